What follows belongs to an exercise in optimizing a design on an open flow for small area; a production flow would make more cautious choices. At most, simulation tests tie the RTL to the original design; equivalence was not proved. Order is by start time. A run may have started before the one above it ended, and the first run may already hold edits. Not every run is shown, and edits may drop behaviour that the tests do not exercise. No functional check of the RTL was part of runs 3 to 7, 11, 20 and 21. Power figures rest on the tool's default switching activity, not on a simulated workload.

==> design/flow/run.sh <==
#!/bin/bash
# synth_recipe.tcl (not shown) runs the flow's synth.tcl, then flattens the netlist and writes it again
# the make line also repeats each setting of config.mk as NAME=value (left out here)
make -C /OpenROAD-flow-scripts/flow DESIGN_CONFIG=/design/flow/config.mk WORK_HOME=/design/flow/orfs CLKGATE_MAP_FILE= SYNTH_SCRIPT=/design/flow/synth_recipe.tcl finish
==> design/flow/design.v <==
module port_ingress_buffer #(
  parameter  int DATA_WIDTH = 128,
  parameter  int PORT_NUB   = 16,
  parameter  int PORT_ID    = 3,
  parameter  int FIFO_DEPTH = 8,
  localparam int PW         = $clog2(PORT_NUB),
  localparam int CW         = $clog2(FIFO_DEPTH) + 1,
  localparam int WIDTH_PORT = 2*PW + DATA_WIDTH
) (
  input  logic                         clk,
  input  logic                         rst_n,
  input  logic                         in_valid,
  output logic                         in_ready,
  input  logic [PW-1:0]                in_rx_port,
  input  logic [DATA_WIDTH-1:0]        in_data,
  input  logic                         slot_start,
  input  logic                         grant,
  output logic [WIDTH_PORT-1:0]        port_out,
  output logic                         req_valid,
  output logic [CW-1:0]                fifo_count,
  output logic                         drop_err,
  output logic [7:0]                   stall_cnt
);
  localparam int                    PTRW     = CW - 1;
  localparam int                    EW       = PW + DATA_WIDTH;
  localparam logic [PW-1:0]         MY_ID    = PW'(PORT_ID);
  localparam logic [WIDTH_PORT-1:0] IDLE_PKT = {MY_ID, MY_ID, {DATA_WIDTH{1'b0}}};
  typedef enum logic {S_IDLE, S_OFFER} state_t;
  logic [EW-1:0]         r_mem [FIFO_DEPTH];
  logic [PTRW-1:0]       r_wr_ptr, r_rd_ptr;
  logic [CW-1:0]         r_count;
  logic                  r_drop_err;
  state_t                r_state;
  logic [WIDTH_PORT-1:0] r_port_out;
  logic                  r_req_valid;
  logic [7:0]            r_stall;
  logic                  w_in_ready;
  logic                  w_push;
  logic                  w_loopback;
  logic                  w_store;
  logic                  w_pop;
  logic [PTRW-1:0]       w_rd_nxt;
  function automatic logic [WIDTH_PORT-1:0] fmt(input logic [EW-1:0] e);
    fmt = {e[EW-1:DATA_WIDTH], MY_ID, e[DATA_WIDTH-1:0]};
  endfunction
  assign w_in_ready = (r_count != CW'(FIFO_DEPTH)) && rst_n;
  assign w_push     = in_valid && w_in_ready;
  assign w_loopback = (in_rx_port == MY_ID);
  assign w_store    = w_push && !w_loopback;
  assign w_pop      = (r_state == S_OFFER) && grant;
  assign w_rd_nxt   = r_rd_ptr + 1'b1;
  always_ff @(posedge clk) begin
    if (w_store) r_mem[r_wr_ptr] <= {in_rx_port, in_data};
  end
  always_ff @(posedge clk) begin
    if (!rst_n) begin
      r_wr_ptr   <= '0;
      r_rd_ptr   <= '0;
      r_count    <= '0;
      r_drop_err <= 1'b0;
    end else begin
      if (w_store) r_wr_ptr <= r_wr_ptr + 1'b1;
      if (w_pop)   r_rd_ptr <= w_rd_nxt;
      r_count    <= r_count + CW'(w_store) - CW'(w_pop);
      r_drop_err <= w_push && w_loopback;
    end
  end
  always_ff @(posedge clk) begin
    if (!rst_n) begin
      r_state     <= S_IDLE;
      r_port_out  <= IDLE_PKT;
      r_req_valid <= 1'b0;
      r_stall     <= 8'd0;
    end else begin
      case (r_state)
        S_IDLE: begin
          if (slot_start && (r_count != '0)) begin
            r_port_out  <= fmt(r_mem[r_rd_ptr]);
            r_req_valid <= 1'b1;
            r_state     <= S_OFFER;
          end
        end
        S_OFFER: begin
          if (grant) begin
            r_stall <= 8'd0;
            if (slot_start && (r_count > CW'(1))) begin
              r_port_out <= fmt(r_mem[w_rd_nxt]);
            end else begin
              r_port_out  <= IDLE_PKT;
              r_req_valid <= 1'b0;
              r_state     <= S_IDLE;
            end
          end else if (slot_start) begin
            if (r_stall != 8'hFF) r_stall <= r_stall + 8'd1;
          end
        end
        default: begin
          r_state     <= S_IDLE;
          r_port_out  <= IDLE_PKT;
          r_req_valid <= 1'b0;
        end
      endcase
    end
  end
  assign in_ready  = w_in_ready;
  assign port_out  = r_port_out;
  assign req_valid = r_req_valid;
  assign fifo_count    = r_count;
  assign drop_err      = r_drop_err;
  assign stall_cnt     = r_stall;
endmodule
==> design/flow/constraint.sdc <==
create_clock -name core_clock -period 4.0 [get_ports {clk}]
set_input_delay 0.8000 -clock core_clock [delete_from_list [all_inputs] [get_ports {clk}]]
set_output_delay 0.8000 -clock core_clock [all_outputs]
set_load 0.01 [all_outputs]
==> design/flow/config.mk <==
export PLATFORM = sky130hd
export DESIGN_NAME = port_ingress_buffer
export DESIGN_NICKNAME = port_ingress_buffer
export VERILOG_FILES = /design/flow/design.v
export SDC_FILE = /design/flow/constraint.sdc
export NUM_CORES = 4
export LEC_CHECK = 0
export CAP_MARGIN = 20
export CORE_MARGIN = 2
export CORE_UTILIZATION = 40
export SLEW_MARGIN = 20
==> results.py, run 1 <==
metrics = {
    "routing": {
        "drc": 0,
        "wl_met3_um": 13200,
        "routed_wl_um": 153000,
        "drt_iter0_drc": 3724,
        "post_drt_wl_per_cell_um": 29.5,
        "ant_nets": 0,
        "drt_pass1_iterations": 9,
        "wl_met1_um": 65800,
        "highest_layer": "met5",
        "wl_met2_um": 71100,
        "vias": 32400,
        "via_per_inst": 6.22,
    },
    "final_layout": {
        "fillers": 11000,
        "area_growth_pct": 18.8,
        "utilization_pct": 47.9,
        "final_common_cell": "edfxtp_1",
        "fin_nets": 3474,
        "drive_above_1_share_pct": 17.3,
        "layout_common_cells": "edfxtp_1 (1056), mux2i_1 (530), clkdlybuf4s50_1 (283)",
    },
    "synth": {
        "ys_types": 50,
        "yosys.area.top_type": "edfxtp_1",
        "synthXorXnorAreaFrac_pct": 0.165,
        "syn-mean-instance-area_um2": 17.2,
        "synth_comb_area_leader": "multiplexers",
        "syn_area_um2": 53000,
        "ys.flop_type": "edfxtp_1",
        "yosys.area.top_type_share_pct": 59.8,
        "synth_edf_count": 1056,
        "syn_inst": 3075,
        "yosysSeqAreaShare_pct": 65.7,
        "ys_ff_latch": 1212,
        "synth_simple_gate_area_share_pct": 0.835,
        "synth_fa_ha_area_share_pct": 0.250,
        "async_flop_share_pct": 0,
        "synthTopCellsByArea": "edfxtp_1 (60%), mux4_2 (11%), mux2i_1 (10%)",
        "yosys_warnings": 1,
        "synth_compound_area_share_pct": 9.36,
        "synth_mux_area_share_pct": 21.2,
    },
    "floorplan": {
        "fp.coreArea_um2": 131000,
        "die_w_um": 368,
        "initial_core_util_pct": 40.3,
        "io_pins": 288,
        "dieArea_um2": 135000,
        "rows": 133,
        "fp.dieH_um": 368,
    },
    "clock_tree": {
        "cts.sinks": 1212,
        "cts_buffer_depth": 3,
        "post_cts_buffers": 0,
        "hold_buffers": 0,
        "cts.htree.levels": 4,
        "cts_resized": 0,
        "clkLatencyLatePin_ps": 770,
        "clk_pin_slew_worst_paths_ps": 60,
        "root_buffer": "clkbuf_16",
        "cts_tree": "built",
        "cts_made_buffers": 136,
    },
    "pwr": {
        "ir_worst_vdd_mv": 0.444,
        "seqPwrFrac_pct": 44.9,
        "sw_frac_of_total_pct": 27.0,
        "p_switching_uw": 9040,
        "combPwrFrac_pct": 18.9,
        "finalPower_uw": 33400,
        "leakagePower_uw": 0.0186,
        "internal_power_uw": 24400,
        "clkPwrFrac_pct": 36.3,
        "power.density_nw_per_um2": 531,
    },
    "place": {
        "gp_congestion": 0.762,
        "pre_cts_slack_ps": 394,
        "port_buffers": 283,
        "hpwlAfterDp_um": 82100,
    },
    "worst_setup_path": {
        "timing.rr.end": "r_mem[6][119]$_DFFE_PP_",
        "cp_slowest_stage_delay_ps": 610,
        "cp_num_buf_inv": 1,
        "cp-endpoint": "in_ready",
        "end_kind": "primary output",
        "cp_max_fo": 3,
        "rr_startpoint": "r_count[2]$_SDFF_PN0_",
        "path_cells": "ha_1, or3b_2, and2_1, clkdlybuf4s50_1",
        "crit_family": "simple AND/OR/NAND/NOR gates",
        "arrival_ps": 2800,
        "crit_required_ps": 3200,
        "path_class": "register to primary output",
        "reg2reg_depth": 8,
        "startpoint": "r_count[3]$_SDFF_PN0_",
        "crit_path_top_delay_cell": "clkdlybuf4s50_1",
        "crit_path_start_kind": "register",
        "crit_cells": 4,
        "ff2ff_setup_slack_ps": 1040,
    },
    "sta": {
        "period_minus_slack_ps": 3600,
        "clock.fmax_mhz": 278,
        "holdWs_ps": 466,
        "slew_headroom_pct": 25.7,
        "finClkSkew_ps": 37.7,
        "finalCritPeriodShare_pct": 90.1,
        "drv_slew": 0,
        "hold_violations": 0,
        "tightest_slew_ps": 1110,
        "rsz0062_at_grt": "false",
        "setup_slack_ps": 396,
        "finalSetupViolations": 0,
    },
    "grt": {
        "grt_pass1_wl_um": 223000,
        "antenna_found_initial": 16,
        "grt_pass1_vias": 32900,
        "grt_use_total_pct": 22.3,
        "grt-ovfl-total": 0,
        "grt_max_degree": 157,
    },
    "run_status": {
        "status": "no timing/DRC/antenna violations",
    },
    "run": {
        "max_cap_viol_count": 0,
    },
    "worst_hold_path": {
        "hp-class": "register to register",
    },
}
[layer usage]
layer | up-vias | global-route usage (%)
met5 | - | 0
met4 | 22 | 5.93
met3 | 243 | 5.07
met2 | 1500 | 34.6
met1 | 17000 | 31.7
li1 | 13600 | -
[synth_stat cells, types with 3 or more instances]
| master | instances |
|---|---|
| buf_2 | 114 |
| nand3_1 | 9 |
| nand2b_1 | 5 |
| nor3_1 | 5 |
| a222oi_1 | 130 |
| ha_1 | 9 |
| o21ai_1 | 80 |
| mux4_2 | 264 |
| a311oi_1 | 5 |
| edfxtp_1 | 1056 |
| mux2i_1 | 530 |
| nand2_1 | 15 |
| clkbuf_1 | 142 |
| and2_1 | 11 |
| dfxtp_1 | 156 |
| a21boi_0 | 4 |
| buf_1 | 5 |
| nor2_1 | 6 |
| a32oi_1 | 131 |
| nor2b_1 | 7 |
| nor3b_1 | 5 |
| a21oi_1 | 135 |
| buf_6 | 9 |
| nand3b_1 | 3 |
| buf_4 | 5 |
| a22oi_1 | 134 |
| inv_1 | 11 |
| xnor2_1 | 8 |
| o21ai_0 | 53 |
[cell families after synthesis]
group / after synthesis
xor gates and xnor gates: 10
and+or+nand+nor: 77
buffers and inverters: 287
AOI/OAI and AO/OA: 683
other: 2
muxes: 794
DFF: 1212
adders and majority gates: 10
[power groups by stage]
stage               clock network, uW  registers [uW]  logic [uW]
CTS                             12400           15000        6330
global placement                    0           15300        6270
finish                          12100           15000        6310
floorplan                           0           15100        3620
global route                    12900           15100        6710
detailed placement                  0           15300        6300
[stage by stage]
step	cells	instance area, um2	setup TNS (ps)
6_report	5198	63000	0
5_1_grt	5195	63000	0
4_1_cts	5193	63000	0
3_5_place_dp	4944	58600	0
3_3_place_gp	4944	58600	0
2_1_floorplan	3077	53100	-1385680
[registers in the layout (all words and copies together) (netlist names), named ones only]
name,flops
r_port_out,132
r_mem,1056
r_drop_err,1
r_stall,8
r_rd_ptr,3
r_wr_ptr,3
r_state,1
r_req_valid,1
r_count,4
[how the worst min path moves through the flow]
stage / from / end / slack, ps / depth (start not counted)
2_1_floorplan: r_rd_ptr[1]$_SDFFE_PN0P_ / register / 470 / 2
3_3_place_gp: r_port_out[127]$_SDFFE_PN0P_ / r_port_out[127]$_SDFFE_PN0P_ / 450 / 2
3_5_place_dp: r_port_out[14]$_SDFFE_PN0P_ / r_port_out[14]$_SDFFE_PN0P_ / 450 / 2
4_1_cts: r_port_out[14]$_SDFFE_PN0P_ / r_port_out[14]$_SDFFE_PN0P_ / 470 / 2
5_1_grt: r_port_out[121]$_SDFFE_PN0P_ / r_port_out[121]$_SDFFE_PN0P_ / 500 / 2
6_report: r_port_out[14]$_SDFFE_PN0P_ / r_port_out[14]$_SDFFE_PN0P_ / 470 / 2
[final cells by class]
cell class / count / area (um2) / area share, %
multi-input cells: 1578 / 17100 / 27.1
inverters: 12 / 50.0 / 0.0795
flip-flops and latches: 1212 / 34800 / 55.3
clock inverters: 61 / 524 / 0.832
repair buffers: 387 / 4460 / 7.09
clock buffers: 188 / 3830 / 6.09
well taps: 1755 / 2200 / 3.49
diodes: 5 / 12.5 / 0.0199
[worst min-delay path, cell delays in order, from the launching register on]
cell and delay [ps]:
dfxtp_1 320, a32oi_1 50, o21ai_0 60
==> run 2, diff against run 1 <==
==> design/flow/design.v (replaced) <==
module port_ingress_buffer #(
  parameter  int DATA_WIDTH = 128,
  parameter  int PORT_NUB   = 16,
  parameter  int PORT_ID    = 3,
  parameter  int FIFO_DEPTH = 8,
  localparam int PW         = $clog2(PORT_NUB),
  localparam int CW         = $clog2(FIFO_DEPTH) + 1,
  localparam int WIDTH_PORT = 2*PW + DATA_WIDTH
) (
  input  logic                         clk,
  input  logic                         rst_n,
  input  logic                         in_valid,
  output logic                         in_ready,
  input  logic [PW-1:0]                in_rx_port,
  input  logic [DATA_WIDTH-1:0]        in_data,
  input  logic                         slot_start,
  input  logic                         grant,
  output logic [WIDTH_PORT-1:0]        port_out,
  output logic                         req_valid,
  output logic [CW-1:0]                fifo_count,
  output logic                         drop_err,
  output logic [7:0]                   stall_cnt
);
  localparam int                    PTRW  = CW - 1;
  localparam int                    EW    = PW + DATA_WIDTH;
  localparam logic [PW-1:0]         MY_ID = PW'(PORT_ID);
  logic [EW-1:0]         r_mem [FIFO_DEPTH];
  logic [PTRW-1:0]       r_wr_ptr;
  logic [FIFO_DEPTH-1:0] r_rd_oh;      
  logic [CW-1:0]         r_count;
  logic                  r_drop_err;
  logic                  r_req_valid;
  logic [7:0]            r_stall;
  logic                  w_in_ready;
  logic                  w_push;
  logic                  w_loopback;
  logic                  w_store;
  logic                  w_pop;
  logic                  w_offer;
  logic [FIFO_DEPTH-1:0] w_sel;
  logic [EW-1:0]         w_head;
  assign w_in_ready = !r_count[CW-1] && rst_n;
  assign w_push     = in_valid && w_in_ready;
  assign w_loopback = (in_rx_port == MY_ID);
  assign w_store    = w_push && !w_loopback;
  assign w_pop      = r_req_valid && grant;
  assign w_offer    = slot_start && (r_req_valid ? (grant && (r_count > CW'(1)))
                                                 : (r_count != '0));
  always_ff @(posedge clk) begin
    for (int i = 0; i < FIFO_DEPTH; i++)
      if (w_store && (r_wr_ptr == PTRW'(i))) r_mem[i] <= {in_rx_port, in_data};
  end
  always_ff @(posedge clk) begin
    if (!rst_n) begin
      r_wr_ptr    <= '0;
      r_rd_oh     <= FIFO_DEPTH'(1);
      r_count     <= '0;
      r_drop_err  <= 1'b0;
      r_req_valid <= 1'b0;
      r_stall     <= 8'd0;
    end else begin
      if (w_store) r_wr_ptr <= r_wr_ptr + 1'b1;
      if (w_pop)   r_rd_oh  <= {r_rd_oh[FIFO_DEPTH-2:0], r_rd_oh[FIFO_DEPTH-1]};
      r_count    <= r_count + CW'(w_store) - CW'(w_pop);
      r_drop_err <= w_push && w_loopback;
      if (!r_req_valid || grant) r_req_valid <= w_offer;
      if (w_pop)
        r_stall <= 8'd0;
      else if (r_req_valid && slot_start && (r_stall != 8'hFF))
        r_stall <= r_stall + 8'd1;
    end
  end
  assign w_sel = r_rd_oh & {FIFO_DEPTH{r_req_valid}};
  always_comb begin
    w_head = '0;
    for (int i = 0; i < FIFO_DEPTH; i++)
      w_head = w_head | (r_mem[i] & {EW{w_sel[i]}});
  end
  assign in_ready   = w_in_ready;
  assign port_out   = {w_head[EW-1:DATA_WIDTH] | (MY_ID & {PW{!r_req_valid}}),
                       MY_ID, w_head[DATA_WIDTH-1:0]};
  assign req_valid  = r_req_valid;
  assign fifo_count = r_count;
  assign drop_err   = r_drop_err;
  assign stall_cnt  = r_stall;
endmodule
==> run 2 against run 1 <==
Net effect:
- largest cell class unchanged
- highest routed layer unchanged
- via count shrank 33%
- critical endpoint is now port_out[87]
- sequential power shrank 15%
- register-to-register slack gained 360 ps
- utilization grew 1.2 points
- clock power shrank 17%
- global-route usage shrank 2.0 points
==> results.py, run 2 <==
metrics = {
    "clock_tree": {
        "cts.sinks": 1081,
        "clk_pin_slew_worst_paths_ps": 60,
        "hold_buffers": 0,
        "cts_resized": 0,
        "cts_buffer_depth": 3,
        "clkLatencyLatePin_ps": 690,
        "post_cts_buffers": 0,
        "root_buffer": "clkbuf_16",
        "cts_made_buffers": 109,
        "cts_tree": "built",
        "cts.htree.levels": 3,
    },
    "final_layout": {
        "largest_reg_flops": 1056,
        "layout_common_cells": "edfxtp_1 (1056), clkdlybuf4s50_1 (283), a22oi_1 (264)",
        "fin_nets": 2614,
        "final_common_cell": "edfxtp_1",
        "top_regs": "r_mem (1056), r_rd_oh (8), r_stall (8)",
        "fillers": 7947,
        "drive_above_1_share_pct": 9.80,
        "utilization_pct": 49.1,
        "final_cells": 3831,
        "area_growth_pct": 21.3,
        "largest_register": "r_mem",
    },
    "synth": {
        "syn_inst": 2139,
        "async_flop_share_pct": 0,
        "syn-mean-instance-area_um2": 18.4,
        "yosys_warnings": 2,
        "yosys-top-cells-count": "edfxtp_1 (1056), a22oi_1 (264), a22o_1 (262), nand3_1 (136), o21ai_0 (107)",
        "ys.flop_type": "edfxtp_1",
        "yosys.area.top_type_share_pct": 80.7,
        "yosysSeqAreaShare_pct": 82.0,
        "ys_types": 40,
        "ys_ff_latch": 1081,
        "yosys.area.top_type": "edfxtp_1",
        "synthTopCellsByArea": "edfxtp_1 (81%), a22o_1 (5.8%), a22oi_1 (5.0%)",
        "yosysMostFrequentCell": "edfxtp_1",
        "syn_area_um2": 39300,
        "synth_edf_count": 1056,
    },
    "worst_setup_path": {
        "path_class": "register to primary output",
        "arrival_ps": 2990,
        "cp_max_fo": 36,
        "ff2ff_setup_slack_ps": 1400,
        "crit_path_start_kind": "register",
        "crit_required_ps": 3200,
        "end_kind": "primary output",
    },
    "grt": {
        "grt_pass1_wl_um": 149000,
        "antenna_found_initial": 15,
        "grt_use_total_pct": 20.3,
        "grt_max_degree": 80,
        "met2_usage_pct": 33.9,
        "grt-ovfl-total": 0,
        "grt_pass1_vias": 21700,
        "gr-usage-met3_pct": 4.55,
        "grt.busiest_layer": "met2",
        "use_met1_pct": 26.9,
    },
    "pwr": {
        "ir_worst_vdd_mv": 0.355,
        "power.density_nw_per_um2": 524,
        "leakagePower_uw": 0.0152,
        "finalPower_uw": 25000,
    },
    "routing": {
        "drc": 0,
        "via_per_inst": 5.68,
        "drt_iter0_drc": 1930,
        "vias": 21800,
        "ant_nets": 0,
        "drt_pass1_iterations": 5,
        "routed_wl_um": 104000,
        "post_drt_wl_per_cell_um": 27.1,
    },
    "floorplan": {
        "die_w_um": 317,
        "fp.dieH_um": 317,
        "dieArea_um2": 101000,
        "initial_core_util_pct": 40.5,
        "rows": 114,
        "io_pins": 288,
        "fp.coreArea_um2": 97000,
    },
    "run": {
        "max_cap_viol_count": 0,
    },
    "place": {
        "gp_congestion": 0.738,
        "port_buffers": 283,
        "hpwlAfterDp_um": 56800,
        "dp.cells": 3629,
    },
    "sta": {
        "slew_headroom_pct": 48.7,
        "tightest_slew_ps": 770,
        "drv_slew": 0,
        "finalCritPeriodShare_pct": 94.7,
        "period_minus_slack_ps": 3790,
        "rsz0062_at_grt": "false",
        "finalSetupViolations": 0,
        "clock.fmax_mhz": 264,
        "finClkSkew_ps": 24.7,
        "hold_violations": 0,
        "setup_tns_ps": 0,
    },
    "run_status": {
        "status": "no timing/DRC/antenna violations",
    },
    "worst_hold_path": {
        "hp-class": "register to register",
    },
}
run 2: final cells by class:
cell class              instances  area (um2)  share of cell area [%]
repair buffers                355        3800                    7.97
well taps                    1276        1600                    3.35
clock inverters                53         609                    1.28
clock buffers                 146        2920                    6.12
flip-flops and latches       1081       32200                    67.6
diodes                          3        7.51                  0.0158
inverters                      12        45.0                  0.0945
multi-input cells             905        6450                    13.5
run 2: worst max-delay path: stages (launching register included):
cell,delay (ps)
dfxtp_4,480
and2_4,450
buf_12,330
a22oi_1,140
nand3_1,250
clkdlybuf4s50_1,600
run 2: power by group:
part | total [uW] | internal, uW | switching [uW] | leakage (uW)
sequential | 12800 | 12700 | 87.3 | 0.00973
combinational | 2150 | 918 | 1230 | 0.00375
clock | 10000 | 5840 | 4190 | 0.00171
total | 25000 | 19500 | 5510 | 0.0152
run 2: routing by layer:
metal	vias to the layer above	share of wire, %
met3	152	7.3
met5	-	0.14
met4	24	2.0
met1	11300	41
met2	822	49
li1	9508	-
run 2: cell families after synthesis:
kind of cell,after synthesis,share of synthesized area (%)
flops,1081,82.0
buf+inv,155,1.73
compound gates,680,13.0
xor+xnor,6,0.134
other cells,2,0.0191
mux,2,0.0510
fa+ha+maj,13,0.433
simple gates,200,2.58
run 2: final timing paths:
kind              cells after the start                 endpoint                startpoint
setup / recovery                      5             port_out[87]  r_req_valid$_SDFFE_PN0P_
hold / removal                        2  r_stall[6]$_SDFFE_PP0P_   r_stall[6]$_SDFFE_PP0P_
setup reg to reg                      9    r_count[2]$_SDFF_PN0_  r_req_valid$_SDFFE_PN0P_
hold reg to reg                       2  r_stall[6]$_SDFFE_PP0P_   r_stall[6]$_SDFFE_PP0P_
run 2: metrics by stage:
step                hold WS (ps)  setup slack (ps)  instance area [um2]
floorplan                    498               486                39300
global placement             476               529                44100
detailed placement           503               500                44100
CTS                          513               150                47700
global route                 576               107                47700
finish                       510               212                47700
==> run 3, diff against run 2 <==
--- a/design/flow/design.v
+++ b/design/flow/design.v
@@ -73,7 +73,9 @@
   assign w_sel = r_rd_oh & {FIFO_DEPTH{r_req_valid}};
-  always_comb begin
-    w_head = '0;
-    for (int i = 0; i < FIFO_DEPTH; i++)
-      w_head = w_head | (r_mem[i] & {EW{w_sel[i]}});
-  end
+  logic [EW-1:0] w_g0_n, w_g1_n, w_g2_n;
+  assign w_g0_n = ~((r_mem[0] & {EW{w_sel[0]}}) | (r_mem[1] & {EW{w_sel[1]}}) |
+                    (r_mem[2] & {EW{w_sel[2]}}));
+  assign w_g1_n = ~((r_mem[3] & {EW{w_sel[3]}}) | (r_mem[4] & {EW{w_sel[4]}}) |
+                    (r_mem[5] & {EW{w_sel[5]}}));
+  assign w_g2_n = ~((r_mem[6] & {EW{w_sel[6]}}) | (r_mem[7] & {EW{w_sel[7]}}));
+  assign w_head = ~(w_g0_n & w_g1_n & w_g2_n);
   assign in_ready   = w_in_ready;
--- a/design/flow/config.mk
+++ b/design/flow/config.mk
@@ -10,2 +10,3 @@
 export CORE_UTILIZATION = 40
+export CTS_BUF_LIST = sky130_fd_sc_hd__clkbuf_8
 export SLEW_MARGIN = 20
==> run 3 against run 2 <==
Net effect:
- power decreased by 6.7%
- sequential power hardly changed
- global-route usage grew 0.36 points
- highest routed layer unchanged
- still clean on timing, DRC and antenna
- setup slack got worse by 150 ps
- register-to-register slack better by 270 ps
==> results.py, run 3 <==
metrics = {
    "run": {
        "max_cap_viol_count": 0,
    },
    "clock_tree": {
        "cts_buffer_depth": 3,
        "root_buffer": "clkbuf_8",
        "cts_tree": "built",
        "cts_made_buffers": 172,
        "cts.sinks": 1081,
        "clk_pin_slew_worst_paths_ps": 60,
        "cts.htree.levels": 4,
        "clkLatencyLatePin_ps": 820,
        "hold_buffers": 0,
    },
    "worst_setup_path": {
        "cp_num_buf_inv": 2,
        "crit_path_start_kind": "register",
        "crit_required_ps": 3200,
        "crit_family": "buffers and inverters",
        "end_kind": "primary output",
        "reg2reg_depth": 9,
        "crit_path_top_delay_cell": "clkdlybuf4s50_1",
        "path_class": "register to primary output",
        "cp_max_fo": 50,
        "rr_startpoint": "r_req_valid$_SDFFE_PN0P_",
        "arrival_ps": 3140,
        "cp_slowest_stage_delay_ps": 650,
        "ff2ff_setup_slack_ps": 1670,
        "timing.rr.end": "r_count[2]$_SDFF_PN0_",
        "path_cells": "buf_12, a22oi_1, a41oi_1, clkdlybuf4s50_1",
    },
    "routing": {
        "drt_pass1_iterations": 5,
        "drt_iter0_drc": 2106,
        "via_per_inst": 5.78,
        "vias": 22200,
        "ant_nets": 0,
        "routed_wl_um": 104000,
        "post_drt_wl_per_cell_um": 27.1,
        "drc": 0,
    },
    "final_layout": {
        "seqCellArea_um2": 32200,
        "top_regs": "r_mem (1056), r_rd_oh (8), r_stall (8)",
        "drive_above_1_share_pct": 12.6,
        "area_growth_pct": 21.2,
        "fin_nets": 2575,
        "largest_reg_flops": 1056,
        "fillers": 8034,
        "final_cells": 3839,
        "largest_register": "r_mem",
        "layout_common_cells": "edfxtp_1 (1056), a22oi_1 (520), clkdlybuf4s50_1 (283)",
        "multi_input_area_um2": 5960,
        "final_common_cell": "edfxtp_1",
    },
    "sta": {
        "finalCritPeriodShare_pct": 98.5,
        "finClkSkew_ps": 24.2,
        "clock.fmax_mhz": 254,
        "slew_headroom_pct": 57.4,
        "setup_tns_ps": 0,
        "period_minus_slack_ps": 3940,
        "finalSetupViolations": 0,
        "drv_slew": 0,
        "tightest_slew_ps": 639,
        "hold_violations": 0,
        "rsz0062_at_grt": "false",
    },
    "synth": {
        "yosysSeqAreaShare_pct": 83.1,
        "synthTopCellsByArea": "edfxtp_1 (82%), a22oi_1 (10%), a41oi_1 (2.9%)",
        "yosys.area.top_type": "edfxtp_1",
        "syn-mean-instance-area_um2": 19.3,
        "syn_inst": 2012,
        "ys_ff_latch": 1081,
        "ys_types": 47,
        "synth_edf_count": 1056,
        "yosys.area.top_type_share_pct": 81.8,
        "syn_area_um2": 38800,
        "ys.flop_type": "edfxtp_1",
        "yosys_warnings": 2,
        "async_flop_share_pct": 0,
        "yosysMostFrequentCell": "edfxtp_1",
        "yosys-top-cells-count": "edfxtp_1 (1056), a22oi_1 (520), a41oi_1 (130), clkbuf_1 (71), buf_2 (59)",
    },
    "worst_hold_path": {
        "whs_path_depth": 2,
        "hp-start": "r_wr_ptr[0]$_SDFFE_PN0P_",
        "min_to": "r_wr_ptr[0]$_SDFFE_PN0P_",
        "hp-class": "register to register",
    },
    "floorplan": {
        "dieArea_um2": 99500,
        "fp.dieH_um": 315,
        "io_pins": 288,
        "die_w_um": 315,
        "rows": 114,
        "fp.coreArea_um2": 96400,
        "initial_core_util_pct": 40.2,
    },
    "place": {
        "gp_congestion": 0.810,
        "dp.cells": 3524,
        "hpwlAfterDp_um": 56600,
        "port_buffers": 283,
    },
    "pwr": {
        "p_switching_uw": 5530,
        "seqPwrFrac_pct": 54.8,
        "combPwrFrac_pct": 9.1,
        "leakagePower_uw": 0.0141,
        "clkPwrFrac_pct": 36.1,
        "sw_frac_of_total_pct": 23.7,
        "internal_power_uw": 17800,
        "ir_worst_vdd_mv": 0.243,
        "power.density_nw_per_um2": 496,
    },
    "grt": {
        "grt-ovfl-total": 0,
        "grt_use_total_pct": 20.7,
        "grt_pass1_wl_um": 152000,
        "grt_max_degree": 77,
        "grt_pass1_vias": 23100,
        "antenna_found_initial": 5,
    },
    "run_status": {
        "status": "no timing/DRC/antenna violations",
    },
}
[run 3: worst max-delay path by stage]
stage / start / to / slack (ps) / cells past startpoint
after floorplan: rst_n / r_mem[0][0]$_DFFE_PP_ / 580 / 4
after global placement: in_rx_port[2] / r_count[2]$_SDFF_PN0_ / 610 / 10
final: r_rd_oh[1]$_SDFFE_PN0P_ / port_out[72] / 60 / 4
after global routing: r_rd_oh[1]$_SDFFE_PN0P_ / port_out[40] / 3 / 5
after CTS: r_rd_oh[2]$_SDFFE_PN0P_ / port_out[4] / 20 / 5
after detailed placement: in_rx_port[2] / r_mem[4][36]$_DFFE_PP_ / 610 / 6
[run 3: worst reg2reg max path: cells and delay by family, from the launching register on]
kind                     cells  cell delay [ps]
XOR/XNOR                     1              170
adder cells (fa/ha/maj)      3              980
buffers and inverters        3              480
AND/OR/NAND/NOR              2              230
flip-flops                   1              330
[run 3: cell type report]
cell class	instances	share of cell area (%)
clock inverter	135	1.37
clock buffer	174	5.09
tap	1276	3.40
sequential	1081	68.6
inverter	16	0.133
antenna	3	0.0160
timing repair buffer	378	8.72
multi-input combinational	776	12.7
[run 3: kinds of logic after synthesis]
family	after synthesis	synth area share, %
AOI/OAI and AO/OA	685	13.6
xor gates and xnor gates	1	0.0226
adders and majority gates	13	0.439
buffers and inverters	157	1.80
DFF	1081	83.1
muxes	5	0.129
other	2	0.0194
and+or+nand+nor	68	0.945
[run 3: routing by layer]
layer  GRT usage (%)  part of all wire [%]  wire (um)
met5               0                 0.025         26
met4            6.10                   1.6       1650
met3            4.15                   6.9       7180
met2            34.9                    50      52100
met1            27.3                    41      42900
[run 3: power by group through the flow]
| stage | sequential [uW] | combinational [uW] | clock (uW) |
|---|---|---|---|
| after CTS | 12800 | 2140 | 8610 |
| after global routing | 12800 | 2250 | 9100 |
| final | 12800 | 2120 | 8400 |
| after floorplan | 13000 | 853 | 0 |
| after global placement | 13000 | 2110 | 0 |
| after detailed placement | 13000 | 2130 | 0 |
[run 3: repair_timing]
item                                   CTS  global route
setup endpoints to repair               11             5
gates resized for setup                  4             2
setup buffers                            1             2
pin swaps                                0             0
endpoints found under the hold margin    0             0
[run 3: metrics by stage]
stage	area [um2]	power (uW)	util [%]	hold WS, ps	setup slack, ps
2_1_floorplan	38800	13900	-	484	580
3_3_place_gp	43900	15100	45.5	503	607
3_5_place_dp	43900	15100	45.5	528	610
4_1_cts	47000	23500	48.7	538	15.2
5_1_grt	47000	24100	48.8	570	2.99
6_report	47000	23300	48.8	536	59.8
==> run 4, diff against run 3 <==
--- a/design/flow/config.mk
+++ b/design/flow/config.mk
@@ -10,3 +10,3 @@
 export CORE_UTILIZATION = 40
-export CTS_BUF_LIST = sky130_fd_sc_hd__clkbuf_8
+export CTS_BUF_LIST = sky130_fd_sc_hd__clkbuf_4
 export SLEW_MARGIN = 20
==> run 4 against run 3 <==
Net effect:
- combinational power grew 8%
- highest routed layer unchanged
- largest power group unchanged
- first-iteration DRC count grew 2.0%
- critical path depth is the same
- utilization grew 1.6 points
- critical path type unchanged
- still clean
- power grew 2.7%
==> results.py, run 4 <==
metrics = {
    "place": {
        "gp_congestion": 0.810,
        "hpwlAfterDp_um": 56600,
        "port_buffers": 283,
        "dp.cells": 3524,
    },
    "pwr": {
        "power.density_nw_per_um2": 493,
        "p_switching_uw": 5600,
        "clkPwrFrac_pct": 37.1,
        "combPwrFrac_pct": 9.5,
        "leakagePower_uw": 0.0151,
        "seqPwrFrac_pct": 53.3,
        "ir_worst_vdd_mv": 0.241,
        "internal_power_uw": 18300,
        "sw_frac_of_total_pct": 23.4,
        "finalPower_uw": 23900,
    },
    "synth": {
        "syn_inst": 2012,
        "ys_ff_latch": 1081,
        "synth_edf_count": 1056,
        "yosys.area.top_type_share_pct": 81.8,
        "syn-mean-instance-area_um2": 19.3,
        "ys_types": 47,
        "yosys-top-cells-count": "edfxtp_1 (1056), a22oi_1 (520), a41oi_1 (130), clkbuf_1 (71), buf_2 (59)",
        "yosysSeqAreaShare_pct": 83.1,
        "async_flop_share_pct": 0,
        "yosys_warnings": 2,
        "ys.flop_type": "edfxtp_1",
        "synthTopCellsByArea": "edfxtp_1 (82%), a22oi_1 (10%), a41oi_1 (2.9%)",
        "yosysMostFrequentCell": "edfxtp_1",
        "syn_area_um2": 38800,
        "yosys.area.top_type": "edfxtp_1",
    },
    "clock_tree": {
        "cts.htree.levels": 5,
        "cts.sinks": 1081,
        "cts_buffer_depth": 4,
        "root_buffer": "clkbuf_4",
        "cts_made_buffers": 292,
        "clkLatencyLatePin_ps": 1140,
        "clk_pin_slew_worst_paths_ps": 70,
        "cts_tree": "built",
        "hold_buffers": 0,
    },
    "sta": {
        "tightest_slew_ps": 648,
        "hold_violations": 0,
        "slew_headroom_pct": 56.8,
        "holdWs_ps": 388,
        "finalCritPeriodShare_pct": 97.3,
        "finalSetupViolations": 0,
        "finClkSkew_ps": 98.5,
        "drv_slew": 0,
        "rsz0062_at_grt": "true",
        "period_minus_slack_ps": 3890,
        "clock.fmax_mhz": 257,
    },
    "routing": {
        "post_drt_wl_per_cell_um": 27.8,
        "ant_nets": 0,
        "drt_pass1_iterations": 7,
        "vias": 23300,
        "via_per_inst": 5.80,
        "drt_iter0_drc": 2148,
        "drc": 0,
        "routed_wl_um": 112000,
    },
    "final_layout": {
        "largest_register": "r_mem",
        "drive_above_1_share_pct": 22.3,
        "area_growth_pct": 25.1,
        "layout_common_cells": "edfxtp_1 (1056), a22oi_1 (520), clkbuf_4 (388)",
        "fin_nets": 2733,
        "largest_reg_flops": 1056,
        "final_common_cell": "edfxtp_1",
        "top_regs": "r_mem (1056), r_rd_oh (8), r_stall (8)",
        "final_cells": 4019,
    },
    "grt": {
        "grt_pass1_wl_um": 162000,
        "grt_pass1_vias": 24400,
        "antenna_found_initial": 11,
        "grt_use_total_pct": 22.3,
        "grt-ovfl-total": 0,
        "grt_max_degree": 69,
    },
    "run_status": {
        "status": "no timing/DRC/antenna violations",
    },
    "worst_setup_path": {
        "startpoint": "r_rd_oh[0]$_SDFFE_PN1P_",
        "cp_max_fo": 38,
        "cp_num_buf_inv": 2,
        "crit_family": "buffers and inverters",
        "arrival_ps": 3090,
        "crit_path_start_kind": "register",
        "end_kind": "primary output",
        "crit_path_top_delay_cell": "clkdlybuf4s50_1",
        "cp_slowest_stage_delay_ps": 610,
        "path_cells": "buf_16, a22oi_1, a41oi_2, clkdlybuf4s50_1",
        "path_class": "register to primary output",
        "rr_startpoint": "r_req_valid$_SDFFE_PN0P_",
        "crit_required_ps": 3200,
    },
    "floorplan": {
        "rows": 114,
        "fp.dieH_um": 315,
        "die_w_um": 315,
        "initial_core_util_pct": 40.2,
        "io_pins": 288,
        "fp.coreArea_um2": 96400,
        "dieArea_um2": 99500,
    },
    "worst_hold_path": {
        "hp-class": "input pin to register",
        "hp-start": "in_data[62]",
    },
    "run": {
        "max_cap_viol_count": 0,
    },
}
-- run 4: cell counts after synthesis --
No cell type changed its count.
-- run 4: what timing repair did --
action	in CTS	in global routing
endpoints found under the setup margin	131	53
cloned	14	1
setup buffers	25	2
gates resized for setup	83	36
pin swaps	5	10
-- run 4: routing by layer --
| metal | global-route usage [%] | up-vias | routed length (um) |
|---|---|---|---|
| met1 | 28.7 | 12100 | 45400 |
| met3 | 5.27 | 165 | 8390 |
| li1 | - | 9935 | - |
| met4 | 7.82 | 8 | 2450 |
| met2 | 37.1 | 1153 | 55500 |
| met5 | 0 | - | 54 |
-- run 4: area by class of cell --
type,instances,area [um2]
diodes,7,17.5
clock buffers,388,2910
clock inverters,59,337
fillers,7941,47900
inverters,16,65.1
multi-input cells,776,6360
flip-flops and latches,1081,32200
well taps,1276,1600
repair buffers,416,4990
-- run 4: worst paths after layout --
path,end,slack [ps],cells past startpoint
hold / removal,r_mem[3][62]$_DFFE_PP_,390,1
setup / recovery,port_out[57],110,4
hold reg to reg,r_wr_ptr[0]$_SDFFE_PN0P_,530,2
setup reg to reg,r_count[2]$_SDFF_PN0_,1630,9
-- run 4: through the flow --
| stage | setup TNS, ps | area (um2) | util [%] | setup slack (ps) |
|---|---|---|---|---|
| floorplan | 0 | 38800 | - | 580 |
| finish | 0 | 48500 | 50.3 | 107 |
| global route | -182 | 48500 | 50.3 | -44.4 |
| global placement | 0 | 43900 | 45.5 | 607 |
| CTS | -458 | 48300 | 50.1 | -62.7 |
| detailed placement | 0 | 43900 | 45.5 | 610 |
-- run 4: cell families (layout without fill, tap and decap cells) --
family	count (synthesis)	count (layout)	synth area share, %
DFF	1081	1081	83.1
AOI/OAI and AO/OA	685	685	13.6
buffers and inverters	157	879	1.80
and+or+nand+nor	68	68	0.945
adders and majority gates	13	13	0.439
muxes	5	5	0.129
other	2	11	0.0194
xor gates and xnor gates	1	1	0.0226
-- run 4: power groups by stage --
stage / Combinational, uW / Sequential, uW / Clock [uW]
after detailed placement: 2130 / 13000 / 0
after global routing: 2410 / 12800 / 9760
final: 2280 / 12800 / 8890
after CTS: 2290 / 12800 / 9130
after floorplan: 853 / 13000 / 0
after global placement: 2110 / 13000 / 0
==> run 5, diff against run 4 <==
--- a/design/flow/design.v
+++ b/design/flow/design.v
@@ -29,2 +29,3 @@
   logic [FIFO_DEPTH-1:0] r_rd_oh;      
+  logic [FIFO_DEPTH-1:0] r_sel;        
   logic [CW-1:0]         r_count;
@@ -39,3 +40,3 @@
   logic                  w_offer;
-  logic [FIFO_DEPTH-1:0] w_sel;
+  logic [FIFO_DEPTH-1:0] w_rd_oh_nxt;
   logic [EW-1:0]         w_head;
@@ -56,2 +57,3 @@
       r_rd_oh     <= FIFO_DEPTH'(1);
+      r_sel       <= '0;
       r_count     <= '0;
@@ -62,6 +64,9 @@
       if (w_store) r_wr_ptr <= r_wr_ptr + 1'b1;
-      if (w_pop)   r_rd_oh  <= {r_rd_oh[FIFO_DEPTH-2:0], r_rd_oh[FIFO_DEPTH-1]};
+      r_rd_oh    <= w_rd_oh_nxt;
       r_count    <= r_count + CW'(w_store) - CW'(w_pop);
       r_drop_err <= w_push && w_loopback;
-      if (!r_req_valid || grant) r_req_valid <= w_offer;
+      if (!r_req_valid || grant) begin
+        r_req_valid <= w_offer;
+        r_sel       <= w_offer ? w_rd_oh_nxt : '0;
+      end
       if (w_pop)
@@ -72,9 +77,9 @@
   end
-  assign w_sel = r_rd_oh & {FIFO_DEPTH{r_req_valid}};
+  assign w_rd_oh_nxt = w_pop ? {r_rd_oh[FIFO_DEPTH-2:0], r_rd_oh[FIFO_DEPTH-1]} : r_rd_oh;
   logic [EW-1:0] w_g0_n, w_g1_n, w_g2_n;
-  assign w_g0_n = ~((r_mem[0] & {EW{w_sel[0]}}) | (r_mem[1] & {EW{w_sel[1]}}) |
-                    (r_mem[2] & {EW{w_sel[2]}}));
-  assign w_g1_n = ~((r_mem[3] & {EW{w_sel[3]}}) | (r_mem[4] & {EW{w_sel[4]}}) |
-                    (r_mem[5] & {EW{w_sel[5]}}));
-  assign w_g2_n = ~((r_mem[6] & {EW{w_sel[6]}}) | (r_mem[7] & {EW{w_sel[7]}}));
+  assign w_g0_n = ~((r_mem[0] & {EW{r_sel[0]}}) | (r_mem[1] & {EW{r_sel[1]}}) |
+                    (r_mem[2] & {EW{r_sel[2]}}));
+  assign w_g1_n = ~((r_mem[3] & {EW{r_sel[3]}}) | (r_mem[4] & {EW{r_sel[4]}}) |
+                    (r_mem[5] & {EW{r_sel[5]}}));
+  assign w_g2_n = ~((r_mem[6] & {EW{r_sel[6]}}) | (r_mem[7] & {EW{r_sel[7]}}));
   assign w_head = ~(w_g0_n & w_g1_n & w_g2_n);
--- a/design/flow/config.mk
+++ b/design/flow/config.mk
@@ -10,3 +10,5 @@
 export CORE_UTILIZATION = 40
-export CTS_BUF_LIST = sky130_fd_sc_hd__clkbuf_4
+export CTS_BUF_LIST = sky130_fd_sc_hd__clkbuf_16
+export CTS_CLUSTER_DIAMETER = 60
+export CTS_CLUSTER_SIZE = 28
 export SLEW_MARGIN = 20
==> run 5 against run 4 <==
Net effect:
- still clean on timing, DRC and antenna
- final cell count down 10%
- critical endpoint is now port_out[20]
- die area down 0.45%
- global-route usage down 2.9 points
- first-iteration DRC count down 9.8%
- critical path type unchanged
==> results.py, run 5 <==
metrics = {
    "floorplan": {
        "initial_core_util_pct": 40.5,
        "dieArea_um2": 99000,
        "fp.dieH_um": 315,
        "fp.coreArea_um2": 95300,
        "rows": 113,
        "die_w_um": 315,
        "io_pins": 288,
    },
    "clock_tree": {
        "cts.htree.levels": 3,
        "cts_buffer_depth": 3,
        "cts_resized": 0,
        "root_buffer": "clkbuf_16",
        "post_cts_buffers": 0,
        "cts_made_buffers": 72,
        "hold_buffers": 0,
        "cts_tree": "built",
        "clkLatencyLatePin_ps": 640,
        "clk_pin_slew_worst_paths_ps": 80,
        "cts.sinks": 1089,
    },
    "place": {
        "port_buffers": 283,
        "hpwlAfterDp_um": 54200,
        "pre_cts_slack_ps": 618,
        "gp_congestion": 0.761,
        "dp.cells": 3481,
    },
    "final_layout": {
        "fillers": 7865,
        "seqCellArea_um2": 32400,
        "fin_nets": 2440,
        "utilization_pct": 48.4,
        "final_cells": 3615,
        "largest_register": "r_mem",
        "area_growth_pct": 19.5,
        "drive_above_1_share_pct": 8.90,
        "final_common_cell": "edfxtp_1",
        "multi_input_area_um2": 5680,
        "layout_common_cells": "edfxtp_1 (1056), a22oi_1 (520), clkdlybuf4s50_1 (283)",
        "largest_reg_flops": 1056,
    },
    "synth": {
        "ys_types": 50,
        "yosys-top-cells-count": "edfxtp_1 (1056), a22oi_1 (520), nand4_1 (132), clkbuf_1 (72), dfxtp_1 (33)",
        "syn_area_um2": 38600,
        "synth_edf_count": 1056,
        "syn-mean-instance-area_um2": 19.2,
        "yosys.area.top_type": "edfxtp_1",
        "yosysSeqAreaShare_pct": 83.9,
        "yosysMostFrequentCell": "edfxtp_1",
        "ys_ff_latch": 1089,
        "syn_inst": 2006,
        "async_flop_share_pct": 0,
        "ys.flop_type": "edfxtp_1",
        "yosys.area.top_type_share_pct": 82.1,
        "synthTopCellsByArea": "edfxtp_1 (82%), a22oi_1 (10%), nand4_1 (2.1%)",
        "yosys_warnings": 2,
    },
    "sta": {
        "rsz0062_at_grt": "false",
        "clock.fmax_mhz": 281,
        "finalSetupViolations": 0,
        "setup_slack_ps": 437,
        "drv_slew": 0,
        "finalCritPeriodShare_pct": 89.1,
        "hold_violations": 0,
        "slew_headroom_pct": 53.2,
        "finClkSkew_ps": 21.5,
        "tightest_slew_ps": 702,
        "period_minus_slack_ps": 3560,
        "setup_tns_ps": 0,
    },
    "pwr": {
        "ir_worst_vdd_mv": 0.333,
        "leakagePower_uw": 0.0140,
        "power.density_nw_per_um2": 503,
    },
    "routing": {
        "routed_wl_um": 98400,
        "ant_nets": 0,
        "vias": 20900,
        "drt_iter0_drc": 1937,
        "post_drt_wl_per_cell_um": 27.2,
        "drc": 0,
        "via_per_inst": 5.79,
        "drt_pass1_iterations": 5,
    },
    "run_status": {
        "status": "no timing/DRC/antenna violations",
    },
    "worst_setup_path": {
        "ff2ff_setup_slack_ps": 1610,
        "path_class": "register to primary output",
        "end_kind": "primary output",
        "cp_slowest_stage_delay_ps": 790,
        "crit_path_top_delay_cell": "dfxtp_4",
        "startpoint": "r_sel[4]$_SDFFE_PN0P_",
        "crit_path_start_kind": "register",
        "crit_required_ps": 3200,
        "timing.rr.end": "r_count[2]$_SDFF_PN0_",
        "arrival_ps": 2760,
        "rr_startpoint": "r_req_valid$_SDFFE_PN0P_",
        "path_cells": "buf_12, a22oi_1, nand4_1, clkdlybuf4s50_1",
        "reg2reg_depth": 8,
        "cp_max_fo": 42,
    },
    "run": {
        "max_cap_viol_count": 0,
    },
    "worst_hold_path": {
        "hp-class": "register to register",
        "hp-start": "r_rd_oh[6]$_SDFF_PN0_",
        "whs_path_depth": 2,
        "min_to": "r_rd_oh[6]$_SDFF_PN0_",
    },
    "grt": {
        "grt_use_total_pct": 19.4,
        "antenna_found_initial": 4,
        "grt_pass1_wl_um": 143000,
        "grt_pass1_vias": 21400,
        "grt-ovfl-total": 0,
        "grt_max_degree": 77,
    },
}
run 5: layer usage:
metal | global-route usage, % | vias up | share of wire [%]
met4 | 4.63 | 2 | 1.7
met1 | 25.9 | 11000 | 41
li1 | - | 9039 | -
met2 | 33.7 | 805 | 51
met5 | 0 | - | 0.013
met3 | 2.72 | 105 | 6.0
run 5: worst max-delay path, delay by kind of cell, from the launching register on:
kind | cells | cell delay, ps
buffers and inverters | 2 | 950
AO/OA/AOI/OAI | 1 | 110
AND/OR/NAND/NOR | 1 | 250
flip-flops | 1 | 790
run 5: per-stage QoR:
step           area, um2  total power [uW]  hold WS [ps]
6_report           46100             23200           476
5_1_grt            46100             23900           510
4_1_cts            46100             23400           482
3_5_place_dp       43500             15200           471
3_3_place_gp       43500             15200           465
2_1_floorplan      38600             13900           450
run 5: worst max path at each step:
stage                         endpoint  slack [ps]  depth (start not counted)
2_1_floorplan    r_mem[0][0]$_DFFE_PP_         540                          4
3_3_place_gp   r_mem[3][130]$_DFFE_PP_         640                          6
3_5_place_dp   r_mem[3][130]$_DFFE_PP_         620                          6
4_1_cts                   port_out[50]         390                          4
5_1_grt                   port_out[26]         330                          4
6_report                  port_out[20]         440                          4
run 5: logic make-up (layout without fill, tap and decap cells):
logic type               count (synthesis)  in the layout  synth area share [%]
AO/OA/AOI/OAI                          556            556                  10.9
XOR/XNOR                                 6              6                 0.136
adder cells (fa/ha/maj)                 13             13                 0.441
buffers and inverters                  143            483                  1.55
flip-flops                            1089           1089                  83.9
multiplexers                             3              3                0.0778
other                                    2              6                0.0195
AND/OR/NAND/NOR                        194            194                  3.02
run 5: area by class of cell:
class	instances	share of cell area, %
flip-flops and latches	1089	70.3
multi-input cells	776	12.3
repair buffers	340	8.13
diodes	2	0.0109
inverters	11	0.0895
clock inverters	55	1.60
clock buffers	77	4.18
well taps	1265	3.43
run 5: report_power, final:
group | internal [uW] | switching (uW) | total (uW)
Clock | 3960 | 4290 | 8240
Sequential | 12800 | 119 | 12900
Combinational | 884 | 1180 | 2070
Total | 17600 | 5590 | 23200
==> run 6, diff against run 5 <==
--- a/design/flow/config.mk
+++ b/design/flow/config.mk
@@ -10,5 +10,5 @@
 export CORE_UTILIZATION = 40
-export CTS_BUF_LIST = sky130_fd_sc_hd__clkbuf_16
+export CTS_BUF_LIST = sky130_fd_sc_hd__clkbuf_8
 export CTS_CLUSTER_DIAMETER = 60
-export CTS_CLUSTER_SIZE = 28
+export CTS_CLUSTER_SIZE = 18
 export SLEW_MARGIN = 20
==> run 6 against run 5 <==
Net effect:
- sequential power barely moved
- count of clock-buffer cells in the layout rose by 6
- global-route usage rose by 0.076 points
- final cell count fell by 0.11%
- hold slack improved by 4.9 ps
- register-to-register slack improved by 30 ps
- utilization fell by 1.1 points
- largest cell class unchanged
- fmax fell by 3.3%
- clock power fell by 28%
==> results.py, run 6 <==
metrics = {
    "run_status": {
        "status": "no timing/DRC/antenna violations",
    },
    "run": {
        "max_cap_viol_count": 0,
    },
    "synth": {
        "yosys.area.top_type": "edfxtp_1",
        "synthTopCellsByArea": "edfxtp_1 (82%), a22oi_1 (10%), nand4_1 (2.1%)",
        "ys_types": 50,
        "ys_ff_latch": 1089,
        "ys.flop_type": "edfxtp_1",
        "yosys.area.top_type_share_pct": 82.1,
        "syn_area_um2": 38600,
        "synth_edf_count": 1056,
        "yosys-top-cells-count": "edfxtp_1 (1056), a22oi_1 (520), nand4_1 (132), clkbuf_1 (72), dfxtp_1 (33)",
        "async_flop_share_pct": 0,
        "syn-mean-instance-area_um2": 19.2,
        "yosysSeqAreaShare_pct": 83.9,
        "yosys_warnings": 2,
        "syn_inst": 2006,
        "yosysMostFrequentCell": "edfxtp_1",
    },
    "sta": {
        "slew_headroom_pct": 52.9,
        "finalSetupViolations": 0,
        "setup_tns_ps": 0,
        "hold_violations": 0,
        "period_minus_slack_ps": 3680,
        "clock.fmax_mhz": 271,
        "finalCritPeriodShare_pct": 92.1,
        "tightest_slew_ps": 706,
        "rsz0062_at_grt": "false",
        "drv_slew": 0,
        "finClkSkew_ps": 32.3,
        "holdWs_ps": 481,
    },
    "floorplan": {
        "fp.coreArea_um2": 95300,
        "io_pins": 288,
        "rows": 113,
        "dieArea_um2": 99000,
        "initial_core_util_pct": 40.5,
        "die_w_um": 315,
        "fp.dieH_um": 315,
    },
    "place": {
        "place_area_um2": 43500,
        "dp.cells": 3481,
        "port_buffers": 283,
        "gp_congestion": 0.761,
        "hpwlAfterDp_um": 54200,
    },
    "worst_hold_path": {
        "hp-class": "register to register",
        "hp-start": "r_rd_oh[6]$_SDFF_PN0_",
    },
    "final_layout": {
        "drive_above_1_share_pct": 8.38,
        "area_growth_pct": 16.7,
        "final_common_cell": "edfxtp_1",
        "final_cells": 3611,
        "design_area_um2": 45000,
        "layout_common_cells": "edfxtp_1 (1056), a22oi_1 (520), clkdlybuf4s50_1 (283)",
        "largest_register": "r_mem",
        "fillers": 7943,
        "largest_reg_flops": 1056,
        "fin_nets": 2449,
    },
    "worst_setup_path": {
        "crit_required_ps": 3200,
        "crit_path_start_kind": "register",
        "end_kind": "primary output",
        "rr_startpoint": "r_req_valid$_SDFFE_PN0P_",
        "path_class": "register to primary output",
        "startpoint": "r_sel[4]$_SDFFE_PN0P_",
        "cp_max_fo": 38,
        "arrival_ps": 2880,
    },
    "routing": {
        "vias": 20800,
        "ant_nets": 0,
        "drt_iter0_drc": 2026,
        "drt_pass1_iterations": 6,
        "via_per_inst": 5.77,
        "routed_wl_um": 98700,
        "post_drt_wl_per_cell_um": 27.3,
        "drc": 0,
    },
    "pwr": {
        "finalPower_uw": 20900,
        "ir_worst_vdd_mv": 0.267,
        "power.density_nw_per_um2": 464,
        "leakagePower_uw": 0.0135,
    },
    "clock_tree": {
        "cts.sinks": 1089,
        "cts_buffer_depth": 3,
        "clkLatencyLatePin_ps": 730,
        "post_cts_buffers": 0,
        "root_buffer": "clkbuf_8",
        "cts_made_buffers": 81,
        "cts.htree.levels": 3,
        "clk_pin_slew_worst_paths_ps": 100,
        "hold_buffers": 0,
        "cts_tree": "built",
        "cts_resized": 0,
    },
    "grt": {
        "grt-ovfl-total": 0,
        "antenna_found_initial": 9,
        "grt_pass1_wl_um": 142000,
        "grt_max_degree": 77,
        "grt_use_total_pct": 19.5,
        "grt_pass1_vias": 21500,
    },
}
==> run 6: cell counts after synthesis <==
Identical to the previous run, type by type.
==> run 6: metal layers <==
layer | GRT usage (%) | vias to the layer above | share of wire [%]
met5 | 0 | - | 0.038
met2 | 33.7 | 791 | 50
met3 | 3.59 | 113 | 6.7
met1 | 25.3 | 10900 | 41
li1 | - | 9003 | -
met4 | 5.15 | 6 | 1.9
==> run 6: metrics by stage <==
| stage | setup slack (ps) | util [%] |
|---|---|---|
| global route | 181 | 47.3 |
| CTS | 256 | 47.2 |
| finish | 316 | 47.3 |
| detailed placement | 618 | 45.6 |
| global placement | 640 | 45.6 |
| floorplan | 539 | - |
==> run 6: report_power, final <==
| part | internal, uW | total (uW) | switching [uW] |
|---|---|---|---|
| Sequential | 12800 | 12900 | 118 |
| Clock | 2290 | 5950 | 3650 |
| Combinational | 884 | 2070 | 1180 |
==> run 6: logic make-up (layout without fill, tap and decap cells) <==
logic type	after synthesis	count (layout)	synth area share, %
XOR/XNOR	6	6	0.136
AND/OR/NAND/NOR	194	194	3.02
AO/OA/AOI/OAI	556	556	10.9
buffers and inverters	143	474	1.55
other	2	11	0.0195
adder cells (fa/ha/maj)	13	13	0.441
multiplexers	3	3	0.0778
flip-flops	1089	1089	83.9
==> run 6: worst max-delay path, cell delays in order, from the launching register on <==
cell and delay (ps):
dfxtp_4 810, buf_4 400, a22oi_1 150, nand4_1 210, clkdlybuf4s50_1 580
==> run 6: area by class of cell <==
cell class	count	area (um2)	area share (%)
clock buffers	83	1140	2.54
inverters	11	41.3	0.0917
multi-input cells	776	5680	12.6
well taps	1265	1580	3.51
clock inverters	40	428	0.950
diodes	7	17.5	0.0389
repair buffers	340	3750	8.32
flip-flops and latches	1089	32400	71.9
==> run 6: path summary, 6_finish.rpt <==
check                                to  slack [ps]  depth (start not counted)
setup / recovery          port_out[118]         320                          4
hold / removal    r_rd_oh[6]$_SDFF_PN0_         480                          2
setup reg to reg  r_count[2]$_SDFF_PN0_        1640                          8
hold reg to reg   r_rd_oh[6]$_SDFF_PN0_         480                          2
==> run 7, diff against run 6 <==
--- a/design/flow/config.mk
+++ b/design/flow/config.mk
@@ -9,6 +9,6 @@
 export CORE_MARGIN = 2
-export CORE_UTILIZATION = 40
+export CORE_UTILIZATION = 65
 export CTS_BUF_LIST = sky130_fd_sc_hd__clkbuf_8
-export CTS_CLUSTER_DIAMETER = 60
-export CTS_CLUSTER_SIZE = 18
+export CTS_CLUSTER_DIAMETER = 50
+export CTS_CLUSTER_SIZE = 22
 export SLEW_MARGIN = 20
==> run 7 against run 6 <==
Net effect:
- final cell count shrank 13%
- clock power grew 6.9%
- sequential share of layout area grew 0.60 points
- die area shrank 38%
- power grew 1.7%
- fmax shrank 0.65%
- global-route usage grew 10 points
- sequential cell count is the same
- critical path depth is the same
- setup slack lost 24 ps
- via count grew 1.3%
- utilization grew 29 points
==> results.py, run 7 <==
metrics = {
    "run_status": {
        "status": "no timing/DRC/antenna violations",
    },
    "routing": {
        "drt_pass1_iterations": 5,
        "via_per_inst": 6.72,
        "vias": 21100,
        "drc": 0,
        "routed_wl_um": 90000,
        "ant_nets": 0,
        "drt_iter0_drc": 1981,
        "post_drt_wl_per_cell_um": 28.6,
    },
    "worst_setup_path": {
        "crit_path_start_kind": "register",
        "crit_path_top_delay_cell": "dfxtp_4",
        "rr_startpoint": "r_req_valid$_SDFFE_PN0P_",
        "cp_slowest_stage_delay_ps": 830,
        "path_cells": "buf_4, a22oi_1, nand4_1, clkdlybuf4s50_1",
        "ff2ff_setup_slack_ps": 1580,
        "startpoint": "r_sel[4]$_SDFFE_PN0P_",
        "cp-endpoint": "port_out[116]",
        "arrival_ps": 2910,
        "crit_family": "buffers and inverters",
        "path_class": "register to primary output",
        "crit_cells": 4,
        "cp_max_fo": 45,
        "timing.rr.end": "r_count[2]$_SDFF_PN0_",
        "reg2reg_depth": 8,
        "end_kind": "primary output",
        "cp_num_buf_inv": 2,
        "crit_required_ps": 3200,
    },
    "final_layout": {
        "drive_above_1_share_pct": 9.31,
        "fin_nets": 2448,
        "fillers": 3330,
        "area_growth_pct": 15.7,
        "layout_common_cells": "edfxtp_1 (1056), a22oi_1 (520), clkdlybuf4s50_1 (283)",
        "largest_register": "r_mem",
        "final_common_cell": "edfxtp_1",
        "largest_reg_flops": 1056,
        "final_cells": 3142,
    },
    "floorplan": {
        "initial_core_util_pct": 65.5,
        "fp.coreArea_um2": 58900,
        "rows": 89,
        "fp.dieH_um": 248,
        "dieArea_um2": 61400,
        "io_pins": 288,
        "die_w_um": 248,
    },
    "clock_tree": {
        "hold_buffers": 0,
        "clk_pin_slew_worst_paths_ps": 100,
        "cts_resized": 0,
        "cts.htree.levels": 3,
        "cts_tree": "built",
        "post_cts_buffers": 0,
        "cts_made_buffers": 80,
        "cts_buffer_depth": 3,
        "cts.sinks": 1089,
        "root_buffer": "clkbuf_8",
        "clkLatencyLatePin_ps": 720,
    },
    "synth": {
        "yosys.area.top_type_share_pct": 82.1,
        "yosysSeqAreaShare_pct": 83.9,
        "syn_inst": 2006,
        "synthTopCellsByArea": "edfxtp_1 (82%), a22oi_1 (10%), nand4_1 (2.1%)",
        "yosys.area.top_type": "edfxtp_1",
        "ys_ff_latch": 1089,
        "yosys-top-cells-count": "edfxtp_1 (1056), a22oi_1 (520), nand4_1 (132), clkbuf_1 (72), dfxtp_1 (33)",
        "syn_area_um2": 38600,
        "yosys_warnings": 2,
        "ys.flop_type": "edfxtp_1",
        "syn-mean-instance-area_um2": 19.2,
        "synth_edf_count": 1056,
        "ys_types": 50,
        "yosysMostFrequentCell": "edfxtp_1",
        "async_flop_share_pct": 0,
    },
    "sta": {
        "drv_slew": 0,
        "hold_violations": 0,
        "tightest_slew_ps": 886,
        "slew_headroom_pct": 40.9,
        "clock.fmax_mhz": 270,
        "period_minus_slack_ps": 3710,
        "rsz0062_at_grt": "false",
        "finalCritPeriodShare_pct": 92.7,
        "finClkSkew_ps": 45.6,
        "finalSetupViolations": 0,
        "setup_tns_ps": 0,
    },
    "grt": {
        "grt_pass1_vias": 21200,
        "grt_max_degree": 76,
        "grt_use_total_pct": 29.5,
        "grt-ovfl-total": 0,
        "grt_pass1_wl_um": 132000,
        "antenna_found_initial": 10,
    },
    "pwr": {
        "leakagePower_uw": 0.0136,
        "finalPower_uw": 21300,
        "power.density_nw_per_um2": 476,
        "ir_worst_vdd_mv": 0.437,
    },
    "worst_hold_path": {
        "hp-start": "r_rd_oh[5]$_SDFF_PN0_",
        "hp-class": "register to register",
    },
    "place": {
        "hpwlAfterDp_um": 48500,
        "dp.cells": 2989,
        "port_buffers": 283,
        "gp_congestion": 0.771,
    },
    "run": {
        "max_cap_viol_count": 0,
    },
}
run 7: cell counts after synthesis:
Identical to the previous run, type by type.
run 7: per-stage QoR:
stage               setup slack (ps)  hold slack, ps  util [%]  cell area, um2
floorplan                        539             450         -           38600
finish                           292             499      75.8           44700
detailed placement               582             482      72.6           42800
global route                     210             525      75.8           44700
global placement                 623             472      72.6           42800
CTS                              237             498      75.8           44600
run 7: worst min-delay path by stage:
stage                                  endpoint  slack [ps]  cells past startpoint
final                     r_rd_oh[5]$_SDFF_PN0_         500                      2
after global placement    r_rd_oh[4]$_SDFF_PN0_         470                      2
after global routing      r_rd_oh[7]$_SDFF_PN0_         530                      2
after detailed placement  r_rd_oh[4]$_SDFF_PN0_         480                      2
after CTS                 r_rd_oh[7]$_SDFF_PN0_         500                      2
after floorplan           r_rd_oh[7]$_SDFF_PN0_         450                      2
run 7: cell type report:
type	instances	area (um2)	area share, %
timing repair buffer	340	3700	8.28
tap	773	967	2.17
inverter	11	41.3	0.0924
multi-input combinational	776	5680	12.7
antenna	6	15.0	0.0336
clock inverter	62	693	1.55
sequential	1089	32400	72.5
clock buffer	85	1170	2.62
run 7: logic make-up after synthesis:
group / after synthesis / synth area share, %
AOI/OAI and AO/OA: 556 / 10.9
xor gates and xnor gates: 6 / 0.136
adders and majority gates: 13 / 0.441
buffers and inverters: 143 / 1.55
DFF: 1089 / 83.9
muxes: 3 / 0.0778
other: 2 / 0.0195
and+or+nand+nor: 194 / 3.02
run 7: where the power goes:
group	switching [uW]	total (uW)	internal [uW]	leakage (uW)
registers	146	12900	12800	0.00980
logic	1090	1970	882	0.00286
clock network	3830	6360	2540	0.000950
run 7: routing by layer:
layer,GRT usage [%],part of all wire [%]
met1,41.8,40
met2,48.2,50
met4,8.40,2.0
met5,0,0.041
met3,5.19,8.5
run 7: worst min-delay path: stages (launching register included):
cell,delay (ps)
dfxtp_1,320
nand2_1,50
a21boi_1,80
==> run 8, diff against run 7 <==
--- a/design/flow/design.v
+++ b/design/flow/design.v
@@ -78,9 +78,11 @@
   assign w_rd_oh_nxt = w_pop ? {r_rd_oh[FIFO_DEPTH-2:0], r_rd_oh[FIFO_DEPTH-1]} : r_rd_oh;
-  logic [EW-1:0] w_g0_n, w_g1_n, w_g2_n;
-  assign w_g0_n = ~((r_mem[0] & {EW{r_sel[0]}}) | (r_mem[1] & {EW{r_sel[1]}}) |
-                    (r_mem[2] & {EW{r_sel[2]}}));
-  assign w_g1_n = ~((r_mem[3] & {EW{r_sel[3]}}) | (r_mem[4] & {EW{r_sel[4]}}) |
-                    (r_mem[5] & {EW{r_sel[5]}}));
-  assign w_g2_n = ~((r_mem[6] & {EW{r_sel[6]}}) | (r_mem[7] & {EW{r_sel[7]}}));
-  assign w_head = ~(w_g0_n & w_g1_n & w_g2_n);
+  logic [EW-1:0] w_g0_n, w_g1_n;
+  for (genvar b = 0; b < EW; b++) begin : g_rd
+    pib_aoi222 u_g0 (.a0(r_mem[0][b]), .s0(r_sel[0]), .a1(r_mem[1][b]), .s1(r_sel[1]),
+                     .a2(r_mem[2][b]), .s2(r_sel[2]), .y(w_g0_n[b]));
+    pib_aoi222 u_g1 (.a0(r_mem[3][b]), .s0(r_sel[3]), .a1(r_mem[4][b]), .s1(r_sel[4]),
+                     .a2(r_mem[5][b]), .s2(r_sel[5]), .y(w_g1_n[b]));
+    pib_rd_tail u_t (.g0_n(w_g0_n[b]), .g1_n(w_g1_n[b]), .a0(r_mem[6][b]), .s0(r_sel[6]),
+                     .a1(r_mem[7][b]), .s1(r_sel[7]), .y(w_head[b]));
+  end
   assign in_ready   = w_in_ready;
@@ -93 +95,13 @@
 endmodule
+module pib_aoi222 (
+  input  logic a0, s0, a1, s1, a2, s2,
+  output logic y
+);
+  assign y = ~((a0 & s0) | (a1 & s1) | (a2 & s2));
+endmodule
+module pib_rd_tail (
+  input  logic g0_n, g1_n, a0, s0, a1, s1,
+  output logic y
+);
+  assign y = ~(g0_n & g1_n & ~((a0 & s0) | (a1 & s1)));
+endmodule
--- a/design/flow/config.mk
+++ b/design/flow/config.mk
@@ -11,4 +11,6 @@
 export CTS_BUF_LIST = sky130_fd_sc_hd__clkbuf_8
-export CTS_CLUSTER_DIAMETER = 50
-export CTS_CLUSTER_SIZE = 22
+export CTS_CLUSTER_DIAMETER = 60
+export CTS_CLUSTER_SIZE = 18
 export SLEW_MARGIN = 20
+export SYNTH_HIERARCHICAL = 1
+export SYNTH_MINIMUM_KEEP_SIZE = 0
==> run 8 against run 7 <==
Net effect:
- synthesized cell count shrank 5.5%
- sequential power is essentially flat
- synthesized area grew 0.32%
- combinational power grew 14%
- sequential cell count is the same
- first-iteration DRC count grew 49%
- via count shrank 3.2%
- utilization shrank 2.1 points
- largest cell class unchanged
- largest power group unchanged
==> results.py, run 8 <==
metrics = {
    "pwr": {
        "finalPower_uw": 20000,
        "ir_worst_vdd_mv": 0.373,
        "power.density_nw_per_um2": 460,
        "leakagePower_uw": 0.0136,
    },
    "worst_setup_path": {
        "crit_path_start_kind": "register",
        "crit_path_top_delay_cell": "dfxtp_4",
        "cp_max_fo": 43,
        "end_kind": "primary output",
        "cp_num_buf_inv": 2,
        "path_class": "register to primary output",
        "arrival_ps": 2970,
        "crit_required_ps": 3200,
        "crit_family": "buffers and inverters",
        "path_cells": "buf_4, a222oi_1, nand3_1, clkdlybuf4s50_1",
        "cp_slowest_stage_delay_ps": 790,
    },
    "clock_tree": {
        "post_cts_buffers": 0,
        "cts_resized": 0,
        "clk_pin_slew_worst_paths_ps": 100,
        "cts_made_buffers": 71,
        "hold_buffers": 0,
        "cts.sinks": 1089,
        "root_buffer": "clkbuf_8",
        "cts_tree": "built",
        "clkLatencyLatePin_ps": 690,
        "cts_buffer_depth": 3,
        "cts.htree.levels": 3,
    },
    "place": {
        "pre_cts_slack_ps": 562,
        "dp.cells": 2875,
        "place_area_um2": 42400,
        "port_buffers": 283,
        "hpwlAfterDp_um": 50100,
        "gp_congestion": 0.798,
    },
    "sta": {
        "finalSetupViolations": 0,
        "setup_tns_ps": 0,
        "finalCritPeriodShare_pct": 94.3,
        "period_minus_slack_ps": 3770,
        "tightest_slew_ps": 823,
        "slew_headroom_pct": 45.2,
        "setup_slack_ps": 228,
        "clock.fmax_mhz": 265,
        "hold_violations": 0,
        "finClkSkew_ps": 31.8,
        "drv_slew": 0,
        "rsz0062_at_grt": "false",
    },
    "synth": {
        "async_flop_share_pct": 0,
        "synth_comb_area_leader": "compound AO/OA/AOI/OAI gates",
        "ys_ff_latch": 1089,
        "yosys.area.top_type_share_pct": 81.9,
        "yosys-top-cells-count": "edfxtp_1 (1056), a222oi_1 (264), nand3_1 (135), buf_4 (134), a22oi_1 (132)",
        "synth_fa_ha_area_share_pct": 0.439,
        "synth_simple_gate_area_share_pct": 2.77,
        "syn-mean-instance-area_um2": 20.4,
        "ys_types": 51,
        "synthXorXnorAreaFrac_pct": 0.0226,
        "synthTopCellsByArea": "edfxtp_1 (82%), a222oi_1 (6.8%), buf_4 (2.6%)",
        "yosys.area.top_type": "edfxtp_1",
        "synth_compound_area_share_pct": 10.0,
        "synth_edf_count": 1056,
        "syn_area_um2": 38700,
        "yosys_warnings": 9,
        "syn_inst": 1896,
        "yosysMostFrequentCell": "edfxtp_1",
        "yosysSeqAreaShare_pct": 83.6,
        "ys.flop_type": "edfxtp_1",
        "synth_mux_area_share_pct": 0.336,
    },
    "final_layout": {
        "design_area_um2": 43500,
        "layout_common_cells": "edfxtp_1 (1056), clkdlybuf4s50_1 (283), a222oi_1 (264)",
        "area_growth_pct": 12.4,
        "largest_register": "r_mem",
        "final_cells": 2967,
        "final_common_cell": "edfxtp_1",
        "drive_above_1_share_pct": 7.71,
        "largest_reg_flops": 1056,
        "fin_nets": 2325,
    },
    "floorplan": {
        "initial_core_util_pct": 65.6,
        "fp.dieH_um": 248,
        "die_w_um": 248,
        "rows": 89,
        "fp.coreArea_um2": 59000,
        "io_pins": 288,
        "dieArea_um2": 61600,
    },
    "run_status": {
        "status": "no timing/DRC/antenna violations",
    },
    "run": {
        "max_cap_viol_count": 0,
    },
    "routing": {
        "drc": 0,
        "ant_nets": 0,
        "post_drt_wl_per_cell_um": 29.3,
        "vias": 20400,
        "routed_wl_um": 87000,
        "via_per_inst": 6.89,
        "drt_pass1_iterations": 10,
        "drt_iter0_drc": 2958,
    },
    "grt": {
        "antenna_found_initial": 3,
        "grt_use_total_pct": 28.3,
        "grt-ovfl-total": 0,
        "grt_max_degree": 72,
        "grt_pass1_wl_um": 128000,
        "grt_pass1_vias": 20300,
    },
    "worst_hold_path": {
        "hp-class": "register to register",
    },
}
==> run 8: final cells by class <==
class	count	area [um2]
flip-flops and latches	1089	32400
fillers	3466	15500
multi-input cells	656	5310
repair buffers	343	3710
clock buffers	73	1000
well taps	773	967
clock inverters	17	78.8
inverters	14	57.6
diodes	2	5.00
==> run 8: kinds of logic (layout without fill, tap and decap cells) <==
logic type	count (synthesis)	count (layout)
and+or+nand+nor	200	200
xor gates and xnor gates	1	1
muxes	13	13
buffers and inverters	153	447
AOI/OAI and AO/OA	425	425
DFF	1089	1089
other	2	6
adders and majority gates	13	13
==> run 8: Yosys stat by module (local to each module, per instance) <==
module	copies in the design	cell area [um2]
pib_aoi222	264	10.0
pib_rd_tail	132	12.5
port_ingress_buffer	1	34400
==> run 8: where the power goes <==
group / total (uW) / internal [uW] / switching [uW]
Combinational: 2250 / 1060 / 1190
Clock: 4850 / 1680 / 3170
Sequential: 12900 / 12800 / 168
Total: 20000 / 15500 / 4540
==> run 8: final timing paths <==
kind | endpoint | start | cells after the start | slack [ps]
worst min-delay path | r_rd_oh[0]$_SDFF_PN1_ | r_rd_oh[0]$_SDFF_PN1_ | 2 | 540
worst min register to register | r_rd_oh[0]$_SDFF_PN1_ | r_rd_oh[0]$_SDFF_PN1_ | 2 | 540
worst max-delay path | port_out[43] | r_sel[2]$_SDFFE_PN0P_ | 4 | 230
worst max register to register | r_mem[6][67]$_DFFE_PP_ | r_count[3]$_SDFF_PN0_ | 5 | 1770
==> run 8: metrics by stage <==
step,util (%),hold slack [ps]
after global routing,73.8,569
after CTS,73.7,535
after detailed placement,71.9,510
after floorplan,-,462
final,73.8,538
after global placement,71.9,502
==> run 8: per-layer routing <==
layer | routed length [um] | GRT usage (%)
met5 | 16 | 0
met3 | 8400 | 4.93
met2 | 42000 | 44.4
met1 | 34700 | 42.2
met4 | 1820 | 7.58
==> run 8: worst reg2reg max path: stages, from the launching register on <==
cell and delay [ps]:
dfxtp_1 370, nand3b_1 230, nor2_1 180, buf_4 180, and3_4 620, buf_12 320
==> run 9, diff against run 8 <==
==> design/flow/flow/run.sh (new file) <==
#!/bin/bash
# Standard ORFS layout (standard.sh, standard synthesis unchanged), with
# every input and output port buffered by a minimum-size buffer cell instead
# of the cell buffer_ports picks by default.
set -euo pipefail
export BUFFER_PORTS_ARGS="-buffer_cell sky130_fd_sc_hd__buf_1"
bash standard.sh > standard.log 2>&1
==> design/flow/standard.sh (new file) <==
#!/bin/bash
# synth_recipe.tcl (not shown) runs the flow's synth.tcl, then flattens the netlist and writes it again
# the make line also repeats each setting of config.mk as NAME=value (left out here)
make -C /OpenROAD-flow-scripts/flow DESIGN_CONFIG=/design/flow/config.mk WORK_HOME=/design/flow/orfs CLKGATE_MAP_FILE= SYNTH_SCRIPT=/design/flow/synth_recipe.tcl "${@:-finish}"
removed: design/flow/run.sh
==> run 9 against run 8 <==
Net effect:
- non-clock buffer count grew 1
- synthesized area unchanged
- register-to-register slack got worse by 220 ps
- sequential cell count unchanged
- largest power group unchanged
- sequential share of layout area is 3.3 points higher
- still clean on timing, DRC and antenna
- via count fell by 1.4%
- combinational power decreased by 24%
- power shrank 2.8%
- fmax is 8.5% higher
==> results.py, run 9 <==
metrics = {
    "run_status": {
        "status": "no timing/DRC/antenna violations",
    },
    "synth": {
        "yosys_warnings": 9,
        "ys_types": 51,
        "ys_ff_latch": 1089,
        "async_flop_share_pct": 0,
        "ys.flop_type": "edfxtp_1",
        "yosys.area.top_type_share_pct": 81.9,
        "syn_area_um2": 38700,
        "syn-mean-instance-area_um2": 20.4,
        "yosysSeqAreaShare_pct": 83.6,
        "synthTopCellsByArea": "edfxtp_1 (82%), a222oi_1 (6.8%), buf_4 (2.6%)",
        "yosysMostFrequentCell": "edfxtp_1",
        "yosys.area.top_type": "edfxtp_1",
        "yosys-top-cells-count": "edfxtp_1 (1056), a222oi_1 (264), nand3_1 (135), buf_4 (134), a22oi_1 (132)",
        "synth_edf_count": 1056,
        "syn_inst": 1896,
    },
    "sta": {
        "slew_headroom_pct": 31.6,
        "tightest_slew_ps": 1030,
        "finClkSkew_ps": 26.6,
        "rsz0062_at_grt": "false",
        "finalSetupViolations": 0,
        "drv_slew": 0,
        "finalCritPeriodShare_pct": 87.0,
        "setup_slack_ps": 522,
        "period_minus_slack_ps": 3480,
        "hold_violations": 0,
        "setup_tns_ps": 0,
        "clock.fmax_mhz": 288,
    },
    "place": {
        "pre_cts_slack_ps": 735,
        "gp_congestion": 0.791,
        "dp.cells": 2876,
        "hpwlAfterDp_um": 48400,
        "port_buffers": 283,
    },
    "final_layout": {
        "layout_common_cells": "edfxtp_1 (1056), buf_1 (283), a222oi_1 (264)",
        "largest_reg_flops": 1056,
        "drive_above_1_share_pct": 7.74,
        "multi_input_area_um2": 5310,
        "largest_register": "r_mem",
        "fillers": 3773,
        "final_common_cell": "edfxtp_1",
        "area_growth_pct": 7.64,
        "final_cells": 2968,
        "seqCellArea_um2": 32400,
        "fin_nets": 2326,
    },
    "clock_tree": {
        "post_cts_buffers": 0,
        "clkLatencyLatePin_ps": 680,
        "cts_buffer_depth": 3,
        "cts_tree": "built",
        "cts.sinks": 1089,
        "cts.htree.levels": 3,
        "hold_buffers": 0,
        "clk_pin_slew_worst_paths_ps": 100,
        "cts_made_buffers": 71,
        "root_buffer": "clkbuf_8",
        "cts_resized": 0,
    },
    "worst_setup_path": {
        "arrival_ps": 2680,
        "crit_family": "flip-flops",
        "path_class": "register to primary output",
        "crit_path_top_delay_cell": "dfxtp_4",
        "cp_max_fo": 48,
        "end_kind": "primary output",
        "crit_required_ps": 3200,
        "cp_slowest_stage_delay_ps": 850,
        "path_cells": "buf_4, a222oi_1, nand3_1, buf_1",
        "crit_path_start_kind": "register",
        "cp_num_buf_inv": 2,
    },
    "pwr": {
        "ir_worst_vdd_mv": 0.341,
        "power.density_nw_per_um2": 467,
        "leakagePower_uw": 0.0128,
        "internal_power_uw": 15000,
        "seqPwrFrac_pct": 66.4,
        "sw_frac_of_total_pct": 23.0,
        "clkPwrFrac_pct": 24.7,
        "p_switching_uw": 4470,
        "combPwrFrac_pct": 8.9,
        "finalPower_uw": 19500,
    },
    "routing": {
        "via_per_inst": 6.79,
        "drt_pass1_iterations": 12,
        "routed_wl_um": 84100,
        "ant_nets": 0,
        "post_drt_wl_per_cell_um": 28.3,
        "vias": 20100,
        "drc": 0,
        "drt_iter0_drc": 2896,
    },
    "grt": {
        "grt_pass1_vias": 19800,
        "grt_max_degree": 77,
        "met2_usage_pct": 42.3,
        "antenna_found_initial": 13,
        "grt_pass1_wl_um": 123000,
        "use_met1_pct": 40.6,
        "grt-ovfl-total": 0,
        "gr-usage-met3_pct": 5.20,
        "grt.busiest_layer": "met2",
        "grt_use_total_pct": 27.3,
    },
    "floorplan": {
        "io_pins": 288,
        "die_w_um": 248,
        "fp.dieH_um": 248,
        "fp.coreArea_um2": 59000,
        "rows": 89,
        "dieArea_um2": 61600,
        "initial_core_util_pct": 65.6,
    },
    "worst_hold_path": {
        "hp-class": "input pin to register",
    },
    "run": {
        "max_cap_viol_count": 0,
    },
}
==> run 9: per-module statistics from Yosys, one instance, submodules excluded <==
module | area, um2 | flops+latches | times used | cells inside
pib_rd_tail | 12.5 | 0 | 132 | 2
pib_aoi222 | 10.0 | 0 | 264 | 1
port_ingress_buffer | 34400 | 1089 | 1 | 1368
==> run 9: logic make-up (layout without fill, tap and decap cells) <==
group,after synthesis,after routing,synth area share (%)
adder cells (fa/ha/maj),13,13,0.439
flip-flops,1089,1089,83.6
multiplexers,13,13,0.336
AND/OR/NAND/NOR,200,200,2.77
other,2,15,0.0194
XOR/XNOR,1,1,0.0226
buffers and inverters,153,439,2.84
AO/OA/AOI/OAI,425,425,10.0
==> run 9: routing by layer <==
layer	routed length, um	vias to the layer above
met2	40900	978
met3	7780	103
met4	1480	12
li1	-	8766
met5	77	-
met1	33800	10300
==> run 9: worst paths after layout <==
| check | startpoint | endpoint | slack (ps) | cells past startpoint |
|---|---|---|---|---|
| worst max register to register | r_count[3]$_SDFF_PN0_ | r_mem[0][34]$_DFFE_PP_ | 1550 | 4 |
| worst min-delay path | in_data[35] | r_mem[5][35]$_DFFE_PP_ | 460 | 1 |
| worst max-delay path | r_sel[5]$_SDFFE_PN0P_ | port_out[126] | 520 | 4 |
| worst min register to register | r_rd_oh[0]$_SDFF_PN1_ | r_rd_oh[0]$_SDFF_PN1_ | 540 | 2 |
==> run 9: cell type report <==
class,count,share of cell area (%)
inverters,14,0.138
clock inverters,8,0.126
well taps,773,2.32
multi-input cells,656,12.7
diodes,11,0.0660
clock buffers,73,2.41
repair buffers,344,4.49
flip-flops and latches,1089,77.7
==> run 9: power by group through the flow <==
stage / clock network, uW / logic [uW] / registers, uW
after floorplan: 0 / 1250 / 13200
after global placement: 0 / 1730 / 13200
after detailed placement: 0 / 1740 / 13200
after CTS: 4930 / 1750 / 12900
after global routing: 5300 / 1870 / 13000
final: 4820 / 1720 / 12900
==> run 9: stage by stage <==
| step | utilization (%) | area, um2 | hold WS (ps) |
|---|---|---|---|
| after floorplan | - | 38700 | 462 |
| after global placement | 68.8 | 40600 | 498 |
| after detailed placement | 68.8 | 40600 | 516 |
| after CTS | 70.6 | 41700 | 399 |
| after global routing | 70.6 | 41700 | 435 |
| final | 70.6 | 41700 | 458 |
==> run 10, diff against run 9 <==
--- a/design/flow/config.mk
+++ b/design/flow/config.mk
@@ -9,3 +9,3 @@
 export CORE_MARGIN = 2
-export CORE_UTILIZATION = 65
+export CORE_UTILIZATION = 80
 export CTS_BUF_LIST = sky130_fd_sc_hd__clkbuf_8
==> run 10 against run 9 <==
Net effect:
- count of clock-buffer cells in the layout is the same
- setup slack better by 20 ps
- sequential power about the same
- critical path type unchanged
==> results.py, run 10 <==
metrics = {
    "synth": {
        "yosys-top-cells-count": "edfxtp_1 (1056), a222oi_1 (264), nand3_1 (135), buf_4 (134), a22oi_1 (132)",
        "syn-mean-instance-area_um2": 20.4,
        "ys_types": 51,
        "yosys.area.top_type": "edfxtp_1",
        "synth_simple_gate_area_share_pct": 2.77,
        "synth_fa_ha_area_share_pct": 0.439,
        "synth_comb_area_leader": "compound AO/OA/AOI/OAI gates",
        "syn_inst": 1896,
        "synth_mux_area_share_pct": 0.336,
        "syn_area_um2": 38700,
        "synthXorXnorAreaFrac_pct": 0.0226,
        "ys.flop_type": "edfxtp_1",
        "ys_ff_latch": 1089,
        "async_flop_share_pct": 0,
        "yosysMostFrequentCell": "edfxtp_1",
        "synth_edf_count": 1056,
        "yosys_warnings": 9,
        "yosys.area.top_type_share_pct": 81.9,
        "synth_compound_area_share_pct": 10.0,
        "yosysSeqAreaShare_pct": 83.6,
        "synthTopCellsByArea": "edfxtp_1 (82%), a222oi_1 (6.8%), buf_4 (2.6%)",
    },
    "worst_setup_path": {
        "path_class": "register to primary output",
        "end_kind": "primary output",
        "cp_max_fo": 44,
        "rr_startpoint": "r_count[3]$_SDFF_PN0_",
        "crit_path_start_kind": "register",
        "crit_required_ps": 3200,
        "reg2reg_depth": 9,
        "ff2ff_setup_slack_ps": 1570,
        "arrival_ps": 2660,
        "timing.rr.end": "r_count[2]$_SDFF_PN0_",
    },
    "sta": {
        "setup_tns_ps": 0,
        "finalCritPeriodShare_pct": 86.5,
        "drv_slew": 0,
        "period_minus_slack_ps": 3460,
        "hold_violations": 0,
        "slew_headroom_pct": 45.0,
        "rsz0062_at_grt": "false",
        "holdWs_ps": 462,
        "clock.fmax_mhz": 289,
        "finClkSkew_ps": 17.7,
        "finalSetupViolations": 0,
        "tightest_slew_ps": 825,
    },
    "run": {
        "max_cap_viol_count": 0,
    },
    "final_layout": {
        "final_common_cell": "edfxtp_1",
        "area_growth_pct": 6.71,
        "largest_reg_flops": 1056,
        "fin_nets": 2311,
        "design_area_um2": 41300,
        "layout_common_cells": "edfxtp_1 (1056), buf_1 (283), a222oi_1 (264)",
        "largest_register": "r_mem",
        "final_cells": 2796,
        "drive_above_1_share_pct": 6.99,
    },
    "floorplan": {
        "fp.coreArea_um2": 47700,
        "die_w_um": 224,
        "initial_core_util_pct": 81.1,
        "io_pins": 288,
        "rows": 80,
        "dieArea_um2": 50200,
        "fp.dieH_um": 224,
    },
    "routing": {
        "drt_pass1_iterations": 11,
        "drc": 0,
        "ant_nets": 0,
        "vias": 21000,
        "via_per_inst": 7.52,
        "post_drt_wl_per_cell_um": 29.8,
        "drt_iter0_drc": 3616,
        "routed_wl_um": 83400,
    },
    "pwr": {
        "p_switching_uw": 4420,
        "combPwrFrac_pct": 9.1,
        "seqPwrFrac_pct": 66.4,
        "internal_power_uw": 15000,
        "ir_worst_vdd_mv": 0.453,
        "leakagePower_uw": 0.0127,
        "finalPower_uw": 19400,
        "clkPwrFrac_pct": 24.4,
        "power.density_nw_per_um2": 469,
        "sw_frac_of_total_pct": 22.8,
    },
    "clock_tree": {
        "root_buffer": "clkbuf_8",
        "cts.htree.levels": 3,
        "clk_pin_slew_worst_paths_ps": 100,
        "cts_resized": 0,
        "clkLatencyLatePin_ps": 680,
        "hold_buffers": 0,
        "cts_made_buffers": 70,
        "cts_tree": "built",
        "cts.sinks": 1089,
        "post_cts_buffers": 0,
        "cts_buffer_depth": 3,
    },
    "grt": {
        "grt_pass1_wl_um": 123000,
        "grt_pass1_vias": 20700,
        "grt_use_total_pct": 33.3,
        "grt_max_degree": 75,
        "antenna_found_initial": 11,
        "grt-ovfl-total": 0,
    },
    "run_status": {
        "status": "no timing/DRC/antenna violations",
    },
    "worst_hold_path": {
        "whs_path_depth": 1,
        "min_to": "r_mem[6][19]$_DFFE_PP_",
        "hp-class": "input pin to register",
        "hp-start": "in_data[19]",
    },
    "place": {
        "gp_congestion": 0.827,
        "dp.cells": 2704,
        "place_area_um2": 40300,
        "port_buffers": 283,
        "hpwlAfterDp_um": 47700,
    },
}
-- run 10: power groups by stage --
stage | Clock, uW | Sequential, uW | Combinational (uW)
after global placement | 0 | 13100 | 1720
after CTS | 4790 | 12900 | 1760
after detailed placement | 0 | 13100 | 1750
final | 4740 | 12900 | 1770
after global routing | 5100 | 12900 | 1890
after floorplan | 0 | 13200 | 1250
-- run 10: worst max-delay path, stage by stage (launching register included) --
cell and delay, ps:
dfxtp_4 820, buf_4 510, a222oi_1 190, nand3_1 260, buf_1 190
-- run 10: worst max path at each step --
stage	from	endpoint	slack [ps]	depth (start not counted)
finish	r_sel[3]$_SDFFE_PN0P_	port_out[35]	540	4
floorplan	r_sel[7]$_SDFFE_PN0P_	port_out[132]	200	3
global route	r_sel[5]$_SDFFE_PN0P_	port_out[125]	500	4
detailed placement	in_rx_port[2]	r_count[2]$_SDFF_PN0_	780	10
CTS	r_sel[3]$_SDFFE_PN0P_	port_out[35]	560	4
global placement	in_rx_port[3]	r_count[2]$_SDFF_PN0_	790	10
-- run 10: modules after synthesis (local to each module, per instance) --
module	copies in the design	flip-flops and latches	area, um2	cells
pib_aoi222	264	0	10.0	1
pib_rd_tail	132	0	12.5	2
port_ingress_buffer	1	1089	34400	1368
-- run 10: cells by family (layout without fill, tap and decap cells) --
group,count (synthesis),count (layout)
adder cells (fa/ha/maj),13,13
AO/OA/AOI/OAI,425,425
AND/OR/NAND/NOR,200,200
XOR/XNOR,1,1
other,2,12
multiplexers,13,13
flip-flops,1089,1089
buffers and inverters,153,428
-- run 10: metal layers --
| metal | track usage, % | up-vias | share of wire (%) |
|---|---|---|---|
| li1 | - | 8728 | - |
| met4 | 12.3 | 12 | 2.9 |
| met3 | 6.81 | 184 | 13 |
| met2 | 53.6 | 1647 | 49 |
| met1 | 46.6 | 10400 | 35 |
| met5 | 0 | - | 0.090 |
-- run 10: area by class of cell --
cell class,instances,area (um2)
repair buffers,330,1730
inverters,14,57.6
diodes,8,20.0
multi-input cells,656,5310
clock buffers,73,1000
fillers,1954,6420
flip-flops and latches,1089,32400
clock inverters,11,42.5
well taps,615,769
-- run 10: through the flow --
stage / setup WS (ps) / util [%]
2_1_floorplan: 196 / -
3_5_place_dp: 783 / 84.3
5_1_grt: 500 / 86.5
3_3_place_gp: 788 / 84.3
4_1_cts: 562 / 86.5
6_report: 542 / 86.6
==> run 11, diff against run 10 <==
--- a/design/flow/design.v
+++ b/design/flow/design.v
@@ -49,5 +49,16 @@
                                                  : (r_count != '0));
-  always_ff @(posedge clk) begin
-    for (int i = 0; i < FIFO_DEPTH; i++)
-      if (w_store && (r_wr_ptr == PTRW'(i))) r_mem[i] <= {in_rx_port, in_data};
+  localparam int NWQ = 4;
+  localparam int WQW = (EW + NWQ - 1) / NWQ;
+  logic [EW-1:0] w_wdata;
+  assign w_wdata = {in_rx_port, in_data};
+  for (genvar i = 0; i < FIFO_DEPTH; i++) begin : g_wr
+    for (genvar q = 0; q < NWQ; q++) begin : g_q
+      localparam int LO = q * WQW;
+      localparam int HI = ((q + 1) * WQW < EW) ? (q + 1) * WQW - 1 : EW - 1;
+      logic w_we;
+      pib_wdec #(.PTRW(PTRW), .IDX(i)) u_dec (.store(w_store), .ptr(r_wr_ptr), .en(w_we));
+      always_ff @(posedge clk) begin
+        if (w_we) r_mem[i][HI:LO] <= w_wdata[HI:LO];
+      end
+    end
   end
@@ -107 +118,11 @@
 endmodule
+module pib_wdec #(
+  parameter int PTRW = 3,
+  parameter int IDX  = 0
+) (
+  input  logic            store,
+  input  logic [PTRW-1:0] ptr,
+  output logic            en
+);
+  assign en = store && (ptr == PTRW'(IDX));
+endmodule
--- a/design/flow/config.mk
+++ b/design/flow/config.mk
@@ -9,3 +9,3 @@
 export CORE_MARGIN = 2
-export CORE_UTILIZATION = 80
+export CORE_UTILIZATION = 65
 export CTS_BUF_LIST = sky130_fd_sc_hd__clkbuf_8
==> run 11 against run 10 <==
Net effect:
- still clean
- count of clock-buffer cells in the layout is 1 higher
- non-clock buffer count increased by 6
- setup slack better by 24 ps
- wire length decreased by 2.1%
- combinational power down 13%
- sequential power hardly changed
- critical path depth up 1
- utilization is 16 points lower
- synthesized area up 0.23%
- synthesized cell count up 0.37%
- largest cell class unchanged
==> results.py, run 11 <==
metrics = {
    "clock_tree": {
        "cts_buffer_depth": 3,
        "clkLatencyLatePin_ps": 670,
        "cts_resized": 0,
        "cts.htree.levels": 3,
        "hold_buffers": 0,
        "cts_tree": "built",
        "cts_made_buffers": 70,
        "cts.sinks": 1089,
        "root_buffer": "clkbuf_8",
        "post_cts_buffers": 0,
        "clk_pin_slew_worst_paths_ps": 100,
    },
    "synth": {
        "async_flop_share_pct": 0,
        "yosys-top-cells-count": "edfxtp_1 (1056), a222oi_1 (264), nand3_1 (140), buf_4 (134), a22oi_1 (132)",
        "yosys.area.top_type": "edfxtp_1",
        "syn_inst": 1903,
        "ys_types": 43,
        "ys_ff_latch": 1089,
        "synthTopCellsByArea": "edfxtp_1 (82%), a222oi_1 (6.8%), buf_4 (2.6%)",
        "syn-mean-instance-area_um2": 20.4,
        "ys.flop_type": "edfxtp_1",
        "yosysMostFrequentCell": "edfxtp_1",
        "yosys_warnings": 9,
        "yosys.area.top_type_share_pct": 81.7,
        "synth_edf_count": 1056,
        "yosysSeqAreaShare_pct": 83.4,
        "syn_area_um2": 38800,
    },
    "grt": {
        "grt_use_total_pct": 26.4,
        "antenna_found_initial": 11,
        "grt-ovfl-total": 0,
        "grt_pass1_wl_um": 120000,
        "grt_pass1_vias": 19700,
        "grt_max_degree": 68,
    },
    "routing": {
        "wl_met2_um": 40200,
        "routed_wl_um": 81700,
        "wl_met1_um": 32800,
        "drt_iter0_drc": 2709,
        "wl_met3_um": 7050,
        "drt_pass1_iterations": 9,
        "post_drt_wl_per_cell_um": 27.5,
        "via_per_inst": 6.80,
        "drc": 0,
        "highest_layer": "met5",
        "vias": 20200,
        "ant_nets": 0,
    },
    "floorplan": {
        "dieArea_um2": 61700,
        "fp.dieH_um": 248,
        "die_w_um": 248,
        "initial_core_util_pct": 65.8,
        "io_pins": 288,
        "rows": 89,
        "fp.coreArea_um2": 59000,
    },
    "worst_setup_path": {
        "end_kind": "primary output",
        "arrival_ps": 2630,
        "crit_path_top_delay_cell": "dfxtp_4",
        "cp_max_fo": 56,
        "cp_slowest_stage_delay_ps": 900,
        "crit_path_start_kind": "register",
        "path_cells": "buf_4, a222oi_1, nand3_1, nand2b_1, buf_1",
        "path_class": "register to primary output",
        "crit_required_ps": 3200,
    },
    "place": {
        "port_buffers": 283,
        "hpwlAfterDp_um": 46700,
        "gp_congestion": 0.801,
        "dp.cells": 2875,
    },
    "sta": {
        "rsz0062_at_grt": "false",
        "clock.fmax_mhz": 291,
        "hold_violations": 0,
        "drv_slew": 0,
        "tightest_slew_ps": 844,
        "slew_headroom_pct": 43.7,
        "finalSetupViolations": 0,
        "period_minus_slack_ps": 3430,
        "finalCritPeriodShare_pct": 85.9,
        "setup_tns_ps": 0,
        "finClkSkew_ps": 26.2,
    },
    "pwr": {
        "ir_worst_vdd_mv": 0.395,
        "power.density_nw_per_um2": 461,
        "finalPower_uw": 19200,
        "leakagePower_uw": 0.0128,
    },
    "final_layout": {
        "area_growth_pct": 7.46,
        "seqCellArea_um2": 32400,
        "fin_nets": 2319,
        "fillers": 3755,
        "largest_register": "r_mem",
        "multi_input_area_um2": 5440,
        "largest_reg_flops": 1056,
        "final_cells": 2967,
        "utilization_pct": 70.7,
        "final_common_cell": "edfxtp_1",
        "drive_above_1_share_pct": 7.90,
        "layout_common_cells": "edfxtp_1 (1056), buf_1 (283), a222oi_1 (264)",
    },
    "run": {
        "max_cap_viol_count": 0,
    },
    "run_status": {
        "status": "no timing/DRC/antenna violations",
    },
    "worst_hold_path": {
        "hp-class": "input pin to register",
    },
}
[run 11: cell types whose count changed after synthesis, sizes merged, moves of 4 or more]
cell and delta:
ha -5, inv -5, mux2i -9, and4b +12
o31ai -7, nand3 +5, xor2 +5, buf +4
a32o +7, and4bb +12, and3 -9, clkbuf -4
[run 11: kinds of logic (layout without fill, tap and decap cells)]
logic type / Yosys count / count (layout) / synth area share (%)
xor gates and xnor gates: 8 / 8 / 0.181
DFF: 1089 / 1089 / 83.4
AOI/OAI and AO/OA: 421 / 421 / 9.85
and+or+nand+nor: 223 / 223 / 3.42
buffers and inverters: 148 / 432 / 2.76
adders and majority gates: 8 / 8 / 0.277
other: 2 / 9 / 0.0193
muxes: 4 / 4 / 0.103
[run 11: worst paths after layout]
check,from,end,slack (ps),cells after the start
hold / removal,in_valid,r_drop_err$_SDFF_PN0_,420,3
hold reg to reg,r_rd_oh[3]$_SDFF_PN0_,r_rd_oh[3]$_SDFF_PN0_,490,2
setup / recovery,r_sel[5]$_SDFFE_PN0P_,port_out[132],570,5
setup reg to reg,r_count[3]$_SDFF_PN0_,r_count[2]$_SDFF_PN0_,1590,11
[run 11: modules after synthesis (local to each module, per instance), excerpt]
module / flip-flops and latches / copies in the design / cells
pib_aoi222: 0 / 264 / 1
pib_rd_tail: 0 / 132 / 2
port_ingress_buffer: 1089 / 1 / 1343
[run 11: cell type report]
class | instances | share of cell area (%)
clock buffers | 74 | 2.44
inverters | 9 | 0.0810
clock inverters | 13 | 0.126
multi-input cells | 668 | 13.0
flip-flops and latches | 1089 | 77.7
diodes | 5 | 0.0300
well taps | 773 | 2.32
repair buffers | 336 | 4.28
[run 11: routing by layer]
metal	track usage [%]	vias to the layer above
met4	7.09	16
li1	-	8815
met1	38.1	10300
met3	4.79	113
met5	0	-
met2	42.3	902
[run 11: power by group]
group / leakage (uW) / switching, uW / internal (uW)
Sequential: 0.00980 / 164 / 12700
Clock: 0.000592 / 3110 / 1690
Combinational: 0.00243 / 1030 / 509
Total: 0.0128 / 4310 / 14900
[run 11: critical path: cells and delay by family (launching register included)]
family | cells | cell delay (ps)
AOI/OAI and AO/OA | 1 | 170
DFF | 1 | 900
buffers and inverters | 2 | 630
and+or+nand+nor | 2 | 240
[run 11: through the flow]
step                cell area, um2  hold WS [ps]  setup WS (ps)
finish                       41700           422            566
detailed placement           40600           476            804
CTS                          41700           366            504
global route                 41700           387            449
floorplan                    38800           454            151
global placement             40600           471            820
==> run 12, diff against run 11 <==
--- a/design/flow/design.v
+++ b/design/flow/design.v
@@ -49,16 +49,5 @@
                                                  : (r_count != '0));
-  localparam int NWQ = 4;
-  localparam int WQW = (EW + NWQ - 1) / NWQ;
-  logic [EW-1:0] w_wdata;
-  assign w_wdata = {in_rx_port, in_data};
-  for (genvar i = 0; i < FIFO_DEPTH; i++) begin : g_wr
-    for (genvar q = 0; q < NWQ; q++) begin : g_q
-      localparam int LO = q * WQW;
-      localparam int HI = ((q + 1) * WQW < EW) ? (q + 1) * WQW - 1 : EW - 1;
-      logic w_we;
-      pib_wdec #(.PTRW(PTRW), .IDX(i)) u_dec (.store(w_store), .ptr(r_wr_ptr), .en(w_we));
-      always_ff @(posedge clk) begin
-        if (w_we) r_mem[i][HI:LO] <= w_wdata[HI:LO];
-      end
-    end
+  always_ff @(posedge clk) begin
+    for (int i = 0; i < FIFO_DEPTH; i++)
+      if (w_store && (r_wr_ptr == PTRW'(i))) r_mem[i] <= {in_rx_port, in_data};
   end
@@ -118,11 +107 @@
 endmodule
-module pib_wdec #(
-  parameter int PTRW = 3,
-  parameter int IDX  = 0
-) (
-  input  logic            store,
-  input  logic [PTRW-1:0] ptr,
-  output logic            en
-);
-  assign en = store && (ptr == PTRW'(IDX));
-endmodule
--- a/design/flow/config.mk
+++ b/design/flow/config.mk
@@ -10,5 +10,5 @@
 export CORE_UTILIZATION = 65
-export CTS_BUF_LIST = sky130_fd_sc_hd__clkbuf_8
-export CTS_CLUSTER_DIAMETER = 60
-export CTS_CLUSTER_SIZE = 18
+export CTS_BUF_LIST = sky130_fd_sc_hd__clkbuf_4 sky130_fd_sc_hd__clkbuf_16
+export CTS_CLUSTER_DIAMETER = 45
+export CTS_CLUSTER_SIZE = 12
 export SLEW_MARGIN = 20
==> run 12 against run 11 <==
Net effect:
- still clean
- synthesized area decreased by 0.23%
- sequential cell count unchanged
- final cell count increased by 3.1%
- wire length increased by 5.0%
- largest cell class unchanged
- largest power group unchanged
==> results.py, run 12 <==
metrics = {
    "worst_setup_path": {
        "ff2ff_setup_slack_ps": 1530,
        "crit_cells": 4,
        "crit_path_top_delay_cell": "a222oi_1",
        "timing.rr.end": "r_mem[0][74]$_DFFE_PP_",
        "reg2reg_depth": 4,
        "path_cells": "buf_12, a222oi_1, nand3_1, buf_1",
        "cp_num_buf_inv": 2,
        "cp_slowest_stage_delay_ps": 640,
        "rr_startpoint": "r_count[3]$_SDFF_PN0_",
        "arrival_ps": 2680,
        "startpoint": "r_sel[0]$_SDFFE_PN0P_",
        "cp-endpoint": "port_out[13]",
        "crit_path_start_kind": "register",
        "cp_max_fo": 66,
        "path_class": "register to primary output",
        "crit_family": "compound AO/OA/AOI/OAI gates",
        "end_kind": "primary output",
        "crit_required_ps": 3200,
    },
    "run": {
        "max_cap_viol_count": 0,
    },
    "synth": {
        "yosysMostFrequentCell": "edfxtp_1",
        "yosysSeqAreaShare_pct": 83.6,
        "synth_mux_area_share_pct": 0.336,
        "syn-mean-instance-area_um2": 20.4,
        "synth_compound_area_share_pct": 10.0,
        "async_flop_share_pct": 0,
        "synth_edf_count": 1056,
        "yosys-top-cells-count": "edfxtp_1 (1056), a222oi_1 (264), nand3_1 (135), buf_4 (134), a22oi_1 (132)",
        "synth_comb_area_leader": "compound AO/OA/AOI/OAI gates",
        "synth_fa_ha_area_share_pct": 0.439,
        "yosys.area.top_type": "edfxtp_1",
        "synth_simple_gate_area_share_pct": 2.77,
        "syn_area_um2": 38700,
        "ys_ff_latch": 1089,
        "synthTopCellsByArea": "edfxtp_1 (82%), a222oi_1 (6.8%), buf_4 (2.6%)",
        "ys_types": 51,
        "syn_inst": 1896,
        "yosys.area.top_type_share_pct": 81.9,
        "synthXorXnorAreaFrac_pct": 0.0226,
        "ys.flop_type": "edfxtp_1",
        "yosys_warnings": 9,
    },
    "clock_tree": {
        "clk_pin_slew_worst_paths_ps": 60,
        "cts_resized": 0,
        "cts.sinks": 1089,
        "post_cts_buffers": 0,
        "cts_tree": "built",
        "root_buffer": "clkbuf_16",
        "hold_buffers": 0,
        "cts_made_buffers": 111,
        "cts.htree.levels": 3,
        "cts_buffer_depth": 3,
        "clkLatencyLatePin_ps": 660,
    },
    "grt": {
        "antenna_found_initial": 17,
        "grt-ovfl-total": 0,
        "grt_use_total_pct": 27.9,
        "grt_pass1_wl_um": 127000,
        "grt_max_degree": 77,
        "grt_pass1_vias": 20600,
    },
    "run_status": {
        "status": "no timing/DRC/antenna violations",
    },
    "sta": {
        "period_minus_slack_ps": 3480,
        "clock.fmax_mhz": 287,
        "slew_headroom_pct": 31.5,
        "finalSetupViolations": 0,
        "drv_slew": 0,
        "finClkSkew_ps": 19.0,
        "rsz0062_at_grt": "false",
        "tightest_slew_ps": 1030,
        "hold_violations": 0,
        "setup_slack_ps": 519,
        "setup_tns_ps": 0,
        "finalCritPeriodShare_pct": 87.0,
    },
    "final_layout": {
        "drive_above_1_share_pct": 11.3,
        "largest_reg_flops": 1056,
        "area_growth_pct": 13.9,
        "fin_nets": 2366,
        "final_cells": 3059,
        "final_common_cell": "edfxtp_1",
        "layout_common_cells": "edfxtp_1 (1056), buf_1 (283), a222oi_1 (264)",
        "largest_register": "r_mem",
    },
    "floorplan": {
        "rows": 89,
        "fp.dieH_um": 248,
        "die_w_um": 248,
        "fp.coreArea_um2": 59000,
        "io_pins": 288,
        "initial_core_util_pct": 65.6,
        "dieArea_um2": 61600,
    },
    "routing": {
        "routed_wl_um": 85800,
        "post_drt_wl_per_cell_um": 28.0,
        "drt_pass1_iterations": 10,
        "drc": 0,
        "vias": 20700,
        "drt_iter0_drc": 2987,
        "via_per_inst": 6.75,
        "ant_nets": 0,
    },
    "place": {
        "gp_congestion": 0.791,
        "pre_cts_slack_ps": 735,
        "dp.cells": 2876,
        "port_buffers": 283,
        "hpwlAfterDp_um": 48400,
    },
    "pwr": {
        "leakagePower_uw": 0.0140,
        "ir_worst_vdd_mv": 0.433,
        "power.density_nw_per_um2": 558,
    },
    "worst_hold_path": {
        "hp-class": "input pin to register",
    },
}
-- run 12: changes by cell type after synthesis, moves of 4 or more --
| cell | previous run | this run |
|---|---|---|
| and4b_1 | 12 | 0 |
| and4bb_2 | 13 | 1 |
| mux2i_1 | 4 | 13 |
| a32o_1 | 7 | 0 |
| and3_1 | 1 | 8 |
| o31ai_1 | 1 | 7 |
| ha_1 | 7 | 12 |
| nand3_1 | 140 | 135 |
| xor2_1 | 5 | 0 |
| buf_2 | 4 | 0 |
| inv_1 | 9 | 13 |
-- run 12: per-module statistics from Yosys, one instance, submodules excluded --
module	area, um2	cells inside	times used
pib_rd_tail	12.5	2	132
pib_aoi222	10.0	1	264
port_ingress_buffer	34400	1368	1
-- run 12: area by class of cell --
type | count | area, um2
flip-flops and latches | 1089 | 32400
clock buffers | 135 | 3030
clock inverters | 37 | 462
inverters | 14 | 57.6
fillers | 3502 | 14900
well taps | 773 | 967
repair buffers | 344 | 1870
diodes | 11 | 27.5
multi-input cells | 656 | 5310
-- run 12: report_power, final --
group | leakage (uW) | internal, uW | switching, uW
logic | 0.00244 | 582 | 1150
clock network | 0.00173 | 5940 | 3960
registers | 0.00980 | 12800 | 183
-- run 12: worst min-delay path by stage --
stage / cells after the start / end / startpoint / slack [ps]
after detailed placement: 2 / r_rd_oh[0]$_SDFF_PN1_ / r_rd_oh[0]$_SDFF_PN1_ / 520
after global placement: 2 / r_stall[4]$_SDFFE_PP0P_ / r_stall[4]$_SDFFE_PP0P_ / 500
final: 1 / r_mem[7][80]$_DFFE_PP_ / in_data[80] / 500
after floorplan: 2 / r_rd_oh[0]$_SDFF_PN1_ / r_rd_oh[0]$_SDFF_PN1_ / 460
after global routing: 1 / r_mem[7][44]$_DFFE_PP_ / in_data[44] / 480
after CTS: 1 / r_mem[4][62]$_DFFE_PP_ / in_data[62] / 460
-- run 12: kinds of logic after synthesis --
kind of cell / after synthesis
xor gates and xnor gates: 1
and+or+nand+nor: 200
other: 2
buffers and inverters: 153
AOI/OAI and AO/OA: 425
DFF: 1089
muxes: 13
adders and majority gates: 13
-- run 12: through the flow --
step                hold slack (ps)  cell area (um2)  total power [uW]  util (%)
floorplan                       462            38700             14400         -
global placement                498            40600             14900      68.8
detailed placement              516            40600             14900      68.8
CTS                             456            44100             24800      74.7
global route                    482            44100             25300      74.7
finish                          496            44100             24600      74.8
-- run 12: metal layers --
layer	wire length, um	GRT usage [%]	vias up
met4	2020	9.63	16
met1	34500	40.9	10500
li1	-	-	8934
met5	109	0	-
met3	8110	5.87	134
met2	41000	42.7	1044
==> run 13, diff against run 12 <==
--- a/design/flow/design.v
+++ b/design/flow/design.v
@@ -28,3 +28,3 @@
   logic [PTRW-1:0]       r_wr_ptr;
-  logic [FIFO_DEPTH-1:0] r_rd_oh;      
+  logic [PTRW-1:0]       r_rd_ptr;
   logic [FIFO_DEPTH-1:0] r_sel;        
@@ -40,3 +40,3 @@
   logic                  w_offer;
-  logic [FIFO_DEPTH-1:0] w_rd_oh_nxt;
+  logic [PTRW-1:0]       w_rd_nxt;
   logic [EW-1:0]         w_head;
@@ -49,5 +49,22 @@
                                                  : (r_count != '0));
-  always_ff @(posedge clk) begin
-    for (int i = 0; i < FIFO_DEPTH; i++)
-      if (w_store && (r_wr_ptr == PTRW'(i))) r_mem[i] <= {in_rx_port, in_data};
+  localparam int NWQ = 4;
+  localparam int WQW = (EW + NWQ - 1) / NWQ;
+  logic [EW-1:0] w_wdata;
+  logic [1:0]    w_we_hi;
+  logic [3:0]    w_we_lo;
+  assign w_wdata = {in_rx_port, in_data};
+  assign w_we_hi = {w_store && r_wr_ptr[2], w_store && !r_wr_ptr[2]};
+  for (genvar j = 0; j < 4; j++) begin : g_lo
+    assign w_we_lo[j] = (r_wr_ptr[1:0] == 2'(j));
+  end
+  for (genvar i = 0; i < FIFO_DEPTH; i++) begin : g_wr
+    for (genvar q = 0; q < NWQ; q++) begin : g_q
+      localparam int LO = q * WQW;
+      localparam int HI = ((q + 1) * WQW < EW) ? (q + 1) * WQW - 1 : EW - 1;
+      logic w_we;
+      pib_and2 u_en (.a(w_we_hi[i / 4]), .b(w_we_lo[i % 4]), .y(w_we));
+      always_ff @(posedge clk) begin
+        if (w_we) r_mem[i][HI:LO] <= w_wdata[HI:LO];
+      end
+    end
   end
@@ -56,3 +73,3 @@
       r_wr_ptr    <= '0;
-      r_rd_oh     <= FIFO_DEPTH'(1);
+      r_rd_ptr    <= '0;
       r_sel       <= '0;
@@ -64,3 +81,3 @@
       if (w_store) r_wr_ptr <= r_wr_ptr + 1'b1;
-      r_rd_oh    <= w_rd_oh_nxt;
+      r_rd_ptr   <= w_rd_nxt;
       r_count    <= r_count + CW'(w_store) - CW'(w_pop);
@@ -69,3 +86,4 @@
         r_req_valid <= w_offer;
-        r_sel       <= w_offer ? w_rd_oh_nxt : '0;
+        for (int i = 0; i < FIFO_DEPTH; i++)
+          r_sel[i] <= w_offer && (w_rd_nxt == PTRW'(i));
       end
@@ -77,3 +95,3 @@
   end
-  assign w_rd_oh_nxt = w_pop ? {r_rd_oh[FIFO_DEPTH-2:0], r_rd_oh[FIFO_DEPTH-1]} : r_rd_oh;
+  assign w_rd_nxt = r_rd_ptr + PTRW'(w_pop);
   logic [EW-1:0] w_g0_n, w_g1_n;
@@ -107 +125,7 @@
 endmodule
+module pib_and2 (
+  input  logic a, b,
+  output logic y
+);
+  assign y = a & b;
+endmodule
--- a/design/flow/config.mk
+++ b/design/flow/config.mk
@@ -10,5 +10,5 @@
 export CORE_UTILIZATION = 65
-export CTS_BUF_LIST = sky130_fd_sc_hd__clkbuf_4 sky130_fd_sc_hd__clkbuf_16
-export CTS_CLUSTER_DIAMETER = 45
-export CTS_CLUSTER_SIZE = 12
+export CTS_BUF_LIST = sky130_fd_sc_hd__clkbuf_8
+export CTS_CLUSTER_DIAMETER = 60
+export CTS_CLUSTER_SIZE = 18
 export SLEW_MARGIN = 20
==> run 13 against run 12 <==
Net effect:
- critical path depth did not move
- sequential share of layout area is 4.5 points higher
- cell area shrank 6.1%
- synthesized area is 0.44% lower
- power down 21%
- global-route usage down 0.48 points
- sequential power hardly changed
- fmax increased by 1.8%
- die area shrank 0.43%
- combinational power fell by 6%
- final cell count decreased by 2.7%
==> results.py, run 13 <==
metrics = {
    "run_status": {
        "status": "no timing/DRC/antenna violations",
    },
    "final_layout": {
        "seqCellArea_um2": 32300,
        "fin_nets": 2318,
        "multi_input_area_um2": 5280,
        "largest_register": "r_mem",
        "drive_above_1_share_pct": 8.03,
        "final_cells": 2975,
        "top_regs": "r_mem (1056), r_sel (8), r_stall (8)",
        "fillers": 3673,
        "final_common_cell": "edfxtp_1",
        "layout_common_cells": "edfxtp_1 (1056), buf_1 (283), a222oi_1 (264)",
        "area_growth_pct": 7.46,
        "largest_reg_flops": 1056,
    },
    "worst_setup_path": {
        "arrival_ps": 2620,
        "crit_required_ps": 3200,
        "cp_max_fo": 40,
        "rr_startpoint": "r_count[3]$_SDFF_PN0_",
        "end_kind": "primary output",
        "ff2ff_setup_slack_ps": 1830,
        "reg2reg_depth": 6,
        "timing.rr.end": "r_mem[7][7]$_DFFE_PP_",
        "crit_path_start_kind": "register",
        "path_class": "register to primary output",
    },
    "place": {
        "gp_congestion": 0.757,
        "dp.cells": 2869,
        "port_buffers": 283,
        "hpwlAfterDp_um": 46100,
        "pre_cts_slack_ps": 894,
    },
    "clock_tree": {
        "cts.htree.levels": 3,
        "cts_made_buffers": 70,
        "clkLatencyLatePin_ps": 680,
        "cts.sinks": 1084,
        "root_buffer": "clkbuf_8",
        "cts_buffer_depth": 3,
        "cts_resized": 0,
        "clk_pin_slew_worst_paths_ps": 120,
        "hold_buffers": 0,
        "cts_tree": "built",
        "post_cts_buffers": 0,
    },
    "synth": {
        "ys_types": 42,
        "yosys_warnings": 9,
        "ys_ff_latch": 1084,
        "yosys.area.top_type_share_pct": 82.2,
        "synthTopCellsByArea": "edfxtp_1 (82%), a222oi_1 (6.9%), buf_4 (2.6%)",
        "yosys-top-cells-count": "edfxtp_1 (1056), a222oi_1 (264), nand3_1 (135), buf_4 (134), a22oi_1 (132)",
        "yosys.area.top_type": "edfxtp_1",
        "synth_mux_area_share_pct": 0.0519,
        "synth_fa_ha_area_share_pct": 0.441,
        "async_flop_share_pct": 0,
        "synth_simple_gate_area_share_pct": 2.98,
        "ys.flop_type": "edfxtp_1",
        "syn_area_um2": 38600,
        "synth_edf_count": 1056,
        "synthXorXnorAreaFrac_pct": 0.159,
        "yosysSeqAreaShare_pct": 83.7,
        "syn-mean-instance-area_um2": 20.4,
        "yosysMostFrequentCell": "edfxtp_1",
        "synth_compound_area_share_pct": 9.91,
        "syn_inst": 1892,
        "synth_comb_area_leader": "compound AO/OA/AOI/OAI gates",
    },
    "grt": {
        "grt-ovfl-total": 0,
        "grt_max_degree": 68,
        "grt_pass1_vias": 19700,
        "grt_use_total_pct": 27.4,
        "antenna_found_initial": 11,
        "grt_pass1_wl_um": 123000,
    },
    "sta": {
        "tightest_slew_ps": 903,
        "clock.fmax_mhz": 292,
        "setup_slack_ps": 580,
        "rsz0062_at_grt": "false",
        "finalCritPeriodShare_pct": 85.5,
        "period_minus_slack_ps": 3420,
        "hold_violations": 0,
        "finalSetupViolations": 0,
        "slew_headroom_pct": 39.8,
        "setup_tns_ps": 0,
        "drv_slew": 0,
        "finClkSkew_ps": 26.8,
    },
    "pwr": {
        "finalPower_uw": 19400,
        "power.density_nw_per_um2": 469,
        "ir_worst_vdd_mv": 0.397,
        "leakagePower_uw": 0.0128,
    },
    "worst_hold_path": {
        "min_to": "r_drop_err$_SDFF_PN0_",
        "hp-start": "in_valid",
        "hp-class": "input pin to register",
        "whs_path_depth": 3,
    },
    "routing": {
        "post_drt_wl_per_cell_um": 28.3,
        "drc": 0,
        "routed_wl_um": 84300,
        "ant_nets": 0,
        "drt_iter0_drc": 2761,
        "vias": 20000,
        "drt_pass1_iterations": 14,
        "via_per_inst": 6.74,
    },
    "floorplan": {
        "dieArea_um2": 61300,
        "die_w_um": 248,
        "fp.dieH_um": 248,
        "initial_core_util_pct": 65.6,
        "fp.coreArea_um2": 58800,
        "rows": 89,
        "io_pins": 288,
    },
    "run": {
        "max_cap_viol_count": 0,
    },
}
==> run 13: kinds of logic after synthesis <==
group           after synthesis
buf+inv                     148
flops                      1084
simple gates                217
mux                           2
compound gates              419
xor+xnor                      7
fa+ha+maj                    13
other cells                   2
==> run 13: worst max path at each step <==
stage | startpoint | endpoint | slack [ps] | depth (start not counted)
final | r_sel[2]$_SDFFE_PN0P_ | port_out[95] | 580 | 4
after global routing | r_sel[2]$_SDFFE_PN0P_ | port_out[82] | 480 | 4
after CTS | r_sel[2]$_SDFFE_PN0P_ | port_out[71] | 530 | 4
after detailed placement | rst_n | r_mem[7][0]$_DFFE_PP_ | 890 | 8
after global placement | rst_n | r_mem[7][89]$_DFFE_PP_ | 970 | 8
after floorplan | r_sel[7]$_SDFFE_PN0P_ | port_out[132] | 200 | 3
==> run 13: power by group <==
part / internal (uW) / switching (uW) / total, uW
Sequential: 12800 / 168 / 12900
Combinational: 534 / 1090 / 1630
Clock: 1700 / 3170 / 4870
==> run 13: area by class of cell <==
class / count / share of cell area [%]
clock buffers: 74 / 2.46
flip-flops and latches: 1084 / 78.0
repair buffers: 339 / 4.15
diodes: 10 / 0.0604
clock inverters: 22 / 0.211
inverters: 11 / 0.0996
well taps: 773 / 2.33
multi-input cells: 662 / 12.7
==> run 13: metal layers <==
| metal | vias up | GRT usage, % | wire [um] |
|---|---|---|---|
| met2 | 915 | 43.8 | 41400 |
| met5 | - | 0 | 68 |
| met4 | 10 | 9.26 | 2130 |
| met3 | 146 | 5.28 | 7700 |
| li1 | 8731 | - | - |
| met1 | 10200 | 38.9 | 33000 |
==> run 13: critical path, stage by stage (launching register included) <==
cell and delay, ps:
dfxtp_4 710, buf_4 620, a222oi_1 190, nand3_1 130, buf_1 270
==> run 13: per-module statistics from Yosys (local to each module, per instance) <==
module               flip-flops and latches  times used  cells
pib_and2                                  0          32      1
pib_rd_tail                               0         132      2
pib_aoi222                                0         264      1
port_ingress_buffer                    1084           1   1332
==> run 13: metrics by stage <==
stage	hold slack, ps	util, %	area, um2
finish	379	70.5	41400
global route	357	70.5	41400
CTS	325	70.4	41400
detailed placement	536	68.6	40300
global placement	508	68.6	40300
floorplan	506	-	38600
==> run 14, diff against run 13 <==
--- a/design/flow/config.mk
+++ b/design/flow/config.mk
@@ -13,2 +13,3 @@
 export CTS_CLUSTER_SIZE = 18
+export GPL_TIMING_DRIVEN = 0
 export SLEW_MARGIN = 20
==> run 14 against run 13 <==
Net effect:
- setup slack improved by 6.0 ps
- final cell count increased by 4.3%
- count of clock-buffer cells in the layout decreased by 1
- sequential cell count unchanged
- clock skew increased by 7.0 ps
- global-route usage increased by 1.1 points
- register-to-register slack got worse by 550 ps
- synthesized cell count unchanged
- power increased by 2.3%
- critical path type unchanged
- largest cell class unchanged
- highest routed layer unchanged
==> results.py, run 14 <==
metrics = {
    "synth": {
        "syn-mean-instance-area_um2": 20.4,
        "yosysSeqAreaShare_pct": 83.7,
        "ys_ff_latch": 1084,
        "yosys.area.top_type": "edfxtp_1",
        "yosys_warnings": 9,
        "async_flop_share_pct": 0,
        "synth_edf_count": 1056,
        "syn_area_um2": 38600,
        "synthTopCellsByArea": "edfxtp_1 (82%), a222oi_1 (6.9%), buf_4 (2.6%)",
        "ys.flop_type": "edfxtp_1",
        "syn_inst": 1892,
        "ys_types": 42,
        "yosys-top-cells-count": "edfxtp_1 (1056), a222oi_1 (264), nand3_1 (135), buf_4 (134), a22oi_1 (132)",
        "yosysMostFrequentCell": "edfxtp_1",
        "yosys.area.top_type_share_pct": 82.2,
    },
    "grt": {
        "grt_max_degree": 51,
        "grt_pass1_wl_um": 128000,
        "grt_use_total_pct": 28.6,
        "antenna_found_initial": 14,
        "grt-ovfl-total": 0,
        "grt_pass1_vias": 20700,
    },
    "clock_tree": {
        "cts.sinks": 1084,
        "post_cts_buffers": 0,
        "cts.htree.levels": 3,
        "hold_buffers": 0,
        "cts_made_buffers": 70,
        "clkLatencyLatePin_ps": 690,
        "root_buffer": "clkbuf_8",
        "cts_tree": "built",
        "cts_buffer_depth": 3,
        "cts_resized": 0,
        "clk_pin_slew_worst_paths_ps": 110,
    },
    "routing": {
        "vias": 20700,
        "drc": 0,
        "routed_wl_um": 87500,
        "drt_iter0_drc": 2722,
        "post_drt_wl_per_cell_um": 28.2,
        "ant_nets": 0,
        "drt_pass1_iterations": 14,
        "via_per_inst": 6.68,
    },
    "worst_hold_path": {
        "whs_path_depth": 3,
        "hp-class": "input pin to register",
    },
    "final_layout": {
        "final_common_cell": "edfxtp_1",
        "fillers": 3531,
        "fin_nets": 2453,
        "top_regs": "r_mem (1056), r_sel (8), r_stall (8)",
        "largest_register": "r_mem",
        "area_growth_pct": 11.6,
        "layout_common_cells": "edfxtp_1 (1056), buf_1 (283), a222oi_1 (264)",
        "largest_reg_flops": 1056,
        "drive_above_1_share_pct": 13.3,
    },
    "sta": {
        "clock.fmax_mhz": 293,
        "tightest_slew_ps": 839,
        "hold_violations": 0,
        "period_minus_slack_ps": 3410,
        "slew_headroom_pct": 43.9,
        "finalCritPeriodShare_pct": 85.4,
        "setup_tns_ps": 0,
        "drv_slew": 0,
        "finalSetupViolations": 0,
        "finClkSkew_ps": 33.8,
        "rsz0062_at_grt": "false",
    },
    "pwr": {
        "leakagePower_uw": 0.0137,
        "ir_worst_vdd_mv": 0.377,
        "finalPower_uw": 19900,
        "power.density_nw_per_um2": 461,
    },
    "worst_setup_path": {
        "cp_slowest_stage_delay_ps": 650,
        "crit_path_top_delay_cell": "dfxtp_4",
        "ff2ff_setup_slack_ps": 1280,
        "crit_path_start_kind": "register",
        "reg2reg_depth": 5,
        "cp_max_fo": 41,
        "path_cells": "buf_16, buf_12, a22oi_1, nand3_1, buf_4, buf_1",
        "arrival_ps": 2610,
        "end_kind": "primary output",
        "crit_required_ps": 3200,
        "path_class": "register to primary output",
    },
    "floorplan": {
        "die_w_um": 248,
        "fp.coreArea_um2": 58800,
        "initial_core_util_pct": 65.6,
        "rows": 89,
        "dieArea_um2": 61300,
        "io_pins": 288,
        "fp.dieH_um": 248,
    },
    "place": {
        "port_buffers": 283,
        "gp_congestion": 0.731,
        "hpwlAfterDp_um": 50300,
    },
    "run_status": {
        "status": "no timing/DRC/antenna violations",
    },
    "run": {
        "max_cap_viol_count": 0,
    },
}
run 14: changes by cell type in the layout (fill, tap and decap cells not counted), sizes merged:
| cell | before | now |
|---|---|---|
| buf | 339 | 472 |
| clkbuf | 74 | 75 |
| diode | 10 | 9 |
| inv | 32 | 25 |
| clkinv | 1 | 3 |
| bufinv | 0 | 1 |
run 14: logic make-up after synthesis:
group	share of synthesized area, %
AOI/OAI and AO/OA	9.91
xor gates and xnor gates	0.159
adders and majority gates	0.441
buffers and inverters	2.75
DFF	83.7
muxes	0.0519
other	0.0195
and+or+nand+nor	2.98
run 14: per-layer routing:
layer,vias up,GRT usage (%),part of all wire [%]
li1,9005,-,-
met5,-,0,0.094
met4,14,9.81,2.6
met1,10600,39.2,38
met3,145,6.04,9.8
met2,975,46.4,49
run 14: worst max-delay path: cells and delay by family, from the launching register on:
kind | cells | cell delay (ps)
buffers and inverters | 4 | 980
DFF | 1 | 650
AOI/OAI and AO/OA | 1 | 130
and+or+nand+nor | 1 | 110
run 14: worst paths after layout:
kind | endpoint | from
worst min-delay path | r_drop_err$_SDFF_PN0_ | in_valid
worst max register to register | r_mem[6][5]$_DFFE_PP_ | r_count[3]$_SDFF_PN0_
worst max-delay path | port_out[112] | r_sel[7]$_SDFFE_PN0P_
worst min register to register | r_stall[3]$_SDFFE_PP0P_ | r_stall[3]$_SDFFE_PP0P_
run 14: through the flow:
step,instances,utilization [%],hold WS (ps),setup WS [ps],area [um2]
floorplan,1894,-,506,196,38600
CTS,3095,73.2,299,564,43000
detailed placement,3004,71.3,530,97.9,41900
global placement,2950,69.0,515,-3450,40600
finish,3104,73.2,343,586,43000
global route,3102,73.2,327,475,43000
run 14: layout make-up:
type                    count  area (um2)  share of cell area (%)
plain buffers             137        1020                    2.37
diodes                      9        22.5                  0.0523
clock inverters            18        95.1                   0.221
well taps                 773         967                    2.25
clock buffers              73        1000                    2.33
flip-flops and latches   1084       32300                    75.1
repair buffers            337        2310                    5.36
multi-input cells         662        5280                    12.3
inverters                  11        41.3                  0.0959
run 14: power by group:
part	switching (uW)	total [uW]	internal, uW
clock network	3170	4900	1740
registers	123	12900	12700
logic	1220	2080	864
run 14: Yosys stat by module, one instance, submodules excluded:
| module | flip-flops and latches | copies in the design | area, um2 | cells inside |
|---|---|---|---|---|
| pib_rd_tail | 0 | 132 | 12.5 | 2 |
| pib_aoi222 | 0 | 264 | 10.0 | 1 |
| port_ingress_buffer | 1084 | 1 | 34100 | 1332 |
| pib_and2 | 0 | 32 | 6.26 | 1 |
==> run 15, diff against run 14 <==
==> design/flow/flow/run.sh (replaced) <==
#!/bin/bash
# Standard ORFS layout (standard.sh, standard synthesis unchanged), with
# every input and output port buffered by a minimum-size buffer cell instead
# of the cell buffer_ports picks by default, and no dummy clock loads in CTS.
set -euo pipefail
export BUFFER_PORTS_ARGS="-buffer_cell sky130_fd_sc_hd__buf_1"
export CTS_ARGS="-sink_clustering_enable -repair_clock_nets -dont_use_dummy_load -buf_list sky130_fd_sc_hd__clkbuf_8 -sink_clustering_size 20 -sink_clustering_max_diameter 70"
bash standard.sh > standard.log 2>&1
--- a/design/flow/config.mk
+++ b/design/flow/config.mk
@@ -11,5 +11,4 @@
 export CTS_BUF_LIST = sky130_fd_sc_hd__clkbuf_8
-export CTS_CLUSTER_DIAMETER = 60
-export CTS_CLUSTER_SIZE = 18
-export GPL_TIMING_DRIVEN = 0
+export CTS_CLUSTER_DIAMETER = 70
+export CTS_CLUSTER_SIZE = 20
 export SLEW_MARGIN = 20
==> run 15 against run 14 <==
Net effect:
- first-iteration DRC count up 1.5%
- wire length down 3.7%
- synthesized cell count unchanged
- setup slack worse by 77 ps
- critical path type unchanged
- utilization down 3.2 points
- combinational power down 22%
- clock skew up 6.2 ps
- power down 4.7%
- sequential share of layout area up 3.4 points
- highest routed layer unchanged
==> results.py, run 15 <==
metrics = {
    "final_layout": {
        "layout_common_cells": "edfxtp_1 (1056), buf_1 (283), a222oi_1 (264)",
        "fillers": 3730,
        "drive_above_1_share_pct": 7.47,
        "largest_register": "r_mem",
        "top_regs": "r_mem (1056), r_sel (8), r_stall (8)",
        "largest_reg_flops": 1056,
        "design_area_um2": 41100,
        "fin_nets": 2308,
        "final_common_cell": "edfxtp_1",
        "area_growth_pct": 6.71,
    },
    "sta": {
        "finalCritPeriodShare_pct": 87.3,
        "setup_slack_ps": 509,
        "clock.fmax_mhz": 286,
        "period_minus_slack_ps": 3490,
        "setup_tns_ps": 0,
        "finalSetupViolations": 0,
        "drv_slew": 0,
        "hold_violations": 0,
        "tightest_slew_ps": 915,
        "finClkSkew_ps": 40.0,
        "rsz0062_at_grt": "false",
        "slew_headroom_pct": 39.0,
    },
    "synth": {
        "ys_types": 42,
        "yosysSeqAreaShare_pct": 83.7,
        "synthTopCellsByArea": "edfxtp_1 (82%), a222oi_1 (6.9%), buf_4 (2.6%)",
        "yosys-top-cells-count": "edfxtp_1 (1056), a222oi_1 (264), nand3_1 (135), buf_4 (134), a22oi_1 (132)",
        "yosys_warnings": 9,
        "yosysMostFrequentCell": "edfxtp_1",
        "async_flop_share_pct": 0,
        "syn_area_um2": 38600,
        "syn_inst": 1892,
        "yosys.area.top_type_share_pct": 82.2,
        "synth_edf_count": 1056,
        "ys.flop_type": "edfxtp_1",
        "syn-mean-instance-area_um2": 20.4,
        "yosys.area.top_type": "edfxtp_1",
        "ys_ff_latch": 1084,
    },
    "clock_tree": {
        "root_buffer": "clkbuf_8",
        "cts_resized": 0,
        "post_cts_buffers": 0,
        "clkLatencyLatePin_ps": 730,
        "cts_tree": "built",
        "cts.sinks": 1084,
        "hold_buffers": 0,
        "cts.htree.levels": 2,
        "cts_made_buffers": 60,
        "clk_pin_slew_worst_paths_ps": 120,
        "cts_buffer_depth": 3,
    },
    "worst_setup_path": {
        "arrival_ps": 2690,
        "crit_required_ps": 3200,
        "cp_max_fo": 40,
        "path_class": "register to primary output",
        "path_cells": "buf_4, a222oi_1, nand3_1, buf_1",
        "crit_path_start_kind": "register",
        "crit_path_top_delay_cell": "dfxtp_4",
        "end_kind": "primary output",
        "cp_slowest_stage_delay_ps": 700,
    },
    "floorplan": {
        "initial_core_util_pct": 65.6,
        "die_w_um": 248,
        "fp.dieH_um": 248,
        "fp.coreArea_um2": 58800,
        "io_pins": 288,
        "rows": 89,
        "dieArea_um2": 61300,
    },
    "routing": {
        "via_per_inst": 6.85,
        "vias": 20100,
        "post_drt_wl_per_cell_um": 28.7,
        "drt_iter0_drc": 2764,
        "routed_wl_um": 84300,
        "ant_nets": 0,
        "drc": 0,
        "drt_pass1_iterations": 14,
    },
    "place": {
        "pre_cts_slack_ps": 894,
        "place_area_um2": 40300,
        "gp_congestion": 0.757,
        "port_buffers": 283,
        "hpwlAfterDp_um": 46100,
    },
    "worst_hold_path": {
        "hp-class": "input pin to register",
    },
    "grt": {
        "grt_pass1_vias": 19500,
        "use_met1_pct": 38.9,
        "grt_pass1_wl_um": 123000,
        "grt_max_degree": 68,
        "antenna_found_initial": 10,
        "grt.busiest_layer": "met2",
        "gr-usage-met3_pct": 5.45,
        "grt-ovfl-total": 0,
        "met2_usage_pct": 44.0,
        "grt_use_total_pct": 27.3,
    },
    "pwr": {
        "ir_worst_vdd_mv": 0.412,
        "leakagePower_uw": 0.0126,
        "power.density_nw_per_um2": 460,
    },
    "run_status": {
        "status": "no timing/DRC/antenna violations",
    },
    "run": {
        "max_cap_viol_count": 0,
    },
}
-- run 15: cell count changes in the layout (fill, tap and decap cells not counted), sizes merged --
cell,previous run,this run
buf,472,339
bufinv,1,0
clkbuf,75,60
clkinv,3,0
diode,9,6
inv,25,11
-- run 15: critical path, delay by kind of cell (launching register included) --
kind,cells,cell delay [ps]
AO/OA/AOI/OAI,1,200
flip-flops,1,700
AND/OR/NAND/NOR,1,130
buffers and inverters,2,900
-- run 15: power breakdown --
| group | leakage (uW) | internal, uW | switching [uW] |
|---|---|---|---|
| registers | 0.00976 | 12800 | 170 |
| logic | 0.00243 | 534 | 1090 |
| clock network | 0.000431 | 1350 | 3030 |
-- run 15: final timing paths --
check                          start                       to  slack (ps)  cells after the start
max            r_sel[2]$_SDFFE_PN0P_             port_out[71]         510                      4
min                         in_valid    r_drop_err$_SDFF_PN0_         320                      3
max reg2reg    r_count[3]$_SDFF_PN0_   r_mem[7][18]$_DFFE_PP_        1820                      6
min reg2reg  r_stall[3]$_SDFFE_PP0P_  r_stall[3]$_SDFFE_PP0P_         550                      2
-- run 15: logic make-up after synthesis --
kind of cell    synth area share [%]
fa+ha+maj                      0.441
mux                           0.0519
compound gates                  9.91
flops                           83.7
other cells                   0.0195
simple gates                    2.98
xor+xnor                       0.159
buf+inv                         2.75
-- run 15: layout make-up --
class                           instances  area [um2]  share of cell area, %
Antenna cell                            6        15.0                 0.0365
Clock buffer                           60         826                   2.01
Inverter                               11        41.3                  0.100
Multi-Input combinational cell        662        5280                   12.8
Sequential cell                      1084       32300                   78.5
Tap cell                              773         967                   2.35
Timing Repair Buffer                  339        1720                   4.18
-- run 15: per-module statistics from Yosys (local to each module, per instance) --
| module | cells inside | flip-flops and latches | copies in the design | area (um2) |
|---|---|---|---|---|
| port_ingress_buffer | 1332 | 1084 | 1 | 34100 |
| pib_and2 | 1 | 0 | 32 | 6.26 |
| pib_rd_tail | 2 | 0 | 132 | 12.5 |
| pib_aoi222 | 1 | 0 | 264 | 10.0 |
-- run 15: through the flow --
stage	cells	power [uW]	hold WS, ps	utilization (%)
after floorplan	1894	14300	506	-
after global placement	2869	14800	508	68.6
after detailed placement	2869	14800	536	68.6
after CTS	2929	19000	256	70.0
after global routing	2934	19500	280	70.0
final	2935	18900	318	70.0
-- run 15: metal layers --
| layer | share of wire, % | up-vias | routed length (um) |
|---|---|---|---|
| li1 | - | 8681 | - |
| met1 | 39 | 10300 | 32600 |
| met2 | 49 | 1011 | 41600 |
| met3 | 9.7 | 121 | 8150 |
| met4 | 2.2 | 10 | 1850 |
| met5 | 0.081 | - | 68 |
==> run 16, diff against run 15 <==
--- a/design/flow/flow/run.sh
+++ b/design/flow/flow/run.sh
@@ -6,3 +6,3 @@
 export BUFFER_PORTS_ARGS="-buffer_cell sky130_fd_sc_hd__buf_1"
-export CTS_ARGS="-sink_clustering_enable -repair_clock_nets -dont_use_dummy_load -buf_list sky130_fd_sc_hd__clkbuf_8 -sink_clustering_size 20 -sink_clustering_max_diameter 70"
+export CTS_ARGS="-sink_clustering_enable -repair_clock_nets -dont_use_dummy_load -buf_list sky130_fd_sc_hd__clkbuf_8 -sink_clustering_size 19 -sink_clustering_max_diameter 65"
 bash standard.sh > standard.log 2>&1
--- a/design/flow/config.mk
+++ b/design/flow/config.mk
@@ -11,4 +11,4 @@
 export CTS_BUF_LIST = sky130_fd_sc_hd__clkbuf_8
-export CTS_CLUSTER_DIAMETER = 70
-export CTS_CLUSTER_SIZE = 20
+export CTS_CLUSTER_DIAMETER = 65
+export CTS_CLUSTER_SIZE = 19
 export SLEW_MARGIN = 20
==> run 16 against run 15 <==
Net effect:
- count of clock-buffer cells in the layout up 7
- critical path depth stayed put
- synthesized cell count stayed put
- die area is the same
- sequential share of layout area fell by 0.19 points
- synthesized area stayed put
- non-clock buffer count is the same
- wire length about the same
- hold slack improved by 50 ps
- critical endpoint unchanged
- utilization grew 0.17 points
- largest power group unchanged
- final cell count up 0.31%
==> results.py, run 16 <==
metrics = {
    "run_status": {
        "status": "no timing/DRC/antenna violations",
    },
    "floorplan": {
        "rows": 89,
        "fp.dieH_um": 248,
        "fp.coreArea_um2": 58800,
        "initial_core_util_pct": 65.6,
        "dieArea_um2": 61300,
        "die_w_um": 248,
        "io_pins": 288,
    },
    "sta": {
        "setup_tns_ps": 0,
        "finalCritPeriodShare_pct": 85.5,
        "tightest_slew_ps": 911,
        "hold_violations": 0,
        "period_minus_slack_ps": 3420,
        "drv_slew": 0,
        "finClkSkew_ps": 47.1,
        "rsz0062_at_grt": "false",
        "setup_slack_ps": 582,
        "finalSetupViolations": 0,
        "slew_headroom_pct": 39.3,
        "clock.fmax_mhz": 293,
    },
    "routing": {
        "ant_nets": 0,
        "vias": 20000,
        "drt_iter0_drc": 2839,
        "post_drt_wl_per_cell_um": 28.6,
        "drt_pass1_iterations": 11,
        "via_per_inst": 6.81,
        "drc": 0,
        "routed_wl_um": 84200,
    },
    "synth": {
        "ys.flop_type": "edfxtp_1",
        "syn-mean-instance-area_um2": 20.4,
        "yosys.area.top_type_share_pct": 82.2,
        "ys_types": 42,
        "yosys_warnings": 9,
        "synth_edf_count": 1056,
        "yosysMostFrequentCell": "edfxtp_1",
        "syn_inst": 1892,
        "yosys-top-cells-count": "edfxtp_1 (1056), a222oi_1 (264), nand3_1 (135), buf_4 (134), a22oi_1 (132)",
        "ys_ff_latch": 1084,
        "async_flop_share_pct": 0,
        "syn_area_um2": 38600,
        "synthTopCellsByArea": "edfxtp_1 (82%), a222oi_1 (6.9%), buf_4 (2.6%)",
        "yosys.area.top_type": "edfxtp_1",
        "yosysSeqAreaShare_pct": 83.7,
    },
    "grt": {
        "grt_use_total_pct": 27.4,
        "grt_pass1_vias": 19700,
        "grt_max_degree": 68,
        "grt-ovfl-total": 0,
        "antenna_found_initial": 11,
        "grt_pass1_wl_um": 123000,
    },
    "place": {
        "port_buffers": 283,
        "hpwlAfterDp_um": 46100,
        "place_area_um2": 40300,
        "gp_congestion": 0.757,
        "pre_cts_slack_ps": 894,
        "dp.cells": 2869,
    },
    "worst_setup_path": {
        "cp_max_fo": 40,
        "crit_required_ps": 3200,
        "path_class": "register to primary output",
        "arrival_ps": 2620,
        "crit_path_start_kind": "register",
        "end_kind": "primary output",
    },
    "run": {
        "max_cap_viol_count": 0,
    },
    "clock_tree": {
        "cts.htree.levels": 3,
        "post_cts_buffers": 0,
        "cts_buffer_depth": 3,
        "cts.sinks": 1084,
        "hold_buffers": 0,
        "clkLatencyLatePin_ps": 670,
        "cts_made_buffers": 67,
        "root_buffer": "clkbuf_8",
        "clk_pin_slew_worst_paths_ps": 110,
        "cts_resized": 0,
        "cts_tree": "built",
    },
    "pwr": {
        "power.density_nw_per_um2": 464,
        "leakagePower_uw": 0.0127,
        "ir_worst_vdd_mv": 0.348,
    },
    "final_layout": {
        "largest_register": "r_mem",
        "utilization_pct": 70.2,
        "top_regs": "r_mem (1056), r_sel (8), r_stall (8)",
        "drive_above_1_share_pct": 7.77,
        "layout_common_cells": "edfxtp_1 (1056), buf_1 (283), a222oi_1 (264)",
        "final_common_cell": "edfxtp_1",
        "fin_nets": 2315,
        "fillers": 3699,
        "largest_reg_flops": 1056,
        "area_growth_pct": 6.97,
        "final_cells": 2944,
        "design_area_um2": 41200,
    },
    "worst_hold_path": {
        "hp-class": "input pin to register",
    },
}
-- run 16: worst max-delay path: stages, from the launching register on --
cell	delay [ps]
dfxtp_4	690
buf_4	620
a222oi_1	190
nand3_1	120
buf_1	270
-- run 16: worst paths after layout --
check,startpoint,endpoint,slack [ps],cells after the start
max,r_sel[2]$_SDFFE_PN0P_,port_out[71],580,4
min,in_valid,r_drop_err$_SDFF_PN0_,370,3
max reg2reg,r_count[3]$_SDFF_PN0_,r_mem[7][81]$_DFFE_PP_,1810,6
min reg2reg,r_stall[3]$_SDFFE_PP0P_,r_stall[3]$_SDFFE_PP0P_,550,2
-- run 16: logic make-up (layout without fill, tap and decap cells) --
kind of cell               after synthesis  in the layout  share of synthesized area, %
AOI/OAI and AO/OA                      419            419                          9.91
xor gates and xnor gates                 7              7                         0.159
adders and majority gates               13             13                         0.441
buffers and inverters                  148            417                          2.75
DFF                                   1084           1084                          83.7
muxes                                    2              2                        0.0519
other                                    2             12                        0.0195
and+or+nand+nor                        217            217                          2.98
-- run 16: metal layers --
metal / global-route usage (%) / part of all wire [%]
met3: 5.45 / 9.7
met4: 8.40 / 2.3
met2: 44.1 / 49
met1: 38.9 / 39
met5: 0 / 0.064
-- run 16: area by class of cell --
type	instances	area [um2]	area share (%)
multi-input cells	662	5280	12.8
inverters	11	41.3	0.100
repair buffers	339	1720	4.17
clock buffers	67	922	2.24
flip-flops and latches	1084	32300	78.3
diodes	8	20.0	0.0485
well taps	773	967	2.34
-- run 16: modules after synthesis, one instance, submodules excluded --
module | flip-flops and latches | times used | cells
port_ingress_buffer | 1084 | 1 | 1332
pib_and2 | 0 | 32 | 1
pib_aoi222 | 0 | 264 | 1
pib_rd_tail | 0 | 132 | 2
-- run 16: power breakdown --
part | switching, uW | total, uW | internal [uW]
combinational | 1090 | 1620 | 534
clock | 3080 | 4600 | 1520
sequential | 168 | 12900 | 12800
total | 4340 | 19100 | 14800
-- run 16: per-stage QoR --
| step | hold slack, ps | power, uW |
|---|---|---|
| 2_1_floorplan | 506 | 14300 |
| 3_3_place_gp | 508 | 14800 |
| 3_5_place_dp | 536 | 14800 |
| 4_1_cts | 310 | 19300 |
| 5_1_grt | 338 | 19800 |
| 6_report | 368 | 19100 |
==> run 17, diff against run 16 <==
--- a/design/flow/config.mk
+++ b/design/flow/config.mk
@@ -9,3 +9,3 @@
 export CORE_MARGIN = 2
-export CORE_UTILIZATION = 65
+export CORE_UTILIZATION = 80
 export CTS_BUF_LIST = sky130_fd_sc_hd__clkbuf_8
==> run 17 against run 16 <==
Net effect:
- wire length barely moved
- largest power group unchanged
- global-route usage rose by 6.3 points
- sequential cell count did not move
- final cell count fell by 4.9%
- critical endpoint is now port_out[60]
- hold slack improved by 70 ps
- critical path depth did not move
==> results.py, run 17 <==
metrics = {
    "worst_setup_path": {
        "crit_required_ps": 3200,
        "ff2ff_setup_slack_ps": 1650,
        "cp_slowest_stage_delay_ps": 910,
        "reg2reg_depth": 6,
        "timing.rr.end": "r_mem[6][91]$_DFFE_PP_",
        "end_kind": "primary output",
        "crit_path_top_delay_cell": "dfxtp_4",
        "cp_max_fo": 57,
        "crit_path_start_kind": "register",
        "path_cells": "buf_4, a222oi_1, nand3_1, buf_1",
        "rr_startpoint": "r_count[3]$_SDFF_PN0_",
        "path_class": "register to primary output",
        "arrival_ps": 2620,
    },
    "clock_tree": {
        "hold_buffers": 0,
        "post_cts_buffers": 0,
        "cts_made_buffers": 67,
        "cts_tree": "built",
        "clk_pin_slew_worst_paths_ps": 100,
        "cts_buffer_depth": 3,
        "cts.htree.levels": 3,
        "cts.sinks": 1084,
        "root_buffer": "clkbuf_8",
        "clkLatencyLatePin_ps": 690,
        "cts_resized": 0,
    },
    "place": {
        "dp.cells": 2729,
        "port_buffers": 283,
        "gp_congestion": 0.836,
        "pre_cts_slack_ps": 808,
        "hpwlAfterDp_um": 49600,
    },
    "synth": {
        "async_flop_share_pct": 0,
        "ys.flop_type": "edfxtp_1",
        "yosys.area.top_type_share_pct": 82.2,
        "synth_compound_area_share_pct": 9.91,
        "yosys-top-cells-count": "edfxtp_1 (1056), a222oi_1 (264), nand3_1 (135), buf_4 (134), a22oi_1 (132)",
        "synth_fa_ha_area_share_pct": 0.441,
        "synth_mux_area_share_pct": 0.0519,
        "synth_edf_count": 1056,
        "synth_simple_gate_area_share_pct": 2.98,
        "syn_area_um2": 38600,
        "syn-mean-instance-area_um2": 20.4,
        "synthXorXnorAreaFrac_pct": 0.159,
        "synthTopCellsByArea": "edfxtp_1 (82%), a222oi_1 (6.9%), buf_4 (2.6%)",
        "ys_types": 42,
        "syn_inst": 1892,
        "yosys.area.top_type": "edfxtp_1",
        "yosysMostFrequentCell": "edfxtp_1",
        "yosysSeqAreaShare_pct": 83.7,
        "synth_comb_area_leader": "compound AO/OA/AOI/OAI gates",
        "yosys_warnings": 9,
        "ys_ff_latch": 1084,
    },
    "floorplan": {
        "fp.dieH_um": 224,
        "dieArea_um2": 50000,
        "rows": 80,
        "initial_core_util_pct": 80.9,
        "die_w_um": 224,
        "fp.coreArea_um2": 47600,
        "io_pins": 288,
    },
    "routing": {
        "drc": 0,
        "drt_pass1_iterations": 13,
        "vias": 20900,
        "routed_wl_um": 84200,
        "drt_iter0_drc": 3933,
        "ant_nets": 0,
        "via_per_inst": 7.47,
        "post_drt_wl_per_cell_um": 30.1,
    },
    "final_layout": {
        "seqCellArea_um2": 32300,
        "fin_nets": 2333,
        "layout_common_cells": "edfxtp_1 (1056), buf_1 (283), a222oi_1 (264)",
        "multi_input_area_um2": 5280,
        "area_growth_pct": 6.69,
        "largest_register": "r_mem",
        "fillers": 1984,
        "largest_reg_flops": 1056,
        "drive_above_1_share_pct": 8.53,
        "top_regs": "r_mem (1056), r_sel (8), r_stall (8)",
        "final_cells": 2801,
        "final_common_cell": "edfxtp_1",
    },
    "grt": {
        "grt_pass1_vias": 20400,
        "grt_pass1_wl_um": 124000,
        "antenna_found_initial": 8,
        "grt_max_degree": 67,
        "grt-ovfl-total": 0,
        "grt_use_total_pct": 33.7,
    },
    "pwr": {
        "ir_worst_vdd_mv": 0.509,
        "power.density_nw_per_um2": 465,
        "p_switching_uw": 4320,
        "leakagePower_uw": 0.0128,
        "clkPwrFrac_pct": 23.7,
        "combPwrFrac_pct": 8.6,
        "internal_power_uw": 14800,
        "seqPwrFrac_pct": 67.6,
        "sw_frac_of_total_pct": 22.6,
    },
    "sta": {
        "finalCritPeriodShare_pct": 85.5,
        "rsz0062_at_grt": "false",
        "setup_tns_ps": 0,
        "setup_slack_ps": 581,
        "drv_slew": 0,
        "clock.fmax_mhz": 292,
        "hold_violations": 0,
        "slew_headroom_pct": 38.6,
        "tightest_slew_ps": 921,
        "finClkSkew_ps": 70.0,
        "period_minus_slack_ps": 3420,
        "finalSetupViolations": 0,
    },
    "run": {
        "max_cap_viol_count": 0,
    },
    "worst_hold_path": {
        "whs_path_depth": 2,
        "hp-class": "input pin to register",
        "min_to": "r_count[0]$_SDFF_PN0_",
        "hp-start": "rst_n",
    },
    "run_status": {
        "status": "no timing/DRC/antenna violations",
    },
}
-- run 17: cell count changes in the layout (fill, tap and decap cells not counted), sizes merged --
cell and change:
buf +18, diode -3
-- run 17: metrics by stage --
| stage | hold WS, ps | utilization, % | cell area, um2 | power [uW] |
|---|---|---|---|---|
| detailed placement | 556 | 84.4 | 40200 | 14800 |
| global route | 413 | 86.3 | 41100 | 19600 |
| floorplan | 506 | - | 38600 | 14300 |
| CTS | 393 | 86.3 | 41100 | 19100 |
| global placement | 518 | 84.4 | 40200 | 14700 |
| finish | 438 | 86.3 | 41100 | 19100 |
-- run 17: critical path: cells and delay by family, from the launching register on --
kind / cells / cell delay (ps)
buf+inv: 2 / 610
compound gates: 1 / 130
simple gates: 1 / 200
flops: 1 / 910
-- run 17: cell type report --
class                      instances  area share [%]
timing repair buffer             357            4.42
clock buffer                      67            2.24
sequential                      1084            78.5
antenna                            5          0.0304
multi-input combinational        662            12.8
tap                              615            1.87
inverter                          11           0.100
-- run 17: worst max-delay path by stage --
stage                                from                endpoint  slack, ps  cells past startpoint
floorplan           r_sel[7]$_SDFFE_PN0P_           port_out[132]        200                      3
global route        r_sel[1]$_SDFFE_PN0P_            port_out[99]        480                      4
CTS                 r_sel[1]$_SDFFE_PN0P_            port_out[97]        530                      4
finish              r_sel[1]$_SDFFE_PN0P_            port_out[60]        580                      4
detailed placement          in_rx_port[2]  r_mem[3][89]$_DFFE_PP_        810                      7
global placement            in_rx_port[3]  r_mem[3][69]$_DFFE_PP_        890                      7
-- run 17: cells by family after synthesis --
| kind of cell | after synthesis |
|---|---|
| DFF | 1084 |
| AOI/OAI and AO/OA | 419 |
| and+or+nand+nor | 217 |
| buffers and inverters | 148 |
| adders and majority gates | 13 |
| xor gates and xnor gates | 7 |
| other | 2 |
| muxes | 2 |
-- run 17: per-layer routing --
layer	track usage, %	share of wire (%)
met5	0	0.031
met4	11.1	2.5
met3	8.07	12
met2	54.4	50
met1	47.0	35
-- run 17: power by group through the flow --
stage	combinational, uW	sequential, uW	clock [uW]
floorplan	1130	13200	0
global placement	1570	13200	0
detailed placement	1630	13200	0
CTS	1640	12900	4560
global route	1750	13000	4870
finish	1650	12900	4540
-- run 17: per-module statistics from Yosys (local to each module, per instance) --
| module | area (um2) | flops+latches | cells |
|---|---|---|---|
| pib_and2 | 6.26 | 0 | 1 |
| pib_rd_tail | 12.5 | 0 | 2 |
| pib_aoi222 | 10.0 | 0 | 1 |
| port_ingress_buffer | 34100 | 1084 | 1332 |
==> run 18, diff against run 17 <==
--- a/design/flow/config.mk
+++ b/design/flow/config.mk
@@ -7,5 +7,5 @@
 export LEC_CHECK = 0
-export CAP_MARGIN = 20
+export CAP_MARGIN = 0
 export CORE_MARGIN = 2
-export CORE_UTILIZATION = 80
+export CORE_UTILIZATION = 65
 export CTS_BUF_LIST = sky130_fd_sc_hd__clkbuf_8
@@ -13,3 +13,3 @@
 export CTS_CLUSTER_SIZE = 19
-export SLEW_MARGIN = 20
+export SLEW_MARGIN = 0
 export SYNTH_HIERARCHICAL = 1
==> run 18 against run 17 <==
Net effect:
- die area up 23%
- wire length about the same
- critical path depth unchanged
- count of clock-buffer cells in the layout unchanged
- final cell count up 5.1%
- combinational power about the same
- clock skew down 23 ps
- hold slack worse by 70 ps
- first-iteration DRC count down 28%
==> results.py, run 18 <==
metrics = {
    "run_status": {
        "status": "no timing/DRC/antenna violations",
    },
    "synth": {
        "syn_inst": 1892,
        "ys.flop_type": "edfxtp_1",
        "yosys.area.top_type_share_pct": 82.2,
        "yosys-top-cells-count": "edfxtp_1 (1056), a222oi_1 (264), nand3_1 (135), buf_4 (134), a22oi_1 (132)",
        "syn-mean-instance-area_um2": 20.4,
        "syn_area_um2": 38600,
        "yosys_warnings": 9,
        "yosysMostFrequentCell": "edfxtp_1",
        "synthTopCellsByArea": "edfxtp_1 (82%), a222oi_1 (6.9%), buf_4 (2.6%)",
        "yosysSeqAreaShare_pct": 83.7,
        "ys_ff_latch": 1084,
        "ys_types": 42,
        "async_flop_share_pct": 0,
        "synth_edf_count": 1056,
        "yosys.area.top_type": "edfxtp_1",
    },
    "grt": {
        "met2_usage_pct": 44.1,
        "grt_pass1_wl_um": 123000,
        "grt-ovfl-total": 0,
        "antenna_found_initial": 11,
        "grt_max_degree": 68,
        "gr-usage-met3_pct": 5.45,
        "use_met1_pct": 38.9,
        "grt_pass1_vias": 19700,
        "grt_use_total_pct": 27.4,
        "grt.busiest_layer": "met2",
    },
    "sta": {
        "period_minus_slack_ps": 3420,
        "finalSetupViolations": 0,
        "hold_violations": 0,
        "tightest_slew_ps": 911,
        "setup_tns_ps": 0,
        "finClkSkew_ps": 47.1,
        "finalCritPeriodShare_pct": 85.5,
        "slew_headroom_pct": 39.3,
        "drv_slew": 0,
        "clock.fmax_mhz": 293,
        "rsz0062_at_grt": "false",
    },
    "clock_tree": {
        "cts_resized": 0,
        "post_cts_buffers": 0,
        "hold_buffers": 0,
        "clkLatencyLatePin_ps": 670,
        "root_buffer": "clkbuf_8",
        "clk_pin_slew_worst_paths_ps": 110,
        "cts_made_buffers": 67,
        "cts_tree": "built",
        "cts.htree.levels": 3,
        "cts_buffer_depth": 3,
        "cts.sinks": 1084,
    },
    "final_layout": {
        "top_regs": "r_mem (1056), r_sel (8), r_stall (8)",
        "largest_reg_flops": 1056,
        "drive_above_1_share_pct": 7.77,
        "final_cells": 2944,
        "layout_common_cells": "edfxtp_1 (1056), buf_1 (283), a222oi_1 (264)",
        "fin_nets": 2315,
        "fillers": 3699,
        "final_common_cell": "edfxtp_1",
        "area_growth_pct": 6.97,
        "largest_register": "r_mem",
    },
    "routing": {
        "post_drt_wl_per_cell_um": 28.6,
        "drc": 0,
        "ant_nets": 0,
        "via_per_inst": 6.81,
        "drt_pass1_iterations": 11,
        "routed_wl_um": 84200,
        "drt_iter0_drc": 2839,
        "vias": 20000,
    },
    "pwr": {
        "leakagePower_uw": 0.0127,
        "power.density_nw_per_um2": 464,
        "ir_worst_vdd_mv": 0.348,
        "finalPower_uw": 19100,
    },
    "worst_setup_path": {
        "path_class": "register to primary output",
        "crit_required_ps": 3200,
        "cp_max_fo": 40,
        "crit_path_start_kind": "register",
        "arrival_ps": 2620,
        "end_kind": "primary output",
    },
    "place": {
        "dp.cells": 2869,
        "gp_congestion": 0.757,
        "hpwlAfterDp_um": 46100,
        "port_buffers": 283,
    },
    "floorplan": {
        "die_w_um": 248,
        "rows": 89,
        "io_pins": 288,
        "fp.dieH_um": 248,
        "dieArea_um2": 61300,
        "initial_core_util_pct": 65.6,
        "fp.coreArea_um2": 58800,
    },
    "run": {
        "max_cap_viol_count": 0,
    },
    "worst_hold_path": {
        "hp-class": "input pin to register",
    },
}
[run 18: cell types whose count changed in the layout (fill, tap and decap cells not counted)]
cell     before  now
buf_4        58   37
buf_12       16   19
diode_2       5    8
[run 18: through the flow]
stage	hold slack [ps]	util [%]	worst slack, ps	instance area (um2)
2_1_floorplan	506	-	196	38600
4_1_cts	310	70.1	523	41200
3_5_place_dp	536	68.6	894	40300
5_1_grt	338	70.1	464	41200
6_report	368	70.2	582	41200
3_3_place_gp	508	68.6	969	40300
[run 18: final timing paths]
kind | slack (ps) | from | cells after the start | end
max | 580 | r_sel[2]$_SDFFE_PN0P_ | 4 | port_out[71]
max reg2reg | 1810 | r_count[3]$_SDFF_PN0_ | 6 | r_mem[7][81]$_DFFE_PP_
min reg2reg | 550 | r_stall[3]$_SDFFE_PP0P_ | 2 | r_stall[3]$_SDFFE_PP0P_
min | 370 | in_valid | 3 | r_drop_err$_SDFF_PN0_
[run 18: report_power, final]
part           internal, uW  switching, uW  leakage [uW]
logic                   534           1090       0.00243
clock network          1520           3080      0.000482
registers             12800            168       0.00976
[run 18: layer usage]
layer | share of wire, % | up-vias | wire, um
met5 | 0.064 | - | 54
met4 | 2.3 | 8 | 1930
met2 | 49 | 979 | 41600
met3 | 9.7 | 123 | 8190
met1 | 39 | 10200 | 32400
li1 | - | 8699 | -
[run 18: logic make-up after synthesis]
| logic type | count (synthesis) | share of synthesized area [%] |
|---|---|---|
| compound gates | 419 | 9.91 |
| xor+xnor | 7 | 0.159 |
| fa+ha+maj | 13 | 0.441 |
| buf+inv | 148 | 2.75 |
| flops | 1084 | 83.7 |
| mux | 2 | 0.0519 |
| other cells | 2 | 0.0195 |
| simple gates | 217 | 2.98 |
[run 18: Yosys stat by module (local to each module, per instance)]
module	copies in the design	cells inside	flops+latches	cell area (um2)
pib_aoi222	264	1	0	10.0
pib_and2	32	1	0	6.26
pib_rd_tail	132	2	0	12.5
port_ingress_buffer	1	1332	1084	34100
[run 18: area by class of cell]
type,instances,area (um2),area share [%]
timing repair buffer,339,1720,4.17
tap,773,967,2.34
inverter,11,41.3,0.100
multi-input combinational,662,5280,12.8
sequential,1084,32300,78.3
antenna,8,20.0,0.0485
clock buffer,67,922,2.24
[run 18: critical path, stage by stage, from the launching register on]
cell and delay, ps:
dfxtp_4 690, buf_4 620, a222oi_1 190, nand3_1 120, buf_1 270
==> run 19, diff against run 18 <==
--- a/design/flow/config.mk
+++ b/design/flow/config.mk
@@ -7,3 +7,3 @@
 export LEC_CHECK = 0
-export CAP_MARGIN = 0
+export CAP_MARGIN = 20
 export CORE_MARGIN = 2
@@ -13,3 +13,4 @@
 export CTS_CLUSTER_SIZE = 19
-export SLEW_MARGIN = 0
+export PLACE_DENSITY = 0.85
+export SLEW_MARGIN = 20
 export SYNTH_HIERARCHICAL = 1
==> run 19 against run 18 <==
Net effect:
- synthesized area did not move
- critical path type unchanged
- sequential share of layout area shrank 0.076 points
- still clean
- critical path depth rose by 1
- non-clock buffer count grew 8
- cell area barely moved
- hold slack improved by 69 ps
==> results.py, run 19 <==
metrics = {
    "worst_setup_path": {
        "path_class": "register to primary output",
        "path_cells": "buf_4, a222oi_1, nand3_1, nand2b_1, buf_1",
        "arrival_ps": 2770,
        "crit_required_ps": 3200,
        "end_kind": "primary output",
        "cp_num_buf_inv": 2,
        "cp_slowest_stage_delay_ps": 940,
        "crit_path_start_kind": "register",
        "cp_max_fo": 58,
        "ff2ff_setup_slack_ps": 1240,
        "crit_path_top_delay_cell": "dfxtp_4",
        "crit_family": "flip-flops",
    },
    "pwr": {
        "leakagePower_uw": 0.0127,
        "combPwrFrac_pct": 8.5,
        "finalPower_uw": 19100,
        "p_switching_uw": 4320,
        "sw_frac_of_total_pct": 22.6,
        "clkPwrFrac_pct": 23.9,
        "seqPwrFrac_pct": 67.7,
        "internal_power_uw": 14800,
        "power.density_nw_per_um2": 463,
        "ir_worst_vdd_mv": 0.327,
    },
    "synth": {
        "ys_ff_latch": 1084,
        "yosys_warnings": 9,
        "yosys.area.top_type": "edfxtp_1",
        "yosys-top-cells-count": "edfxtp_1 (1056), a222oi_1 (264), nand3_1 (135), buf_4 (134), a22oi_1 (132)",
        "yosysSeqAreaShare_pct": 83.7,
        "synth_edf_count": 1056,
        "syn_inst": 1892,
        "ys.flop_type": "edfxtp_1",
        "syn-mean-instance-area_um2": 20.4,
        "async_flop_share_pct": 0,
        "ys_types": 42,
        "synthTopCellsByArea": "edfxtp_1 (82%), a222oi_1 (6.9%), buf_4 (2.6%)",
        "yosys.area.top_type_share_pct": 82.2,
        "yosysMostFrequentCell": "edfxtp_1",
        "syn_area_um2": 38600,
    },
    "floorplan": {
        "die_w_um": 248,
        "rows": 89,
        "initial_core_util_pct": 65.6,
        "fp.dieH_um": 248,
        "io_pins": 288,
        "dieArea_um2": 61300,
        "fp.coreArea_um2": 58800,
    },
    "clock_tree": {
        "hold_buffers": 0,
        "cts.sinks": 1084,
        "cts_buffer_depth": 3,
        "clk_pin_slew_worst_paths_ps": 110,
        "post_cts_buffers": 0,
        "clkLatencyLatePin_ps": 690,
        "cts_resized": 0,
        "cts_made_buffers": 67,
        "cts_tree": "built",
        "root_buffer": "clkbuf_8",
        "cts.htree.levels": 3,
    },
    "place": {
        "port_buffers": 283,
        "hpwlAfterDp_um": 49300,
        "gp_congestion": 0.817,
    },
    "final_layout": {
        "seqCellArea_um2": 32300,
        "drive_above_1_share_pct": 8.11,
        "fillers": 3509,
        "layout_common_cells": "edfxtp_1 (1056), buf_1 (283), a222oi_1 (264)",
        "top_regs": "r_mem (1056), r_sel (8), r_stall (8)",
        "largest_register": "r_mem",
        "area_growth_pct": 7.08,
        "fin_nets": 2323,
        "final_common_cell": "edfxtp_1",
        "largest_reg_flops": 1056,
        "multi_input_area_um2": 5280,
        "utilization_pct": 70.2,
    },
    "routing": {
        "drc": 0,
        "wl_met1_um": 30900,
        "post_drt_wl_per_cell_um": 28.6,
        "drt_iter0_drc": 3129,
        "ant_nets": 0,
        "drt_pass1_iterations": 11,
        "vias": 20700,
        "via_per_inst": 7.03,
        "wl_met3_um": 8870,
        "wl_met2_um": 42400,
        "highest_layer": "met5",
        "routed_wl_um": 84400,
    },
    "sta": {
        "drv_slew": 0,
        "setup_tns_ps": 0,
        "tightest_slew_ps": 1000,
        "holdWs_ps": 437,
        "finalSetupViolations": 0,
        "period_minus_slack_ps": 3570,
        "rsz0062_at_grt": "false",
        "finClkSkew_ps": 52.3,
        "slew_headroom_pct": 33.2,
        "finalCritPeriodShare_pct": 89.1,
        "clock.fmax_mhz": 280,
        "hold_violations": 0,
    },
    "grt": {
        "grt_pass1_wl_um": 124000,
        "grt-ovfl-total": 0,
        "grt_use_total_pct": 27.4,
        "grt_max_degree": 70,
        "grt_pass1_vias": 20900,
        "antenna_found_initial": 6,
    },
    "run": {
        "max_cap_viol_count": 0,
    },
    "worst_hold_path": {
        "hp-class": "input pin to register",
    },
    "run_status": {
        "status": "no timing/DRC/antenna violations",
    },
}
## run 19: cell counts after synthesis
Identical to the previous run, type by type.
## run 19: area by class of cell
type,count,share of cell area [%]
Antenna cell,5,0.0303
Clock buffer,67,2.23
Sequential cell,1084,78.2
Tap cell,773,2.34
Inverter,11,0.100
Timing Repair Buffer,347,4.28
Multi-Input combinational cell,662,12.8
## run 19: layer usage
layer,vias to the layer above,GRT usage (%)
met4,6,9.67
met3,164,4.79
met1,10500,37.8
met5,-,0
li1,8709,-
met2,1376,45.0
## run 19: per-module statistics from Yosys (local to each module, per instance)
module,area [um2],flip-flops and latches,cells inside,copies in the design
port_ingress_buffer,34100,1084,1332,1
pib_rd_tail,12.5,0,2,132
pib_aoi222,10.0,0,1,264
pib_and2,6.26,0,1,32
## run 19: logic make-up after synthesis
kind of cell | after synthesis | synth area share (%)
simple gates | 217 | 2.98
mux | 2 | 0.0519
fa+ha+maj | 13 | 0.441
xor+xnor | 7 | 0.159
compound gates | 419 | 9.91
flops | 1084 | 83.7
buf+inv | 148 | 2.75
other cells | 2 | 0.0195
## run 19: worst paths after layout
path | from | end | cells after the start
worst max-delay path | r_sel[5]$_SDFFE_PN0P_ | port_out[132] | 5
worst min-delay path | in_valid | r_drop_err$_SDFF_PN0_ | 3
worst max register to register | r_count[3]$_SDFF_PN0_ | r_mem[5][74]$_DFFE_PP_ | 6
worst min register to register | r_stall[1]$_SDFFE_PP0P_ | r_stall[1]$_SDFFE_PP0P_ | 2
## run 19: tightest hold or removal path, cell delays in order
cell and delay, ps:
buf_1 150, nand2_1 100, nor2_1 50
## run 19: power by group through the flow
stage | Sequential (uW) | Clock [uW] | Combinational [uW]
5_1_grt | 13000 | 5000 | 1740
3_3_place_gp | 13200 | 0 | 1560
4_1_cts | 12900 | 4620 | 1620
2_1_floorplan | 13200 | 0 | 1130
6_report | 12900 | 4560 | 1620
3_5_place_dp | 13200 | 0 | 1620
## run 19: through the flow
step,instance area (um2),cells,setup WS [ps]
finish,41300,2949,434
global route,41300,2946,370
CTS,41300,2944,455
detailed placement,40400,2877,389
global placement,40400,2877,530
floorplan,38600,1894,196
==> run 20, diff against run 19 <==
--- a/design/flow/design.v
+++ b/design/flow/design.v
@@ -49,3 +49,3 @@
                                                  : (r_count != '0));
-  localparam int NWQ = 4;
+  localparam int NWQ = 8;
   localparam int WQW = (EW + NWQ - 1) / NWQ;
--- a/design/flow/config.mk
+++ b/design/flow/config.mk
@@ -13,3 +13,2 @@
 export CTS_CLUSTER_SIZE = 19
-export PLACE_DENSITY = 0.85
 export SLEW_MARGIN = 20
==> run 20 against run 19 <==
Net effect:
- non-clock buffer count down 2
- critical path type unchanged
- highest routed layer unchanged
- combinational power increased by 2%
- register-to-register slack gained 260 ps
- fmax up 1.4%
- sequential power about the same
- clock power grew 1%
- critical endpoint is now port_out[63]
- count of clock-buffer cells in the layout stayed put
- synthesized area increased by 0.52%
- largest cell class unchanged
==> results.py, run 20 <==
metrics = {
    "run_status": {
        "status": "no timing/DRC/antenna violations",
    },
    "sta": {
        "drv_slew": 0,
        "holdWs_ps": 374,
        "hold_violations": 0,
        "clock.fmax_mhz": 284,
        "slew_headroom_pct": 27.5,
        "finalSetupViolations": 0,
        "finalCritPeriodShare_pct": 88.0,
        "rsz0062_at_grt": "false",
        "period_minus_slack_ps": 3520,
        "setup_tns_ps": 0,
        "tightest_slew_ps": 1090,
        "finClkSkew_ps": 24.2,
        "setup_slack_ps": 482,
    },
    "worst_hold_path": {
        "hp-class": "input pin to register",
    },
    "synth": {
        "yosys.area.top_type_share_pct": 81.8,
        "ys_types": 42,
        "async_flop_share_pct": 0,
        "syn_inst": 1924,
        "yosys_warnings": 9,
        "syn-mean-instance-area_um2": 20.1,
        "yosys-top-cells-count": "edfxtp_1 (1056), a222oi_1 (264), nand3_1 (135), buf_4 (134), a22oi_1 (132)",
        "syn_area_um2": 38800,
        "ys_ff_latch": 1084,
        "synth_edf_count": 1056,
        "yosysMostFrequentCell": "edfxtp_1",
        "synthTopCellsByArea": "edfxtp_1 (82%), a222oi_1 (6.8%), buf_4 (2.6%)",
        "ys.flop_type": "edfxtp_1",
        "yosys.area.top_type": "edfxtp_1",
        "yosysSeqAreaShare_pct": 83.3,
    },
    "pwr": {
        "sw_frac_of_total_pct": 23.0,
        "ir_worst_vdd_mv": 0.343,
        "internal_power_uw": 14800,
        "leakagePower_uw": 0.0127,
        "p_switching_uw": 4430,
        "combPwrFrac_pct": 8.6,
        "clkPwrFrac_pct": 24.1,
        "power.density_nw_per_um2": 466,
        "seqPwrFrac_pct": 67.3,
    },
    "clock_tree": {
        "root_buffer": "clkbuf_8",
        "cts.htree.levels": 3,
        "cts_buffer_depth": 3,
        "cts_resized": 0,
        "cts_tree": "built",
        "hold_buffers": 0,
        "clk_pin_slew_worst_paths_ps": 110,
        "cts.sinks": 1084,
        "post_cts_buffers": 0,
        "clkLatencyLatePin_ps": 660,
        "cts_made_buffers": 67,
    },
    "grt": {
        "antenna_found_initial": 11,
        "grt_pass1_vias": 20000,
        "grt_pass1_wl_um": 123000,
        "grt_max_degree": 84,
        "grt-ovfl-total": 0,
        "grt_use_total_pct": 27.3,
    },
    "final_layout": {
        "top_regs": "r_mem (1056), r_sel (8), r_stall (8)",
        "area_growth_pct": 6.53,
        "fillers": 3728,
        "largest_reg_flops": 1056,
        "layout_common_cells": "edfxtp_1 (1056), buf_1 (283), a222oi_1 (264)",
        "fin_nets": 2353,
        "drive_above_1_share_pct": 6.63,
        "largest_register": "r_mem",
        "final_common_cell": "edfxtp_1",
    },
    "floorplan": {
        "initial_core_util_pct": 65.7,
        "dieArea_um2": 61600,
        "die_w_um": 248,
        "io_pins": 288,
        "rows": 89,
        "fp.dieH_um": 248,
        "fp.coreArea_um2": 59000,
    },
    "place": {
        "gp_congestion": 0.822,
        "port_buffers": 283,
        "hpwlAfterDp_um": 50900,
        "pre_cts_slack_ps": 689,
    },
    "worst_setup_path": {
        "end_kind": "primary output",
        "crit_required_ps": 3200,
        "arrival_ps": 2720,
        "cp_max_fo": 73,
        "crit_path_top_delay_cell": "dfxtp_4",
        "path_class": "register to primary output",
        "cp_slowest_stage_delay_ps": 1060,
        "path_cells": "buf_4, a222oi_1, nand3_1, buf_1",
        "crit_path_start_kind": "register",
    },
    "routing": {
        "vias": 20300,
        "post_drt_wl_per_cell_um": 28.4,
        "routed_wl_um": 84500,
        "drc": 0,
        "drt_iter0_drc": 2756,
        "via_per_inst": 6.82,
        "highest_layer": "met5",
        "ant_nets": 0,
        "wl_met3_um": 7440,
        "wl_met1_um": 32900,
        "drt_pass1_iterations": 13,
        "wl_met2_um": 42400,
    },
    "run": {
        "max_cap_viol_count": 0,
    },
}
==> run 20: final cells by class <==
cell class / count / area, um2 / share of cell area (%)
clock buffers: 67 / 922 / 2.23
flip-flops and latches: 1084 / 32300 / 78.2
diodes: 4 / 10.0 / 0.0242
repair buffers: 345 / 1600 / 3.88
multi-input cells: 694 / 5450 / 13.2
well taps: 773 / 967 / 2.34
inverters: 11 / 41.3 / 0.100
==> run 20: kinds of logic after synthesis <==
family	after synthesis	synth area share, %
adders and majority gates	13	0.439
DFF	1084	83.3
xor gates and xnor gates	7	0.158
and+or+nand+nor	249	3.48
other	2	0.0194
muxes	2	0.0517
AOI/OAI and AO/OA	419	9.86
buffers and inverters	148	2.73
==> run 20: worst max-delay path: cells and delay by family, from the launching register on <==
family                 cells  cell delay (ps)
DFF                        1             1060
AOI/OAI and AO/OA          1              160
and+or+nand+nor            1              180
buffers and inverters      2              600
==> run 20: metrics by stage <==
stage | power, uW | util (%) | area [um2] | instances
after floorplan | 14300 | - | 38800 | 1926
after global placement | 14800 | 68.4 | 40400 | 2907
after CTS | 19400 | 69.9 | 41300 | 2974
after detailed placement | 14900 | 68.4 | 40400 | 2907
after global routing | 19900 | 70.0 | 41300 | 2978
final | 19200 | 70.0 | 41300 | 2978
==> run 20: worst paths after layout <==
path / endpoint / cells after the start / slack (ps) / from
max: port_out[63] / 4 / 480 / r_sel[3]$_SDFFE_PN0P_
min: r_drop_err$_SDFF_PN0_ / 3 / 370 / in_valid
max reg2reg: r_mem[1][87]$_DFFE_PP_ / 3 / 1500 / r_wr_ptr[1]$_SDFFE_PN0P_
min reg2reg: r_wr_ptr[1]$_SDFFE_PN0P_ / 2 / 570 / r_wr_ptr[1]$_SDFFE_PN0P_
==> run 20: per-layer routing <==
| layer | vias to the layer above | GRT usage, % |
|---|---|---|
| li1 | 8799 | - |
| met1 | 10400 | 38.4 |
| met2 | 973 | 44.7 |
| met3 | 102 | 4.99 |
| met4 | 10 | 8.07 |
| met5 | - | 0 |
==> run 20: Yosys stat by module, one instance, submodules excluded <==
module	cells inside	flops+latches	area [um2]	copies in the design
pib_and2	1	0	6.26	64
pib_aoi222	1	0	10.0	264
pib_rd_tail	2	0	12.5	132
port_ingress_buffer	1332	1084	34100	1
==> run 20: power by group through the flow <==
stage	Clock, uW	Combinational, uW	Sequential [uW]
6_report	4620	1660	12900
2_1_floorplan	0	1140	13200
3_5_place_dp	0	1670	13200
4_1_cts	4730	1670	12900
5_1_grt	5140	1800	13000
3_3_place_gp	0	1640	13200
==> run 21, diff against run 20 <==
--- a/design/flow/design.v
+++ b/design/flow/design.v
@@ -49,3 +49,3 @@
                                                  : (r_count != '0));
-  localparam int NWQ = 8;
+  localparam int NWQ = 2;
   localparam int WQW = (EW + NWQ - 1) / NWQ;
==> run 21 against run 20 <==
Net effect:
- sequential power hardly changed
- count of clock-buffer cells in the layout stayed put
- non-clock buffer count stayed put
- cell area hardly changed
- first-iteration DRC count is 8.2% higher
- clock power hardly changed
- critical path depth stayed put
- synthesized area is 0.77% lower
==> results.py, run 21 <==
metrics = {
    "run_status": {
        "status": "no timing/DRC/antenna violations",
    },
    "pwr": {
        "ir_worst_vdd_mv": 0.404,
        "clkPwrFrac_pct": 24.0,
        "combPwrFrac_pct": 8.7,
        "p_switching_uw": 4310,
        "power.density_nw_per_um2": 463,
        "leakagePower_uw": 0.0127,
        "sw_frac_of_total_pct": 22.6,
        "internal_power_uw": 14800,
        "seqPwrFrac_pct": 67.3,
    },
    "sta": {
        "finalCritPeriodShare_pct": 85.1,
        "tightest_slew_ps": 795,
        "rsz0062_at_grt": "false",
        "hold_violations": 0,
        "finClkSkew_ps": 55.8,
        "finalSetupViolations": 0,
        "setup_tns_ps": 0,
        "drv_slew": 0,
        "clock.fmax_mhz": 294,
        "period_minus_slack_ps": 3410,
        "slew_headroom_pct": 47.0,
    },
    "synth": {
        "ys.flop_type": "edfxtp_1",
        "ys_ff_latch": 1084,
        "synthTopCellsByArea": "edfxtp_1 (82%), a222oi_1 (6.9%), buf_4 (2.6%)",
        "ys_types": 42,
        "yosysSeqAreaShare_pct": 83.9,
        "yosys.area.top_type_share_pct": 82.5,
        "syn-mean-instance-area_um2": 20.5,
        "yosys-top-cells-count": "edfxtp_1 (1056), a222oi_1 (264), nand3_1 (135), buf_4 (134), a22oi_1 (132)",
        "async_flop_share_pct": 0,
        "syn_inst": 1876,
        "syn_area_um2": 38500,
        "yosys.area.top_type": "edfxtp_1",
        "synth_edf_count": 1056,
        "yosys_warnings": 9,
        "yosysMostFrequentCell": "edfxtp_1",
    },
    "floorplan": {
        "fp.coreArea_um2": 58800,
        "die_w_um": 247,
        "initial_core_util_pct": 65.4,
        "rows": 89,
        "io_pins": 288,
        "fp.dieH_um": 247,
        "dieArea_um2": 61100,
    },
    "clock_tree": {
        "cts_made_buffers": 67,
        "clk_pin_slew_worst_paths_ps": 90,
        "cts.htree.levels": 3,
        "post_cts_buffers": 0,
        "cts_buffer_depth": 3,
        "cts_resized": 0,
        "root_buffer": "clkbuf_8",
        "clkLatencyLatePin_ps": 680,
        "hold_buffers": 0,
        "cts_tree": "built",
        "cts.sinks": 1084,
    },
    "worst_setup_path": {
        "path_class": "register to primary output",
        "crit_required_ps": 3200,
        "end_kind": "primary output",
        "crit_family": "flip-flops",
        "arrival_ps": 2610,
        "crit_path_start_kind": "register",
        "cp_max_fo": 52,
        "cp_num_buf_inv": 2,
        "path_cells": "buf_4, a222oi_1, nand3_1, buf_1",
        "crit_path_top_delay_cell": "dfxtp_4",
        "cp_slowest_stage_delay_ps": 880,
    },
    "routing": {
        "via_per_inst": 6.79,
        "drt_pass1_iterations": 14,
        "post_drt_wl_per_cell_um": 28.8,
        "drt_iter0_drc": 2983,
        "routed_wl_um": 84500,
        "drc": 0,
        "vias": 19900,
        "ant_nets": 0,
    },
    "final_layout": {
        "multi_input_area_um2": 5180,
        "layout_common_cells": "edfxtp_1 (1056), buf_1 (283), a222oi_1 (264)",
        "final_cells": 2930,
        "fin_nets": 2305,
        "final_common_cell": "edfxtp_1",
        "seqCellArea_um2": 32300,
        "area_growth_pct": 7.31,
        "fillers": 3648,
        "drive_above_1_share_pct": 7.34,
        "largest_reg_flops": 1056,
        "largest_register": "r_mem",
        "top_regs": "r_mem (1056), r_sel (8), r_stall (8)",
    },
    "place": {
        "hpwlAfterDp_um": 49000,
        "port_buffers": 283,
        "dp.cells": 2859,
        "gp_congestion": 0.799,
    },
    "grt": {
        "grt_pass1_vias": 19900,
        "grt_use_total_pct": 27.7,
        "grt_pass1_wl_um": 124000,
        "grt_max_degree": 99,
        "antenna_found_initial": 10,
        "grt-ovfl-total": 0,
    },
    "run": {
        "max_cap_viol_count": 0,
    },
    "worst_hold_path": {
        "hp-class": "input pin to register",
    },
}
==> run 21: cell types whose count changed after synthesis, sizes merged <==
cell / previous run / this run
and2: 67 / 19
==> run 21: through the flow <==
step / instance area (um2) / utilization (%) / setup slack (ps) / hold WS, ps / power, uW
CTS: 41300 / 70.2 / 577 / 361 / 19200
detailed placement: 40300 / 68.6 / 587 / 527 / 14800
floorplan: 38500 / - / 196 / 506 / 14300
global route: 41300 / 70.2 / 440 / 381 / 19700
global placement: 40300 / 68.6 / 687 / 500 / 14800
finish: 41300 / 70.2 / 595 / 426 / 19100
==> run 21: layer usage <==
metal	GRT usage, %	part of all wire, %	vias up
li1	-	-	8650
met1	37.4	38	10100
met2	46.2	50	985
met3	6.20	9.3	146
met4	7.33	2.3	12
met5	0	0.10	-
==> run 21: power groups by stage <==
stage	Sequential (uW)	Combinational, uW	Clock [uW]
3_3_place_gp	13100	1660	0
4_1_cts	12900	1680	4680
6_report	12900	1670	4590
3_5_place_dp	13100	1680	0
5_1_grt	12900	1810	5040
2_1_floorplan	13200	1120	0
==> run 21: final cells by class <==
cell class                      count  share of cell area, %
Sequential cell                  1084                   78.3
Clock buffer                       67                   2.23
Antenna cell                        4                 0.0243
Timing Repair Buffer              345                   4.49
Inverter                           11                  0.100
Tap cell                          773                   2.34
Multi-Input combinational cell    646                   12.5
==> run 21: kinds of logic (layout without fill, tap and decap cells) <==
logic type | Yosys count | after routing | share of synthesized area (%)
AOI/OAI and AO/OA | 419 | 419 | 9.94
DFF | 1084 | 1084 | 83.9
and+or+nand+nor | 201 | 201 | 2.73
adders and majority gates | 13 | 13 | 0.442
muxes | 2 | 2 | 0.0521
buffers and inverters | 148 | 423 | 2.76
xor gates and xnor gates | 7 | 7 | 0.159
other | 2 | 8 | 0.0195
==> run 21: path summary, 6_finish.rpt <==
path                                              start                      end  slack [ps]  cells past startpoint
worst max-delay path              r_sel[3]$_SDFFE_PN0P_            port_out[108]         590                      4
worst min-delay path                           in_valid    r_drop_err$_SDFF_PN0_         430                      3
worst min register to register  r_stall[3]$_SDFFE_PP0P_  r_stall[3]$_SDFFE_PP0P_         550                      2
worst max register to register    r_count[3]$_SDFF_PN0_   r_mem[5][14]$_DFFE_PP_        1530                      5
==> run 21: tightest hold or removal path, delay by kind of cell <==
kind | cells | cell delay (ps)
simple gates | 2 | 110
buf+inv | 1 | 110
==> run 21: Yosys stat by module, one instance, submodules excluded <==
module               area, um2  times used
pib_rd_tail               12.5         132
pib_and2                  6.26          16
pib_aoi222                10.0         264
port_ingress_buffer      34100           1

[what the ideal ports hide]
Ports are ideal in the flow. The routed layouts listed here were re-timed in OpenROAD.
Step 1 sets driving cells, clkbuf_16 on the clock port and buf_2 on the other inputs (assumed; they add their load-dependent delay and slew).
Step 2, shift: input delay + t, output delay - t, t = (earliest + latest rising clock arrival at the registers) / 2. This alone moves slack from input paths to output paths.
Slacks: no drivers / after step 1 / after step 2; pairs: no drivers / after step 1.
run	t (ns)	setup slack, ns	hold slack, ns	clock arrival spread, ns	worst slew at a driven data input, ns
run 1	0.824	0.396 / 0.324 / 0.359	0.466 / 0.466 / 0.466	0.045 / 0.044	0.15
run 2	0.756	0.212 / 0.143 / 0.532	0.510 / 0.510 / 0.510	0.039 / 0.039	0.13
run 3	0.885	0.060 / -0.005 / 0.611	0.536 / 0.536 / 0.536	0.042 / 0.043	0.12
run 4	1.155	0.107 / 0.047 / 0.569	0.388 / 0.351 / 0.535	0.110 / 0.110	0.12
run 5	0.692	0.437 / 0.372 / 0.644	0.476 / 0.476 / 0.476	0.035 / 0.035	0.13
run 6	0.774	0.316 / 0.256 / 0.651	0.481 / 0.481 / 0.481	0.042 / 0.041	0.13
run 7	0.762	0.292 / 0.231 / 0.580	0.499 / 0.499 / 0.499	0.046 / 0.046	0.10
run 8	0.738	0.228 / 0.167 / 0.572	0.538 / 0.538 / 0.538	0.035 / 0.035	0.10
run 9	0.726	0.522 / 0.459 / 0.748	0.458 / 0.429 / 0.538	0.039 / 0.039	0.11
run 10	0.726	0.542 / 0.487 / 0.762	0.462 / 0.430 / 0.541	0.027 / 0.027	0.12
run 11	0.714	0.566 / 0.510 / 0.783	0.422 / 0.396 / 0.491	0.033 / 0.033	0.10
run 12	0.714	0.519 / 0.455 / 0.714	0.496 / 0.455 / 0.527	0.023 / 0.024	0.12
run 13	0.728	0.580 / 0.519 / 0.874	0.379 / 0.399 / 0.553	0.031 / 0.032	0.11
run 14	0.726	0.586 / 0.534 / 0.125	0.343 / 0.372 / 0.544	0.034 / 0.035	0.12
run 15	0.774	0.509 / 0.447 / 0.875	0.318 / 0.339 / 0.551	0.049 / 0.049	0.12
run 16	0.718	0.582 / 0.519 / 0.872	0.368 / 0.387 / 0.552	0.059 / 0.059	0.11
run 17	0.711	0.581 / 0.522 / 0.727	0.438 / 0.424 / 0.576	0.070 / 0.071	0.10
run 18	0.718	0.582 / 0.519 / 0.872	0.368 / 0.387 / 0.552	0.059 / 0.059	0.11
run 19	0.724	0.434 / 0.377 / 0.334	0.437 / 0.399 / 0.579	0.053 / 0.054	0.09
run 20	0.722	0.482 / 0.419 / 0.692	0.374 / 0.359 / 0.567	0.040 / 0.041	0.11
run 21	0.717	0.595 / 0.535 / 0.584	0.426 / 0.387 / 0.546	0.056 / 0.056	0.11
After both steps every run listed still meets setup and hold. For run 14, which loses most, drivers alone change the setup slack by -0.052 ns; drivers and shift together by -0.461 ns.
